Context: an optimization exercise on an open-source flow, tuned for small area. The choices shown serve that exercise and are no tape-out recipe. RTL that was checked went through simulation tests only; none was proved equivalent to the original. Order is by start time. A run may have started before the one above it ended, and the first run may already hold edits. Some runs may be left out. An edit can pass the tests and still lose a function that they never use. The RTL of runs 5 and 6 was laid out without a check of its function.

## design/flow/design.v

```verilog
`default_nettype none
package pcie_tl_pkg;
    localparam int DATA_W = 32;
    localparam logic [DATA_W-1:0] REG_TC_VC_MAP    = 32'h0000_1000;
    localparam logic [DATA_W-1:0] REG_LINK_CTRL    = 32'h0000_1004;
    localparam logic [DATA_W-1:0] REG_VC_FC_STATUS = 32'h0000_1008;   
    localparam logic [DATA_W-1:0] REG_BAR0_BASE    = 32'h0000_100C;
    localparam logic [DATA_W-1:0] REG_DMA_CFG      = 32'h0000_1010;
    localparam logic [DATA_W-1:0] REG_TX_DESC_LEN  = 32'h0000_2000;
    localparam logic [DATA_W-1:0] REG_TX_DESC_ADDR = 32'h0000_2004;
    typedef logic [1:0] axi_resp_t;
    localparam axi_resp_t RESP_OKAY   = 2'd0;
    localparam axi_resp_t RESP_SLVERR = 2'd2;
    localparam int BURST_BEATS = 16;               
    localparam int TLP_BYTES   = BURST_BEATS * 4;
    localparam logic [2:0] FMT_MWR32 = 3'b010;     
    localparam logic [4:0] TYPE_MEM  = 5'b00000;
    typedef struct packed {
        logic [DATA_W-1:0] addr;
    } cpu_ar_t;
    typedef struct packed {
        logic [DATA_W-1:0] addr;
        logic [DATA_W-1:0] data;
    } cpu_aw_t;
    typedef struct packed {
        logic [DATA_W-1:0] data;
        axi_resp_t         resp;
    } cpu_r_t;
    typedef struct packed {
        logic [15:0]       len;                    
        logic [DATA_W-1:0] addr;
    } tx_desc_t;
    typedef struct packed {
        logic [DATA_W-1:0] addr;
        logic [7:0]        tag;
    } tlp_req_t;
    typedef struct packed {
        logic [2:0]        fmt;
        logic [4:0]        typ;
        logic [13:0]       rsvd;                   
        logic [9:0]        length;
        logic [15:0]       req_id;
        logic [7:0]        tag;
        logic [3:0]        last_be;
        logic [3:0]        first_be;
        logic [DATA_W-1:0] addr;
    } tlp_hdr_t;
endpackage
`default_nettype wire
`timescale 1ns/1ns
`default_nettype none
module pcie_tl #(
    parameter int NUM_VC = 8
) (
    input  wire                               aclk,
    input  wire                               arst,
    input  wire                               awvalid_i,
    input  wire                               wvalid_i,
    input  wire pcie_tl_pkg::cpu_aw_t         cpu_aw_i,
    output logic                              awready_o,
    output logic                              wready_o,
    output logic                              bvalid_o,
    input  wire                               bready_i,
    output pcie_tl_pkg::axi_resp_t            bresp_o,
    input  wire                               arvalid_i,
    input  wire pcie_tl_pkg::cpu_ar_t         araddr_i,
    output logic                              arready_o,
    output logic                              rvalid_o,
    input  wire                               rready_i,
    output pcie_tl_pkg::cpu_r_t               cpu_r_o,
    output logic                              mem_arvalid_o,
    input  wire                               mem_arready_i,
    output logic [pcie_tl_pkg::DATA_W-1:0]    mem_araddr_o,
    input  wire                               mem_rvalid_i,
    output logic                              mem_rready_o,
    input  wire [pcie_tl_pkg::DATA_W-1:0]     mem_rdata_i,
    input  wire                               mem_rlast_i,
    output logic                              tx_valid_o,
    input  wire                               tx_ready_i,
    output logic [pcie_tl_pkg::DATA_W-1:0]    tx_data_o,
    input  wire                               linkup_i,
    input  wire [NUM_VC-1:0]                  dll_vc_up_i
);
    logic [31:0] wa, wd, ra;
    logic        wr_fire, rd_fire;
    assign wa       = cpu_aw_i.addr;
    assign wd       = cpu_aw_i.data;
    assign ra       = araddr_i.addr;
    assign wr_fire  = awready_o && awvalid_i && wvalid_i;
    assign rd_fire  = arready_o && arvalid_i;
    assign wready_o = awready_o;
    function automatic logic is_mapped(input logic [31:0] addr);
        is_mapped = addr == pcie_tl_pkg::REG_TC_VC_MAP    || addr == pcie_tl_pkg::REG_LINK_CTRL   ||
                    addr == pcie_tl_pkg::REG_VC_FC_STATUS || addr == pcie_tl_pkg::REG_BAR0_BASE   ||
                    addr == pcie_tl_pkg::REG_DMA_CFG      || addr == pcie_tl_pkg::REG_TX_DESC_LEN ||
                    addr == pcie_tl_pkg::REG_TX_DESC_ADDR;
    endfunction
    logic        bresp_err;
    logic        rresp_err;
    logic [31:0] rdata_q;
    assign bresp_o = {bresp_err, 1'b0};
    assign cpu_r_o = {rdata_q, rresp_err, 1'b0};
    always_ff @(posedge aclk) begin
        if (!arst) begin
            awready_o <= 1'b0;
            bvalid_o  <= 1'b0;
            arready_o <= 1'b0;
            rvalid_o  <= 1'b0;
        end else begin
            awready_o <= awvalid_i && wvalid_i && !bvalid_o && !awready_o;
            arready_o <= arvalid_i && !arready_o && !rvalid_o;
            if (wr_fire)       bvalid_o <= 1'b1;
            else if (bready_i) bvalid_o <= 1'b0;
            if (rd_fire)       rvalid_o <= 1'b1;
            else if (rready_i) rvalid_o <= 1'b0;
        end
    end
    logic [31:0] tc_vc_map_q, link_ctrl_q, bar0_q, desc_len_q, desc_addr_q;
    logic [31:0] wd_r;
    assign wd_r = arst ? wd : 32'h0;
    always_ff @(posedge aclk) begin
        if (!arst || (wr_fire && wa == pcie_tl_pkg::REG_TC_VC_MAP))    tc_vc_map_q <= wd_r;
        if (!arst || (wr_fire && wa == pcie_tl_pkg::REG_LINK_CTRL))    link_ctrl_q <= wd_r;
        if (!arst || (wr_fire && wa == pcie_tl_pkg::REG_BAR0_BASE))    bar0_q      <= wd_r;
        if (!arst || (wr_fire && wa == pcie_tl_pkg::REG_TX_DESC_LEN))  desc_len_q  <= wd_r;
        if (!arst || (wr_fire && wa == pcie_tl_pkg::REG_TX_DESC_ADDR)) desc_addr_q <= wd_r;
    end
    localparam logic [3:0] L_IDLE  = 4'd0;
    localparam logic [3:0] L_START = 4'd1;    
    localparam logic [3:0] L_TRAIN = 4'd2;
    localparam logic [3:0] L_DONE  = 4'd7;    
    logic [3:0]        ls_q;
    logic [NUM_VC-1:0] vc_up;
    logic              link_wr;
    assign link_wr = wr_fire && wd[0] && wa == pcie_tl_pkg::REG_LINK_CTRL;
    always_comb begin
        for (int i = 0; i < NUM_VC; i++)
            vc_up[i] = ls_q == L_DONE || (ls_q[3] && ls_q[2:0] > 3'(i));
    end
    always_ff @(posedge aclk) begin
        if (!arst) begin
            ls_q <= L_IDLE;
        end else if (ls_q[3]) begin
            if (dll_vc_up_i[ls_q[2:0]]) ls_q <= ls_q == 4'hF ? L_DONE : ls_q + 1'b1;
        end else begin
            case (ls_q)
                L_IDLE:  if (link_wr) ls_q <= L_START;
                L_START: ls_q <= L_TRAIN;
                L_TRAIN: if (linkup_i) ls_q <= 4'h8;
                L_DONE:  ;
                default: ls_q <= L_IDLE;
            endcase
        end
    end
    localparam logic [2:0] T_IDLE = 3'd0;
    localparam logic [2:0] T_HDR0 = 3'd1;
    localparam logic [2:0] T_HDR1 = 3'd2;
    localparam logic [2:0] T_HDR2 = 3'd3;
    localparam logic [2:0] T_PAY  = 3'd4;
    logic [2:0]  ts_q;
    logic        dma_pend_q;
    logic        req_valid_q;
    logic [9:0]  left_q;         
    logic [31:0] taddr_q;        
    logic [7:0]  tag_q;
    logic        dma_busy;
    logic        start_go, chunk_go, next_chunk, req_ready, last_xfer;
    logic [9:0]  chunks;
    assign chunks     = desc_len_q[15:6];
    assign dma_busy   = mem_arvalid_o || req_valid_q || ts_q != T_IDLE;
    assign start_go   = dma_pend_q && chunks != '0;
    assign last_xfer  = ts_q == T_PAY && mem_rvalid_i && tx_ready_i && mem_rlast_i;
    assign req_ready  = ts_q == T_IDLE || last_xfer;
    assign chunk_go   = (mem_arvalid_o || req_valid_q) &&
                        (!mem_arvalid_o || mem_arready_i) &&
                        (!req_valid_q || req_ready);
    assign next_chunk = chunk_go && left_q != 10'd1;
    always_ff @(posedge aclk) begin
        if (!arst) begin
            dma_pend_q    <= 1'b0;
            mem_arvalid_o <= 1'b0;
            req_valid_q   <= 1'b0;
        end else begin
            dma_pend_q <= wr_fire && wd[0] && !dma_busy && wa == pcie_tl_pkg::REG_DMA_CFG;
            if (start_go) begin
                mem_arvalid_o <= 1'b1;
                req_valid_q   <= 1'b1;
            end else if (chunk_go) begin
                mem_arvalid_o <= next_chunk;
                req_valid_q   <= next_chunk;
            end else begin
                mem_arvalid_o <= mem_arvalid_o && !mem_arready_i;
                req_valid_q   <= req_valid_q && !req_ready;
            end
        end
    end
    always_ff @(posedge aclk) begin
        if (start_go) begin
            left_q       <= chunks;
            mem_araddr_o <= desc_addr_q;
        end else if (chunk_go) begin
            left_q <= left_q - 1'b1;
            if (next_chunk) mem_araddr_o[31:6] <= mem_araddr_o[31:6] + 1'b1;
        end
        if (start_go) begin
            taddr_q <= bar0_q;
            tag_q   <= '0;
        end else if (last_xfer) begin
            taddr_q[31:6] <= taddr_q[31:6] + 1'b1;
            tag_q         <= tag_q + 1'b1;
        end
    end
    always_ff @(posedge aclk) begin
        if (!arst) begin
            ts_q <= T_IDLE;
        end else begin
            case (ts_q)
                T_IDLE: if (req_valid_q) ts_q <= T_HDR0;
                T_HDR0: if (tx_ready_i) ts_q <= T_HDR1;
                T_HDR1: if (tx_ready_i) ts_q <= T_HDR2;
                T_HDR2: if (tx_ready_i) ts_q <= T_PAY;
                T_PAY:  if (last_xfer) ts_q <= req_valid_q ? T_HDR0 : T_IDLE;
                default: ts_q <= T_IDLE;
            endcase
        end
    end
    assign mem_rready_o = ts_q == T_PAY && tx_ready_i;
    always_comb begin
        case (ts_q)
            T_HDR0:  tx_data_o = {pcie_tl_pkg::FMT_MWR32, pcie_tl_pkg::TYPE_MEM, 14'b0, 10'(pcie_tl_pkg::BURST_BEATS)};
            T_HDR1:  tx_data_o = {16'h0000, tag_q, 4'hF, 4'hF};
            T_HDR2:  tx_data_o = taddr_q;
            default: tx_data_o = mem_rdata_i;
        endcase
        tx_valid_o = ts_q == T_HDR0 || ts_q == T_HDR1 || ts_q == T_HDR2 ||
                     (ts_q == T_PAY && mem_rvalid_i);
    end
    logic [31:0] rd_data;
    always_comb begin
        case (ra)
            pcie_tl_pkg::REG_TC_VC_MAP:    rd_data = tc_vc_map_q;
            pcie_tl_pkg::REG_LINK_CTRL:    rd_data = link_ctrl_q;
            pcie_tl_pkg::REG_VC_FC_STATUS: rd_data = 32'(vc_up);
            pcie_tl_pkg::REG_BAR0_BASE:    rd_data = bar0_q;
            pcie_tl_pkg::REG_DMA_CFG:      rd_data = {31'b0, dma_busy};
            pcie_tl_pkg::REG_TX_DESC_LEN:  rd_data = desc_len_q;
            pcie_tl_pkg::REG_TX_DESC_ADDR: rd_data = desc_addr_q;
            default:          rd_data = '0;
        endcase
    end
    always_ff @(posedge aclk) begin
        if (wr_fire) bresp_err <= !is_mapped(wa);
        if (rd_fire) begin
            rdata_q   <= rd_data;
            rresp_err <= !is_mapped(ra);
        end
    end
endmodule
`default_nettype wire
```

## design/flow/config.mk

```make
export PLATFORM = sky130hd
export DESIGN_NAME = pcie_tl
export DESIGN_NICKNAME = pcie_tl
export VERILOG_FILES = /design/flow/design.v
export SDC_FILE = /design/flow/constraint.sdc
export NUM_CORES = 4
export LEC_CHECK = 0
export CAP_MARGIN = 20
export CORE_MARGIN = 2
export CORE_UTILIZATION = 40
export SLEW_MARGIN = 20
```

## design/flow/constraint.sdc

```tcl
create_clock -name core_clock -period 5.0 [get_ports {aclk}]
set_input_delay 1.0000 -clock core_clock [delete_from_list [all_inputs] [get_ports {aclk}]]
set_output_delay 1.0000 -clock core_clock [all_outputs]
set_load 0.01 [all_outputs]
```

## design/flow/run.sh

```bash
#!/bin/bash
# synth_recipe.tcl (not shown) runs the flow's synth.tcl, then flattens the netlist and writes it again
# the make line also repeats each setting of config.mk as NAME=value (left out here)
make -C /OpenROAD-flow-scripts/flow DESIGN_CONFIG=/design/flow/config.mk WORK_HOME=/design/flow/orfs CLKGATE_MAP_FILE= SYNTH_SCRIPT=/design/flow/synth_recipe.tcl finish
```

==> metrics.cfg, run 1 <==
[worst_setup_path]
cpPeakStageDelay_ps = 720
critPathTopFamily = buffers and inverters
crit_chain = inv_1, nor2_1, buf_4, and2_1, a22oi_1, o21ai_0, clkdlybuf4s50_1
critPathMaxFanout = 25
critPathBufInv = 3
worstPathArrival_ps = 3340
cp_slowest_cell = and2_1
critPathLaunchType = flip-flop
worst_setup_path_end_kind = output pin
critPathKind = reg2out
crit_required_ps = 4000

[final_layout]
antennaDiodeCount = 0
n_fill_cell = 2852
drive_gt1_share_pct = 6.84
area_growth_pct = 30.0
final_nets = 1525
utilization_pct = 52.6

[routing]
drt_drc_violations_left = 0
drt_pass1_iterations = 5
wire_per_inst_um = 21.1
via_per_inst = 5.50
drt-total-wl_mm = 38.8
vias = 10100
dr.first_iter.drc_count = 823
antenna_left = 0

[sta]
clock.fmax_ghz = 0.231
final.setup.tns_ps = 0
period_needed_ps = 4340
rsz0062_at_grt = no
post-route-period-util_pct = 86.8
fin_hold_ws_ps = 439
maxSlewHeadroom_pct = 30.7
tightest_slew_ps = 1040
worst_clock_skew_ps = 6.50
setup-violations-final = 0
finalMaxSlewViolations = 0
hold_viol = 0

[yosys]
synth_ff_type = edfxtp_1
synth_edf_count = 268
yosysWarningCount = 1
syn_area_sq_um = 13500
ys_types = 63
avgSynthCellArea_sq_um = 12.0
yosys_register_bits = 290
async_flop_share_pct = 0
postSynthCellCount = 1125
ys_seq_area_share_pct = 62.7

[clocking]
clkTransAtPathRegs_ps = 60
cts_root_buffer = clkbuf_16
clock_latency_ps = 550
ctsResizeCount = 0
htree_num_levels = 1
cts_hold_buf = 0
cts_made_buffers = 30
numClockSinks = 290
cts_tree = built
cts_buffer_depth = 3
postCtsSetupBuffers = 0

[grt]
grt_overflow_total = 0
grt_max_degree = 44
grt_util_met1_pct = 30.5
grt_pass1_vias = 9944
gr-usage-met3_pct = 3.35
grtUsageMet2_pct = 34.3
grt_pass1_wl_mm = 58.6
grt_use_total_pct = 21.4
antenna_found_initial = 0
top_usage_layer = met2

[run_status]
outcome = finished clean

[floorplanning]
placementRows = 67
coreArea_sq_um = 33400
dieHeight_um = 188
io_pins = 256
start_util_pct = 40.5
dieArea_sq_um = 35300
die_x_um = 188

[flow_run]
max_cap_violations = 0

[hold_path]
hold_class = reg2reg

[placed_design]
gp_congestion = 0.873
hpwlAfterDp_mm = 26.8
port_buffers = 253

cell type report:
type                       count  area (sq um)  share of cell area (%)
sequential                   290          8490                    48.2
multi-input combinational    742          4730                    26.9
timing repair buffer         275          2690                    15.3
clock buffer                  39           826                    4.69
tap                          448           561                    3.19
clock inverter                16           204                    1.16
inverter                      26          98.8                   0.562
worst reg2reg max path: stages, from the launching register on:
cell	delay (ps)
dfxtp_1	690
nand4bb_1	300
or2_2	430
nand3_1	190
a31oi_1	210
inv_1	100
buf_4	340
sequential cells by signal, indices dropped and copies added, names as in the netlist, 4 cells and up:
signal	flops
desc_len_q	32
tc_vc_map_q	32
mem_araddr_o	32
bar0_q	32
ls_q	4
left_q	10
link_ctrl_q	32
rdata_q	32
tag_q	8
taddr_q	32
desc_addr_q	32
layer usage:
| metal | wire length (um) | up-vias |
|---|---|---|
| met1 | 17200 | 4924 |
| li1 | - | 4719 |
| met4 | 845 | 0 |
| met5 | 0 | - |
| met3 | 2730 | 44 |
| met2 | 18000 | 411 |
logic make-up (layout without fill, tap and decap cells):
kind of cell    after synthesis  count (layout)  share of synthesized area, %
fa+ha+maj                    12              12                          1.11
flops                       290             290                          62.7
compound gates              247             247                          12.7
simple gates                404             404                          15.3
mux                          16              16                          1.21
other cells                   1               2                        0.0277
xor+xnor                     61              61                          3.95
buf+inv                      94             356                          2.98
Yosys cell counts (13+ instances only):
master | count | area share [%]
o21ai_0 | 74 | 2.7
a22o_1 | 37 | 2.4
and3_1 | 23 | 1.1
dfxtp_1 | 22 | 3.3
a22oi_1 | 39 | 2.2
nand3_1 | 27 | 1.0
a21oi_1 | 22 | 0.81
edfxtp_1 | 268 | 59
and2_1 | 39 | 1.8
inv_1 | 26 | 0.72
a221o_1 | 27 | 2.0
xnor2_1 | 50 | 3.2
clkbuf_1 | 43 | 1.2
nor2_1 | 80 | 2.2
nand2_1 | 119 | 3.3
mux2i_1 | 13 | 0.96
nor3_1 | 26 | 0.96
nor4_1 | 20 | 0.92
path summary, 6_finish.rpt:
check                        start                   endpoint  slack [ps]  cells after the start
max           ts_q[1]$_SDFFE_PN0P_              tx_data_o[12]         660                      7
min          bvalid_o$_SDFFE_PN0P_       awready_o$_SDFF_PN0_         440                      1
min reg2reg  bvalid_o$_SDFFE_PN0P_       awready_o$_SDFF_PN0_         440                      1
max reg2reg   ts_q[2]$_SDFFE_PN0P_  mem_araddr_o[8]$_DFFE_PP_        2390                      6
metrics by stage:
step,instances,instance area (sq um),worst slack [ps]
final,1836,17600,662
after global routing,1836,17600,376
after global placement,1781,16600,1340
after floorplan,1126,13500,345
after CTS,1836,17600,637
after detailed placement,1781,16600,1240
cell usage in the layout (no fill, tap or decap), types with 6 or more instances in the layout:
cell               n
edfxtp_1         268
nor4_1            19
nor4_2             6
mux2i_1           13
buf_4             22
and3_1            23
a22oi_1           39
and2_1            38
nor2b_1            7
inv_1             25
clkbuf_16         31
nand2_1          118
a221o_1           27
nor3b_1            7
clkdlybuf4s50_1  252
ha_1              12
xor2_1            11
xnor2_1           50
nand3_1           27
o21ai_0           70
a21oi_1           22
clkinv_2           7
nand2b_1          11
a22o_1            37
o21ai_1           11
clkbuf_1           6
nor2_1            79
nand4_1           10
nor3_1            26
dfxtp_1           22
Power of run 1 is not shown: the default activity estimate is doubtful for this run.
==> run 2, diff against run 1 <==
--- a/design/flow/config.mk
+++ b/design/flow/config.mk
@@ -9,3 +9,4 @@
 export CORE_MARGIN = 2
-export CORE_UTILIZATION = 40
+export CORE_UTILIZATION = 60
+export CTS_BUF_LIST = sky130_fd_sc_hd__clkbuf_4 sky130_fd_sc_hd__clkbuf_2
 export SLEW_MARGIN = 20
==> run 2 against run 1 <==
Net effect:
- die area is 33% lower
- critical path type unchanged
- synthesized area stayed put
- count of clock-buffer cells in the layout is 65 higher
- clock skew is 40 ps higher
- still clean on timing, DRC and antenna
- fmax is 0.89% lower
==> metrics.cfg, run 2 <==
[final_layout]
stdcell_count = 1744
final_nets = 1570
utilization_pct = 78.8
n_fill_cell = 1426
drive_gt1_share_pct = 11.3
final_cell_mix = edfxtp_1 (268), clkdlybuf4s50_1 (252), nand2_1 (119), clkbuf_4 (104), nor2_1 (79)
area_growth_pct = 27.8
layout_commonest_cell = edfxtp_1

[yosys]
yosysWarningCount = 1
synth_comb_area_leader = simple AND/OR/NAND/NOR gates
yosys_register_bits = 290
muxShareOfSynthArea_pct = 1.21
yosysMostFrequentCell = edfxtp_1
synth.top_cell.area_share_pct = 59.5
synth_adder_area_share_pct = 1.11
synth_ff_type = edfxtp_1
ys_seq_area_share_pct = 62.7
async_flop_share_pct = 0
synth-compound-area-share_pct = 12.7
synth_edf_count = 268
avgSynthCellArea_sq_um = 12.0
postSynthCellCount = 1125
synth-simple-area-share_pct = 15.3
synth_top_cell_by_area = edfxtp_1
synth_common_cells = edfxtp_1 (268), nand2_1 (119), nor2_1 (80)
ys_types = 63
synthTopCellsByArea = edfxtp_1 (59%), nand2_1 (3.3%), dfxtp_1 (3.3%)
syn_area_sq_um = 13500
yosys.area_share.xor_xnor_pct = 3.95

[worst_setup_path]
cp_slowest_cell = and2_1
timing.rr.start = desc_len_q[7]$_DFFE_PP_
crit_chain = inv_1, nor2_1, and2_1, a22oi_1, o21ai_0, clkdlybuf4s50_1
rrSetupSlack_ps = 2340
cpPeakStageDelay_ps = 720
critPathTopFamily = simple AND/OR/NAND/NOR gates
critPathKind = reg2out
crit-reg2reg-capture = mem_araddr_o[13]$_DFFE_PP_
critPathMaxFanout = 25
worst_setup_path_end_kind = output pin
endpoint = tx_data_o[8]
cp.depth = 6
crit_path_start = ts_q[1]$_SDFFE_PN0P_
worstPathArrival_ps = 3380
critPathBufInv = 2
critPathLaunchType = flip-flop
crit_required_ps = 4000
reg2regPathDepth = 6

[routing]
wire_per_inst_um = 21.8
vias = 10700
dr_wl_met3_mm = 3.89
drt_drc_violations_left = 0
wl_met1_mm = 14.7
antenna_left = 0
dr_wl_met2_mm = 18.3
drt-total-wl_mm = 38.0
via_per_inst = 6.16
dr.first_iter.drc_count = 1103
routed.top_layer = met4
drt_pass1_iterations = 5

[placed_design]
port_buffers = 253
dpl.cell_count = 1614
gp_congestion = 0.887
hpwlAfterDp_mm = 26.1

[sta]
finalMaxSlewViolations = 0
period_needed_ps = 4380
clock.fmax_ghz = 0.228
final.setup.tns_ps = 0
setup-violations-final = 0
hold_viol = 0
post-route-period-util_pct = 87.5
tightest_slew_ps = 1050
worst_clock_skew_ps = 46.5
maxSlewHeadroom_pct = 30.3
rsz0062_at_grt = no

[floorplanning]
coreArea_sq_um = 22000
die_x_um = 154
dieArea_sq_um = 23800
start_util_pct = 61.6
dieHeight_um = 154
io_pins = 256
placementRows = 54

[clocking]
numClockSinks = 290
htree_num_levels = 3
cts_root_buffer = clkbuf_4
cts_hold_buf = 0
ctsResizeCount = 0
cts_buffer_depth = 3
postCtsSetupBuffers = 0
clock_latency_ps = 710
cts_made_buffers = 73
clkTransAtPathRegs_ps = 60
cts_tree = built

[grt]
grt_use_total_pct = 31.6
grt_max_degree = 52
antenna_found_initial = 0
grt_pass1_wl_mm = 57.5
grt_pass1_vias = 10600
grt_overflow_total = 0

[run_status]
outcome = finished clean

[hold_path]
hold_class = reg2reg
hold_start = rvalid_o$_SDFFE_PN0P_

[flow_run]
max_cap_violations = 0

==> run 2: changes by cell type in the layout (fill, tap and decap cells not counted), sizes merged <==
cell	delta
buf	+2
bufinv	-4
clkbuf	+65
clkinv	+7
clkinvlp	+4
diode	+1
inv	+1
==> run 2: cell type report <==
cell class	instances	area, sq um	area share, %
inverters	26	98.8	0.571
clock inverters	24	150	0.868
well taps	280	350	2.02
flip-flops and latches	290	8490	49.1
diodes	1	2.50	0.0145
clock buffers	104	781	4.51
repair buffers	277	2710	15.7
multi-input cells	742	4720	27.3
==> run 2: worst min path at each step <==
stage	end	slack (ps)	cells past startpoint
3_3_place_gp	awready_o$_SDFF_PN0_	430	1
4_1_cts	arready_o$_SDFF_PN0_	450	1
2_1_floorplan	taddr_q[3]$_DFFE_PP_	420	0
3_5_place_dp	arready_o$_SDFF_PN0_	440	1
6_report	arready_o$_SDFF_PN0_	450	1
5_1_grt	taddr_q[4]$_DFFE_PP_	460	0
==> run 2: routing by layer <==
layer / vias to the layer above / global-route usage (%)
li1: 4850 / -
met1: 5110 / 41.8
met2: 674 / 51.8
met3: 107 / 6.78
met4: 0 / 12.2
met5: - / 0
==> run 2: logic make-up (layout without fill, tap and decap cells) <==
kind of cell / Yosys count / in the layout
AO/OA/AOI/OAI: 247 / 247
XOR/XNOR: 61 / 61
adder cells (fa/ha/maj): 12 / 12
buffers and inverters: 94 / 431
flip-flops: 290 / 290
multiplexers: 16 / 16
other: 1 / 3
AND/OR/NAND/NOR: 404 / 404
==> run 2: stage by stage <==
stage               setup WS [ps]  instance area [sq um]  hold WS (ps)
global placement             1290                  16400           428
finish                        623                  17300           446
detailed placement           1270                  16400           436
floorplan                     345                  13500           417
global route                  365                  17300           458
CTS                           612                  17300           449
Power of run 2 is not shown: the default activity estimate is doubtful for this run.
==> run 3, diff against run 2 <==
--- a/design/flow/config.mk
+++ b/design/flow/config.mk
@@ -7,6 +7,6 @@
 export LEC_CHECK = 0
+export ABC_AREA = 1
 export CAP_MARGIN = 20
 export CORE_MARGIN = 2
-export CORE_UTILIZATION = 60
-export CTS_BUF_LIST = sky130_fd_sc_hd__clkbuf_4 sky130_fd_sc_hd__clkbuf_2
+export CORE_UTILIZATION = 40
 export SLEW_MARGIN = 20
==> run 3 against run 2 <==
Net effect:
- die area increased by 53%
- sequential share of layout area decreased by 1.8 points
- design area increased by 3.9%
- critical path depth increased by 1
- still clean on timing, DRC and antenna
- non-clock buffer count decreased by 13
- largest cell class unchanged
- fmax increased by 11%
- sequential cell count unchanged
- synthesized cell count increased by 27%
- synthesized area increased by 3.1%
==> metrics.cfg, run 3 <==
[run_status]
outcome = finished clean

[worst_setup_path]
crit_chain = inv_1, nor2_2, inv_2, nor2_2, inv_1, o221ai_1, clkdlybuf4s50_1
rrSetupSlack_ps = 2450
critPathKind = reg2out
cp.depth = 7
timing.rr.start = desc_len_q[13]$_DFFE_PP_
critPathMaxFanout = 20
endpoint = tx_data_o[11]
crit-reg2reg-capture = left_q[3]$_DFFE_PP_
critPathLaunchType = flip-flop
cpPeakStageDelay_ps = 570
reg2regPathDepth = 5
crit_required_ps = 4000
cp_slowest_cell = clkdlybuf4s50_1
critPathTopFamily = buffers and inverters
crit_path_start = ts_q[1]$_SDFFE_PN0P_
critPathBufInv = 4
worst_setup_path_end_kind = output pin
worstPathArrival_ps = 2940

[final_layout]
multi_input_area_sq_um = 4520
register_area_sq_um = 8490
layout_commonest_cell = nand2_1
final_nets = 1839
n_fill_cell = 3128
area_growth_pct = 28.9
antennaDiodeCount = 0
drive_gt1_share_pct = 7.70
final_cell_mix = nand2_1 (385), edfxtp_1 (268), clkdlybuf4s50_1 (252), inv_1 (173), nor2_1 (106)

[sta]
rsz0062_at_grt = no
finalMaxSlewViolations = 0
hold_viol = 0
maxSlewHeadroom_pct = 46.3
period_needed_ps = 3940
final.setup.tns_ps = 0
tightest_slew_ps = 806
clock.fmax_ghz = 0.254
worst_clock_skew_ps = 10.0
post-route-period-util_pct = 78.8
setup-violations-final = 0

[grt]
grt_pass1_vias = 10500
grt_max_degree = 86
grt_overflow_total = 0
antenna_found_initial = 1
grt_util_met1_pct = 29.7
grt_pass1_wl_mm = 58.4
top_usage_layer = met2
grtUsageMet2_pct = 34.1
gr-usage-met3_pct = 2.72
grt_use_total_pct = 20.8

[yosys]
synth_common_cells = nand2_1 (388), edfxtp_1 (268), inv_1 (174)
synth.top_cell.area_share_pct = 57.7
postSynthCellCount = 1429
synth_edf_count = 268
synthTopCellsByArea = edfxtp_1 (58%), nand2_1 (10%), inv_1 (4.7%)
synth_ff_type = edfxtp_1
yosys_register_bits = 290
synth_top_cell_by_area = edfxtp_1
yosysWarningCount = 1
async_flop_share_pct = 0
ys_types = 45
ys_seq_area_share_pct = 60.9
avgSynthCellArea_sq_um = 9.76
yosysMostFrequentCell = nand2_1
syn_area_sq_um = 13900

[clocking]
htree_num_levels = 1
clock_latency_ps = 550
cts_tree = built
cts_buffer_depth = 3
postCtsSetupBuffers = 0
cts_made_buffers = 30
clkTransAtPathRegs_ps = 60
cts_hold_buf = 0
numClockSinks = 290
cts_root_buffer = clkbuf_16
ctsResizeCount = 0

[flow_run]
max_cap_violations = 0

[routing]
antenna_left = 0
drt_pass1_iterations = 5
wire_per_inst_um = 17.6
vias = 10700
dr.first_iter.drc_count = 714
drt_drc_violations_left = 0
via_per_inst = 4.94
drt-total-wl_mm = 38.0

[floorplanning]
dieArea_sq_um = 36400
start_util_pct = 40.5
die_x_um = 191
dieHeight_um = 191
io_pins = 256
placementRows = 68
coreArea_sq_um = 34500

[placed_design]
port_buffers = 253
gp_congestion = 0.895
hpwlAfterDp_mm = 26.8

[hold_path]
hold_class = reg2reg

==> run 3: cell types whose count changed after synthesis, moves of 38 or more <==
cell,previous run,this run
inv_1,26,174
and2_1,39,1
a22oi_1,39,0
nand2_1,119,388
nand3_1,27,79
xnor2_1,50,10
==> run 3: how the worst min path moves through the flow <==
stage / startpoint / end / slack [ps] / depth (start not counted)
2_1_floorplan: desc_addr_q[0]$_DFFE_PP_ / mem_araddr_o[0]$_DFFE_PP_ / 430 / 0
3_3_place_gp: bvalid_o$_SDFFE_PN0P_ / awready_o$_SDFF_PN0_ / 430 / 1
3_5_place_dp: desc_addr_q[3]$_DFFE_PP_ / mem_araddr_o[3]$_DFFE_PP_ / 430 / 0
4_1_cts: desc_addr_q[3]$_DFFE_PP_ / mem_araddr_o[3]$_DFFE_PP_ / 450 / 0
5_1_grt: arready_o$_SDFF_PN0_ / arready_o$_SDFF_PN0_ / 470 / 1
6_report: rvalid_o$_SDFFE_PN0P_ / arready_o$_SDFF_PN0_ / 450 / 1
==> run 3: metal layers <==
layer	vias up	routed length (um)
li1	5281	-
met1	4974	17400
met2	364	17500
met3	44	2550
met4	2	581
met5	-	13
==> run 3: area by class of cell <==
| class | count | area share (%) |
|---|---|---|
| clock buffers | 40 | 4.73 |
| clock inverters | 15 | 1.32 |
| inverters | 186 | 3.91 |
| multi-input cells | 907 | 25.1 |
| flip-flops and latches | 290 | 47.2 |
| well taps | 455 | 3.17 |
| repair buffers | 264 | 14.5 |
==> run 3: kinds of logic after synthesis <==
logic type               share of synthesized area (%)
buffers and inverters                             6.94
adder cells (fa/ha/maj)                           1.08
other                                           0.0269
flip-flops                                        60.9
AO/OA/AOI/OAI                                     6.87
AND/OR/NAND/NOR                                   21.6
XOR/XNOR                                          2.57
==> run 3: metrics by stage <==
step                      instances  utilization, %  area (sq um)  hold slack (ps)  setup slack [ps]
final                          2157            52.2         18000              451              1060
after global routing           2157            52.2         18000              465               776
after CTS                      2157            52.2         18000              447              1010
after detailed placement       2102            49.0         16900              432              1420
after global placement         2102            49.0         16900              432              1550
after floorplan                1430               -         13900              426               498
Power of run 3 is not shown: the default activity estimate is doubtful for this run.
==> run 4, diff against run 3 <==
==> design/flow/flow/run.sh (new file) <==
#!/bin/bash
# Standard ORFS layout with two changes: the port buffers are the smallest
# buffer cell, and clock tree synthesis uses small clock buffers and no dummy
# loads. Each tool's full output goes to the ORFS logs under orfs/logs and the
# make output to flow_make.log in this folder.
set -euo pipefail
export BUFFER_PORTS_ARGS="-buffer_cell sky130_fd_sc_hd__buf_1"
export CTS_ARGS="-sink_clustering_enable -repair_clock_nets -dont_use_dummy_load -buf_list {sky130_fd_sc_hd__clkbuf_4 sky130_fd_sc_hd__clkbuf_2}"
bash standard.sh > flow_make.log 2>&1
==> design/flow/standard.sh (new file) <==
#!/bin/bash
# synth_recipe.tcl (not shown) runs the flow's synth.tcl, then flattens the netlist and writes it again
# the make line also repeats each setting of config.mk as NAME=value (left out here)
make -C /OpenROAD-flow-scripts/flow DESIGN_CONFIG=/design/flow/config.mk WORK_HOME=/design/flow/orfs CLKGATE_MAP_FILE= SYNTH_SCRIPT=/design/flow/synth_recipe.tcl "${@:-finish}"
--- a/design/flow/config.mk
+++ b/design/flow/config.mk
@@ -7,6 +7,5 @@
 export LEC_CHECK = 0
-export ABC_AREA = 1
 export CAP_MARGIN = 20
 export CORE_MARGIN = 2
-export CORE_UTILIZATION = 40
+export CORE_UTILIZATION = 60
 export SLEW_MARGIN = 20
removed: design/flow/run.sh
==> run 4 against run 3 <==
Net effect:
- still clean on timing, DRC and antenna
- non-clock buffer count grew 8
- design area shrank 15%
- first-iteration DRC count grew 40%
- wire length shrank 5.4%
- die area shrank 35%
- synthesized area shrank 3.0%
- count of clock-buffer cells in the layout grew 35
- fmax grew 1.6%
- core utilization grew 18 points
- register-to-register slack lost 860 ps
- synthesized cell count shrank 21%
==> metrics.cfg, run 4 <==
[worst_setup_path]
rrSetupSlack_ps = 1590
critPathLaunchType = flip-flop
critPathMaxFanout = 25
worstPathArrival_ps = 2880
crit_chain = inv_1, nor2_1, and2_1, a22oi_1, o21ai_0, buf_1
worst_setup_path_end_kind = output pin
crit_required_ps = 4000
cpPeakStageDelay_ps = 710
critPathKind = reg2out
cp_slowest_cell = and2_1

[final_layout]
utilization_pct = 69.9
n_fill_cell = 1673
area_growth_pct = 13.4
stdcell_count = 1686
layout_commonest_cell = edfxtp_1
register_area_sq_um = 8490
drive_gt1_share_pct = 8.61
multi_input_area_sq_um = 4720
final_cell_mix = edfxtp_1 (268), buf_1 (252), nand2_1 (118), nor2_1 (80), clkbuf_4 (75)
final_nets = 1567

[yosys]
syn_area_sq_um = 13500
postSynthCellCount = 1125
yosysMostFrequentCell = edfxtp_1
synth_top_cell_by_area = edfxtp_1
ys_seq_area_share_pct = 62.7
yosys_register_bits = 290
synth.top_cell.area_share_pct = 59.5
synth_edf_count = 268
synth_common_cells = edfxtp_1 (268), nand2_1 (119), nor2_1 (80)
ys_types = 63
avgSynthCellArea_sq_um = 12.0
async_flop_share_pct = 0
yosysWarningCount = 1
synthTopCellsByArea = edfxtp_1 (59%), nand2_1 (3.3%), dfxtp_1 (3.3%)
synth_ff_type = edfxtp_1

[clocking]
ctsResizeCount = 0
clkTransAtPathRegs_ps = 60
postCtsSetupBuffers = 0
cts_root_buffer = clkbuf_4
cts_tree = built
numClockSinks = 290
htree_num_levels = 3
cts_buffer_depth = 3
cts_hold_buf = 0
cts_made_buffers = 75
clock_latency_ps = 680

[grt]
antenna_found_initial = 2
grt_overflow_total = 0
grt_use_total_pct = 29.8
grt_pass1_wl_mm = 53.8
grt_max_degree = 125
grt_pass1_vias = 9826

[sta]
setup-violations-final = 0
post-route-period-util_pct = 77.5
period_needed_ps = 3880
clock.fmax_ghz = 0.258
rsz0062_at_grt = no
worst_clock_skew_ps = 83.4
finalMaxSlewViolations = 0
final.setup.tns_ps = 0
maxSlewHeadroom_pct = 28.7
tightest_slew_ps = 1070
hold_viol = 0

[hold_path]
hold_class = reg2reg

[routing]
dr.first_iter.drc_count = 1001
drt_drc_violations_left = 0
drt-total-wl_mm = 35.9
drt_pass1_iterations = 5
wire_per_inst_um = 21.3
antenna_left = 0
vias = 10300
via_per_inst = 6.12

[placed_design]
port_buffers = 253
dpl.cell_count = 1609
gp_congestion = 0.884
hpwlAfterDp_mm = 24.2

[flow_run]
max_cap_violations = 0

[floorplanning]
dieArea_sq_um = 23800
start_util_pct = 61.6
io_pins = 256
dieHeight_um = 154
die_x_um = 154
placementRows = 54
coreArea_sq_um = 22000

[run_status]
outcome = finished clean

## run 4: cell types whose count changed after synthesis, sizes merged, moves of 23 or more
cell,delta
xnor2,+40
a22oi,+39
and2,+38
a22o,+35
clkbuf,+26
o21ai,-25
nand2,-278
nor2,-50
and3,+23
inv,-156
nand3,-54
## run 4: logic make-up after synthesis
group,synth area share (%)
simple gates,15.3
buf+inv,2.98
flops,62.7
xor+xnor,3.95
mux,1.21
fa+ha+maj,1.11
compound gates,12.7
other cells,0.0277
## run 4: path summary, 6_finish.rpt
| kind | startpoint | endpoint | depth (start not counted) |
|---|---|---|---|
| setup / recovery | ts_q[1]$_SDFFE_PN0P_ | tx_data_o[14] | 6 |
| hold / removal | desc_addr_q[0]$_DFFE_PP_ | mem_araddr_o[0]$_DFFE_PP_ | 0 |
| setup reg to reg | desc_len_q[6]$_DFFE_PP_ | mem_araddr_o[19]$_DFFE_PP_ | 7 |
| hold reg to reg | desc_addr_q[0]$_DFFE_PP_ | mem_araddr_o[0]$_DFFE_PP_ | 0 |
## run 4: critical path: cells and delay by family, from the launching register on
kind / cells / cell delay [ps]
and+or+nand+nor: 2 / 910
AOI/OAI and AO/OA: 2 / 290
DFF: 1 / 580
buffers and inverters: 2 / 480
## run 4: metrics by stage
step | hold slack (ps) | setup WS, ps | cell area (sq um)
6_report | 416 | 1120 | 15300
5_1_grt | 402 | 823 | 15300
4_1_cts | 399 | 1120 | 15300
3_5_place_dp | 444 | 1530 | 14800
3_3_place_gp | 426 | 1590 | 14800
2_1_floorplan | 417 | 345 | 13500
## run 4: layout make-up
type,count,share of cell area [%]
tap,280,2.28
inverter,26,0.644
antenna,1,0.0163
sequential,290,55.3
multi-input combinational,742,30.7
clock buffer,75,3.67
timing repair buffer,272,7.34
## run 4: routing by layer
layer	GRT usage (%)	vias up	wire, um
met5	0	-	0
met4	10.1	0	1040
met3	7.20	74	3390
met2	46.3	541	16600
met1	41.8	4899	14900
li1	-	4802	-
Power of run 4 is not shown: the default activity estimate is doubtful for this run.
==> run 5, diff against run 4 <==
--- a/design/flow/design.v
+++ b/design/flow/design.v
@@ -154,2 +154,10 @@
     end
+    function automatic logic [25:0] inc26(input logic [25:0] x);
+        logic c;
+        c = 1'b1;
+        for (int i = 0; i < 26; i++) begin
+            inc26[i] = x[i] ^ c;
+            c        = c & x[i];
+        end
+    endfunction
     localparam logic [2:0] T_IDLE = 3'd0;
@@ -202,3 +210,3 @@
             left_q <= left_q - 1'b1;
-            if (next_chunk) mem_araddr_o[31:6] <= mem_araddr_o[31:6] + 1'b1;
+            if (next_chunk) mem_araddr_o[31:6] <= inc26(mem_araddr_o[31:6]);
         end
@@ -208,3 +216,3 @@
         end else if (last_xfer) begin
-            taddr_q[31:6] <= taddr_q[31:6] + 1'b1;
+            taddr_q[31:6] <= inc26(taddr_q[31:6]);
             tag_q         <= tag_q + 1'b1;
@@ -238,13 +246,20 @@
     logic [31:0] rd_data;
+    logic ra_base, ra_g1, ra_g2;
+    assign ra_base = ra[31:14] == '0 && ra[11:5] == '0 && ra[1:0] == '0;
+    assign ra_g1   = ra_base && ra[13:12] == 2'b01;
+    assign ra_g2   = ra_base && ra[13:12] == 2'b10 && ra[4:3] == 2'b00;
     always_comb begin
-        case (ra)
-            pcie_tl_pkg::REG_TC_VC_MAP:    rd_data = tc_vc_map_q;
-            pcie_tl_pkg::REG_LINK_CTRL:    rd_data = link_ctrl_q;
-            pcie_tl_pkg::REG_VC_FC_STATUS: rd_data = 32'(vc_up);
-            pcie_tl_pkg::REG_BAR0_BASE:    rd_data = bar0_q;
-            pcie_tl_pkg::REG_DMA_CFG:      rd_data = {31'b0, dma_busy};
-            pcie_tl_pkg::REG_TX_DESC_LEN:  rd_data = desc_len_q;
-            pcie_tl_pkg::REG_TX_DESC_ADDR: rd_data = desc_addr_q;
-            default:          rd_data = '0;
-        endcase
+        rd_data = '0;
+        if (ra_g1) begin
+            case (ra[4:2])
+                3'd0: rd_data = tc_vc_map_q;
+                3'd1: rd_data = link_ctrl_q;
+                3'd2: rd_data = 32'(vc_up);
+                3'd3: rd_data = bar0_q;
+                3'd4: rd_data = {31'b0, dma_busy};
+                default: rd_data = '0;
+            endcase
+        end else if (ra_g2) begin
+            rd_data = ra[2] ? desc_addr_q : desc_len_q;
+        end
     end
==> run 5 against run 4 <==
Net effect:
- register-to-register slack got worse by 1400 ps
- core utilization grew 0.68 points
- clock skew is 12 ps lower
- sequential share of layout area rose by 0.15 points
- synthesized area decreased by 2.8%
- die area fell by 2.7%
- critical path depth is 20 higher
- via count is 8.9% lower
- design area is 0.27% lower
- wire length down 5.6%
- first-iteration DRC count shrank 15%
- setup slack lost 980 ps
- critical path type is now reg2reg
==> metrics.cfg, run 5 <==
[grt]
grt_util_met1_pct = 40.1
grt_pass1_vias = 9528
grt_overflow_total = 0
grtUsageMet2_pct = 46.5
antenna_found_initial = 3
grt_use_total_pct = 29.0
grt_max_degree = 51
gr-usage-met3_pct = 6.30
top_usage_layer = met2
grt_pass1_wl_mm = 51.6

[sta]
finalMaxSlewViolations = 0
post-route-period-util_pct = 97.2
clock.fmax_ghz = 0.206
maxSlewHeadroom_pct = 25.9
setup-violations-final = 0
worst_clock_skew_ps = 71.3
hold_viol = 0
period_needed_ps = 4860
tightest_slew_ps = 1110

[routing]
via_per_inst = 5.88
antenna_left = 0
drt-total-wl_mm = 33.9
dr.first_iter.drc_count = 849
wire_per_inst_um = 21.2
drt_drc_violations_left = 0
drt_pass1_iterations = 5
vias = 9397

[flow_run]
max_cap_violations = 0

[final_layout]
n_fill_cell = 1630
final_cell_mix = edfxtp_1 (268), buf_1 (250), nand2_1 (181), clkbuf_4 (75), mux2i_1 (43)
area_growth_pct = 16.3
layout_commonest_cell = edfxtp_1
register_area_sq_um = 8490
drive_gt1_share_pct = 14.7
utilization_pct = 70.6
multi_input_area_sq_um = 4710
final_nets = 1524
final_cell_area_sq_um = 15300

[clocking]
cts_made_buffers = 75
cts_buffer_depth = 3
cts_tree = built
numClockSinks = 290
clock_latency_ps = 680
clkTransAtPathRegs_ps = 60
cts_hold_buf = 0
htree_num_levels = 3
cts_root_buffer = clkbuf_4

[floorplanning]
coreArea_sq_um = 21700
dieHeight_um = 152
start_util_pct = 60.7
io_pins = 256
placementRows = 54
dieArea_sq_um = 23100
die_x_um = 152

[worst_setup_path]
cpPeakStageDelay_ps = 390
crit_required_ps = 5340
critPathMaxFanout = 2
critPathLaunchType = flip-flop
worstPathArrival_ps = 5200
worst_setup_path_end_kind = flip-flop
critPathBufInv = 0
critPathKind = reg2reg
cp_slowest_cell = edfxtp_1
critPathTopFamily = adder cells
cp_common_cell = ha_2

[yosys]
synth_edf_count = 268
yosysWarningCount = 1
yosys_register_bits = 290
ys_seq_area_share_pct = 64.5
avgSynthCellArea_sq_um = 12.9
ys_types = 58
synth_common_cells = edfxtp_1 (268), nand2_1 (183), ha_1 (57)
synth_top_cell_by_area = edfxtp_1
syn_area_sq_um = 13200
yosysMostFrequentCell = edfxtp_1
synth.top_cell.area_share_pct = 61.2
synthTopCellsByArea = edfxtp_1 (61%), ha_1 (5.4%), nand2_1 (5.2%)
postSynthCellCount = 1022
synth_ff_type = edfxtp_1
async_flop_share_pct = 0

[run_status]
outcome = finished clean

[placed_design]
hpwlAfterDp_mm = 22.3
placed_cell_area_sq_um = 14500
port_buffers = 253
gp_congestion = 0.934

[hold_path]
hold_class = reg2reg

## run 5: cell count changes after synthesis, moves of 17 or more
cell,delta
mux2_2,+21
xnor2_1,-40
a22o_1,-22
and3_1,-17
mux2i_1,+30
o21ai_0,-58
nor3_1,-18
a221o_1,-27
nand2_1,+64
ha_1,+45
o22ai_1,+32
nor2_1,-40
## run 5: area by class of cell
| cell class | instances | area share [%] |
|---|---|---|
| sequential | 290 | 55.5 |
| multi-input combinational | 658 | 30.7 |
| timing repair buffer | 276 | 7.36 |
| clock buffer | 75 | 3.68 |
| tap | 280 | 2.29 |
| inverter | 18 | 0.441 |
| antenna | 2 | 0.0327 |
## run 5: final timing paths
| check | slack [ps] | end | from | cells after the start |
|---|---|---|---|---|
| min reg2reg | 430 | awready_o$_SDFF_PN0_ | bvalid_o$_SDFFE_PN0P_ | 1 |
| min | 430 | awready_o$_SDFF_PN0_ | bvalid_o$_SDFFE_PN0P_ | 1 |
| max reg2reg | 140 | taddr_q[31]$_DFFE_PP_ | taddr_q[6]$_DFFE_PP_ | 26 |
| max | 140 | taddr_q[31]$_DFFE_PP_ | taddr_q[6]$_DFFE_PP_ | 26 |
## run 5: stage by stage
step,setup TNS (ps),cells,setup WS [ps],hold WS [ps]
CTS,0,1597,1.45,433
floorplan,0,1023,11.3,420
finish,0,1599,141,432
global route,-9.09,1599,-6.15,441
global placement,-943,1521,-252,428
detailed placement,-1510,1521,-392,427
## run 5: what timing repair did
item,in CTS,in global routing
pin swaps,4,4
setup buffers,1,0
gates resized for setup,41,18
setup endpoints to repair,6,4
## run 5: logic make-up after synthesis
logic type,after synthesis,synth area share (%)
muxes,70,5.84
AOI/OAI and AO/OA,177,8.90
and+or+nand+nor,337,11.9
adders and majority gates,57,5.42
xor gates and xnor gates,15,0.998
other,1,0.0285
buffers and inverters,75,2.45
DFF,290,64.5
## run 5: layer usage
metal  vias to the layer above  share of wire, %
met5                         -             0.038
met3                        47               7.2
met2                       420                48
met1                      4530                43
li1                       4398                 -
met4                         2               1.9
Power of run 5 is not shown: the default activity estimate is doubtful for this run.
==> run 6, diff against run 5 <==
--- a/design/flow/flow/run.sh
+++ b/design/flow/flow/run.sh
@@ -7,3 +7,3 @@
 export BUFFER_PORTS_ARGS="-buffer_cell sky130_fd_sc_hd__buf_1"
-export CTS_ARGS="-sink_clustering_enable -repair_clock_nets -dont_use_dummy_load -buf_list {sky130_fd_sc_hd__clkbuf_4 sky130_fd_sc_hd__clkbuf_2}"
+export CTS_ARGS="-sink_clustering_enable -repair_clock_nets -dont_use_dummy_load -sink_clustering_size 12 -sink_clustering_max_diameter 60 -buf_list {sky130_fd_sc_hd__clkbuf_8 sky130_fd_sc_hd__clkbuf_4 sky130_fd_sc_hd__clkbuf_2}"
 bash standard.sh > flow_make.log 2>&1
--- a/design/flow/config.mk
+++ b/design/flow/config.mk
@@ -9,3 +9,3 @@
 export CORE_MARGIN = 2
-export CORE_UTILIZATION = 60
+export CORE_UTILIZATION = 70
 export SLEW_MARGIN = 20
==> run 6 against run 5 <==
Net effect:
- synthesized cell count is the same
- clock skew fell by 35 ps
- non-clock buffer count stayed put
- die area shrank 14%
- highest routed layer is now met4
- fmax fell by 0.17%
==> metrics.cfg, run 6 <==
[run_status]
outcome = finished clean

[yosys]
synth_top_cell_by_area = edfxtp_1
postSynthCellCount = 1022
ys_types = 58
ys_seq_area_share_pct = 64.5
synthTopCellsByArea = edfxtp_1 (61%), ha_1 (5.4%), nand2_1 (5.2%)
syn_area_sq_um = 13200
synth_ff_type = edfxtp_1
synth_common_cells = edfxtp_1 (268), nand2_1 (183), ha_1 (57)
avgSynthCellArea_sq_um = 12.9
synth_edf_count = 268
yosysWarningCount = 1
yosysMostFrequentCell = edfxtp_1
synth.top_cell.area_share_pct = 61.2
yosys_register_bits = 290
async_flop_share_pct = 0

[routing]
wire_per_inst_um = 21.6
drt_pass1_iterations = 5
antenna_left = 0
dr.first_iter.drc_count = 859
via_per_inst = 6.21
vias = 9344
drt_drc_violations_left = 0
drt-total-wl_mm = 32.5

[clocking]
cts_tree = built
htree_num_levels = 1
cts_buffer_depth = 3
clock_latency_ps = 550
cts_made_buffers = 28
cts_root_buffer = clkbuf_8
clkTransAtPathRegs_ps = 80
numClockSinks = 290

[final_layout]
area_growth_pct = 15.1
final_cell_mix = edfxtp_1 (268), buf_1 (250), nand2_1 (180), mux2i_1 (43)
antennaDiodeCount = 0
drive_gt1_share_pct = 11.5
final_nets = 1477
layout_commonest_cell = edfxtp_1
n_fill_cell = 1085

[worst_setup_path]
critPathKind = reg2reg
crit_required_ps = 5270
critPathMaxFanout = 2
worst_setup_path_end_kind = flip-flop
worstPathArrival_ps = 5140
critPathLaunchType = flip-flop

[placed_design]
port_buffers = 253
pre_cts_ws_ps = -359
hpwlAfterDp_mm = 21.8
gp_congestion = 0.890

[grt]
top_usage_layer = met2
grt_overflow_total = 0
grt_util_met1_pct = 42.6
grt_pass1_vias = 9115
antenna_found_initial = 0
grtUsageMet2_pct = 53.6
gr-usage-met3_pct = 6.11
grt_pass1_wl_mm = 49.1
grt_max_degree = 63
grt_use_total_pct = 32.4

[floorplanning]
placementRows = 50
dieHeight_um = 141
io_pins = 256
coreArea_sq_um = 18600
dieArea_sq_um = 19900
start_util_pct = 70.8
die_x_um = 141

[sta]
hold_viol = 0
setup-violations-final = 0
maxSlewHeadroom_pct = 26.7
tightest_slew_ps = 1100
period_needed_ps = 4870
clock.fmax_ghz = 0.205
worst_clock_skew_ps = 35.9
setup_slack_ps = 133
finalMaxSlewViolations = 0
post-route-period-util_pct = 97.3

[flow_run]
max_cap_violations = 0

[hold_path]
hold_class = reg2reg

[run 6: cell counts after synthesis]
No cell type changed its count.
[run 6: kinds of logic (layout without fill, tap and decap cells)]
| kind of cell | after synthesis | count (layout) | synth area share [%] |
|---|---|---|---|
| compound gates | 177 | 177 | 8.90 |
| xor+xnor | 15 | 15 | 0.998 |
| fa+ha+maj | 57 | 57 | 5.42 |
| buf+inv | 75 | 322 | 2.45 |
| flops | 290 | 290 | 64.5 |
| mux | 70 | 70 | 5.84 |
| other cells | 1 | 2 | 0.0285 |
| simple gates | 337 | 337 | 11.9 |
[run 6: worst max-delay path, stage by stage, from the launching register on]
cell,delay [ps]
edfxtp_1,410
ha_2,220
ha_4,160
ha_4,150
ha_4,150
ha_1,180
ha_2,180
ha_2,170
ha_2,180
ha_4,160
ha_4,150
ha_4,160
ha_4,160
ha_4,160
ha_4,160
ha_2,160
ha_1,170
ha_1,180
ha_2,180
ha_4,160
ha_4,150
ha_4,150
ha_4,160
ha_4,160
ha_4,160
xnor2_2,130
o21ai_1,70
[run 6: final timing paths]
path	from	end	slack, ps	cells past startpoint
max reg2reg	mem_araddr_o[7]$_DFFE_PP_	mem_araddr_o[31]$_DFFE_PP_	130	26
max	mem_araddr_o[7]$_DFFE_PP_	mem_araddr_o[31]$_DFFE_PP_	130	26
min	desc_addr_q[5]$_DFFE_PP_	mem_araddr_o[5]$_DFFE_PP_	410	0
min reg2reg	desc_addr_q[5]$_DFFE_PP_	mem_araddr_o[5]$_DFFE_PP_	410	0
[run 6: metal layers]
| metal | up-vias | wire length [um] |
|---|---|---|
| met4 | 0 | 1240 |
| met1 | 4483 | 12600 |
| met2 | 483 | 15800 |
| li1 | 4295 | - |
| met5 | - | 0 |
| met3 | 83 | 2910 |
[run 6: repair_timing]
action / CTS / global route
setup endpoints to repair: 6 / 4
pin swaps: 4 / 4
setup buffers: 0 / 1
hold buffers: 0 / 0
resized for setup: 46 / 20
[run 6: cell type report]
class / count / area [sq um] / share of cell area (%)
clock buffers: 28 / 385 / 2.54
inverters: 18 / 67.6 / 0.446
multi-input cells: 658 / 4780 / 31.6
flip-flops and latches: 290 / 8490 / 56.1
well taps: 234 / 293 / 1.93
repair buffers: 276 / 1130 / 7.44
[run 6: stage by stage]
stage	util, %	TNS, ps	hold WS [ps]	cell area (sq um)	std cells
floorplan	-	0	420	13200	1023
global placement	77.5	-851	424	14400	1475
detailed placement	77.5	-1490	429	14400	1475
CTS	80.7	0	415	15000	1503
global route	81.5	-3.91	421	15100	1504
finish	81.5	0	408	15100	1504
Power of run 6 is not shown: the default activity estimate is doubtful for this run.
==> run 7, diff against run 6 <==
--- a/design/flow/design.v
+++ b/design/flow/design.v
@@ -154,10 +154,2 @@
     end
-    function automatic logic [25:0] inc26(input logic [25:0] x);
-        logic c;
-        c = 1'b1;
-        for (int i = 0; i < 26; i++) begin
-            inc26[i] = x[i] ^ c;
-            c        = c & x[i];
-        end
-    endfunction
     localparam logic [2:0] T_IDLE = 3'd0;
@@ -210,3 +202,3 @@
             left_q <= left_q - 1'b1;
-            if (next_chunk) mem_araddr_o[31:6] <= inc26(mem_araddr_o[31:6]);
+            if (next_chunk) mem_araddr_o[31:6] <= mem_araddr_o[31:6] + 1'b1;
         end
@@ -216,3 +208,3 @@
         end else if (last_xfer) begin
-            taddr_q[31:6] <= inc26(taddr_q[31:6]);
+            taddr_q[31:6] <= taddr_q[31:6] + 1'b1;
             tag_q         <= tag_q + 1'b1;
@@ -246,20 +238,13 @@
     logic [31:0] rd_data;
-    logic ra_base, ra_g1, ra_g2;
-    assign ra_base = ra[31:14] == '0 && ra[11:5] == '0 && ra[1:0] == '0;
-    assign ra_g1   = ra_base && ra[13:12] == 2'b01;
-    assign ra_g2   = ra_base && ra[13:12] == 2'b10 && ra[4:3] == 2'b00;
     always_comb begin
-        rd_data = '0;
-        if (ra_g1) begin
-            case (ra[4:2])
-                3'd0: rd_data = tc_vc_map_q;
-                3'd1: rd_data = link_ctrl_q;
-                3'd2: rd_data = 32'(vc_up);
-                3'd3: rd_data = bar0_q;
-                3'd4: rd_data = {31'b0, dma_busy};
-                default: rd_data = '0;
-            endcase
-        end else if (ra_g2) begin
-            rd_data = ra[2] ? desc_addr_q : desc_len_q;
-        end
+        case (ra)
+            pcie_tl_pkg::REG_TC_VC_MAP:    rd_data = tc_vc_map_q;
+            pcie_tl_pkg::REG_LINK_CTRL:    rd_data = link_ctrl_q;
+            pcie_tl_pkg::REG_VC_FC_STATUS: rd_data = 32'(vc_up);
+            pcie_tl_pkg::REG_BAR0_BASE:    rd_data = bar0_q;
+            pcie_tl_pkg::REG_DMA_CFG:      rd_data = {31'b0, dma_busy};
+            pcie_tl_pkg::REG_TX_DESC_LEN:  rd_data = desc_len_q;
+            pcie_tl_pkg::REG_TX_DESC_ADDR: rd_data = desc_addr_q;
+            default:          rd_data = '0;
+        endcase
     end
==> run 7 against run 6 <==
Net effect:
- non-clock buffer count fell by 6
- die area up 2.7%
- fmax is 28% higher
- synthesized cell count is 10% higher
- critical path depth down 20
- first-iteration DRC count increased by 58%
- sequential share of layout area rose by 0.19 points
- critical path type is now reg2out
==> metrics.cfg, run 7 <==
[run_status]
outcome = finished clean

[sta]
finalMaxSlewViolations = 0
worst_clock_skew_ps = 48.8
post-route-period-util_pct = 76.0
clock.fmax_ghz = 0.263
tightest_slew_ps = 1100
hold_viol = 0
setup-violations-final = 0
rsz0062_at_grt = no
maxSlewHeadroom_pct = 26.8
final.setup.tns_ps = 0
period_needed_ps = 3800

[placed_design]
hpwlAfterDp_mm = 23.3
port_buffers = 253
gp_congestion = 0.926

[yosys]
synth_edf_count = 268
postSynthCellCount = 1125
synth_common_cells = edfxtp_1 (268), nand2_1 (119), nor2_1 (80)
avgSynthCellArea_sq_um = 12.0
async_flop_share_pct = 0
syn_area_sq_um = 13500
yosys_register_bits = 290
ys_types = 63
ys_seq_area_share_pct = 62.7
synth.top_cell.area_share_pct = 59.5
synth_ff_type = edfxtp_1
synth_top_cell_by_area = edfxtp_1
yosysMostFrequentCell = edfxtp_1
synthTopCellsByArea = edfxtp_1 (59%), nand2_1 (3.3%), dfxtp_1 (3.3%)
yosysWarningCount = 1

[final_layout]
layout_commonest_cell = edfxtp_1
drive_gt1_share_pct = 5.24
final_cell_mix = edfxtp_1 (268), buf_1 (252), nand2_1 (119), nor2_1 (80), o21ai_0 (70)
area_growth_pct = 11.5
final_nets = 1518
antennaDiodeCount = 0

[worst_setup_path]
critPathMaxFanout = 25
crit_chain = inv_1, nor2_1, and2_1, a22oi_1, o21ai_0, buf_1
critPathKind = reg2out
timing.rr.start = desc_len_q[6]$_DFFE_PP_
critPathLaunchType = flip-flop
cp_slowest_cell = and2_1
crit_required_ps = 4000
crit_path_start = ts_q[1]$_SDFFE_PN0P_
worst_setup_path_end_kind = output pin
cpPeakStageDelay_ps = 680
worstPathArrival_ps = 2800

[routing]
vias = 10300
dr.first_iter.drc_count = 1361
drt_drc_violations_left = 0
antenna_left = 0
drt-total-wl_mm = 34.5
via_per_inst = 6.38
wire_per_inst_um = 21.4
drt_pass1_iterations = 7

[floorplanning]
dieArea_sq_um = 20500
placementRows = 50
coreArea_sq_um = 18800
io_pins = 256
start_util_pct = 71.9
dieHeight_um = 143
die_x_um = 143

[grt]
grt_overflow_total = 0
grt_use_total_pct = 33.1
grt_pass1_vias = 9365
grt_pass1_wl_mm = 51.3
grt_max_degree = 52
antenna_found_initial = 3

[clocking]
numClockSinks = 290
ctsResizeCount = 0
htree_num_levels = 1
cts_made_buffers = 28
cts_buffer_depth = 3
cts_hold_buf = 0
cts_root_buffer = clkbuf_8
clock_latency_ps = 590
cts_tree = built
postCtsSetupBuffers = 0
clkTransAtPathRegs_ps = 70

[hold_path]
hold_class = reg2reg
hold_start = arready_o$_SDFF_PN0_

[flow_run]
max_cap_violations = 0

## run 7: cell types whose count changed after synthesis, moves of 12 or more
cell	delta
nand2_1	-64
o21ai_0	+58
ha_1	-45
nor2_1	+40
xnor2_1	+40
o22ai_1	-32
mux2i_1	-30
a221o_1	+27
a22o_1	+22
mux2_2	-21
nor3_1	+18
and3_1	+17
inv_1	+12
nand3_1	+12
## run 7: layer usage
| metal | vias up | wire (um) | track usage (%) |
|---|---|---|---|
| met1 | 4875 | 13600 | 47.4 |
| met5 | - | 0 | 0 |
| met4 | 0 | 695 | 7.71 |
| met3 | 76 | 3760 | 5.20 |
| li1 | 4676 | - | - |
| met2 | 684 | 16400 | 54.1 |
## run 7: final cells by class
type | instances | area, sq um
tap | 260 | 325
inverter | 26 | 98.8
multi-input combinational | 742 | 4720
timing repair buffer | 270 | 1080
clock buffer | 28 | 385
fill | 1156 | 3740
sequential | 290 | 8490
## run 7: cells by family after synthesis
group / Yosys count / synth area share, %
compound gates: 247 / 12.7
mux: 16 / 1.21
buf+inv: 94 / 2.98
flops: 290 / 62.7
other cells: 1 / 0.0277
fa+ha+maj: 12 / 1.11
xor+xnor: 61 / 3.95
simple gates: 404 / 15.3
## run 7: worst paths after layout
kind | depth (start not counted) | slack [ps] | to
min reg2reg | 1 | 450 | arready_o$_SDFF_PN0_
min | 1 | 450 | arready_o$_SDFF_PN0_
max | 6 | 1200 | tx_data_o[8]
max reg2reg | 5 | 1860 | mem_araddr_o[21]$_DFFE_PP_
## run 7: per-stage QoR
stage / std cells / util [%] / hold WS (ps) / worst slack (ps) / instance area [sq um]
detailed placement: 1588 / 78.1 / 430 / 1450 / 14700
floorplan: 1126 / - / 417 / 345 / 13500
global placement: 1588 / 78.1 / 426 / 1660 / 14700
global route: 1616 / 80.2 / 464 / 996 / 15100
CTS: 1616 / 80.1 / 453 / 1230 / 15100
finish: 1616 / 80.2 / 452 / 1200 / 15100
## run 7: critical path, delay by kind of cell (launching register included)
kind	cells	cell delay (ps)
AOI/OAI and AO/OA	2	290
buffers and inverters	2	490
DFF	1	580
and+or+nand+nor	2	870
Power of run 7 is not shown: the default activity estimate is doubtful for this run.
==> run 8, diff against run 7 <==
--- a/design/flow/design.v
+++ b/design/flow/design.v
@@ -154,2 +154,14 @@
     end
+    function automatic logic [25:0] inc26(input logic [25:0] x);
+        logic cb, c;
+        cb = 1'b1;
+        for (int j = 0; j < 26; j += 4) begin
+            c = cb;
+            for (int i = j; i < j + 4 && i < 26; i++) begin
+                inc26[i] = x[i] ^ c;
+                c        = c & x[i];
+            end
+            cb = cb & (&x[j +: 4]);
+        end
+    endfunction
     localparam logic [2:0] T_IDLE = 3'd0;
@@ -202,3 +214,3 @@
             left_q <= left_q - 1'b1;
-            if (next_chunk) mem_araddr_o[31:6] <= mem_araddr_o[31:6] + 1'b1;
+            if (next_chunk) mem_araddr_o[31:6] <= inc26(mem_araddr_o[31:6]);
         end
@@ -208,3 +220,3 @@
         end else if (last_xfer) begin
-            taddr_q[31:6] <= taddr_q[31:6] + 1'b1;
+            taddr_q[31:6] <= inc26(taddr_q[31:6]);
             tag_q         <= tag_q + 1'b1;
@@ -238,13 +250,20 @@
     logic [31:0] rd_data;
+    logic ra_base, ra_g1, ra_g2;
+    assign ra_base = ra[31:14] == '0 && ra[11:5] == '0 && ra[1:0] == '0;
+    assign ra_g1   = ra_base && ra[13:12] == 2'b01;
+    assign ra_g2   = ra_base && ra[13:12] == 2'b10 && ra[4:3] == 2'b00;
     always_comb begin
-        case (ra)
-            pcie_tl_pkg::REG_TC_VC_MAP:    rd_data = tc_vc_map_q;
-            pcie_tl_pkg::REG_LINK_CTRL:    rd_data = link_ctrl_q;
-            pcie_tl_pkg::REG_VC_FC_STATUS: rd_data = 32'(vc_up);
-            pcie_tl_pkg::REG_BAR0_BASE:    rd_data = bar0_q;
-            pcie_tl_pkg::REG_DMA_CFG:      rd_data = {31'b0, dma_busy};
-            pcie_tl_pkg::REG_TX_DESC_LEN:  rd_data = desc_len_q;
-            pcie_tl_pkg::REG_TX_DESC_ADDR: rd_data = desc_addr_q;
-            default:          rd_data = '0;
-        endcase
+        rd_data = '0;
+        if (ra_g1) begin
+            case (ra[4:2])
+                3'd0: rd_data = tc_vc_map_q;
+                3'd1: rd_data = link_ctrl_q;
+                3'd2: rd_data = 32'(vc_up);
+                3'd3: rd_data = bar0_q;
+                3'd4: rd_data = {31'b0, dma_busy};
+                default: rd_data = '0;
+            endcase
+        end else if (ra_g2) begin
+            rd_data = ra[2] ? desc_addr_q : desc_len_q;
+        end
     end
==> run 8 against run 7 <==
Net effect:
- first-iteration DRC count is 24% lower
- design area is 1.6% lower
- final cell count is 6.0% lower
- synthesized area is 1.7% lower
- register-to-register slack better by 310 ps
- synthesized cell count is 6.8% lower
- setup slack worse by 190 ps
- via count is 6.5% lower
- clock skew is 20 ps lower
- core utilization is 0.52 points lower
- worst hold slack worse by 16 ps
- critical endpoint is now tx_data_o[12]
- highest routed layer unchanged
==> metrics.cfg, run 8 <==
[run_status]
outcome = finished clean

[flow_run]
max_cap_violations = 0

[floorplanning]
die_x_um = 142
start_util_pct = 71.3
placementRows = 50
coreArea_sq_um = 18600
dieHeight_um = 142
dieArea_sq_um = 20100
io_pins = 256

[worst_setup_path]
rrSetupSlack_ps = 2170
critPathTopFamily = simple AND/OR/NAND/NOR gates
cpPeakStageDelay_ps = 830
crit_chain = inv_2, nor2_1, and2_1, a22oi_1, o21ai_0, buf_1
critPathKind = reg2out
cp_slowest_cell = dfxtp_1
critPathMaxFanout = 25
critPathLaunchType = flip-flop
worst_setup_path_end_kind = output pin
worstPathArrival_ps = 2980
crit_required_ps = 4000
critPathBufInv = 2

[yosys]
avgSynthCellArea_sq_um = 12.7
yosys_register_bits = 290
synth_edf_count = 268
synth_common_cells = edfxtp_1 (268), nand2_1 (164), nor2_1 (47)
yosysWarningCount = 3
synth_top_cell_by_area = edfxtp_1
ys_types = 58
synth.top_cell.area_share_pct = 60.5
synth_ff_type = edfxtp_1
syn_area_sq_um = 13300
yosysMostFrequentCell = edfxtp_1
postSynthCellCount = 1048
async_flop_share_pct = 0
ys_seq_area_share_pct = 63.8
synthTopCellsByArea = edfxtp_1 (61%), nand2_1 (4.6%), ha_1 (4.3%)

[final_layout]
final_cell_mix = edfxtp_1 (268), buf_1 (250), nand2_1 (164), nor2_1 (46), ha_1 (46)
drive_gt1_share_pct = 7.63
antennaDiodeCount = 0
final_nets = 1481
layout_commonest_cell = edfxtp_1
n_fill_cell = 1169
area_growth_pct = 11.6

[sta]
post-route-period-util_pct = 79.7
tightest_slew_ps = 1150
rsz0062_at_grt = no
clock.fmax_ghz = 0.251
finalMaxSlewViolations = 0
period_needed_ps = 3980
maxSlewHeadroom_pct = 22.8
worst_clock_skew_ps = 29.0
hold_viol = 0
final.setup.tns_ps = 0
setup-violations-final = 0

[routing]
antenna_left = 0
wire_per_inst_um = 21.8
drt_pass1_iterations = 5
dr.first_iter.drc_count = 1035
vias = 9639
drt-total-wl_mm = 33.0
via_per_inst = 6.35
drt_drc_violations_left = 0

[grt]
antenna_found_initial = 0
grt_max_degree = 63
grt_pass1_vias = 8984
grt_overflow_total = 0
grt_use_total_pct = 33.0
grt_pass1_wl_mm = 50.0

[placed_design]
hpwlAfterDp_mm = 22.6
gp_congestion = 0.936
port_buffers = 253

[clocking]
cts_hold_buf = 0
numClockSinks = 290
cts_root_buffer = clkbuf_8
cts_buffer_depth = 3
htree_num_levels = 1
ctsResizeCount = 0
postCtsSetupBuffers = 0
cts_made_buffers = 28
clock_latency_ps = 570
cts_tree = built
clkTransAtPathRegs_ps = 80

[hold_path]
hold_class = reg2reg

==> run 8: worst reg2reg max path: cells and delay by family, from the launching register on <==
| family | cells | cell delay, ps |
|---|---|---|
| compound gates | 2 | 710 |
| buf+inv | 1 | 390 |
| flops | 1 | 830 |
| simple gates | 2 | 550 |
==> run 8: final timing paths <==
kind                                                from                         end  depth (start not counted)
worst max-delay path                ts_q[1]$_SDFFE_PN0P_               tx_data_o[12]                          6
worst min-delay path            desc_addr_q[3]$_DFFE_PP_   mem_araddr_o[3]$_DFFE_PP_                          0
worst max register to register      ts_q[2]$_SDFFE_PN0P_  mem_araddr_o[24]$_DFFE_PP_                          5
worst min register to register  desc_addr_q[3]$_DFFE_PP_   mem_araddr_o[3]$_DFFE_PP_                          0
==> run 8: through the flow <==
stage | cells | hold slack [ps] | instance area (sq um) | setup slack [ps] | util [%]
after global routing | 1519 | 449 | 14800 | 795 | 79.6
after floorplan | 1049 | 420 | 13300 | 328 | -
final | 1519 | 436 | 14800 | 1020 | 79.6
after CTS | 1518 | 435 | 14800 | 1070 | 79.6
after global placement | 1490 | 423 | 14400 | 1710 | 77.5
after detailed placement | 1490 | 431 | 14400 | 1650 | 77.5
==> run 8: final cells by class <==
cell class | count | area, sq um | area share, %
inverter | 20 | 75.1 | 0.506
clock buffer | 28 | 385 | 2.60
timing repair buffer | 269 | 1090 | 7.37
sequential | 290 | 8490 | 57.2
multi-input combinational | 678 | 4510 | 30.4
tap | 234 | 293 | 1.97
==> run 8: routing by layer <==
layer / vias up / share of wire (%) / global-route usage [%] / routed length [um]
met5: - / 0 / 0 / 0
met3: 60 / 11 / 6.85 / 3720
met1: 4600 / 40 / 48.1 / 13200
met2: 595 / 46 / 50.9 / 15300
met4: 0 / 2.6 / 10.2 / 858
li1: 4384 / - / - / -
==> run 8: cell families (layout without fill, tap and decap cells) <==
group           Yosys count  count (layout)  synth area share, %
compound gates          185             185                 8.94
xor+xnor                 27              27                 1.78
fa+ha+maj                46              46                 4.33
flops                   290             290                 63.8
simple gates            348             348                 12.5
mux                      70              70                 6.00
other cells               1               2               0.0282
buf+inv                  81             317                 2.58
Power of run 8 is not shown: the default activity estimate is doubtful for this run.
==> run 9, diff against run 8 <==
==> design/flow/flow/run.sh (replaced) <==
#!/bin/bash
# Standard ORFS layout with two changes: the port buffers are the smallest
# buffer cell, and clock tree synthesis uses small clock buffers and no dummy
# loads. Each tool's full output goes to the ORFS logs under orfs/logs and the
# make output to flow_make.log in this folder.
set -euo pipefail
export BUFFER_PORTS_ARGS="-buffer_cell sky130_fd_sc_hd__buf_1"
export CTS_ARGS="-sink_clustering_enable -repair_clock_nets -dont_use_dummy_load -sink_clustering_size 30 -sink_clustering_max_diameter 100 -buf_list {sky130_fd_sc_hd__clkbuf_16 sky130_fd_sc_hd__clkbuf_8}"
bash standard.sh > flow_make.log 2>&1
--- a/design/flow/config.mk
+++ b/design/flow/config.mk
@@ -9,3 +9,3 @@
 export CORE_MARGIN = 2
-export CORE_UTILIZATION = 70
+export CORE_UTILIZATION = 80
 export SLEW_MARGIN = 20
==> run 9 against run 8 <==
Net effect:
- global-route usage is 6.9 points higher
- die area is 12% lower
- count of clock-buffer cells in the layout is 15 lower
- clock skew is 26 ps higher
- via count is 4.2% higher
- worst hold slack better by 11 ps
- wire length is 7.5% higher
- core utilization is 10 points higher
- synthesized cell count stayed put
- final cell count is 2.0% lower
- first-iteration DRC count is 67% higher
- register-to-register slack worse by 300 ps
- critical path type unchanged
==> metrics.cfg, run 9 <==
[clocking]
numClockSinks = 290
ctsResizeCount = 0
htree_num_levels = 1
cts_hold_buf = 0
clkTransAtPathRegs_ps = 120
cts_buffer_depth = 3
clock_latency_ps = 500
cts_root_buffer = clkbuf_16
postCtsSetupBuffers = 0
cts_tree = built
cts_made_buffers = 13

[sta]
maxSlewHeadroom_pct = 15.9
tightest_slew_ps = 1250
clock.fmax_ghz = 0.245
rsz0062_at_grt = no
hold_viol = 0
setup-violations-final = 0
final.setup.tns_ps = 0
post-route-period-util_pct = 81.7
finalMaxSlewViolations = 0
period_needed_ps = 4090
worst_clock_skew_ps = 55.3

[final_layout]
drive_gt1_share_pct = 6.31
final_nets = 1463
area_growth_pct = 10.7
final_cell_mix = edfxtp_1 (268), buf_1 (250), nand2_1 (164), nor2_1 (47), ha_1 (46)
layout_commonest_cell = edfxtp_1
multi_input_area_sq_um = 4510
n_fill_cell = 718
register_area_sq_um = 8490

[floorplanning]
coreArea_sq_um = 16400
dieArea_sq_um = 17700
placementRows = 47
die_x_um = 133
io_pins = 256
dieHeight_um = 133
start_util_pct = 81.0

[routing]
drt_pass1_iterations = 6
via_per_inst = 6.75
dr.first_iter.drc_count = 1728
drt_drc_violations_left = 0
vias = 10000
antenna_left = 0
drt-total-wl_mm = 35.5
wire_per_inst_um = 23.9

[placed_design]
port_buffers = 253
gp_congestion = 0.933
hpwlAfterDp_mm = 23.7

[worst_setup_path]
crit_required_ps = 4000
critPathLaunchType = flip-flop
critPathKind = reg2out
worst_setup_path_end_kind = output pin
worstPathArrival_ps = 3090
critPathMaxFanout = 25

[yosys]
synth_ff_type = edfxtp_1
syn_area_sq_um = 13300
synth_edf_count = 268
ys_seq_area_share_pct = 63.8
yosys_register_bits = 290
synth_top_cell_by_area = edfxtp_1
synthTopCellsByArea = edfxtp_1 (61%), nand2_1 (4.6%), ha_1 (4.3%)
avgSynthCellArea_sq_um = 12.7
postSynthCellCount = 1048
yosysMostFrequentCell = edfxtp_1
synth.top_cell.area_share_pct = 60.5
async_flop_share_pct = 0
ys_types = 58
synth_common_cells = edfxtp_1 (268), nand2_1 (164), nor2_1 (47)
yosysWarningCount = 3

[hold_path]
hold_class = reg2reg

[grt]
grt_use_total_pct = 39.8
grt_pass1_vias = 9672
grt_pass1_wl_mm = 53.0
antenna_found_initial = 3
grt_max_degree = 61
grt_overflow_total = 0

[run_status]
outcome = finished clean

[flow_run]
max_cap_violations = 0

## run 9: cell counts after synthesis
Identical to the previous run, type by type.
## run 9: path summary, 6_finish.rpt
path	start	to	slack, ps	depth (start not counted)
worst max-delay path	ts_q[1]$_SDFFE_PN0P_	tx_data_o[15]	910	6
worst min-delay path	bvalid_o$_SDFFE_PN0P_	awready_o$_SDFF_PN0_	450	1
worst max register to register	desc_len_q[15]$_DFFE_PP_	taddr_q[10]$_DFFE_PP_	1870	8
worst min register to register	bvalid_o$_SDFFE_PN0P_	awready_o$_SDFF_PN0_	450	1
## run 9: per-layer routing
metal  vias up  GRT usage, %  share of wire, %
li1       4350             -                 -
met1      4728          54.8                35
met2       842          63.5                48
met3       126          8.77                14
met4         2          15.2               3.9
met5         -             0             0.028
## run 9: metrics by stage
step	worst slack, ps	utilization, %	hold slack (ps)	instances	cell area (sq um)
floorplan	328	-	420	1049	13300
global placement	1660	87.8	425	1474	14400
detailed placement	1480	87.8	429	1474	14400
CTS	964	89.7	445	1487	14700
global route	686	89.8	465	1488	14700
finish	913	89.8	446	1488	14700
## run 9: kinds of logic after synthesis
kind of cell	share of synthesized area, %
and+or+nand+nor	12.5
muxes	6.00
other	0.0282
buffers and inverters	2.58
adders and majority gates	4.33
DFF	63.8
AOI/OAI and AO/OA	8.94
xor gates and xnor gates	1.78
## run 9: cell type report
class	count	share of cell area, %
Antenna cell	1	0.0170
Clock buffer	13	2.21
Inverter	20	0.510
Multi-Input combinational cell	678	30.6
Sequential cell	290	57.6
Tap cell	220	1.87
Timing Repair Buffer	266	7.14
## run 9: critical path: stages, from the launching register on
cell and delay [ps]:
dfxtp_1 660, inv_2 220, nor2_1 510, and2_1 770, a22oi_1 160, o21ai_0 130, buf_1 170
Power of run 9 is not shown: the default activity estimate is doubtful for this run.
==> run 10, diff against run 9 <==
--- a/design/flow/flow/run.sh
+++ b/design/flow/flow/run.sh
@@ -7,3 +7,3 @@
 export BUFFER_PORTS_ARGS="-buffer_cell sky130_fd_sc_hd__buf_1"
-export CTS_ARGS="-sink_clustering_enable -repair_clock_nets -dont_use_dummy_load -sink_clustering_size 30 -sink_clustering_max_diameter 100 -buf_list {sky130_fd_sc_hd__clkbuf_16 sky130_fd_sc_hd__clkbuf_8}"
+export CTS_ARGS="-sink_clustering_enable -repair_clock_nets -dont_use_dummy_load -sink_clustering_size 16 -sink_clustering_max_diameter 100 -buf_list {sky130_fd_sc_hd__clkbuf_8 sky130_fd_sc_hd__clkbuf_4 sky130_fd_sc_hd__clkbuf_2}"
 bash standard.sh > flow_make.log 2>&1
==> run 10 against run 9 <==
Net effect:
- critical path depth did not move
- design area fell by 0.15%
- clock skew rose by 28 ps
- worst hold slack improved by 23 ps
- largest cell class unchanged
- critical endpoint unchanged
==> metrics.cfg, run 10 <==
[worst_setup_path]
critPathKind = reg2out
worstPathArrival_ps = 3190
crit_chain = inv_2, nor2_1, and2_1, a22oi_1, o21ai_0, buf_1
reg2regPathDepth = 8
critPathMaxFanout = 25
rrSetupSlack_ps = 1930
worst_setup_path_end_kind = output pin
crit-reg2reg-capture = taddr_q[21]$_DFFE_PP_
cpPeakStageDelay_ps = 770
crit_required_ps = 4000
cp_slowest_cell = and2_1
timing.rr.start = desc_len_q[15]$_DFFE_PP_
critPathLaunchType = flip-flop

[yosys]
postSynthCellCount = 1048
synth_ff_type = edfxtp_1
yosys.area_share.xor_xnor_pct = 1.78
synth_common_cells = edfxtp_1 (268), nand2_1 (164), nor2_1 (47)
synth.top_cell.area_share_pct = 60.5
syn_area_sq_um = 13300
synth-compound-area-share_pct = 8.94
muxShareOfSynthArea_pct = 6.00
synth_top_cell_by_area = edfxtp_1
synth_adder_area_share_pct = 4.33
synth-simple-area-share_pct = 12.5
yosysMostFrequentCell = edfxtp_1
yosysWarningCount = 3
synthTopCellsByArea = edfxtp_1 (61%), nand2_1 (4.6%), ha_1 (4.3%)
yosys_register_bits = 290
async_flop_share_pct = 0
synth_comb_area_leader = simple AND/OR/NAND/NOR gates
ys_types = 58
avgSynthCellArea_sq_um = 12.7
ys_seq_area_share_pct = 63.8
synth_edf_count = 268

[hold_path]
hold_depth = 1
worst_hold_path.endpoint = arready_o$_SDFF_PN0_
hold_class = reg2reg
hold_start = arready_o$_SDFF_PN0_

[sta]
finalMaxSlewViolations = 0
rsz0062_at_grt = no
tightest_slew_ps = 1150
setup-violations-final = 0
period_needed_ps = 4190
hold_viol = 0
post-route-period-util_pct = 83.8
clock.fmax_ghz = 0.239
worst_clock_skew_ps = 83.1
final.setup.tns_ps = 0
maxSlewHeadroom_pct = 22.4

[floorplanning]
coreArea_sq_um = 16400
placementRows = 47
dieArea_sq_um = 17700
die_x_um = 133
io_pins = 256
dieHeight_um = 133
start_util_pct = 81.0

[clocking]
htree_num_levels = 1
cts_made_buffers = 22
postCtsSetupBuffers = 0
cts_tree = built
numClockSinks = 290
ctsResizeCount = 0
cts_root_buffer = clkbuf_8
clock_latency_ps = 560
clkTransAtPathRegs_ps = 100
cts_buffer_depth = 3
cts_hold_buf = 0

[placed_design]
hpwlAfterDp_mm = 23.7
dpl.cell_count = 1474
port_buffers = 253
gp_congestion = 0.933

[grt]
grt_pass1_vias = 9863
grt_use_total_pct = 40.6
grt_pass1_wl_mm = 53.7
antenna_found_initial = 3
grt_max_degree = 61
grt_overflow_total = 0

[routing]
via_per_inst = 6.76
drt_drc_violations_left = 0
drt-total-wl_mm = 36.0
drt_pass1_iterations = 5
antenna_left = 0
vias = 10100
wire_per_inst_um = 24.1
dr.first_iter.drc_count = 1499

[flow_run]
max_cap_violations = 0

[final_layout]
area_growth_pct = 10.6
n_fill_cell = 727
drive_gt1_share_pct = 6.97
final_nets = 1472
stdcell_count = 1497
layout_commonest_cell = edfxtp_1
final_cell_mix = edfxtp_1 (268), buf_1 (250), nand2_1 (164), nor2_1 (47), ha_1 (46)

[run_status]
outcome = finished clean

==> run 10: layer usage <==
layer  up-vias  part of all wire (%)  global-route usage, %
li1       4353                     -                      -
met1      4719                    34                   53.5
met2       896                    48                   65.5
met3       143                    14                   10.8
met4         4                   4.3                   16.7
met5         -                  0.20                      0
==> run 10: through the flow <==
stage          utilization, %  setup slack (ps)  cell area [sq um]  hold slack, ps
4_1_cts                  89.6               899              14700             458
3_5_place_dp             87.8              1480              14400             429
6_report                 89.6               812              14700             470
2_1_floorplan               -               328              13300             420
5_1_grt                  89.6               616              14700             476
3_3_place_gp             87.8              1660              14400             425
==> run 10: logic make-up (layout without fill, tap and decap cells) <==
group / after synthesis / after routing
AO/OA/AOI/OAI: 185 / 185
XOR/XNOR: 27 / 27
other: 1 / 3
AND/OR/NAND/NOR: 348 / 348
adder cells (fa/ha/maj): 46 / 46
buffers and inverters: 81 / 308
flip-flops: 290 / 290
multiplexers: 70 / 70
==> run 10: worst max path at each step <==
stage,startpoint,end,slack (ps),depth (start not counted)
2_1_floorplan,cpu_aw_i[33],bar0_q[0]$_DFFE_PP_,330,4
3_3_place_gp,ts_q[1]$_SDFFE_PN0P_,tx_data_o[12],1660,6
3_5_place_dp,ts_q[1]$_SDFFE_PN0P_,tx_data_o[15],1480,6
4_1_cts,ts_q[1]$_SDFFE_PN0P_,tx_data_o[15],900,6
5_1_grt,ts_q[1]$_SDFFE_PN0P_,tx_data_o[15],620,6
6_report,ts_q[1]$_SDFFE_PN0P_,tx_data_o[15],810,6
==> run 10: critical path, delay by kind of cell, from the launching register on <==
family | cells | cell delay, ps
simple gates | 2 | 1290
buf+inv | 2 | 400
flops | 1 | 660
compound gates | 2 | 300
==> run 10: final cells by class <==
class / instances / area [sq um] / area share, %
clock buffer: 22 / 303 / 2.06
timing repair buffer: 266 / 1050 / 7.15
inverter: 20 / 75.1 / 0.511
antenna: 1 / 2.50 / 0.0170
tap: 220 / 275 / 1.87
multi-input combinational: 678 / 4510 / 30.7
sequential: 290 / 8490 / 57.7
Power of run 10 is not shown: the default activity estimate is doubtful for this run.
==> run 11, diff against run 10 <==
--- a/design/flow/design.v
+++ b/design/flow/design.v
@@ -127,7 +127,7 @@
     end
-    localparam logic [3:0] L_IDLE  = 4'd0;
-    localparam logic [3:0] L_START = 4'd1;    
-    localparam logic [3:0] L_TRAIN = 4'd2;
-    localparam logic [3:0] L_DONE  = 4'd7;    
-    logic [3:0]        ls_q;
+    localparam logic [1:0] L_IDLE  = 2'd0;
+    localparam logic [1:0] L_START = 2'd1;    
+    localparam logic [1:0] L_TRAIN = 2'd2;
+    localparam logic [1:0] L_WALK  = 2'd3;
+    logic [1:0]        ls_q;
     logic [NUM_VC-1:0] vc_up;
@@ -135,11 +135,6 @@
     assign link_wr = wr_fire && wd[0] && wa == pcie_tl_pkg::REG_LINK_CTRL;
-    always_comb begin
-        for (int i = 0; i < NUM_VC; i++)
-            vc_up[i] = ls_q == L_DONE || (ls_q[3] && ls_q[2:0] > 3'(i));
-    end
-    always_ff @(posedge aclk) begin
-        if (!arst) begin
-            ls_q <= L_IDLE;
-        end else if (ls_q[3]) begin
-            if (dll_vc_up_i[ls_q[2:0]]) ls_q <= ls_q == 4'hF ? L_DONE : ls_q + 1'b1;
+    always_ff @(posedge aclk) begin
+        if (!arst) begin
+            ls_q  <= L_IDLE;
+            vc_up <= '0;
         end else begin
@@ -148,6 +143,9 @@
                 L_START: ls_q <= L_TRAIN;
-                L_TRAIN: if (linkup_i) ls_q <= 4'h8;
-                L_DONE:  ;
-                default: ls_q <= L_IDLE;
+                L_TRAIN: if (linkup_i) ls_q <= L_WALK;
+                default: ;
             endcase
+            if (ls_q == L_WALK) begin
+                for (int i = 0; i < NUM_VC; i++)
+                    if ((i == 0 || vc_up[i == 0 ? 0 : i - 1]) && dll_vc_up_i[i]) vc_up[i] <= 1'b1;
+            end
         end
@@ -166,8 +164,3 @@
     endfunction
-    localparam logic [2:0] T_IDLE = 3'd0;
-    localparam logic [2:0] T_HDR0 = 3'd1;
-    localparam logic [2:0] T_HDR1 = 3'd2;
-    localparam logic [2:0] T_HDR2 = 3'd3;
-    localparam logic [2:0] T_PAY  = 3'd4;
-    logic [2:0]  ts_q;
+    logic        h0_q, h1_q, h2_q, pay_q;
     logic        dma_pend_q;
@@ -181,6 +174,6 @@
     assign chunks     = desc_len_q[15:6];
-    assign dma_busy   = mem_arvalid_o || req_valid_q || ts_q != T_IDLE;
+    assign dma_busy   = mem_arvalid_o || req_valid_q || h0_q || h1_q || h2_q || pay_q;
     assign start_go   = dma_pend_q && chunks != '0;
-    assign last_xfer  = ts_q == T_PAY && mem_rvalid_i && tx_ready_i && mem_rlast_i;
-    assign req_ready  = ts_q == T_IDLE || last_xfer;
+    assign last_xfer  = pay_q && mem_rvalid_i && tx_ready_i && mem_rlast_i;
+    assign req_ready  = !(h0_q || h1_q || h2_q || pay_q) || last_xfer;
     assign chunk_go   = (mem_arvalid_o || req_valid_q) &&
@@ -226,45 +219,39 @@
         if (!arst) begin
-            ts_q <= T_IDLE;
-        end else begin
-            case (ts_q)
-                T_IDLE: if (req_valid_q) ts_q <= T_HDR0;
-                T_HDR0: if (tx_ready_i) ts_q <= T_HDR1;
-                T_HDR1: if (tx_ready_i) ts_q <= T_HDR2;
-                T_HDR2: if (tx_ready_i) ts_q <= T_PAY;
-                T_PAY:  if (last_xfer) ts_q <= req_valid_q ? T_HDR0 : T_IDLE;
-                default: ts_q <= T_IDLE;
-            endcase
-        end
-    end
-    assign mem_rready_o = ts_q == T_PAY && tx_ready_i;
-    always_comb begin
-        case (ts_q)
-            T_HDR0:  tx_data_o = {pcie_tl_pkg::FMT_MWR32, pcie_tl_pkg::TYPE_MEM, 14'b0, 10'(pcie_tl_pkg::BURST_BEATS)};
-            T_HDR1:  tx_data_o = {16'h0000, tag_q, 4'hF, 4'hF};
-            T_HDR2:  tx_data_o = taddr_q;
-            default: tx_data_o = mem_rdata_i;
-        endcase
-        tx_valid_o = ts_q == T_HDR0 || ts_q == T_HDR1 || ts_q == T_HDR2 ||
-                     (ts_q == T_PAY && mem_rvalid_i);
-    end
+            h0_q  <= 1'b0;
+            h1_q  <= 1'b0;
+            h2_q  <= 1'b0;
+            pay_q <= 1'b0;
+        end else begin
+            h0_q  <= (req_ready && req_valid_q) || (h0_q && !tx_ready_i);
+            h1_q  <= (h0_q && tx_ready_i) || (h1_q && !tx_ready_i);
+            h2_q  <= (h1_q && tx_ready_i) || (h2_q && !tx_ready_i);
+            pay_q <= (h2_q && tx_ready_i) || (pay_q && !last_xfer);
+        end
+    end
+    assign mem_rready_o = pay_q && tx_ready_i;
+    assign tx_valid_o   = h0_q || h1_q || h2_q || (pay_q && mem_rvalid_i);
+    assign tx_data_o    = ({32{pay_q}} & mem_rdata_i) |
+                          ({32{h0_q}}  & {pcie_tl_pkg::FMT_MWR32, pcie_tl_pkg::TYPE_MEM, 14'b0,
+                                          10'(pcie_tl_pkg::BURST_BEATS)}) |
+                          ({32{h1_q}}  & {16'h0000, tag_q, 4'hF, 4'hF}) |
+                          ({32{h2_q}}  & taddr_q);
+    localparam int R_TC = 0, R_LC = 1, R_VC = 2, R_B0 = 3, R_DMA = 4, R_LEN = 5, R_ADDR = 6;
+    logic [6:0]  rsel_q;
     logic [31:0] rd_data;
-    logic ra_base, ra_g1, ra_g2;
-    assign ra_base = ra[31:14] == '0 && ra[11:5] == '0 && ra[1:0] == '0;
-    assign ra_g1   = ra_base && ra[13:12] == 2'b01;
-    assign ra_g2   = ra_base && ra[13:12] == 2'b10 && ra[4:3] == 2'b00;
-    always_comb begin
-        rd_data = '0;
-        if (ra_g1) begin
-            case (ra[4:2])
-                3'd0: rd_data = tc_vc_map_q;
-                3'd1: rd_data = link_ctrl_q;
-                3'd2: rd_data = 32'(vc_up);
-                3'd3: rd_data = bar0_q;
-                3'd4: rd_data = {31'b0, dma_busy};
-                default: rd_data = '0;
-            endcase
-        end else if (ra_g2) begin
-            rd_data = ra[2] ? desc_addr_q : desc_len_q;
-        end
-    end
+    always_ff @(posedge aclk) begin
+        rsel_q[R_TC]   <= ra == pcie_tl_pkg::REG_TC_VC_MAP;
+        rsel_q[R_LC]   <= ra == pcie_tl_pkg::REG_LINK_CTRL;
+        rsel_q[R_VC]   <= ra == pcie_tl_pkg::REG_VC_FC_STATUS;
+        rsel_q[R_B0]   <= ra == pcie_tl_pkg::REG_BAR0_BASE;
+        rsel_q[R_DMA]  <= ra == pcie_tl_pkg::REG_DMA_CFG;
+        rsel_q[R_LEN]  <= ra == pcie_tl_pkg::REG_TX_DESC_LEN;
+        rsel_q[R_ADDR] <= ra == pcie_tl_pkg::REG_TX_DESC_ADDR;
+    end
+    assign rd_data = ({32{rsel_q[R_TC]}}   & tc_vc_map_q) |
+                     ({32{rsel_q[R_LC]}}   & link_ctrl_q) |
+                     ({32{rsel_q[R_VC]}}   & 32'(vc_up)) |
+                     ({32{rsel_q[R_B0]}}   & bar0_q) |
+                     ({32{rsel_q[R_DMA]}}  & {31'b0, dma_busy}) |
+                     ({32{rsel_q[R_LEN]}}  & desc_len_q) |
+                     ({32{rsel_q[R_ADDR]}} & desc_addr_q);
     always_ff @(posedge aclk) begin
@@ -273,3 +260,3 @@
             rdata_q   <= rd_data;
-            rresp_err <= !is_mapped(ra);
+            rresp_err <= !(|rsel_q);
         end
--- a/design/flow/config.mk
+++ b/design/flow/config.mk
@@ -9,3 +9,3 @@
 export CORE_MARGIN = 2
-export CORE_UTILIZATION = 80
+export CORE_UTILIZATION = 72
 export SLEW_MARGIN = 20
==> run 11 against run 10 <==
Net effect:
- still clean
- final cell count down 5.2%
- setup slack better by 1100 ps
- design area shrank 2.9%
- non-clock buffer count rose by 3
- clock skew shrank 56 ps
- critical path depth stayed put
- via count is 10% lower
- fmax rose by 35%
- sequential cell count up 14
- wire length decreased by 10%
==> metrics.cfg, run 11 <==
[yosys]
synth_top_cell_by_area = edfxtp_1
yosys_register_bits = 304
postSynthCellCount = 960
ys_seq_area_share_pct = 68.6
yosysMostFrequentCell = edfxtp_1
avgSynthCellArea_sq_um = 13.3
syn_area_sq_um = 12800
yosysWarningCount = 3
async_flop_share_pct = 0
synth_edf_count = 268
synth_ff_type = edfxtp_1
synth.top_cell.area_share_pct = 62.9
ys_types = 51
synth_common_cells = edfxtp_1 (268), nand2_1 (171), clkbuf_1 (52)
synthTopCellsByArea = edfxtp_1 (63%), dfxtp_1 (5.6%), nand2_1 (5.0%)

[placed_design]
port_buffers = 253
gp_congestion = 1.01
hpwlAfterDp_mm = 22.3

[sta]
final.setup.tns_ps = 0
clock.fmax_ghz = 0.321
hold_viol = 0
maxSlewHeadroom_pct = 28.6
setup-violations-final = 0
fin_hold_ws_ps = 456
period_needed_ps = 3110
finalMaxSlewViolations = 0
worst_clock_skew_ps = 26.6
tightest_slew_ps = 1070
rsz0062_at_grt = no
post-route-period-util_pct = 62.3

[final_layout]
n_fill_cell = 1050
area_growth_pct = 11.6
register_area_sq_um = 8770
utilization_pct = 82.2
final_cell_mix = edfxtp_1 (268), buf_1 (252), nand2_1 (171), a22oi_1 (50), ha_1 (43)
final_nets = 1386
multi_input_area_sq_um = 3760
drive_gt1_share_pct = 4.36
layout_commonest_cell = edfxtp_1

[floorplanning]
die_x_um = 137
dieArea_sq_um = 18800
coreArea_sq_um = 17400
start_util_pct = 73.7
placementRows = 48
dieHeight_um = 137
io_pins = 256

[worst_setup_path]
critPathTopFamily = simple AND/OR/NAND/NOR gates
crit_required_ps = 5220
critPathBufInv = 2
timing.rr.start = taddr_q[6]$_DFFE_PP_
cp_slowest_cell = or4_1
crit_path_start = cpu_aw_i[33]
crit_chain = buf_1, or4_1, or3_4, or3b_4, o21ai_4, buf_4
critPathLaunchType = input port
critPathKind = in2reg
worstPathArrival_ps = 3340
critPathMaxFanout = 18
worst_setup_path_end_kind = flip-flop
cpPeakStageDelay_ps = 530

[clocking]
cts_hold_buf = 0
cts_made_buffers = 22
numClockSinks = 304
postCtsSetupBuffers = 0
htree_num_levels = 1
cts_root_buffer = clkbuf_8
clkTransAtPathRegs_ps = 100
clock_latency_ps = 550
cts_buffer_depth = 3
ctsResizeCount = 0
cts_tree = built

[hold_path]
hold_start = arready_o$_SDFF_PN0_
hold_class = reg2reg

[routing]
antenna_left = 0
vias = 9055
drt_drc_violations_left = 0
drt_pass1_iterations = 11
dr.first_iter.drc_count = 1040
drt-total-wl_mm = 32.3
wire_per_inst_um = 22.7
via_per_inst = 6.38

[grt]
grt_max_degree = 59
grt_pass1_vias = 8838
grt_use_total_pct = 34.4
antenna_found_initial = 1
grt_overflow_total = 0
grt_pass1_wl_mm = 47.6

[flow_run]
max_cap_violations = 0

[run_status]
outcome = finished clean

[run 11: cell types whose count changed in the layout (fill, tap and decap cells not counted), moves of 7 or more]
cell,before,now
nor2_1,47,27
mux2i_1,37,3
o21ai_0,16,26
a222oi_1,0,32
o21ai_1,27,0
nand2_1,164,171
o22ai_1,28,1
a22oi_1,37,50
a21oi_1,32,11
a221o_1,0,8
mux2_2,28,0
dfxtp_1,22,36
nor3_1,15,8
[run 11: worst register-to-register path, stage by stage (launching register included)]
cell and delay, ps:
edfxtp_1 430, ha_1 210, nand3_1 200, nor4_1 850
inv_1 140, nor2_1 160, ha_1 160, ha_1 140
ha_1 160, xnor2_1 120, o21ai_0 100
[run 11: worst paths after layout]
path / cells after the start / endpoint / slack [ps]
worst max-delay path: 6 / link_ctrl_q[9]$_DFFE_PP_ / 1890
worst min-delay path: 1 / arready_o$_SDFF_PN0_ / 460
worst max register to register: 10 / taddr_q[29]$_DFFE_PP_ / 2100
worst min register to register: 1 / arready_o$_SDFF_PN0_ / 460
[run 11: cells by family (layout without fill, tap and decap cells)]
logic type | after synthesis | after routing | synth area share, %
compound gates | 165 | 165 | 9.80
mux | 3 | 3 | 0.235
buf+inv | 80 | 312 | 2.50
xor+xnor | 25 | 25 | 1.71
other cells | 1 | 3 | 0.0293
simple gates | 339 | 339 | 12.9
fa+ha+maj | 43 | 43 | 4.21
flops | 304 | 304 | 68.6
[run 11: per-stage QoR]
step,area (sq um),worst slack [ps],cells
floorplan,12800,-91.8,961
global placement,14000,1360,1395
detailed placement,14000,1320,1396
CTS,14300,1890,1418
global route,14300,1750,1419
finish,14300,1890,1419
[run 11: final cells by class]
type,instances,area share (%)
Sequential cell,304,61.4
Multi-Input combinational cell,577,26.4
Timing Repair Buffer,269,7.56
Clock buffer,22,2.12
Tap cell,225,1.97
Inverter,21,0.552
Antenna cell,1,0.0175
[run 11: routing by layer]
metal,routed length [um],vias to the layer above,global-route usage (%)
met5,0,-,0
met4,1500,0,16.4
met1,11500,4330,42.5
li1,-,4085,-
met2,16200,554,60.0
met3,3050,86,5.08
Power of run 11 is not shown: the default activity estimate is doubtful for this run.
==> run 12, diff against run 11 <==
--- a/design/flow/config.mk
+++ b/design/flow/config.mk
@@ -9,3 +9,3 @@
 export CORE_MARGIN = 2
-export CORE_UTILIZATION = 72
+export CORE_UTILIZATION = 80
 export SLEW_MARGIN = 20
==> run 12 against run 11 <==
Net effect:
- highest routed layer unchanged
- first-iteration DRC count is 61% higher
- synthesized area stayed put
- critical endpoint is now tc_vc_map_q[28]$_DFFE_PP_
- still clean on timing, DRC and antenna
- worst hold slack got worse by 0.91 ps
- largest cell class unchanged
- count of clock-buffer cells in the layout is the same
- critical path depth unchanged
- core utilization increased by 8.3 points
==> metrics.cfg, run 12 <==
[run_status]
outcome = finished clean

[sta]
period_needed_ps = 3390
setup_slack_ps = 1610
tightest_slew_ps = 1080
rsz0062_at_grt = no
worst_clock_skew_ps = 21.0
setup-violations-final = 0
final.setup.tns_ps = 0
hold_viol = 0
clock.fmax_ghz = 0.295
post-route-period-util_pct = 67.8
maxSlewHeadroom_pct = 28.0
finalMaxSlewViolations = 0

[final_layout]
final_nets = 1388
final_cell_mix = edfxtp_1 (268), buf_1 (252), nand2_1 (171), a22oi_1 (50), ha_1 (43)
drive_gt1_share_pct = 4.60
area_growth_pct = 11.7
layout_commonest_cell = edfxtp_1

[worst_setup_path]
endpoint = tc_vc_map_q[28]$_DFFE_PP_
crit_path_start = cpu_aw_i[33]
worstPathArrival_ps = 3640
critPathMaxFanout = 21
crit_required_ps = 5260
crit-reg2reg-capture = mem_araddr_o[29]$_DFFE_PP_
worst_setup_path_end_kind = flip-flop
reg2regPathDepth = 10
critPathLaunchType = input port
critPathKind = in2reg
rrSetupSlack_ps = 1780
timing.rr.start = mem_araddr_o[6]$_DFFE_PP_

[placed_design]
port_buffers = 253
hpwlAfterDp_mm = 24.7
pre_cts_ws_ps = 1110
gp_congestion = 1.01

[floorplanning]
dieHeight_um = 130
start_util_pct = 81.1
die_x_um = 130
dieArea_sq_um = 17000
placementRows = 46
coreArea_sq_um = 15800
io_pins = 256

[yosys]
async_flop_share_pct = 0
synth_edf_count = 268
synth_ff_type = edfxtp_1
synth_common_cells = edfxtp_1 (268), nand2_1 (171), clkbuf_1 (52)
synth.top_cell.area_share_pct = 62.9
ys_types = 51
yosysWarningCount = 3
yosysMostFrequentCell = edfxtp_1
postSynthCellCount = 960
yosys_register_bits = 304
syn_area_sq_um = 12800
ys_seq_area_share_pct = 68.6
synth_top_cell_by_area = edfxtp_1
avgSynthCellArea_sq_um = 13.3
synthTopCellsByArea = edfxtp_1 (63%), dfxtp_1 (5.6%), nand2_1 (5.0%)

[routing]
wire_per_inst_um = 25.9
dr.first_iter.drc_count = 1674
via_per_inst = 6.93
antenna_left = 0
drt-total-wl_mm = 36.6
drt_drc_violations_left = 0
drt_pass1_iterations = 10
vias = 9793

[grt]
grt_use_total_pct = 43.0
antenna_found_initial = 3
grt_pass1_wl_mm = 53.1
grt_pass1_vias = 9599
grt_overflow_total = 0
grt_max_degree = 93

[hold_path]
hold_class = reg2reg

[clocking]
postCtsSetupBuffers = 0
htree_num_levels = 1
cts_made_buffers = 22
numClockSinks = 304
clock_latency_ps = 570
cts_hold_buf = 0
cts_tree = built
ctsResizeCount = 0
cts_buffer_depth = 3
cts_root_buffer = clkbuf_8
clkTransAtPathRegs_ps = 90

[flow_run]
max_cap_violations = 0

[run 12: per-stage QoR]
stage / cell area [sq um] / hold WS (ps) / utilization (%) / std cells
after floorplan: 12800 / 427 / - / 961
final: 14300 / 455 / 90.6 / 1414
after global placement: 14000 / 427 / 88.6 / 1389
after detailed placement: 14000 / 439 / 88.6 / 1389
after CTS: 14300 / 459 / 90.5 / 1411
after global routing: 14300 / 468 / 90.6 / 1414
[run 12: logic make-up after synthesis]
kind of cell	synth area share (%)
adder cells (fa/ha/maj)	4.21
multiplexers	0.235
AO/OA/AOI/OAI	9.80
buffers and inverters	2.50
AND/OR/NAND/NOR	12.9
flip-flops	68.6
XOR/XNOR	1.71
other	0.0293
[run 12: layout make-up]
type	count	area [sq um]
Timing Repair Buffer	271	1090
Fill cell	640	1490
Antenna cell	3	7.51
Tap cell	216	270
Inverter	21	78.8
Clock buffer	22	303
Multi-Input combinational cell	577	3770
Sequential cell	304	8770
[run 12: worst min-delay path by stage]
stage,from,to,depth (start not counted)
3_5_place_dp,arready_o$_SDFF_PN0_,arready_o$_SDFF_PN0_,1
2_1_floorplan,desc_addr_q[0]$_DFFE_PP_,mem_araddr_o[0]$_DFFE_PP_,0
5_1_grt,bar0_q[3]$_DFFE_PP_,taddr_q[3]$_DFFE_PP_,0
3_3_place_gp,bvalid_o$_SDFFE_PN0P_,awready_o$_SDFF_PN0_,1
4_1_cts,arready_o$_SDFF_PN0_,arready_o$_SDFF_PN0_,1
6_report,bvalid_o$_SDFFE_PN0P_,awready_o$_SDFF_PN0_,1
[run 12: worst max-delay path, cell delays in order]
cell	delay [ps]
buf_1	60
or4_1	540
or4_2	590
or2_0	350
o21ai_4	720
buf_4	370
[run 12: metal layers]
metal | GRT usage [%] | wire length (um)
met5 | 0 | 0
met3 | 10.1 | 5090
met2 | 73.1 | 18000
met4 | 23.3 | 2240
met1 | 51.8 | 11300
Power of run 12 is not shown: the default activity estimate is doubtful for this run.
==> run 13, diff against run 12 <==
--- a/design/flow/config.mk
+++ b/design/flow/config.mk
@@ -7,5 +7,5 @@
 export LEC_CHECK = 0
-export CAP_MARGIN = 20
+export CAP_MARGIN = 0
 export CORE_MARGIN = 2
-export CORE_UTILIZATION = 80
-export SLEW_MARGIN = 20
+export CORE_UTILIZATION = 72
+export SLEW_MARGIN = 0
==> run 13 against run 12 <==
Net effect:
- still clean on timing, DRC and antenna
- register-to-register slack better by 210 ps
- synthesized area stayed put
- via count is 6.6% lower
- global-route usage is 8.7 points lower
- die area is 11% higher
- count of clock-buffer cells in the layout stayed put
==> metrics.cfg, run 13 <==
[run_status]
outcome = finished clean

[hold_path]
hold_class = reg2reg
hold_start = arready_o$_SDFF_PN0_

[yosys]
syn_area_sq_um = 12800
synth_comb_area_leader = simple AND/OR/NAND/NOR gates
synth-compound-area-share_pct = 9.80
yosys.area_share.xor_xnor_pct = 1.71
postSynthCellCount = 960
synth.top_cell.area_share_pct = 62.9
synth_adder_area_share_pct = 4.21
async_flop_share_pct = 0
synthTopCellsByArea = edfxtp_1 (63%), dfxtp_1 (5.6%), nand2_1 (5.0%)
synth-simple-area-share_pct = 12.9
ys_types = 51
synth_edf_count = 268
muxShareOfSynthArea_pct = 0.235
ys_seq_area_share_pct = 68.6
yosys_register_bits = 304
synth_common_cells = edfxtp_1 (268), nand2_1 (171), clkbuf_1 (52)
synth_top_cell_by_area = edfxtp_1
yosysWarningCount = 3
avgSynthCellArea_sq_um = 13.3
synth_ff_type = edfxtp_1
yosysMostFrequentCell = edfxtp_1

[sta]
finalMaxSlewViolations = 0
worst_clock_skew_ps = 13.5
setup_slack_ps = 1880
post-route-period-util_pct = 62.3
rsz0062_at_grt = no
setup-violations-final = 0
period_needed_ps = 3120
final.setup.tns_ps = 0
clock.fmax_ghz = 0.321
tightest_slew_ps = 1200
maxSlewHeadroom_pct = 19.8
hold_viol = 0

[placed_design]
gp_congestion = 1.01
port_buffers = 253
hpwlAfterDp_mm = 22.2
dpl.cell_count = 1395
pre_cts_ws_ps = 1320

[clocking]
numClockSinks = 304
cts_root_buffer = clkbuf_8
postCtsSetupBuffers = 0
cts_made_buffers = 22
cts_hold_buf = 0
clkTransAtPathRegs_ps = 100
cts_tree = built
htree_num_levels = 1
cts_buffer_depth = 3
ctsResizeCount = 0
clock_latency_ps = 540

[worst_setup_path]
critPathLaunchType = input port
crit_chain = buf_1, or4_1, or4_2, or2_0, o21ai_4, buf_4
cp_slowest_cell = or4_2
worst_setup_path_end_kind = flip-flop
worstPathArrival_ps = 3320
critPathMaxFanout = 23
crit_path_start = cpu_aw_i[33]
critPathKind = in2reg
timing.rr.start = pay_q$_SDFF_PN0_
crit_required_ps = 5200
cpPeakStageDelay_ps = 580

[floorplanning]
coreArea_sq_um = 17400
placementRows = 48
dieHeight_um = 137
io_pins = 256
dieArea_sq_um = 18800
die_x_um = 137
start_util_pct = 73.7

[final_layout]
n_fill_cell = 1034
multi_input_area_sq_um = 3760
final_cell_mix = edfxtp_1 (268), buf_1 (252), nand2_1 (171), a22oi_1 (50), ha_1 (43)
final_nets = 1385
drive_gt1_share_pct = 4.19
area_growth_pct = 11.5
register_area_sq_um = 8770
stdcell_count = 1418
layout_commonest_cell = edfxtp_1
utilization_pct = 82.2

[routing]
drt-total-wl_mm = 32.2
vias = 9145
drt_pass1_iterations = 6
dr.first_iter.drc_count = 1123
antenna_left = 0
via_per_inst = 6.45
drt_drc_violations_left = 0
wire_per_inst_um = 22.7

[grt]
antenna_found_initial = 1
grt_overflow_total = 0
grt_pass1_wl_mm = 47.3
grt_pass1_vias = 8757
grt_use_total_pct = 34.3
grt_max_degree = 59

[flow_run]
max_cap_violations = 0

run 13: critical path: cells and delay by family:
family	cells	cell delay, ps
compound gates	1	380
simple gates	3	1440
buf+inv	2	480
run 13: layout make-up:
class                      instances  share of cell area (%)
multi-input combinational        577                    26.4
timing repair buffer             268                    7.46
antenna                            1                  0.0175
inverter                          21                   0.553
clock buffer                      22                    2.12
sequential                       304                    61.5
tap                              225                    1.97
run 13: worst paths after layout:
| check | end | slack, ps | depth (start not counted) |
|---|---|---|---|
| setup reg to reg | mem_araddr_o[28]$_DFFE_PP_ | 1990 | 6 |
| setup / recovery | desc_len_q[10]$_DFFE_PP_ | 1880 | 6 |
| hold reg to reg | arready_o$_SDFF_PN0_ | 450 | 1 |
| hold / removal | arready_o$_SDFF_PN0_ | 450 | 1 |
run 13: metal layers:
| metal | track usage [%] | part of all wire [%] | vias to the layer above | wire length, um |
|---|---|---|---|---|
| li1 | - | - | 4081 | - |
| met4 | 15.4 | 4.3 | 0 | 1390 |
| met5 | 0 | 0 | - | 0 |
| met3 | 4.75 | 8.5 | 77 | 2730 |
| met2 | 59.6 | 50 | 586 | 16200 |
| met1 | 43.3 | 37 | 4401 | 11900 |
run 13: metrics by stage:
step	hold slack, ps	area (sq um)
after detailed placement	432	14000
after global placement	428	14000
after CTS	453	14300
final	452	14300
after global routing	472	14300
after floorplan	427	12800
run 13: cells by family after synthesis:
kind of cell | Yosys count
other | 1
buffers and inverters | 80
xor gates and xnor gates | 25
adders and majority gates | 43
DFF | 304
muxes | 3
AOI/OAI and AO/OA | 165
and+or+nand+nor | 339
Power of run 13 is not shown: the default activity estimate is doubtful for this run.
==> run 14, diff against run 13 <==
--- a/design/flow/design.v
+++ b/design/flow/design.v
@@ -225,4 +225,9 @@
             h0_q  <= (req_ready && req_valid_q) || (h0_q && !tx_ready_i);
-            h1_q  <= (h0_q && tx_ready_i) || (h1_q && !tx_ready_i);
-            h2_q  <= (h1_q && tx_ready_i) || (h2_q && !tx_ready_i);
+            if (tx_ready_i) begin
+                h1_q <= h0_q;
+                h2_q <= h1_q;
+            end else begin
+                h1_q <= h1_q;
+                h2_q <= h2_q;
+            end
             pay_q <= (h2_q && tx_ready_i) || (pay_q && !last_xfer);
==> run 14 against run 13 <==
Net effect:
- still clean
- setup slack improved by 150 ps
- sequential share of layout area fell by 0.18 points
- clock skew rose by 14 ps
- design area rose by 0.30%
- synthesized area rose by 0.50%
- first-iteration DRC count fell by 5.4%
- final cell count rose by 0.78%
- fmax rose by 5.1%
- critical path type is now reg2reg
==> metrics.cfg, run 14 <==
[run_status]
outcome = finished clean

[grt]
grt_pass1_wl_mm = 45.4
antenna_found_initial = 1
grt_pass1_vias = 8714
grt_max_degree = 61
grt_use_total_pct = 32.3
grt_overflow_total = 0

[sta]
setup-violations-final = 0
worst_clock_skew_ps = 27.2
final.setup.tns_ps = 0
hold_viol = 0
period_needed_ps = 2960
finalMaxSlewViolations = 0
post-route-period-util_pct = 59.3
setup_slack_ps = 2040
rsz0062_at_grt = no
clock.fmax_ghz = 0.337
tightest_slew_ps = 1200
maxSlewHeadroom_pct = 19.7

[routing]
antenna_left = 0
dr.first_iter.drc_count = 1062
drt-total-wl_mm = 30.4
wire_per_inst_um = 21.3
vias = 9046
drt_pass1_iterations = 7
drt_drc_violations_left = 0
via_per_inst = 6.33

[worst_setup_path]
critPathMaxFanout = 38
critPathKind = reg2reg
crit_required_ps = 5140
worstPathArrival_ps = 3100
critPathLaunchType = flip-flop
worst_setup_path_end_kind = flip-flop

[floorplanning]
start_util_pct = 74.0
placementRows = 48
dieHeight_um = 138
dieArea_sq_um = 18900
io_pins = 256
die_x_um = 138
coreArea_sq_um = 17400

[clocking]
cts_buffer_depth = 3
cts_tree = built
cts_made_buffers = 22
ctsResizeCount = 0
htree_num_levels = 1
clock_latency_ps = 540
cts_hold_buf = 0
postCtsSetupBuffers = 0
clkTransAtPathRegs_ps = 100
cts_root_buffer = clkbuf_8
numClockSinks = 304

[final_layout]
antennaDiodeCount = 0
final_cell_mix = edfxtp_1 (268), buf_1 (252), nand2_1 (175), a22oi_1 (50), ha_1 (43)
area_growth_pct = 11.3
register_area_sq_um = 8770
final_nets = 1397
layout_commonest_cell = edfxtp_1
multi_input_area_sq_um = 3780
drive_gt1_share_pct = 4.57
n_fill_cell = 1007

[yosys]
yosys_register_bits = 304
async_flop_share_pct = 0
synth_edf_count = 268
synthTopCellsByArea = edfxtp_1 (63%), dfxtp_1 (5.6%), nand2_1 (5.1%)
postSynthCellCount = 968
ys_types = 52
ys_seq_area_share_pct = 68.2
synth_top_cell_by_area = edfxtp_1
yosysWarningCount = 3
synth_ff_type = edfxtp_1
synth.top_cell.area_share_pct = 62.6
avgSynthCellArea_sq_um = 13.3
yosysMostFrequentCell = edfxtp_1
syn_area_sq_um = 12900
synth_common_cells = edfxtp_1 (268), nand2_1 (175), a22oi_1 (50)

[placed_design]
pre_cts_ws_ps = 1490
gp_congestion = 0.842
hpwlAfterDp_mm = 20.4
port_buffers = 253

[hold_path]
hold_class = reg2reg

[flow_run]
max_cap_violations = 0

## run 14: path summary, 6_finish.rpt
kind	from	end	slack, ps	cells past startpoint
hold reg to reg	bvalid_o$_SDFFE_PN0P_	awready_o$_SDFF_PN0_	440	1
setup reg to reg	pay_q$_SDFF_PN0_	mem_araddr_o[31]$_DFFE_PP_	2040	6
hold / removal	bvalid_o$_SDFFE_PN0P_	awready_o$_SDFF_PN0_	440	1
setup / recovery	pay_q$_SDFF_PN0_	mem_araddr_o[31]$_DFFE_PP_	2040	6
## run 14: kinds of logic after synthesis
| logic type | count (synthesis) | share of synthesized area [%] |
|---|---|---|
| and+or+nand+nor | 350 | 13.4 |
| AOI/OAI and AO/OA | 162 | 9.62 |
| muxes | 3 | 0.234 |
| xor gates and xnor gates | 25 | 1.70 |
| DFF | 304 | 68.2 |
| buffers and inverters | 80 | 2.58 |
| other | 1 | 0.0292 |
| adders and majority gates | 43 | 4.19 |
## run 14: layout make-up
class	instances	area share, %
Clock buffer	22	2.12
Inverter	22	0.577
Multi-Input combinational cell	585	26.4
Sequential cell	304	61.3
Tap cell	225	1.97
Timing Repair Buffer	271	7.59
## run 14: critical path: stages (launching register included)
cell and delay (ps):
dfxtp_1 320, buf_4 370, and4_1 450, nor3b_1 110, nor3b_1 250, a21oi_1 150
inv_1 910
## run 14: stage by stage
step | cell area (sq um) | hold slack [ps] | utilization, % | cells
after floorplan | 12900 | 427 | - | 969
after global placement | 14000 | 423 | 80.7 | 1407
after detailed placement | 14000 | 425 | 80.7 | 1407
after CTS | 14300 | 450 | 82.4 | 1429
after global routing | 14300 | 479 | 82.4 | 1429
final | 14300 | 445 | 82.4 | 1429
## run 14: metal layers
layer / share of wire [%] / GRT usage [%] / vias up
met2: 47 / 53.3 / 564
li1: - / - / 4111
met1: 39 / 45.3 / 4293
met5: 0.043 / 0 / -
met3: 11 / 4.27 / 76
met4: 2.8 / 10.8 / 2
Power of run 14 is not shown: the default activity estimate is doubtful for this run.
==> run 15, diff against run 14 <==
==> design/flow/flow/run.sh (replaced) <==
#!/bin/bash
# Layout flow. Synthesis is ORFS's synthesis as standard.sh runs it (same
# Yosys script, same registers and register names), except that ABC maps the
# combinational logic with the area-oriented script flow/abc_area.script.
# The rest is the standard ORFS flow with two changes: the port buffers are
# the smallest buffer cell, and clock tree synthesis uses clkbuf_8 clusters
# and no dummy loads. Each tool's full output goes to the ORFS logs under
# orfs/logs; make's output goes to synth_make.log and flow_make.log here.
set -euo pipefail
rm -rf scripts_own
cp -r "$FLOW_HOME/scripts" scripts_own
cp flow/abc_area.script scripts_own/abc_speed.script
bash standard.sh SCRIPTS_DIR="$PWD/scripts_own" synth > synth_make.log 2>&1
export BUFFER_PORTS_ARGS="-buffer_cell sky130_fd_sc_hd__buf_1"
export CTS_ARGS="-sink_clustering_enable -repair_clock_nets -dont_use_dummy_load -sink_clustering_size 16 -sink_clustering_max_diameter 100 -buf_list {sky130_fd_sc_hd__clkbuf_8 sky130_fd_sc_hd__clkbuf_4 sky130_fd_sc_hd__clkbuf_2}"
bash standard.sh > flow_make.log 2>&1
==> design/flow/flow/abc_area.script (new file) <==
&get -n
&st
&syn2
&dch -f
&nf -a
&st
&syn2
&dch -f
&nf -a
&st
&syn2
&dch -f
&nf -a
&put
topo
stime -c
==> run 15 against run 14 <==
Net effect:
- global-route usage grew 0.31 points
- core utilization grew 0.41 points
- sequential share of layout area grew 0.55 points
- final cell count shrank 0.84%
- non-clock buffer count is the same
- count of clock-buffer cells in the layout is the same
- clock skew shrank 18 ps
- largest cell class unchanged
- fmax shrank 3.1%
- sequential cell count is the same
- synthesized area shrank 2.9%
- highest routed layer is now met4
- wire length shrank 0.38%
- critical path type unchanged
- setup slack lost 96 ps
==> metrics.cfg, run 15 <==
[yosys]
ys_seq_area_share_pct = 70.3
synth.top_cell.area_share_pct = 64.5
syn_area_sq_um = 12500
postSynthCellCount = 903
async_flop_share_pct = 0
synthTopCellsByArea = edfxtp_1 (65%), dfxtp_1 (5.8%), nor2_1 (4.7%)
avgSynthCellArea_sq_um = 13.8
yosysMostFrequentCell = edfxtp_1
ys_types = 40
yosysWarningCount = 3
synth_top_cell_by_area = edfxtp_1
synth_common_cells = edfxtp_1 (268), nor2_1 (157), nand2_1 (69)
synth_ff_type = edfxtp_1
synth_edf_count = 268
yosys_register_bits = 304

[sta]
final.setup.tns_ps = 0
rsz0062_at_grt = no
finalMaxSlewViolations = 0
clock.fmax_ghz = 0.327
setup-violations-final = 0
tightest_slew_ps = 1150
hold_viol = 0
fin_hold_ws_ps = 445
period_needed_ps = 3060
maxSlewHeadroom_pct = 23.2
worst_clock_skew_ps = 8.89
post-route-period-util_pct = 61.2
setup_slack_ps = 1940

[worst_setup_path]
critPathTopFamily = buffers and inverters
reg2regPathDepth = 7
worstPathArrival_ps = 3320
critPathLaunchType = flip-flop
crit-reg2reg-capture = mem_araddr_o[22]$_DFFE_PP_
critPathBufInv = 3
rrSetupSlack_ps = 1940
cpPeakStageDelay_ps = 500
critPathKind = reg2reg
worst_setup_path_end_kind = flip-flop
timing.rr.start = desc_len_q[12]$_DFFE_PP_
cp_slowest_cell = inv_2
critPathMaxFanout = 46
crit_chain = nor4_1, nand3_1, nand2_1, buf_4, inv_2, a21o_1, buf_4
cp_common_cell = buf_4
crit_required_ps = 5260
crit_path_start = desc_len_q[12]$_DFFE_PP_

[routing]
dr.first_iter.drc_count = 1239
wire_per_inst_um = 21.4
via_per_inst = 6.42
drt_pass1_iterations = 7
drt-total-wl_mm = 30.3
vias = 9102
drt_drc_violations_left = 0
antenna_left = 0

[clocking]
clkTransAtPathRegs_ps = 100
cts_made_buffers = 22
clock_latency_ps = 540
postCtsSetupBuffers = 0
cts_hold_buf = 0
htree_num_levels = 1
cts_tree = built
cts_root_buffer = clkbuf_8
cts_buffer_depth = 3
ctsResizeCount = 0
numClockSinks = 304

[final_layout]
antennaDiodeCount = 0
utilization_pct = 82.8
final_cell_mix = edfxtp_1 (268), buf_1 (252), nor2_1 (157), nand2_1 (69), a222oi_1 (47)
drive_gt1_share_pct = 4.03
final_nets = 1385
area_growth_pct = 13.6
layout_commonest_cell = edfxtp_1
n_fill_cell = 962

[grt]
grt_overflow_total = 0
antenna_found_initial = 0
grt_use_total_pct = 32.6
grt_pass1_wl_mm = 45.4
grt_max_degree = 57
grt_pass1_vias = 8754

[flow_run]
max_cap_violations = 0

[run_status]
outcome = finished clean

[floorplanning]
coreArea_sq_um = 17100
dieHeight_um = 136
die_x_um = 136
placementRows = 48
start_util_pct = 72.9
io_pins = 256
dieArea_sq_um = 18400

[placed_design]
hpwlAfterDp_mm = 20.0
gp_congestion = 0.874
pre_cts_ws_ps = 1530
port_buffers = 253

[hold_path]
hold_start = arready_o$_SDFF_PN0_
hold_depth = 1
hold_class = reg2reg
worst_hold_path.endpoint = arready_o$_SDFF_PN0_

run 15: changes by cell type after synthesis, sizes merged, moves of 5 or more:
cell    previous run  this run
nand3             15         9
and3               5        12
buf               11         5
a222oi            32        47
clkbuf            47         0
nor2              31       157
clkinv             0        27
a22oi             50        28
inv               22         0
nand4             19        13
nand2            175        69
nand4b             5         0
nor2b             13         1
run 15: final cells by class:
| class | count | area (sq um) | share of cell area, % |
|---|---|---|---|
| Clock buffer | 22 | 303 | 2.14 |
| Inverter | 27 | 101 | 0.715 |
| Multi-Input combinational cell | 568 | 3630 | 25.6 |
| Sequential cell | 304 | 8770 | 61.9 |
| Tap cell | 225 | 282 | 1.99 |
| Timing Repair Buffer | 271 | 1090 | 7.66 |
run 15: worst max path at each step:
stage | to | depth (start not counted)
after CTS | req_valid_q$_SDFF_PN0_ | 9
after detailed placement | link_ctrl_q[12]$_DFFE_PP_ | 6
after global routing | req_valid_q$_SDFF_PN0_ | 9
after floorplan | link_ctrl_q[0]$_DFFE_PP_ | 4
final | mem_araddr_o[22]$_DFFE_PP_ | 7
after global placement | link_ctrl_q[12]$_DFFE_PP_ | 6
run 15: metal layers:
layer / GRT usage (%) / vias to the layer above / part of all wire (%)
met3: 4.34 / 71 / 12
met1: 45.9 / 4277 / 37
li1: - / 4088 / -
met4: 11.7 / 0 / 2.8
met5: 0 / - / 0
met2: 53.4 / 666 / 48
run 15: kinds of logic after synthesis:
group | after synthesis | share of synthesized area [%]
AOI/OAI and AO/OA | 159 | 10.0
xor gates and xnor gates | 23 | 1.61
adders and majority gates | 43 | 4.31
buffers and inverters | 32 | 1.11
DFF | 304 | 70.3
muxes | 1 | 0.0803
other | 1 | 0.0301
and+or+nand+nor | 340 | 12.5
run 15: metrics by stage:
step | std cells | instance area, sq um
after floorplan | 904 | 12500
after global placement | 1395 | 13900
after detailed placement | 1395 | 13900
after CTS | 1417 | 14200
after global routing | 1417 | 14200
final | 1417 | 14200
Power of run 15 is not shown: the default activity estimate is doubtful for this run.
==> run 16, diff against run 15 <==
--- a/design/flow/flow/run.sh
+++ b/design/flow/flow/run.sh
@@ -12,3 +12,3 @@
 cp flow/abc_area.script scripts_own/abc_speed.script
-bash standard.sh SCRIPTS_DIR="$PWD/scripts_own" synth > synth_make.log 2>&1
+bash standard.sh SCRIPTS_DIR="$PWD/scripts_own" ADDER_MAP_FILE= synth > synth_make.log 2>&1
 export BUFFER_PORTS_ARGS="-buffer_cell sky130_fd_sc_hd__buf_1"
==> design/flow/flow/abc_area.script (replaced) <==
&get -n
&st
&deepsyn -J 50 -T 100
&dch -f
&nf -a -R 1000
&put
topo
stime -c
==> run 16 against run 15 <==
Net effect:
- sequential share of layout area grew 2.0 points
- register-to-register slack lost 1500 ps
- wire length grew 1.4%
- global-route usage grew 1.3 points
- via count shrank 0.70%
- die area shrank 2.9%
- setup slack lost 1500 ps
- core utilization grew 0.29 points
- synthesized area shrank 2.9%
- final cell count shrank 3.7%
- synthesized cell count shrank 4.7%
- design area shrank 3.1%
- critical endpoint is now mem_araddr_o[31]$_DFFE_PP_
- largest cell class unchanged
==> metrics.cfg, run 16 <==
[yosys]
avgSynthCellArea_sq_um = 14.1
synth_common_cells = edfxtp_1 (268), nand2_1 (114), nor2_1 (57)
synthTopCellsByArea = edfxtp_1 (66%), dfxtp_1 (6.0%), a222oi_1 (3.9%)
ys_seq_area_share_pct = 72.4
synth_edf_count = 268
synth_top_cell_by_area = edfxtp_1
synth_ff_type = edfxtp_1
synth.top_cell.area_share_pct = 66.5
yosysMostFrequentCell = edfxtp_1
async_flop_share_pct = 0
yosysWarningCount = 3
postSynthCellCount = 861
ys_types = 34
syn_area_sq_um = 12100
yosys_register_bits = 304

[sta]
final.setup.tns_ps = 0
rsz0062_at_grt = no
post-route-period-util_pct = 91.5
finalMaxSlewViolations = 0
tightest_slew_ps = 1250
maxSlewHeadroom_pct = 16.8
clock.fmax_ghz = 0.219
worst_clock_skew_ps = 14.5
setup-violations-final = 0
hold_viol = 0
period_needed_ps = 4570

[final_layout]
layout_commonest_cell = edfxtp_1
drive_gt1_share_pct = 3.84
n_fill_cell = 928
register_area_sq_um = 8770
final_cell_area_sq_um = 13700
area_growth_pct = 13.4
final_nets = 1295
antennaDiodeCount = 0
multi_input_area_sq_um = 3280
final_cell_mix = edfxtp_1 (268), buf_1 (252), nand2_1 (111), nor2_1 (57), a222oi_1 (47)

[routing]
dr.first_iter.drc_count = 1239
via_per_inst = 6.62
drt_drc_violations_left = 0
wire_per_inst_um = 22.5
antenna_left = 0
drt-total-wl_mm = 30.7
drt_pass1_iterations = 11
vias = 9038

[floorplanning]
die_x_um = 134
dieArea_sq_um = 17900
placementRows = 47
dieHeight_um = 134
io_pins = 256
coreArea_sq_um = 16500
start_util_pct = 73.3

[grt]
grt_pass1_vias = 8821
antenna_found_initial = 0
grt_use_total_pct = 33.9
grt_pass1_wl_mm = 45.9
grt_overflow_total = 0
grt_max_degree = 97

[clocking]
cts_hold_buf = 0
numClockSinks = 304
clkTransAtPathRegs_ps = 100
cts_buffer_depth = 3
clock_latency_ps = 530
htree_num_levels = 1
cts_tree = built
cts_root_buffer = clkbuf_8
cts_made_buffers = 22

[worst_setup_path]
worstPathArrival_ps = 4840
critPathKind = reg2reg
crit_required_ps = 5270
critPathLaunchType = flip-flop
worst_setup_path_end_kind = flip-flop
critPathMaxFanout = 5

[run_status]
outcome = finished clean

[placed_design]
gp_congestion = 0.800
placed_cell_area_sq_um = 13400
hpwlAfterDp_mm = 19.3
port_buffers = 253

[hold_path]
hold_class = reg2reg

[flow_run]
max_cap_violations = 0

## run 16: cell count changes in the layout (fill, tap and decap cells not counted), moves of 10 or more
cell      previous run  this run
a21oi_1              8        40
nand4_1             13         2
nand2_1             69       111
nor2_1             157        57
and3_1              12        22
ha_1                43         0
and2_0              32        43
o31ai_1              2        27
clkinv_1            26        14
## run 16: area by class of cell
class | instances | share of cell area [%]
Sequential cell | 304 | 63.9
Multi-Input combinational cell | 538 | 23.9
Timing Repair Buffer | 266 | 7.64
Clock buffer | 22 | 2.21
Tap cell | 220 | 2.00
Inverter | 15 | 0.410
## run 16: cell families after synthesis
group	after synthesis	share of synthesized area, %
simple gates	299	11.9
compound gates	219	13.6
other cells	1	0.0310
buf+inv	20	0.775
xor+xnor	18	1.30
flops	304	72.4
## run 16: through the flow
stage	worst slack, ps	instances	utilization (%)	hold slack [ps]
after floorplan	90.3	862	-	426
after global placement	657	1343	81.3	419
after detailed placement	337	1343	81.3	431
after CTS	274	1365	83.1	455
after global routing	1.06	1365	83.1	476
final	426	1365	83.1	457
## run 16: final timing paths
kind	from	to	slack, ps	depth (start not counted)
min	desc_addr_q[2]$_DFFE_PP_	mem_araddr_o[2]$_DFFE_PP_	460	0
min reg2reg	desc_addr_q[2]$_DFFE_PP_	mem_araddr_o[2]$_DFFE_PP_	460	0
max reg2reg	mem_araddr_o[6]$_DFFE_PP_	mem_araddr_o[31]$_DFFE_PP_	430	17
max	mem_araddr_o[6]$_DFFE_PP_	mem_araddr_o[31]$_DFFE_PP_	430	17
## run 16: layer usage
metal	vias up	routed length [um]	share of wire (%)	GRT usage (%)
met2	697	15400	50	57.6
met1	4277	11100	36	45.5
li1	3998	-	-	-
met3	66	3520	11	5.56
met4	0	754	2.5	11.4
met5	-	0	0	0
## run 16: what timing repair did
item,4_1_cts,5_1_grt
setup endpoints to repair,0,4
resized for setup,0,5
setup buffers,0,0
## run 16: critical path: stages, from the launching register on
cell	delay, ps
edfxtp_1	440
and3_1	270
and3_1	250
and2_0	220
nand2_1	120
nor2_1	210
and3_1	240
and2_1	230
and4_1	320
and3_1	250
and2_0	260
and3_1	250
and2_0	280
and3_1	250
and2_0	260
and3_1	230
xnor2_1	130
a21oi_1	90
Power of run 16 is not shown: the default activity estimate is doubtful for this run.
==> run 17, diff against run 16 <==
--- a/design/flow/design.v
+++ b/design/flow/design.v
@@ -127,7 +127,7 @@
     end
-    localparam logic [1:0] L_IDLE  = 2'd0;
-    localparam logic [1:0] L_START = 2'd1;    
-    localparam logic [1:0] L_TRAIN = 2'd2;
-    localparam logic [1:0] L_WALK  = 2'd3;
-    logic [1:0]        ls_q;
+    localparam logic [3:0] L_IDLE  = 4'd0;
+    localparam logic [3:0] L_START = 4'd1;    
+    localparam logic [3:0] L_TRAIN = 4'd2;
+    localparam logic [3:0] L_DONE  = 4'd7;    
+    logic [3:0]        ls_q;
     logic [NUM_VC-1:0] vc_up;
@@ -135,6 +135,11 @@
     assign link_wr = wr_fire && wd[0] && wa == pcie_tl_pkg::REG_LINK_CTRL;
-    always_ff @(posedge aclk) begin
-        if (!arst) begin
-            ls_q  <= L_IDLE;
-            vc_up <= '0;
+    always_comb begin
+        for (int i = 0; i < NUM_VC; i++)
+            vc_up[i] = ls_q == L_DONE || (ls_q[3] && ls_q[2:0] > 3'(i));
+    end
+    always_ff @(posedge aclk) begin
+        if (!arst) begin
+            ls_q <= L_IDLE;
+        end else if (ls_q[3]) begin
+            if (dll_vc_up_i[ls_q[2:0]]) ls_q <= ls_q == 4'hF ? L_DONE : ls_q + 1'b1;
         end else begin
@@ -143,9 +148,6 @@
                 L_START: ls_q <= L_TRAIN;
-                L_TRAIN: if (linkup_i) ls_q <= L_WALK;
-                default: ;
+                L_TRAIN: if (linkup_i) ls_q <= 4'h8;
+                L_DONE:  ;
+                default: ls_q <= L_IDLE;
             endcase
-            if (ls_q == L_WALK) begin
-                for (int i = 0; i < NUM_VC; i++)
-                    if ((i == 0 || vc_up[i == 0 ? 0 : i - 1]) && dll_vc_up_i[i]) vc_up[i] <= 1'b1;
-            end
         end
@@ -242,21 +244,15 @@
                           ({32{h2_q}}  & taddr_q);
-    localparam int R_TC = 0, R_LC = 1, R_VC = 2, R_B0 = 3, R_DMA = 4, R_LEN = 5, R_ADDR = 6;
-    logic [6:0]  rsel_q;
     logic [31:0] rd_data;
-    always_ff @(posedge aclk) begin
-        rsel_q[R_TC]   <= ra == pcie_tl_pkg::REG_TC_VC_MAP;
-        rsel_q[R_LC]   <= ra == pcie_tl_pkg::REG_LINK_CTRL;
-        rsel_q[R_VC]   <= ra == pcie_tl_pkg::REG_VC_FC_STATUS;
-        rsel_q[R_B0]   <= ra == pcie_tl_pkg::REG_BAR0_BASE;
-        rsel_q[R_DMA]  <= ra == pcie_tl_pkg::REG_DMA_CFG;
-        rsel_q[R_LEN]  <= ra == pcie_tl_pkg::REG_TX_DESC_LEN;
-        rsel_q[R_ADDR] <= ra == pcie_tl_pkg::REG_TX_DESC_ADDR;
-    end
-    assign rd_data = ({32{rsel_q[R_TC]}}   & tc_vc_map_q) |
-                     ({32{rsel_q[R_LC]}}   & link_ctrl_q) |
-                     ({32{rsel_q[R_VC]}}   & 32'(vc_up)) |
-                     ({32{rsel_q[R_B0]}}   & bar0_q) |
-                     ({32{rsel_q[R_DMA]}}  & {31'b0, dma_busy}) |
-                     ({32{rsel_q[R_LEN]}}  & desc_len_q) |
-                     ({32{rsel_q[R_ADDR]}} & desc_addr_q);
+    always_comb begin
+        case (ra)
+            pcie_tl_pkg::REG_TC_VC_MAP:    rd_data = tc_vc_map_q;
+            pcie_tl_pkg::REG_LINK_CTRL:    rd_data = link_ctrl_q;
+            pcie_tl_pkg::REG_VC_FC_STATUS: rd_data = 32'(vc_up);
+            pcie_tl_pkg::REG_BAR0_BASE:    rd_data = bar0_q;
+            pcie_tl_pkg::REG_DMA_CFG:      rd_data = {31'b0, dma_busy};
+            pcie_tl_pkg::REG_TX_DESC_LEN:  rd_data = desc_len_q;
+            pcie_tl_pkg::REG_TX_DESC_ADDR: rd_data = desc_addr_q;
+            default:                       rd_data = '0;
+        endcase
+    end
     always_ff @(posedge aclk) begin
@@ -265,3 +261,3 @@
             rdata_q   <= rd_data;
-            rresp_err <= !(|rsel_q);
+            rresp_err <= !is_mapped(ra);
         end
==> run 17 against run 16 <==
Net effect:
- design area is 0.76% lower
- non-clock buffer count is 4 higher
- core utilization about the same
- still clean on timing, DRC and antenna
- first-iteration DRC count down 1.3%
- clock skew grew 50 ps
- setup slack gained 250 ps
- die area shrank 1.4%
- critical path depth down 2
- wire length increased by 1.2%
- highest routed layer unchanged
- global-route usage up 1.1 points
- synthesized area decreased by 1.4%
- count of clock-buffer cells in the layout is the same
==> metrics.cfg, run 17 <==
[sta]
final.setup.tns_ps = 0
fin_hold_ws_ps = 445
clock.fmax_ghz = 0.231
setup-violations-final = 0
maxSlewHeadroom_pct = 29.1
hold_viol = 0
rsz0062_at_grt = no
post-route-period-util_pct = 86.5
finalMaxSlewViolations = 0
worst_clock_skew_ps = 64.7
period_needed_ps = 4330
tightest_slew_ps = 1060

[grt]
grt_pass1_wl_mm = 47.3
grt_overflow_total = 0
grt_pass1_vias = 8909
grt_max_degree = 66
grt_use_total_pct = 35.0
antenna_found_initial = 0

[floorplanning]
placementRows = 47
io_pins = 256
dieHeight_um = 133
coreArea_sq_um = 16400
die_x_um = 133
dieArea_sq_um = 17600
start_util_pct = 72.7

[worst_setup_path]
timing.rr.start = taddr_q[6]$_DFFE_PP_
rrSetupSlack_ps = 670
worst_setup_path_end_kind = flip-flop
critPathLaunchType = flip-flop
reg2regPathDepth = 15
worstPathArrival_ps = 4590
crit_required_ps = 5270
crit_path_start = taddr_q[6]$_DFFE_PP_
critPathMaxFanout = 6
crit-reg2reg-capture = taddr_q[31]$_DFFE_PP_
critPathKind = reg2reg
endpoint = taddr_q[31]$_DFFE_PP_

[clocking]
cts_tree = built
postCtsSetupBuffers = 0
ctsResizeCount = 0
clkTransAtPathRegs_ps = 100
cts_made_buffers = 22
cts_buffer_depth = 3
clock_latency_ps = 540
numClockSinks = 291
cts_root_buffer = clkbuf_8
cts_hold_buf = 0
htree_num_levels = 1

[final_layout]
antennaDiodeCount = 0
area_growth_pct = 14.2
final_nets = 1299
final_cell_area_sq_um = 13600
drive_gt1_share_pct = 4.44
layout_commonest_cell = edfxtp_1
final_cell_mix = edfxtp_1 (268), buf_1 (252), nand2_1 (96), nor2_1 (53), a21oi_1 (44)

[yosys]
ys_types = 40
synth_top_cell_by_area = edfxtp_1
syn_area_sq_um = 11900
ys_seq_area_share_pct = 71.3
yosysMostFrequentCell = edfxtp_1
postSynthCellCount = 861
synth.top_cell.area_share_pct = 67.4
yosys_register_bits = 291
async_flop_share_pct = 0
yosysWarningCount = 3
avgSynthCellArea_sq_um = 13.9
synth_ff_type = edfxtp_1
synth_common_cells = edfxtp_1 (268), nand2_1 (97), nor2_1 (53)
synthTopCellsByArea = edfxtp_1 (67%), dfxtp_1 (3.9%), a222oi_1 (3.4%)
synth_edf_count = 268

[routing]
dr.first_iter.drc_count = 1223
drt_drc_violations_left = 0
routed.top_layer = met4
vias = 9081
dr_wl_met2_mm = 15.1
drt-total-wl_mm = 31.1
antenna_left = 0
dr_wl_met3_mm = 3.66
wl_met1_mm = 11.6
drt_pass1_iterations = 8
via_per_inst = 6.63
wire_per_inst_um = 22.7

[flow_run]
max_cap_violations = 0

[run_status]
outcome = finished clean

[placed_design]
port_buffers = 253
hpwlAfterDp_mm = 20.0
gp_congestion = 0.872
placed_cell_area_sq_um = 13300

[hold_path]
hold_class = reg2reg
hold_depth = 1

## run 17: how the worst min path moves through the flow
stage / from / endpoint / slack (ps)
3_5_place_dp: arready_o$_SDFF_PN0_ / arready_o$_SDFF_PN0_ / 440
4_1_cts: arready_o$_SDFF_PN0_ / arready_o$_SDFF_PN0_ / 450
3_3_place_gp: arready_o$_SDFF_PN0_ / arready_o$_SDFF_PN0_ / 410
5_1_grt: arready_o$_SDFF_PN0_ / arready_o$_SDFF_PN0_ / 470
6_report: arready_o$_SDFF_PN0_ / arready_o$_SDFF_PN0_ / 450
2_1_floorplan: bar0_q[4]$_DFFE_PP_ / taddr_q[4]$_DFFE_PP_ / 430
## run 17: cell families after synthesis
| family | Yosys count | share of synthesized area [%] |
|---|---|---|
| other | 1 | 0.0314 |
| buffers and inverters | 21 | 0.818 |
| DFF | 291 | 71.3 |
| AOI/OAI and AO/OA | 222 | 13.5 |
| muxes | 1 | 0.0944 |
| and+or+nand+nor | 297 | 12.2 |
| xor gates and xnor gates | 28 | 2.06 |
## run 17: metrics by stage
step | std cells | setup slack (ps) | utilization (%)
2_1_floorplan | 862 | 369 | -
3_3_place_gp | 1347 | 1060 | 81.2
3_5_place_dp | 1347 | 774 | 81.2
4_1_cts | 1369 | 752 | 83.1
5_1_grt | 1369 | 325 | 83.1
6_report | 1369 | 673 | 83.1
## run 17: area by class of cell
| type | instances | area, sq um |
|---|---|---|
| inverter | 16 | 60.1 |
| sequential | 291 | 8510 |
| tap | 220 | 275 |
| fill | 901 | 2780 |
| multi-input combinational | 550 | 3400 |
| timing repair buffer | 270 | 1080 |
| clock buffer | 22 | 303 |
## run 17: layer usage
metal	up-vias	track usage, %
met5	-	0
met4	0	10.4
met3	72	6.02
met2	700	58.4
met1	4312	48.5
li1	3997	-
## run 17: worst max-delay path: stages (launching register included)
cell and delay (ps):
edfxtp_1 450, and3_1 280, and3_1 260, and2_0 260, and3_1 290, and3_1 240, and2_0 300, and4_1 330
nand3_1 160, nor2_1 260, and4_1 390, nand3_1 190, nor2_1 240, nand3_1 160, xor2_1 160, o21ai_0 80
Power of run 17 is not shown: the default activity estimate is doubtful for this run.
==> run 18, diff against run 17 <==
--- a/design/flow/flow/run.sh
+++ b/design/flow/flow/run.sh
@@ -2,4 +2,5 @@
 # Layout flow. Synthesis is ORFS's synthesis as standard.sh runs it (same
-# Yosys script, same registers and register names), except that ABC maps the
-# combinational logic with the area-oriented script flow/abc_area.script.
+# Yosys script, so the same registers with the same names and cells), except
+# that half adders are not extracted before ABC (ADDER_MAP_FILE empty) and ABC
+# maps the combinational logic with the area-oriented flow/abc_area.script.
 # The rest is the standard ORFS flow with two changes: the port buffers are
==> run 18 against run 17 <==
Net effect:
- setup slack unchanged
- worst hold slack unchanged
- non-clock buffer count unchanged
- highest routed layer unchanged
- critical endpoint unchanged
- die area unchanged
- core utilization unchanged
- still clean
- critical path depth unchanged
- clock skew unchanged
- global-route usage unchanged
==> metrics.cfg, run 18 <==
[worst_setup_path]
rrSetupSlack_ps = 670
crit_chain = and3_1, and3_1, and2_0, and3_1, and3_1, and2_0, and4_1, nand3_1, nor2_1, and4_1, nand3_1, nor2_1, nand3_1, xor2_1, o21ai_0
reg2regPathDepth = 15
cp_slowest_cell = edfxtp_1
critPathMaxFanout = 6
critPathLaunchType = flip-flop
critPathBufInv = 0
crit-reg2reg-capture = taddr_q[31]$_DFFE_PP_
worst_setup_path_end_kind = flip-flop
cp_common_cell = and3_1
worstPathArrival_ps = 4590
timing.rr.start = taddr_q[6]$_DFFE_PP_
crit_required_ps = 5270
critPathTopFamily = simple AND/OR/NAND/NOR gates
critPathKind = reg2reg
cp.depth = 15
cpPeakStageDelay_ps = 450

[final_layout]
multi_input_area_sq_um = 3400
utilization_pct = 83.1
register_area_sq_um = 8510
drive_gt1_share_pct = 4.44
area_growth_pct = 14.2
n_fill_cell = 901
final_nets = 1299
layout_commonest_cell = edfxtp_1
final_cell_mix = edfxtp_1 (268), buf_1 (252), nand2_1 (96), nor2_1 (53), a21oi_1 (44)
antennaDiodeCount = 0

[routing]
via_per_inst = 6.63
wire_per_inst_um = 22.7
antenna_left = 0
vias = 9081
drt-total-wl_mm = 31.1
drt_pass1_iterations = 8
dr.first_iter.drc_count = 1223
drt_drc_violations_left = 0

[clocking]
cts_hold_buf = 0
clkTransAtPathRegs_ps = 100
cts_tree = built
cts_buffer_depth = 3
htree_num_levels = 1
cts_root_buffer = clkbuf_8
cts_made_buffers = 22
clock_latency_ps = 540
numClockSinks = 291
postCtsSetupBuffers = 0
ctsResizeCount = 0

[yosys]
postSynthCellCount = 861
yosys_register_bits = 291
synth_top_cell_by_area = edfxtp_1
yosysMostFrequentCell = edfxtp_1
synth_edf_count = 268
synth_ff_type = edfxtp_1
synth.top_cell.area_share_pct = 67.4
synth_common_cells = edfxtp_1 (268), nand2_1 (97), nor2_1 (53)
synthTopCellsByArea = edfxtp_1 (67%), dfxtp_1 (3.9%), a222oi_1 (3.4%)
async_flop_share_pct = 0
yosysWarningCount = 3
avgSynthCellArea_sq_um = 13.9
ys_types = 40
syn_area_sq_um = 11900
ys_seq_area_share_pct = 71.3

[sta]
rsz0062_at_grt = no
post-route-period-util_pct = 86.5
clock.fmax_ghz = 0.231
setup-violations-final = 0
final.setup.tns_ps = 0
tightest_slew_ps = 1060
hold_viol = 0
finalMaxSlewViolations = 0
worst_clock_skew_ps = 64.7
period_needed_ps = 4330
maxSlewHeadroom_pct = 29.1

[floorplanning]
die_x_um = 133
coreArea_sq_um = 16400
io_pins = 256
placementRows = 47
dieArea_sq_um = 17600
start_util_pct = 72.7
dieHeight_um = 133

[placed_design]
port_buffers = 253
hpwlAfterDp_mm = 20.0
gp_congestion = 0.872

[grt]
antenna_found_initial = 0
grt_pass1_wl_mm = 47.3
grt_pass1_vias = 8909
grt_use_total_pct = 35.0
grt_max_degree = 66
grt_overflow_total = 0

[hold_path]
hold_start = arready_o$_SDFF_PN0_
hold_depth = 1
worst_hold_path.endpoint = arready_o$_SDFF_PN0_
hold_class = reg2reg

[flow_run]
max_cap_violations = 0

[run_status]
outcome = finished clean

## run 18: cell counts after synthesis
Identical to the previous run, type by type.
## run 18: area by class of cell
cell class / instances / share of cell area (%)
well taps: 220 / 2.02
multi-input cells: 550 / 25.0
inverters: 16 / 0.441
repair buffers: 270 / 7.91
flip-flops and latches: 291 / 62.4
clock buffers: 22 / 2.22
## run 18: kinds of logic after synthesis
| family | after synthesis | share of synthesized area, % |
|---|---|---|
| AOI/OAI and AO/OA | 222 | 13.5 |
| buffers and inverters | 21 | 0.818 |
| xor gates and xnor gates | 28 | 2.06 |
| and+or+nand+nor | 297 | 12.2 |
| muxes | 1 | 0.0944 |
| DFF | 291 | 71.3 |
| other | 1 | 0.0314 |
## run 18: worst max-delay path by stage
stage,start,to,slack [ps]
2_1_floorplan,cpu_aw_i[42],tc_vc_map_q[0]$_DFFE_PP_,370
3_3_place_gp,taddr_q[6]$_DFFE_PP_,taddr_q[31]$_DFFE_PP_,1060
3_5_place_dp,taddr_q[6]$_DFFE_PP_,taddr_q[31]$_DFFE_PP_,770
4_1_cts,taddr_q[6]$_DFFE_PP_,taddr_q[31]$_DFFE_PP_,750
5_1_grt,taddr_q[6]$_DFFE_PP_,taddr_q[31]$_DFFE_PP_,320
6_report,taddr_q[6]$_DFFE_PP_,taddr_q[31]$_DFFE_PP_,670
## run 18: through the flow
stage                     area, sq um  hold WS [ps]  setup WS, ps  cells
after global routing            13600           466           325   1369
after detailed placement        13300           439           774   1347
after CTS                       13600           452           752   1369
after global placement          13300           415          1060   1347
final                           13600           445           673   1369
after floorplan                 11900           427           369    862
## run 18: worst reg2reg max path, delay by kind of cell (launching register included)
family | cells | cell delay [ps]
xor gates and xnor gates | 1 | 160
and+or+nand+nor | 13 | 3360
AOI/OAI and AO/OA | 1 | 80
DFF | 1 | 450
## run 18: routing by layer
metal  up-vias  share of wire, %  global-route usage (%)
li1       3997                 -                       -
met1      4312                37                    48.5
met2       700                49                    58.4
met3        72                12                    6.02
met4         0               2.5                    10.4
met5         -                 0                       0
Power of run 18 is not shown: the default activity estimate is doubtful for this run.
==> run 19, diff against run 18 <==
--- a/design/flow/flow/run.sh
+++ b/design/flow/flow/run.sh
@@ -15,3 +15,3 @@
 export BUFFER_PORTS_ARGS="-buffer_cell sky130_fd_sc_hd__buf_1"
-export CTS_ARGS="-sink_clustering_enable -repair_clock_nets -dont_use_dummy_load -sink_clustering_size 16 -sink_clustering_max_diameter 100 -buf_list {sky130_fd_sc_hd__clkbuf_8 sky130_fd_sc_hd__clkbuf_4 sky130_fd_sc_hd__clkbuf_2}"
+export CTS_ARGS="-sink_clustering_enable -repair_clock_nets -dont_use_dummy_load -sink_clustering_size 18 -sink_clustering_max_diameter 100 -root_buf sky130_fd_sc_hd__clkbuf_4 -buf_list {sky130_fd_sc_hd__clkbuf_8 sky130_fd_sc_hd__clkbuf_4}"
 bash standard.sh > flow_make.log 2>&1
==> run 19 against run 18 <==
Net effect:
- global-route usage about the same
- critical endpoint unchanged
- final cell count down 0.15%
- highest routed layer unchanged
- first-iteration DRC count down 3.1%
- critical path type unchanged
- synthesized area unchanged
- register-to-register slack worse by 20 ps
==> metrics.cfg, run 19 <==
[final_layout]
final_nets = 1297
final_cell_mix = edfxtp_1 (268), buf_1 (252), nand2_1 (96), nor2_1 (53), a21oi_1 (44)
layout_commonest_cell = edfxtp_1
area_growth_pct = 13.8
drive_gt1_share_pct = 4.27
antennaDiodeCount = 0

[worst_setup_path]
cp_slowest_cell = edfxtp_1
reg2regPathDepth = 15
cp_common_cell = and3_1
cpPeakStageDelay_ps = 450
critPathMaxFanout = 6
critPathKind = reg2reg
timing.rr.start = taddr_q[6]$_DFFE_PP_
crit_required_ps = 5400
critPathLaunchType = flip-flop
crit_chain = and3_1, and3_1, and2_0, and3_1, and3_1, and2_0, and4_1, nand3_1, nor2_1, and4_1, nand3_1, nor2_1, nand3_1, xor2_1, o21ai_0
crit_path_start = taddr_q[6]$_DFFE_PP_
worst_setup_path_end_kind = flip-flop
crit-reg2reg-capture = taddr_q[31]$_DFFE_PP_
worstPathArrival_ps = 4750
rrSetupSlack_ps = 650

[hold_path]
hold_class = reg2reg
worst_hold_path.endpoint = arready_o$_SDFF_PN0_
hold_depth = 1
hold_start = arready_o$_SDFF_PN0_

[yosys]
synth_common_cells = edfxtp_1 (268), nand2_1 (97), nor2_1 (53)
synth_top_cell_by_area = edfxtp_1
ys_types = 40
synth_adder_area_share_pct = 0
avgSynthCellArea_sq_um = 13.9
postSynthCellCount = 861
synthTopCellsByArea = edfxtp_1 (67%), dfxtp_1 (3.9%), a222oi_1 (3.4%)
yosys_register_bits = 291
synth_edf_count = 268
yosysMostFrequentCell = edfxtp_1
yosys.area_share.xor_xnor_pct = 2.06
ys_seq_area_share_pct = 71.3
synth_comb_area_leader = compound AO/OA/AOI/OAI gates
yosysWarningCount = 3
syn_area_sq_um = 11900
synth.top_cell.area_share_pct = 67.4
synth_ff_type = edfxtp_1
muxShareOfSynthArea_pct = 0.0944
async_flop_share_pct = 0
synth-simple-area-share_pct = 12.2
synth-compound-area-share_pct = 13.5

[clocking]
htree_num_levels = 1
cts_tree = built
cts_hold_buf = 0
ctsResizeCount = 0
cts_buffer_depth = 3
clkTransAtPathRegs_ps = 110
cts_made_buffers = 20
numClockSinks = 291
cts_root_buffer = clkbuf_4
clock_latency_ps = 670
postCtsSetupBuffers = 0

[routing]
dr.first_iter.drc_count = 1185
wire_per_inst_um = 22.9
antenna_left = 0
vias = 9028
drt_pass1_iterations = 6
drt_drc_violations_left = 0
via_per_inst = 6.60
drt-total-wl_mm = 31.2

[sta]
maxSlewHeadroom_pct = 30.8
hold_viol = 0
fin_hold_ws_ps = 449
period_needed_ps = 4350
rsz0062_at_grt = no
clock.fmax_ghz = 0.230
setup-violations-final = 0
worst_clock_skew_ps = 76.7
setup_slack_ps = 653
final.setup.tns_ps = 0
tightest_slew_ps = 1040
post-route-period-util_pct = 86.9
finalMaxSlewViolations = 0

[placed_design]
pre_cts_ws_ps = 774
hpwlAfterDp_mm = 20.0
gp_congestion = 0.872
port_buffers = 253

[grt]
grt_overflow_total = 0
grt_max_degree = 66
grt_use_total_pct = 35.1
grt_pass1_wl_mm = 47.3
antenna_found_initial = 0
grt_pass1_vias = 8799

[floorplanning]
placementRows = 47
dieHeight_um = 133
coreArea_sq_um = 16400
io_pins = 256
dieArea_sq_um = 17600
start_util_pct = 72.7
die_x_um = 133

[run_status]
outcome = finished clean

[flow_run]
max_cap_violations = 0

==> run 19: stage by stage <==
step,instances,area (sq um),utilization [%]
2_1_floorplan,862,11900,-
3_3_place_gp,1347,13300,81.2
3_5_place_dp,1347,13300,81.2
4_1_cts,1367,13600,82.8
5_1_grt,1367,13600,82.8
6_report,1367,13600,82.8
==> run 19: layer usage <==
layer	global-route usage (%)	wire [um]	vias up
li1	-	-	3996
met1	49.0	11500	4288
met2	58.5	15300	675
met3	5.56	3720	69
met4	9.98	710	0
met5	0	0	-
==> run 19: critical path, delay by kind of cell, from the launching register on <==
| family | cells | cell delay [ps] |
|---|---|---|
| and+or+nand+nor | 13 | 3390 |
| DFF | 1 | 450 |
| AOI/OAI and AO/OA | 1 | 80 |
| xor gates and xnor gates | 1 | 170 |
==> run 19: layout make-up <==
type	instances	area, sq um
sequential	291	8510
clock buffer	20	256
multi-input combinational	550	3400
fill	904	2830
timing repair buffer	270	1080
inverter	16	60.1
tap	220	275
==> run 19: kinds of logic (layout without fill, tap and decap cells) <==
logic type                after synthesis  in the layout
AOI/OAI and AO/OA                     222            222
xor gates and xnor gates               28             28
buffers and inverters                  21            306
DFF                                   291            291
muxes                                   1              1
other                                   1              2
and+or+nand+nor                       297            297
==> run 19: worst max-delay path by stage <==
stage               cells past startpoint  slack [ps]                        to
floorplan                               6         370  tc_vc_map_q[0]$_DFFE_PP_
global placement                       15        1060     taddr_q[31]$_DFFE_PP_
detailed placement                     15         770     taddr_q[31]$_DFFE_PP_
CTS                                    15         730     taddr_q[31]$_DFFE_PP_
global route                           15         320     taddr_q[31]$_DFFE_PP_
finish                                 15         650     taddr_q[31]$_DFFE_PP_
Power of run 19 is not shown: the default activity estimate is doubtful for this run.
==> run 20, diff against run 19 <==
--- a/design/flow/flow/run.sh
+++ b/design/flow/flow/run.sh
@@ -6,3 +6,3 @@
 # The rest is the standard ORFS flow with two changes: the port buffers are
-# the smallest buffer cell, and clock tree synthesis uses clkbuf_8 clusters
+# the smallest buffer cell, and clock tree synthesis uses clkbuf_8 leaf buffers, a clkbuf_4 root
 # and no dummy loads. Each tool's full output goes to the ORFS logs under
@@ -15,3 +15,3 @@
 export BUFFER_PORTS_ARGS="-buffer_cell sky130_fd_sc_hd__buf_1"
-export CTS_ARGS="-sink_clustering_enable -repair_clock_nets -dont_use_dummy_load -sink_clustering_size 18 -sink_clustering_max_diameter 100 -root_buf sky130_fd_sc_hd__clkbuf_4 -buf_list {sky130_fd_sc_hd__clkbuf_8 sky130_fd_sc_hd__clkbuf_4}"
+export CTS_ARGS="-sink_clustering_enable -repair_clock_nets -dont_use_dummy_load -sink_clustering_size 16 -sink_clustering_max_diameter 100 -root_buf sky130_fd_sc_hd__clkbuf_4 -buf_list {sky130_fd_sc_hd__clkbuf_8 sky130_fd_sc_hd__clkbuf_4}"
 bash standard.sh > flow_make.log 2>&1
==> run 20 against run 19 <==
Net effect:
- fmax increased by 0.93%
- worst hold slack got worse by 4.1 ps
- first-iteration DRC count increased by 7.1%
- critical path type unchanged
- synthesized area unchanged
- final cell count increased by 0.22%
- count of clock-buffer cells in the layout increased by 2
- setup slack improved by 40 ps
- sequential share of layout area decreased by 0.14 points
- critical path depth unchanged
- design area increased by 0.22%
- wire length decreased by 0.62%
- global-route usage increased by 0.054 points
==> metrics.cfg, run 20 <==
[final_layout]
register_area_sq_um = 8510
final_cell_area_sq_um = 13600
n_fill_cell = 902
area_growth_pct = 14.1
multi_input_area_sq_um = 3400
drive_gt1_share_pct = 4.44
final_cell_mix = edfxtp_1 (268), buf_1 (252), nand2_1 (96), nor2_1 (53), a21oi_1 (44)
final_nets = 1299
layout_commonest_cell = edfxtp_1

[yosys]
yosysMostFrequentCell = edfxtp_1
ys_types = 40
syn_area_sq_um = 11900
synth-compound-area-share_pct = 13.5
yosys_register_bits = 291
synthTopCellsByArea = edfxtp_1 (67%), dfxtp_1 (3.9%), a222oi_1 (3.4%)
synth_common_cells = edfxtp_1 (268), nand2_1 (97), nor2_1 (53)
muxShareOfSynthArea_pct = 0.0944
avgSynthCellArea_sq_um = 13.9
ys_seq_area_share_pct = 71.3
synth_edf_count = 268
synth_ff_type = edfxtp_1
synth_comb_area_leader = compound AO/OA/AOI/OAI gates
synth_adder_area_share_pct = 0
yosysWarningCount = 3
yosys.area_share.xor_xnor_pct = 2.06
async_flop_share_pct = 0
synth_top_cell_by_area = edfxtp_1
postSynthCellCount = 861
synth.top_cell.area_share_pct = 67.4
synth-simple-area-share_pct = 12.2

[routing]
via_per_inst = 6.64
wl_met1_mm = 11.4
drt_drc_violations_left = 0
dr_wl_met2_mm = 15.1
antenna_left = 0
dr.first_iter.drc_count = 1269
drt_pass1_iterations = 8
wire_per_inst_um = 22.7
dr_wl_met3_mm = 3.68
vias = 9090
drt-total-wl_mm = 31.0
routed.top_layer = met4

[sta]
clock.fmax_ghz = 0.232
finalMaxSlewViolations = 0
post-route-period-util_pct = 86.1
tightest_slew_ps = 1040
worst_clock_skew_ps = 55.6
setup-violations-final = 0
hold_viol = 0
rsz0062_at_grt = no
maxSlewHeadroom_pct = 30.6
period_needed_ps = 4310
final.setup.tns_ps = 0

[worst_setup_path]
critPathBufInv = 0
critPathLaunchType = flip-flop
critPathMaxFanout = 6
rrSetupSlack_ps = 690
crit-reg2reg-capture = mem_araddr_o[31]$_DFFE_PP_
cp_common_cell = and3_1
reg2regPathDepth = 15
crit_chain = and3_1, and3_1, and2_0, and3_1, and3_1, and2_0, and4_1, nand3_1, nor2_1, and4_1, nand3_1, nor2_1, nand3_1, xor2_1, o21ai_0
cpPeakStageDelay_ps = 440
cp_slowest_cell = edfxtp_1
crit_required_ps = 5370
critPathTopFamily = simple AND/OR/NAND/NOR gates
cp.depth = 15
timing.rr.start = mem_araddr_o[6]$_DFFE_PP_
worst_setup_path_end_kind = flip-flop
critPathKind = reg2reg
worstPathArrival_ps = 4680

[clocking]
cts_root_buffer = clkbuf_4
ctsResizeCount = 0
cts_tree = built
cts_hold_buf = 0
htree_num_levels = 1
numClockSinks = 291
cts_buffer_depth = 3
clkTransAtPathRegs_ps = 100
clock_latency_ps = 660
cts_made_buffers = 22
postCtsSetupBuffers = 0

[floorplanning]
start_util_pct = 72.7
dieArea_sq_um = 17600
die_x_um = 133
io_pins = 256
placementRows = 47
coreArea_sq_um = 16400
dieHeight_um = 133

[hold_path]
hold_class = reg2reg
hold_depth = 1
hold_start = arready_o$_SDFF_PN0_
worst_hold_path.endpoint = arready_o$_SDFF_PN0_

[grt]
grt_pass1_vias = 8893
antenna_found_initial = 1
grt_max_degree = 66
grt_pass1_wl_mm = 47.3
grt_overflow_total = 0
grt_use_total_pct = 35.1

[placed_design]
port_buffers = 253
hpwlAfterDp_mm = 20.0
gp_congestion = 0.872
placed_cell_area_sq_um = 13300

[flow_run]
max_cap_violations = 0

[run_status]
outcome = finished clean

run 20: cell count changes in the layout (fill, tap and decap cells not counted), sizes merged:
cell    previous run  this run
diode              0         1
clkbuf            21        23
run 20: metrics by stage:
stage | worst slack (ps) | hold slack (ps) | instances | util (%)
finish | 693 | 445 | 1370 | 83.0
global route | 325 | 467 | 1370 | 83.0
CTS | 752 | 452 | 1369 | 82.9
detailed placement | 774 | 439 | 1347 | 81.2
global placement | 1060 | 415 | 1347 | 81.2
floorplan | 369 | 427 | 862 | -
run 20: worst max-delay path by stage:
stage | startpoint | end | slack, ps
after CTS | taddr_q[6]$_DFFE_PP_ | taddr_q[31]$_DFFE_PP_ | 750
after detailed placement | taddr_q[6]$_DFFE_PP_ | taddr_q[31]$_DFFE_PP_ | 770
after global placement | taddr_q[6]$_DFFE_PP_ | taddr_q[31]$_DFFE_PP_ | 1060
final | mem_araddr_o[6]$_DFFE_PP_ | mem_araddr_o[31]$_DFFE_PP_ | 690
after floorplan | cpu_aw_i[42] | tc_vc_map_q[0]$_DFFE_PP_ | 370
after global routing | taddr_q[6]$_DFFE_PP_ | taddr_q[31]$_DFFE_PP_ | 320
run 20: kinds of logic (layout without fill, tap and decap cells):
kind of cell,Yosys count,count (layout)
AO/OA/AOI/OAI,222,222
AND/OR/NAND/NOR,297,297
XOR/XNOR,28,28
flip-flops,291,291
multiplexers,1,1
other,1,3
buffers and inverters,21,308
run 20: area by class of cell:
| type | count | area share, % |
|---|---|---|
| diodes | 1 | 0.0184 |
| multi-input cells | 550 | 25.0 |
| clock buffers | 22 | 2.09 |
| well taps | 220 | 2.02 |
| inverters | 16 | 0.441 |
| flip-flops and latches | 291 | 62.5 |
| repair buffers | 270 | 7.92 |
run 20: worst register-to-register path: cells and delay by family, from the launching register on:
kind | cells | cell delay [ps]
AND/OR/NAND/NOR | 13 | 3330
AO/OA/AOI/OAI | 1 | 110
XOR/XNOR | 1 | 150
flip-flops | 1 | 440
run 20: layer usage:
metal / vias up / track usage (%)
li1: 4008 / -
met1: 4294 / 48.5
met2: 711 / 58.3
met3: 77 / 6.17
met4: 0 / 10.9
met5: - / 0
Power of run 20 is not shown: the default activity estimate is doubtful for this run.
==> run 21, diff against run 20 <==
--- a/design/flow/config.mk
+++ b/design/flow/config.mk
@@ -10,2 +10,3 @@
 export CORE_UTILIZATION = 72
+export GPL_TIMING_DRIVEN = 0
 export SLEW_MARGIN = 0
==> run 21 against run 20 <==
Net effect:
- sequential share of layout area decreased by 1.2 points
- clock skew increased by 6.7 ps
- core utilization increased by 1.6 points
- first-iteration DRC count decreased by 3.3%
- design area increased by 2.0%
- sequential cell count unchanged
- still clean
- fmax decreased by 5.5%
==> metrics.cfg, run 21 <==
[run_status]
outcome = finished clean

[final_layout]
layout_commonest_cell = edfxtp_1
final_cell_area_sq_um = 13900
final_cell_mix = edfxtp_1 (268), buf_1 (252), nand2_1 (96), nor2_1 (53), a21oi_1 (44)
n_fill_cell = 841
stdcell_count = 1379
multi_input_area_sq_um = 3410
area_growth_pct = 16.3
register_area_sq_um = 8510
final_nets = 1308
drive_gt1_share_pct = 5.53

[yosys]
ys_types = 40
postSynthCellCount = 861
avgSynthCellArea_sq_um = 13.9
synth_common_cells = edfxtp_1 (268), nand2_1 (97), nor2_1 (53)
ys_seq_area_share_pct = 71.3
synthTopCellsByArea = edfxtp_1 (67%), dfxtp_1 (3.9%), a222oi_1 (3.4%)
synth_top_cell_by_area = edfxtp_1
yosys_register_bits = 291
synth_ff_type = edfxtp_1
syn_area_sq_um = 11900
synth.top_cell.area_share_pct = 67.4
async_flop_share_pct = 0
synth_edf_count = 268
yosysMostFrequentCell = edfxtp_1
yosysWarningCount = 3

[placed_design]
placed_cell_area_sq_um = 13600
gp_congestion = 0.881
hpwlAfterDp_mm = 21.3
dpl.cell_count = 1356
port_buffers = 253
pre_cts_ws_ps = 569

[floorplanning]
placementRows = 47
start_util_pct = 72.7
die_x_um = 133
dieHeight_um = 133
io_pins = 256
dieArea_sq_um = 17600
coreArea_sq_um = 16400

[grt]
grt_pass1_wl_mm = 47.8
antenna_found_initial = 1
grt_max_degree = 61
grt_use_total_pct = 35.5
grt_pass1_vias = 8855
grt_overflow_total = 0

[clocking]
postCtsSetupBuffers = 0
cts_made_buffers = 22
clock_latency_ps = 660
clkTransAtPathRegs_ps = 100
cts_hold_buf = 0
ctsResizeCount = 0
htree_num_levels = 1
numClockSinks = 291
cts_root_buffer = clkbuf_4
cts_tree = built
cts_buffer_depth = 3

[sta]
clock.fmax_ghz = 0.219
worst_clock_skew_ps = 62.3
rsz0062_at_grt = no
period_needed_ps = 4560
post-route-period-util_pct = 91.2
setup_slack_ps = 440
finalMaxSlewViolations = 0
final.setup.tns_ps = 0
tightest_slew_ps = 1430
maxSlewHeadroom_pct = 4.49
hold_viol = 0
setup-violations-final = 0

[routing]
drt_pass1_iterations = 8
drt-total-wl_mm = 31.5
drt_drc_violations_left = 0
vias = 9145
via_per_inst = 6.63
dr.first_iter.drc_count = 1227
wire_per_inst_um = 22.8
antenna_left = 0

[worst_setup_path]
critPathKind = reg2reg
crit_chain = and3_1, and3_1, and2_0, and3_1, and3_1, and2_0, and4_1, nand3_1, nor2_1, and4_1, nand3_1, nor2_1, nand3_1, xor2_1, o21ai_0
cpPeakStageDelay_ps = 500
critPathLaunchType = flip-flop
critPathMaxFanout = 6
worstPathArrival_ps = 4970
rrSetupSlack_ps = 440
cp_slowest_cell = edfxtp_1
cp_common_cell = and3_1
worst_setup_path_end_kind = flip-flop
crit_required_ps = 5410

[flow_run]
max_cap_violations = 0

[hold_path]
hold_class = reg2reg

run 21: changes by cell type in the layout (fill, tap and decap cells not counted), moves of 4 or more:
cell    change
buf_4       -8
buf_16      +5
buf_12      +4
buf_6       +4
buf_8       +4
run 21: worst paths after layout:
check,from,to,cells after the start
max reg2reg,mem_araddr_o[6]$_DFFE_PP_,mem_araddr_o[31]$_DFFE_PP_,15
min reg2reg,bar0_q[0]$_DFFE_PP_,taddr_q[0]$_DFFE_PP_,0
max,mem_araddr_o[6]$_DFFE_PP_,mem_araddr_o[31]$_DFFE_PP_,15
min,bar0_q[0]$_DFFE_PP_,taddr_q[0]$_DFFE_PP_,0
run 21: cells by family after synthesis:
group                     synth area share (%)
DFF                                       71.3
and+or+nand+nor                           12.2
muxes                                   0.0944
AOI/OAI and AO/OA                         13.5
buffers and inverters                    0.818
xor gates and xnor gates                  2.06
other                                   0.0314
run 21: area by class of cell:
cell class	instances	share of cell area, %
plain buffers	5	0.270
inverters	16	0.442
well taps	220	1.98
diodes	1	0.0180
clock buffers	22	2.05
flip-flops and latches	291	61.3
multi-input cells	550	24.5
repair buffers	274	9.39
run 21: per-layer routing:
layer	global-route usage [%]	wire, um
met1	50.0	11600
met2	58.1	15500
met3	5.33	3510
met4	12.5	898
met5	0	0
run 21: through the flow:
step	util, %	hold slack (ps)
2_1_floorplan	-	427
3_3_place_gp	80.2	416
3_5_place_dp	82.8	442
4_1_cts	84.6	400
5_1_grt	84.6	416
6_report	84.6	400
run 21: worst max-delay path, delay by kind of cell, from the launching register on:
| kind | cells | cell delay, ps |
|---|---|---|
| compound gates | 1 | 100 |
| xor+xnor | 1 | 170 |
| flops | 1 | 500 |
| simple gates | 13 | 3550 |
Power of run 21 is not shown: the default activity estimate is doubtful for this run.
==> run 22, diff against run 21 <==
--- a/design/flow/config.mk
+++ b/design/flow/config.mk
@@ -9,4 +9,3 @@
 export CORE_MARGIN = 2
-export CORE_UTILIZATION = 72
-export GPL_TIMING_DRIVEN = 0
+export CORE_UTILIZATION = 66
 export SLEW_MARGIN = 0
==> run 22 against run 21 <==
Net effect:
- still clean on timing, DRC and antenna
- via count is 3.4% lower
- non-clock buffer count is 7 lower
- register-to-register slack better by 220 ps
- critical path type unchanged
==> metrics.cfg, run 22 <==
[yosys]
yosys.area_share.xor_xnor_pct = 2.06
postSynthCellCount = 861
synth_ff_type = edfxtp_1
syn_area_sq_um = 11900
muxShareOfSynthArea_pct = 0.0944
yosysWarningCount = 3
avgSynthCellArea_sq_um = 13.9
synth_edf_count = 268
synth_common_cells = edfxtp_1 (268), nand2_1 (97), nor2_1 (53)
synth_top_cell_by_area = edfxtp_1
synth_comb_area_leader = compound AO/OA/AOI/OAI gates
synth-simple-area-share_pct = 12.2
ys_types = 40
synth-compound-area-share_pct = 13.5
yosysMostFrequentCell = edfxtp_1
synth.top_cell.area_share_pct = 67.4
synth_adder_area_share_pct = 0
yosys_register_bits = 291
async_flop_share_pct = 0
ys_seq_area_share_pct = 71.3
synthTopCellsByArea = edfxtp_1 (67%), dfxtp_1 (3.9%), a222oi_1 (3.4%)

[worst_setup_path]
critPathLaunchType = flip-flop
critPathBufInv = 0
cpPeakStageDelay_ps = 440
critPathTopFamily = simple AND/OR/NAND/NOR gates
cp.depth = 15
worst_setup_path_end_kind = flip-flop
critPathMaxFanout = 6
critPathKind = reg2reg
cp_slowest_cell = edfxtp_1
crit_required_ps = 5420
worstPathArrival_ps = 4760
reg2regPathDepth = 15
cp_common_cell = and3_1
crit_chain = and3_1, and3_1, and2_0, and3_1, and3_1, and2_0, and4_1, nand3_1, nor2_1, and4_1, nand3_1, nor2_1, nand3_1, xor2_1, o21ai_0

[clocking]
numClockSinks = 291
cts_hold_buf = 0
clkTransAtPathRegs_ps = 100
cts_root_buffer = clkbuf_4
cts_tree = built
cts_buffer_depth = 3
clock_latency_ps = 680
htree_num_levels = 1
postCtsSetupBuffers = 0
ctsResizeCount = 0
cts_made_buffers = 22

[grt]
gr-usage-met3_pct = 5.54
grt_pass1_wl_mm = 46.7
grtUsageMet2_pct = 48.6
top_usage_layer = met2
grt_pass1_vias = 8580
grt_overflow_total = 0
grt_use_total_pct = 31.2
grt_util_met1_pct = 46.3
antenna_found_initial = 1
grt_max_degree = 66

[sta]
post-route-period-util_pct = 86.8
worst_clock_skew_ps = 53.3
setup-violations-final = 0
clock.fmax_ghz = 0.230
period_needed_ps = 4340
hold_viol = 0
finalMaxSlewViolations = 0
final.setup.tns_ps = 0
maxSlewHeadroom_pct = 22.9
rsz0062_at_grt = no
tightest_slew_ps = 1160

[floorplanning]
dieHeight_um = 138
dieArea_sq_um = 19200
start_util_pct = 66.9
io_pins = 256
die_x_um = 138
coreArea_sq_um = 17800
placementRows = 49

[final_layout]
final_cell_mix = edfxtp_1 (268), buf_1 (252), nand2_1 (96), nor2_1 (53), a21oi_1 (44)
register_area_sq_um = 8510
drive_gt1_share_pct = 4.60
final_nets = 1301
layout_commonest_cell = edfxtp_1
multi_input_area_sq_um = 3400
area_growth_pct = 14.3
n_fill_cell = 1182

[routing]
via_per_inst = 6.39
wire_per_inst_um = 22.0
drt_drc_violations_left = 0
drt-total-wl_mm = 30.4
dr.first_iter.drc_count = 1173
vias = 8830
antenna_left = 0
drt_pass1_iterations = 8

[run_status]
outcome = finished clean

[hold_path]
hold_class = reg2reg
hold_depth = 1

[flow_run]
max_cap_violations = 0

[placed_design]
gp_congestion = 0.849
port_buffers = 253
hpwlAfterDp_mm = 19.2

[run 22: kinds of logic after synthesis]
kind of cell              count (synthesis)
AOI/OAI and AO/OA                       222
and+or+nand+nor                         297
DFF                                     291
other                                     1
xor gates and xnor gates                 28
muxes                                     1
buffers and inverters                    21
[run 22: cell type report]
| class | instances | area share [%] |
|---|---|---|
| Multi-Input combinational cell | 550 | 25.0 |
| Tap cell | 229 | 2.10 |
| Sequential cell | 291 | 62.4 |
| Inverter | 16 | 0.440 |
| Timing Repair Buffer | 272 | 8.02 |
| Antenna cell | 1 | 0.0183 |
| Clock buffer | 22 | 2.08 |
[run 22: worst paths after layout]
path              slack, ps                     to                  from
setup / recovery        660  taddr_q[31]$_DFFE_PP_  taddr_q[6]$_DFFE_PP_
hold / removal          440   arready_o$_SDFF_PN0_  arready_o$_SDFF_PN0_
hold reg to reg         440   arready_o$_SDFF_PN0_  arready_o$_SDFF_PN0_
setup reg to reg        660  taddr_q[31]$_DFFE_PP_  taddr_q[6]$_DFFE_PP_
[run 22: layer usage]
layer  vias to the layer above  share of wire [%]
li1                       4005                  -
met1                      4227                 40
met2                       546                 47
met3                        52                 12
met4                         0                2.3
met5                         -                  0
[run 22: per-stage QoR]
stage | instance area, sq um | std cells | util [%] | worst slack, ps | hold slack (ps)
floorplan | 11900 | 862 | - | 369 | 427
CTS | 13600 | 1380 | 76.4 | 710 | 444
finish | 13600 | 1381 | 76.4 | 658 | 444
global placement | 13400 | 1358 | 74.8 | 1050 | 418
detailed placement | 13400 | 1358 | 74.8 | 750 | 429
global route | 13600 | 1381 | 76.4 | 322 | 470
Power of run 22 is not shown: the default activity estimate is doubtful for this run.
==> run 23, diff against run 22 <==
--- a/design/flow/config.mk
+++ b/design/flow/config.mk
@@ -9,3 +9,3 @@
 export CORE_MARGIN = 2
-export CORE_UTILIZATION = 66
+export CORE_UTILIZATION = 78
 export SLEW_MARGIN = 0
==> run 23 against run 22 <==
Net effect:
- largest cell class unchanged
- global-route usage rose by 8.6 points
- wire length up 8.1%
- setup slack worse by 120 ps
- sequential share of layout area increased by 0.30 points
- design area is 0.49% lower
- register-to-register slack got worse by 120 ps
==> metrics.cfg, run 23 <==
[run_status]
outcome = finished clean

[routing]
vias = 9515
antenna_left = 0
wire_per_inst_um = 24.6
dr.first_iter.drc_count = 1602
drt_drc_violations_left = 0
via_per_inst = 7.11
drt_pass1_iterations = 9
drt-total-wl_mm = 32.9

[placed_design]
hpwlAfterDp_mm = 21.2
gp_congestion = 0.962
port_buffers = 253

[yosys]
synth_edf_count = 268
yosysMostFrequentCell = edfxtp_1
synth_ff_type = edfxtp_1
postSynthCellCount = 861
synthTopCellsByArea = edfxtp_1 (67%), dfxtp_1 (3.9%), a222oi_1 (3.4%)
syn_area_sq_um = 11900
ys_seq_area_share_pct = 71.3
synth.top_cell.area_share_pct = 67.4
synth_common_cells = edfxtp_1 (268), nand2_1 (97), nor2_1 (53)
synth_top_cell_by_area = edfxtp_1
avgSynthCellArea_sq_um = 13.9
ys_types = 40
yosys_register_bits = 291
yosysWarningCount = 3
async_flop_share_pct = 0

[clocking]
cts_hold_buf = 0
postCtsSetupBuffers = 0
htree_num_levels = 1
cts_tree = built
clkTransAtPathRegs_ps = 100
cts_root_buffer = clkbuf_4
clock_latency_ps = 710
ctsResizeCount = 0
cts_made_buffers = 22
cts_buffer_depth = 3
numClockSinks = 291

[hold_path]
hold_start = bar0_q[4]$_DFFE_PP_
hold_depth = 0
worst_hold_path.endpoint = taddr_q[4]$_DFFE_PP_
hold_class = reg2reg

[worst_setup_path]
crit-reg2reg-capture = taddr_q[31]$_DFFE_PP_
worstPathArrival_ps = 4920
worst_setup_path_end_kind = flip-flop
timing.rr.start = taddr_q[6]$_DFFE_PP_
reg2regPathDepth = 15
rrSetupSlack_ps = 530
crit_required_ps = 5450
critPathKind = reg2reg
critPathLaunchType = flip-flop
critPathMaxFanout = 6

[grt]
antenna_found_initial = 1
grt_max_degree = 66
grt_pass1_wl_mm = 48.8
grt_use_total_pct = 39.8
grt_pass1_vias = 9159
grt_overflow_total = 0

[floorplanning]
dieHeight_um = 128
coreArea_sq_um = 15100
die_x_um = 128
start_util_pct = 79.1
placementRows = 45
io_pins = 256
dieArea_sq_um = 16300

[final_layout]
drive_gt1_share_pct = 4.44
final_cell_mix = edfxtp_1 (268), buf_1 (252), nand2_1 (96), nor2_1 (53), a21oi_1 (44)
layout_commonest_cell = edfxtp_1
final_nets = 1299
area_growth_pct = 13.7

[sta]
period_needed_ps = 4470
clock.fmax_ghz = 0.224
worst_clock_skew_ps = 90.3
setup-violations-final = 0
final.setup.tns_ps = 0
rsz0062_at_grt = no
hold_viol = 0
finalMaxSlewViolations = 0
maxSlewHeadroom_pct = 19.7
tightest_slew_ps = 1200
post-route-period-util_pct = 89.3

[flow_run]
max_cap_violations = 0

## run 23: cells by family (layout without fill, tap and decap cells)
kind of cell | after synthesis | count (layout) | synth area share (%)
flip-flops | 291 | 291 | 71.3
buffers and inverters | 21 | 308 | 0.818
other | 1 | 3 | 0.0314
multiplexers | 1 | 1 | 0.0944
AND/OR/NAND/NOR | 297 | 297 | 12.2
AO/OA/AOI/OAI | 222 | 222 | 13.5
XOR/XNOR | 28 | 28 | 2.06
## run 23: stage by stage
| stage | util [%] | area, sq um | setup WS [ps] | cells | hold WS (ps) |
|---|---|---|---|---|---|
| final | 89.9 | 13600 | 534 | 1338 | 391 |
| after global placement | 88.0 | 13300 | 1140 | 1315 | 420 |
| after detailed placement | 88.0 | 13300 | 737 | 1315 | 431 |
| after floorplan | - | 11900 | 369 | 862 | 427 |
| after global routing | 89.9 | 13600 | 360 | 1338 | 394 |
| after CTS | 89.9 | 13600 | 639 | 1337 | 392 |
## run 23: per-layer routing
metal / global-route usage (%) / part of all wire (%) / vias to the layer above
li1: - / - / 4006
met3: 8.01 / 14 / 126
met4: 14.3 / 3.6 / 0
met5: 0 / 0 / -
met1: 53.2 / 34 / 4464
met2: 66.6 / 49 / 919
## run 23: how the worst max path moves through the flow
stage | from | endpoint | slack (ps)
after floorplan | cpu_aw_i[42] | tc_vc_map_q[0]$_DFFE_PP_ | 370
after detailed placement | mem_araddr_o[6]$_DFFE_PP_ | mem_araddr_o[31]$_DFFE_PP_ | 740
after global placement | mem_araddr_o[6]$_DFFE_PP_ | mem_araddr_o[31]$_DFFE_PP_ | 1140
after global routing | taddr_q[6]$_DFFE_PP_ | taddr_q[31]$_DFFE_PP_ | 360
after CTS | taddr_q[6]$_DFFE_PP_ | taddr_q[31]$_DFFE_PP_ | 640
final | taddr_q[6]$_DFFE_PP_ | taddr_q[31]$_DFFE_PP_ | 530
## run 23: worst max-delay path, stage by stage, from the launching register on
cell	delay (ps)
edfxtp_1	440
and3_1	270
and3_1	250
and2_0	330
and3_1	310
and3_1	240
and2_0	290
and4_1	320
nand3_1	180
nor2_1	260
and4_1	370
nand3_1	190
nor2_1	270
nand3_1	170
xor2_1	190
o21ai_0	110
## run 23: area by class of cell
class                           count  area (sq um)
Inverter                           16          60.1
Antenna cell                        1          2.50
Fill cell                         632          1520
Sequential cell                   291          8510
Clock buffer                       22           284
Tap cell                          188           235
Timing Repair Buffer              270          1080
Multi-Input combinational cell    550          3400
Power of run 23 is not shown: the default activity estimate is doubtful for this run.

afterwards: timing with drivers on the ports:
The results above use ideal ports. As a check the final layouts listed here were re-extracted and re-timed, cells and wires unchanged.
Step 1 assumes that a clkbuf_16 drives the clock port and a buf_2 every other input.
Step 2 also shifts input and output timing later by t, the mid clock arrival at the registers, as if the neighbouring blocks saw the same clock.
a / b / c = no drivers / after step 1 / after step 2; a / b = the first two.
| run | shift t [ns] | setup WS [ns] | pins driven straight from the clock port |
|---|---|---|---|
| run 1 | 0.603 | 0.662 / 0.610 / 1.213 | 1 |
| run 2 | 0.716 | 0.623 / 0.591 / 1.220 | 1 |
| run 3 | 0.600 | 1.059 / 1.008 / 1.425 | 1 |
| run 4 | 0.662 | 1.123 / 1.091 / 1.500 | 1 |
| run 5 | 0.684 | 0.141 / 0.141 / 0.141 | 1 |
| run 6 | 0.581 | 0.133 / 0.133 / 0.133 | 1 |
| run 7 | 0.603 | 1.201 / 1.161 / 1.588 | 1 |
| run 8 | 0.597 | 1.016 / 0.977 / 1.574 | 1 |
| run 9 | 0.514 | 0.913 / 0.871 / 1.386 | 1 |
| run 10 | 0.555 | 0.812 / 0.771 / 1.326 | 1 |
| run 11 | 0.573 | 1.886 / 1.905 / 1.333 | 1 |
| run 12 | 0.595 | 1.612 / 1.631 / 1.036 | 1 |
| run 13 | 0.575 | 1.884 / 1.905 / 1.330 | 1 |
| run 14 | 0.561 | 2.035 / 2.035 / 1.495 | 1 |
| run 15 | 0.571 | 1.939 / 1.939 / 1.489 | 1 |
| run 16 | 0.567 | 0.426 / 0.426 / 0.426 | 1 |
| run 17 | 0.549 | 0.673 / 0.673 / 0.673 | 1 |
| run 18 | 0.549 | 0.673 / 0.673 / 0.673 | 1 |
| run 19 | 0.668 | 0.653 / 0.653 / 0.653 | 1 |
| run 20 | 0.679 | 0.693 / 0.693 / 0.693 | 1 |
| run 21 | 0.674 | 0.440 / 0.440 / 0.440 | 1 |
| run 22 | 0.692 | 0.658 / 0.658 / 0.658 | 1 |
| run 23 | 0.709 | 0.534 / 0.534 / 0.534 | 1 |
After both steps every run listed still meets setup and hold. The setup slack of run 12, which loses most, moves by +0.019 ns with the drivers and by -0.576 ns with both steps.
